What follows belongs to an exercise in optimizing a design on an open flow for small area, a short achievable clock period and few clock cycles; a production flow would make more cautious choices.
RTL that was checked went through simulation tests only; none was proved equivalent to the original.
The runs stand in the order in which they began. Some may have run side by side, so a run need not build on the results above it, and the first need not be the original design.
Not every run is shown, and edits may drop behaviour that the tests do not exercise.
The RTL of runs 4 to 8 was laid out without a check of its function.
No activity file was given, so power comes from the tool's default toggle rates.

[config.mk]
export PLATFORM = sky130hd
export DESIGN_NAME = lsu_top
export DESIGN_NICKNAME = lsu_top
export VERILOG_FILES = /design/flow/design.v
export SDC_FILE = /design/flow/constraint.sdc
export NUM_CORES = 4
export LEC_CHECK = 0
export CAP_MARGIN = 20
export CORE_AREA = 5 5 615 615
export DIE_AREA = 0 0 620 620
export SLEW_MARGIN = 20
[constraint.sdc]
create_clock -name core_clock -period 5.5 [get_ports {clk}]
set_input_delay 1.1000 -clock core_clock [delete_from_list [all_inputs] [get_ports {clk}]]
set_output_delay 1.1000 -clock core_clock [all_outputs]
set_load 0.01 [all_outputs]
[design.v]
package lsu_pkg;
  localparam int WORD_W = 64;
  localparam int WORDS_PER_BEAT = 8;
  localparam int BEAT_W = WORD_W * WORDS_PER_BEAT;
  localparam int NUM_BANKS = 4;
  typedef logic [WORD_W-1:0] word_t;
  typedef logic [BEAT_W-1:0] beat_t;
  typedef logic [$clog2(NUM_BANKS)-1:0] bank_sel_t;
  typedef enum logic [1:0] {
    MODE_IDLE  = 2'd0,
    MODE_STORE = 2'd1,
    MODE_LOAD  = 2'd2
  } lsu_mode_t;
endpackage
import lsu_pkg::*;
module beat_unpacker (
  input  logic  clk,
  input  logic  rst_n,
  input  logic [lsu_pkg::BEAT_W-1:0] in_data,
  input  logic  in_valid,
  output logic  in_ready,
  output logic [lsu_pkg::WORD_W-1:0] word,
  output logic  word_valid,
  input  logic  word_ready
);
  localparam int CNT_W = $clog2(WORDS_PER_BEAT);
  logic [lsu_pkg::BEAT_W-1:0]            beat_q;
  logic [CNT_W-1:0] cnt;
  logic             full;
  assign in_ready   = !full && word_ready;
  assign word       = beat_q[WORD_W-1:0];
  assign word_valid = full;
  always_ff @(posedge clk) begin
    if (!rst_n) begin
      full <= 1'b0;
      cnt  <= '0;
    end else if (in_valid && in_ready) begin
      full <= 1'b1;
      cnt  <= '0;
    end else if (word_valid && word_ready) begin
      cnt <= cnt + 1'b1;
      if (cnt == CNT_W'(WORDS_PER_BEAT - 1)) begin
        full <= 1'b0;
      end
    end
  end
  always_ff @(posedge clk) begin
    if (in_valid && in_ready) begin
      beat_q <= in_data;
    end else if (word_valid && word_ready) begin
      beat_q <= beat_q >> WORD_W;
    end
  end
endmodule
import lsu_pkg::*;
module beat_packer (
  input  logic  clk,
  input  logic  rst_n,
  input  logic [lsu_pkg::WORD_W-1:0] word,
  input  logic  word_valid,
  output logic  word_ready,
  output logic [lsu_pkg::BEAT_W-1:0] out_data,
  output logic  out_valid,
  input  logic  out_ready,
  output logic  beat_done
);
  localparam int CNT_W = $clog2(WORDS_PER_BEAT);
  logic [lsu_pkg::BEAT_W-1:0]            beat_q;
  logic [CNT_W-1:0] cnt;
  logic             full;
  assign word_ready = !full;
  assign out_data   = beat_q;
  assign out_valid  = full;
  assign beat_done  = out_valid && out_ready;
  always_ff @(posedge clk) begin
    if (!rst_n) begin
      full <= 1'b0;
      cnt  <= '0;
    end else if (beat_done) begin
      full <= 1'b0;
    end else if (word_valid && word_ready) begin
      cnt <= cnt + 1'b1;
      if (cnt == CNT_W'(WORDS_PER_BEAT - 1)) begin
        full <= 1'b1;
      end
    end
  end
  always_ff @(posedge clk) begin
    if (word_valid && word_ready) begin
      beat_q <= {word, beat_q[BEAT_W-1:WORD_W]};
    end
  end
endmodule
import lsu_pkg::*;
module bank_addr_gen #(
  parameter int ADDR_W = 12
) (
  input  logic              clk,
  input  logic              rst_n,
  input  logic              start,
  input  logic [31:0]       len,
  input  logic [31:0]       block_factor,
  input  logic [31:0]       addr_offset,
  input  logic              step,
  output logic [1:0]         bank_sel,
  output logic [ADDR_W-1:0] bank_addr,
  output logic              last
);
  logic [31:0]       len_q;
  logic [31:0]       bf_q;
  logic [31:0]       idx;
  logic [31:0]       blk;
  logic [1:0]         bank;
  logic [ADDR_W-1:0] row;
  assign bank_sel  = bank;
  assign bank_addr = row + blk[ADDR_W-1:0];
  assign last      = (idx == len_q - 32'd1);
  always_ff @(posedge clk) begin
    if (!rst_n) begin
      len_q <= '0;
      bf_q  <= 32'd1;
      idx   <= '0;
      blk   <= '0;
      bank  <= '0;
      row   <= '0;
    end else if (start) begin
      len_q <= len;
      bf_q  <= block_factor;
      idx   <= '0;
      blk   <= '0;
      bank  <= '0;
      row   <= addr_offset[ADDR_W-1:0];
    end else if (step) begin
      idx <= idx + 32'd1;
      if (blk == bf_q - 32'd1) begin
        blk <= '0;
        if (bank == 2'(NUM_BANKS - 1)) begin
          bank <= '0;
          row  <= row + bf_q[ADDR_W-1:0];
        end else begin
          bank <= bank + 1'b1;
        end
      end else begin
        blk <= blk + 32'd1;
      end
    end
  end
endmodule
import lsu_pkg::*;
module result_fifo #(
  parameter int RAM_READ_LATENCY = 2
) (
  input  logic                                  clk,
  input  logic                                  rst_n,
  input  logic [lsu_pkg::WORD_W-1:0]                                 enq_data,
  input  logic                                  enq_valid,
  output logic                                  enq_ready,
  output logic [lsu_pkg::WORD_W-1:0]                                 deq_data,
  output logic                                  deq_valid,
  input  logic                                  deq_ready,
  output logic [$clog2(RAM_READ_LATENCY+1)-1:0] count
);
  localparam int DEPTH = RAM_READ_LATENCY;
  localparam int PTR_W = (DEPTH > 1) ? $clog2(DEPTH) : 1;
  logic [lsu_pkg::WORD_W-1:0]            mem [DEPTH];
  logic [PTR_W-1:0] wr_ptr;
  logic [PTR_W-1:0] rd_ptr;
  logic             enq_fire;
  logic             deq_fire;
  assign enq_ready = (count < DEPTH);
  assign deq_valid = (count != 0);
  assign deq_data  = mem[rd_ptr];
  assign enq_fire  = enq_valid && enq_ready;
  assign deq_fire  = deq_valid && deq_ready;
  always_ff @(posedge clk) begin
    if (!rst_n) begin
      wr_ptr <= '0;
      rd_ptr <= '0;
      count  <= '0;
    end else begin
      if (enq_fire) begin
        wr_ptr <= (wr_ptr == PTR_W'(DEPTH - 1)) ? '0 : wr_ptr + 1'b1;
      end
      if (deq_fire) begin
        rd_ptr <= (rd_ptr == PTR_W'(DEPTH - 1)) ? '0 : rd_ptr + 1'b1;
      end
      count <= count + enq_fire - deq_fire;
    end
  end
  always_ff @(posedge clk) begin
    if (enq_fire) begin
      mem[wr_ptr] <= enq_data;
    end
  end
endmodule
import lsu_pkg::*;
module lsu_ctrl #(
  parameter int ADDR_W = 12,
  parameter int RAM_READ_LATENCY = 2
) (
  input  logic                                  clk,
  input  logic                                  rst_n,
  input  logic                                  start,
  input  logic [1:0]                             mode,
  input  logic [lsu_pkg::WORD_W-1:0]                                 word,
  input  logic                                  word_valid,
  output logic                                  word_ready,
  output logic                                  step,
  input  logic [1:0]                             bank_sel,
  input  logic [ADDR_W-1:0]                     cur_addr,
  input  logic                                  last,
  output logic [NUM_BANKS-1:0][ADDR_W-1:0]      bank_addr,
  output logic [NUM_BANKS-1:0][lsu_pkg::WORD_W-1:0]                 bank_d,
  output logic [NUM_BANKS-1:0]                  bank_ce,
  output logic [NUM_BANKS-1:0]                  bank_we,
  input  logic [NUM_BANKS-1:0][lsu_pkg::WORD_W-1:0]                 bank_q,
  output logic [lsu_pkg::WORD_W-1:0]                                 fifo_data,
  output logic                                  fifo_valid,
  input  logic                                  fifo_ready,
  input  logic [$clog2(RAM_READ_LATENCY+1)-1:0] fifo_count,
  input  logic                                  beat_done,
  output logic                                  done
);
  localparam int LAT    = RAM_READ_LATENCY;
  localparam int CNT_W  = $clog2(2 * LAT + 2);
  localparam int PEND_W = $clog2(LAT + 2 * WORDS_PER_BEAT + 2);
  typedef enum logic [1:0] {S_IDLE, S_RUN, S_DRAIN, S_DONE} state_t;
  state_t               state;
  logic [1:0]            mode_q;
  logic                 word_fire;
  logic                 rd_issue;
  logic                 rd_port;
  logic [NUM_BANKS-1:0] bank_onehot;
  logic [1:0]            port_sel;
  logic [LAT-1:0]       vld_sh;
  logic [1:0]            sel_sh [LAT];
  logic [CNT_W-1:0]     inflight;
  logic [PEND_W-1:0]    pend;
  assign word_ready  = (state == S_RUN) && (mode_q == MODE_STORE);
  assign word_fire   = word_valid && word_ready;
  assign bank_onehot = {{(NUM_BANKS-1){1'b0}}, 1'b1} << bank_sel;
  assign rd_port     = |bank_ce && !(|bank_we);
  assign done        = (state == S_DONE);
  always_comb begin
    inflight = CNT_W'(rd_port);
    for (int i = 0; i < LAT; i++) begin
      inflight = inflight + CNT_W'(vld_sh[i]);
    end
  end
  assign rd_issue = (state == S_RUN) && (mode_q == MODE_LOAD) && fifo_ready &&
                    (inflight + fifo_count < LAT);
  assign step     = word_fire || rd_issue;
  always_ff @(posedge clk) begin
    if (!rst_n) begin
      state  <= S_IDLE;
      mode_q <= MODE_IDLE;
    end else begin
      case (state)
        S_IDLE: begin
          if (start && mode != MODE_IDLE) begin
            mode_q <= mode;
            state  <= S_RUN;
          end
        end
        S_RUN: begin
          if (step && last) begin
            state <= S_DRAIN;
          end
        end
        S_DRAIN: begin
          if (mode_q == MODE_STORE) begin
            state <= S_DONE;
          end else if (beat_done && pend == PEND_W'(WORDS_PER_BEAT)) begin
            state <= S_DONE;
          end
        end
        default: begin
          state <= S_IDLE;
        end
      endcase
    end
  end
  always_ff @(posedge clk) begin
    if (!rst_n) begin
      pend <= '0;
    end else begin
      pend <= pend + PEND_W'(rd_issue) - (beat_done ? PEND_W'(WORDS_PER_BEAT) : '0);
    end
  end
  always_ff @(posedge clk) begin
    if (!rst_n) begin
      bank_ce <= '0;
      bank_we <= '0;
    end else begin
      bank_ce <= step ? bank_onehot : '0;
      bank_we <= word_fire ? bank_onehot : '0;
    end
  end
  always_ff @(posedge clk) begin
    if (step) begin
      bank_addr <= {NUM_BANKS{cur_addr}};
      bank_d    <= {NUM_BANKS{word}};
      port_sel  <= bank_sel;
    end
  end
  always_ff @(posedge clk) begin
    if (!rst_n) begin
      vld_sh <= '0;
    end else begin
      vld_sh[0] <= rd_port;
      for (int i = 1; i < LAT; i++) begin
        vld_sh[i] <= vld_sh[i-1];
      end
    end
  end
  always_ff @(posedge clk) begin
    sel_sh[0] <= port_sel;
    for (int i = 1; i < LAT; i++) begin
      sel_sh[i] <= sel_sh[i-1];
    end
  end
  assign fifo_valid = vld_sh[LAT-1];
  assign fifo_data  = bank_q[sel_sh[LAT-1]];
endmodule
import lsu_pkg::*;
module lsu_top (
  input  logic                        clk,
  input  logic                        rst_n,
  input  logic                        start,
  input  logic [1:0]                  mode,
  input  logic [31:0]                 len,
  input  logic [31:0]                 block_factor,
  input  logic [31:0]                 addr_offset,
  output logic                        done,
  input  logic [BEAT_W-1:0]           in_data,
  input  logic                        in_valid,
  output logic                        in_ready,
  output logic [BEAT_W-1:0]           out_data,
  output logic                        out_valid,
  input  logic                        out_ready,
  output logic [NUM_BANKS*12-1:0]     bank_addr,
  output logic [NUM_BANKS*WORD_W-1:0] bank_d,
  output logic [NUM_BANKS-1:0]        bank_ce,
  output logic [NUM_BANKS-1:0]        bank_we,
  input  logic [NUM_BANKS*WORD_W-1:0] bank_q
);
  localparam int ADDR_W = 12;
  localparam int RAM_READ_LATENCY = 2;
  localparam int FCNT_W = $clog2(RAM_READ_LATENCY + 1);
  logic [lsu_pkg::WORD_W-1:0]             st_word;
  logic              st_valid;
  logic              st_ready;
  logic              step;
  logic [1:0]         bank_sel;
  logic [ADDR_W-1:0] cur_addr;
  logic              last;
  logic [lsu_pkg::WORD_W-1:0]             fifo_data;
  logic              fifo_valid;
  logic              fifo_ready;
  logic [FCNT_W-1:0] fifo_count;
  logic [lsu_pkg::WORD_W-1:0]             ld_word;
  logic              ld_valid;
  logic              ld_ready;
  logic              beat_done;
  beat_unpacker u_unpacker (
    .clk(clk), .rst_n(rst_n),
    .in_data(in_data), .in_valid(in_valid), .in_ready(in_ready),
    .word(st_word), .word_valid(st_valid), .word_ready(st_ready)
  );
  bank_addr_gen #(.ADDR_W(ADDR_W)) u_addr_gen (
    .clk(clk), .rst_n(rst_n), .start(start),
    .len(len), .block_factor(block_factor), .addr_offset(addr_offset),
    .step(step), .bank_sel(bank_sel), .bank_addr(cur_addr), .last(last)
  );
  lsu_ctrl #(.ADDR_W(ADDR_W), .RAM_READ_LATENCY(RAM_READ_LATENCY)) u_ctrl (
    .clk(clk), .rst_n(rst_n), .start(start), .mode(mode),
    .word(st_word), .word_valid(st_valid), .word_ready(st_ready),
    .step(step), .bank_sel(bank_sel), .cur_addr(cur_addr), .last(last),
    .bank_addr(bank_addr), .bank_d(bank_d), .bank_ce(bank_ce), .bank_we(bank_we),
    .bank_q(bank_q),
    .fifo_data(fifo_data), .fifo_valid(fifo_valid), .fifo_ready(fifo_ready),
    .fifo_count(fifo_count), .beat_done(beat_done), .done(done)
  );
  result_fifo #(.RAM_READ_LATENCY(RAM_READ_LATENCY)) u_fifo (
    .clk(clk), .rst_n(rst_n),
    .enq_data(fifo_data), .enq_valid(fifo_valid), .enq_ready(fifo_ready),
    .deq_data(ld_word), .deq_valid(ld_valid), .deq_ready(ld_ready),
    .count(fifo_count)
  );
  beat_packer u_packer (
    .clk(clk), .rst_n(rst_n),
    .word(ld_word), .word_valid(ld_valid), .word_ready(ld_ready),
    .out_data(out_data), .out_valid(out_valid), .out_ready(out_ready),
    .beat_done(beat_done)
  );
endmodule
[run.sh]
#!/bin/bash
# synth_recipe.tcl (not shown) runs the flow's synth.tcl, then flattens the netlist and writes it again
# the make line also repeats each setting of config.mk as NAME=value (left out here)
make -C /OpenROAD-flow-scripts/flow DESIGN_CONFIG=/design/flow/config.mk WORK_HOME=/design/flow/orfs CLKGATE_MAP_FILE= SYNTH_SCRIPT=/design/flow/synth_recipe.tcl finish
==> results of run 1 <==
-- power breakdown --
| part | switching [W] | internal, W | total, W |
|---|---|---|---|
| registers | 0.00192 | 0.0146 | 0.0166 |
| logic | 0.00525 | 0.00378 | 0.00903 |
| clock network | 0.00489 | 0.00659 | 0.0115 |
| total | 0.0121 | 0.0250 | 0.0371 |
-- per-layer routing --
layer	wire [um]	global-route usage [%]	part of all wire, %	vias to the layer above
met5	261	0.300	0.084	-
met4	11000	4.64	3.5	40
met3	34700	6.80	11	465
met2	144000	24.5	46	1822
met1	120000	18.0	39	20124
li1	-	-	-	18101
-- synth_stat cells, types with 13 or more instances --
cell | count | area share (%)
nand2_1 | 1419 | 9.3
edfxtp_1 | 1230 | 64
buf_4 | 228 | 3.0
dfxtp_1 | 177 | 6.2
clkbuf_1 | 164 | 1.1
nor2_1 | 130 | 0.85
xnor2_1 | 96 | 1.5
nor2b_1 | 86 | 0.94
and2_1 | 82 | 0.89
mux2i_1 | 71 | 1.2
mux2_2 | 69 | 1.4
mux4_2 | 64 | 2.5
xor2_1 | 61 | 0.93
ha_1 | 51 | 1.1
nor3_1 | 46 | 0.40
inv_1 | 38 | 0.25
nand3_1 | 36 | 0.31
o21ai_0 | 34 | 0.30
nor4_1 | 25 | 0.27
a21oi_1 | 22 | 0.19
nand4_1 | 22 | 0.24
and3_1 | 21 | 0.23
or3_1 | 20 | 0.22
a211oi_1 | 15 | 0.20
or4_1 | 13 | 0.17
-- state kept, by name (all words and copies together) (netlist names), 32 cells and up --
signal	count
u_packer.beat_q	512
u_fifo.mem	128
u_ctrl.bank_d	64
u_addr_gen.len_q	32
u_addr_gen.bf_q	32
u_unpacker.beat_q	512
u_addr_gen.blk	32
u_addr_gen.idx	32
-- metrics by stage --
stage	std cells	setup slack, ns	instance area [um2]	total power (W)	TNS, ns
3_3_place_gp	10660	0.755	78600	0.0261	0
5_1_grt	11007	0.437	84200	0.0387	0
3_5_place_dp	10660	0.720	78600	0.0261	0
6_report	11028	0.685	84300	0.0371	0
4_1_cts	10972	0.675	84200	0.0379	0
2_1_floorplan	4362	-4.02	57400	0.0177	-3307.13
-- area by class of cell --
cell class / count / share of cell area (%)
sequential: 1407 / 48.0
timing repair buffer: 1732 / 20.6
multi-input combinational: 2511 / 17.1
tap: 4972 / 7.38
clock buffer: 213 / 5.36
clock inverter: 99 / 1.22
inverter: 38 / 0.172
antenna: 56 / 0.166
-- logic make-up after synthesis --
family / share of synthesized area (%)
and+or+nand+nor: 14.5
muxes: 5.11
adders and majority gates: 1.27
AOI/OAI and AO/OA: 1.75
DFF: 70.6
buffers and inverters: 4.42
xor gates and xnor gates: 2.40
-- worst max-delay path by stage --
stage / end / slack (ns) / startpoint / cells after the start
finish: u_addr_gen.blk[31] / 0.69 / u_ctrl.bank_we[1] / 13
global route: u_addr_gen.blk[31] / 0.44 / u_ctrl.bank_we[1] / 13
CTS: u_addr_gen.blk[31] / 0.67 / u_ctrl.bank_we[0] / 13
detailed placement: u_addr_gen.blk[21] / 0.72 / u_ctrl.bank_we[1] / 13
global placement: u_addr_gen.blk[31] / 0.75 / u_ctrl.bank_we[1] / 13
floorplan: u_fifo.count[1] / -4.02 / u_fifo.count[1] / 8
==> impl_metrics.tcl, run 1 <==
set metrics [dict create \
    drive_above_1_share_pct 8.00 \
    postRouteWirelength_mm 309 \
    hold_depth 0 \
    die_x_um 620 \
    cp_cell_sequence "or4_1 -> nor2_1 -> fa_1 -> and2_1 -> fa_1 -> or4b_2 -> o21a_1 -> or4_1 -> nor3_1 -> nand2_1 -> nor3_1 -> xnor2_1 -> nor2_1" \
    ys_ff_latch 1407 \
    synth_edf_count 1230 \
    core_um2 371000 \
    dieArea_um2 384000 \
    hp-class "flip-flop to flip-flop" \
    critPathBufInv 0 \
    rr_startpoint "u_ctrl.bank_we[1]" \
    synthArstFlopShare_pct 0 \
    clock-sinks 1407 \
    gp_congestion 0.905 \
    clockBufferDepth 4 \
    ctsHoldBuffers 0 \
    fin_crit_ns 4.81 \
    final_cell_mix "1668 x clkdlybuf4s50_1, 1418 x nand2_1, 1230 x edfxtp_1, 173 x clkbuf_16, 172 x dfxtp_1" \
    syn_inst 4362 \
    setup_viol 0 \
    synth_area_um2 57400 \
    p_leak_nw 29.8 \
    worst_ir_drop_vdd_mv 0.467 \
    vias 40552 \
    yosysWarningCount 6 \
    grt_max_degree 169 \
    ys_types 73 \
    clkTransAtPathRegs_ns 0.06 \
    startpoint_type "flip-flop" \
    grt_use_total_pct 15.2 \
    ff_latch_area_um2 40500 \
    areaGrowthSynthToFinish_pct 46.9 \
    fmax_mhz 208 \
    postCtsSetupBuffers 0 \
    final_common_cell "clkdlybuf4s50_1" \
    crit_family "simple AND/OR/NAND/NOR gates" \
    slew_violations 0 \
    endpoint_kind "flip-flop" \
    fillCellCount 39428 \
    crit_fanout 4 \
    fin_crit_sh_pct 87.5 \
    rsz0062_at_grt "false" \
    power_density_nw_per_um2 440 \
    holdCritStartpoint "u_ctrl.sel_sh[0][0]" \
    finClkSkew_ns 0.0998 \
    cp_data_arrival_time_ns 5.51 \
    path_class "flip-flop to flip-flop" \
    reg2reg_to "u_addr_gen.blk[31]" \
    drtPass1Iterations 6 \
    antenna_found_initial 155 \
    max_stage_delay_ns 0.64 \
    cap_violations 0 \
    multi_input_area_um2 14400 \
    status "complete, no violations" \
    ff2ff_setup_slack_ns 0.69 \
    cts_max_level 4 \
    critPathSlowestCell "or4b_2" \
    synthFlopType "edfxtp_1" \
    via_per_inst 3.68 \
    hold_ws_ns 0.320 \
    cts_made_buffers 172 \
    cp.required_ns 6.20 \
    final-hold-violation-count 0 \
    cts_root_buffer "clkbuf_16" \
    final_core_util_pct 22.7 \
    start_util_pct 15.4 \
    cts_tree "done" \
    worstMarginPinSlew_ns 1.12 \
    floorplan.io_pins 1698 \
    ant_nets 0 \
    post_drt_wl_per_cell_um 28.0 \
    layout.nets 6788 \
    synth_seq_area_share_pct 70.6 \
    relSlewSlack_pct 25.4 \
    port_buffers 1677 \
    cts_resized 0 \
    drt_iter0_drc 3519 \
    ff2ff_path_depth 13 \
    grt_pass1_wl_mm 385 \
    insertion_delay_ns 0.89 \
    first_global_vias 38247 \
    rows 224 \
    dp_hpwl_mm 256 \
    dieHeight_um 620 \
    drc 0 \
    gr-total-overflow 0 \
    whs_endpoint "u_ctrl.sel_sh[1][0]" \
    synth_fp_nets 5288 \
    syn_avg_cell_area_um2 13.2 \
]
Testbench counts, summed over its fixed seeds: cycles 48,162.
==> inputs of run 2 (changes only) <==
==> design.v (replaced) <==
package lsu_pkg;
  localparam int WORD_W = 64;
  localparam int WORDS_PER_BEAT = 8;
  localparam int BEAT_W = WORD_W * WORDS_PER_BEAT;
  localparam int NUM_BANKS = 4;
  typedef logic [WORD_W-1:0] word_t;
  typedef logic [BEAT_W-1:0] beat_t;
  typedef logic [$clog2(NUM_BANKS)-1:0] bank_sel_t;
  typedef enum logic [1:0] {
    MODE_IDLE  = 2'd0,
    MODE_STORE = 2'd1,
    MODE_LOAD  = 2'd2
  } lsu_mode_t;
endpackage
import lsu_pkg::*;
module lsu_top (
  input  logic                        clk,
  input  logic                        rst_n,
  input  logic                        start,
  input  logic [1:0]                  mode,
  input  logic [31:0]                 len,
  input  logic [31:0]                 block_factor,
  input  logic [31:0]                 addr_offset,
  output logic                        done,
  input  logic [BEAT_W-1:0]           in_data,
  input  logic                        in_valid,
  output logic                        in_ready,
  output logic [BEAT_W-1:0]           out_data,
  output logic                        out_valid,
  input  logic                        out_ready,
  output logic [NUM_BANKS*12-1:0]     bank_addr,
  output logic [NUM_BANKS*WORD_W-1:0] bank_d,
  output logic [NUM_BANKS-1:0]        bank_ce,
  output logic [NUM_BANKS-1:0]        bank_we,
  input  logic [NUM_BANKS*WORD_W-1:0] bank_q
);
  logic        st_run;
  logic        ld_run;
  logic        is_store;
  logic        done_q;
  logic [11:0] bf_q;       
  logic [11:0] rem;        
  logic [1:0]  bank;
  logic [11:0] addr;
  logic [11:0] row;        
  logic [2:0]  k;          
  logic [11:0] beats;      
  logic [11:0] sn_rem;
  logic [1:0]  sn_bank;
  logic [11:0] sn_addr;
  logic [11:0] sn_row;
  logic [3:0]  ce_q;
  logic [11:0] addr_q;
  logic [63:0] d_q;
  logic        rv1, rv2, rv3;
  logic        lw1, lw2, lw3;
  logic [3:0]  oh2, oh3;
  logic        hold;
  logic [BEAT_W-1:0] obuf;
  logic [2:0]  wk;
  logic        full;
  logic        o_last;
  logic        beats_nz;
  logic        last_word;
  logic        blk_end;
  logic        st_step;
  logic        squash;
  logic        ld_issue;
  logic        step;
  logic        accept;
  logic [63:0] rd_word;
  assign beats_nz  = |beats;
  assign last_word = (beats == 12'd1) && (k == 3'd7);
  assign blk_end   = (rem == 12'd1);
  assign st_step  = st_run && in_valid && beats_nz;
  assign squash   = rv3 && full && !out_ready;
  assign ld_issue = ld_run && beats_nz && !hold && !squash;
  assign step     = st_step || ld_issue;
  assign accept   = rv3 && (!full || out_ready);
  assign in_ready  = st_run && (k == 3'd7);
  assign done      = done_q;
  assign out_valid = full;
  assign out_data  = obuf;
  assign bank_ce   = ce_q;
  assign bank_we   = {NUM_BANKS{is_store}};
  assign bank_addr = {NUM_BANKS{addr_q}};
  assign bank_d    = {NUM_BANKS{d_q}};
  always_ff @(posedge clk) begin
    if (!rst_n) begin
      st_run <= 1'b0;
      ld_run <= 1'b0;
      done_q <= 1'b0;
    end else begin
      done_q <= (st_step && last_word) || (ld_run && full && out_ready && o_last);
      if (start) begin
        st_run <= (mode == 2'd1);
        ld_run <= (mode == 2'd2);
      end else begin
        if (st_step && last_word) st_run <= 1'b0;
        if (full && out_ready && o_last) ld_run <= 1'b0;
      end
    end
  end
  always_ff @(posedge clk) begin
    if (start) is_store <= (mode == 2'd1);
  end
  always_ff @(posedge clk) begin
    if (start) begin
      bf_q  <= block_factor[11:0];
      rem   <= block_factor[11:0];
      bank  <= 2'd0;
      addr  <= addr_offset[11:0];
      row   <= addr_offset[11:0];
      k     <= 3'd0;
      beats <= len[14:3];
    end else if (squash) begin
      rem   <= sn_rem;
      bank  <= sn_bank;
      addr  <= sn_addr;
      row   <= sn_row;
      k     <= 3'd0;
    end else if (step) begin
      k <= k + 3'd1;
      if (k == 3'd7) beats <= beats - 12'd1;
      if (blk_end) begin
        rem  <= bf_q;
        bank <= bank + 2'd1;
        if (bank == 2'd3) begin
          addr <= addr + 12'd1;
          row  <= addr + 12'd1;
        end else begin
          addr <= row;
        end
      end else begin
        rem  <= rem - 12'd1;
        addr <= addr + 12'd1;
      end
    end
  end
  always_ff @(posedge clk) begin
    if (ld_issue && k == 3'd0) begin
      sn_rem  <= rem;
      sn_bank <= bank;
      sn_addr <= addr;
      sn_row  <= row;
    end
  end
  always_ff @(posedge clk) begin
    if (!rst_n) begin
      ce_q <= 4'd0;
    end else begin
      ce_q <= step ? (4'd1 << bank) : 4'd0;
    end
  end
  always_ff @(posedge clk) begin
    addr_q <= addr;
    d_q    <= in_data[64*k +: 64];
  end
  always_ff @(posedge clk) begin
    if (!rst_n) begin
      rv1  <= 1'b0;
      rv2  <= 1'b0;
      rv3  <= 1'b0;
      hold <= 1'b0;
    end else begin
      rv1  <= ld_issue;
      rv2  <= rv1 && !squash;
      rv3  <= rv2 && !squash;
      hold <= squash || (hold && !(full && out_ready));
    end
  end
  always_ff @(posedge clk) begin
    lw1 <= last_word;
    lw2 <= lw1;
    lw3 <= lw2;
    oh2 <= ce_q;
    oh3 <= oh2;
  end
  always_comb begin
    rd_word = '0;
    for (int b = 0; b < NUM_BANKS; b++) begin
      rd_word = rd_word | (bank_q[64*b +: 64] & {64{oh3[b]}});
    end
  end
  always_ff @(posedge clk) begin
    if (!rst_n) begin
      full <= 1'b0;
    end else begin
      if (accept && wk == 3'd7) begin
        full <= 1'b1;
      end else if (full && out_ready) begin
        full <= 1'b0;
      end
    end
  end
  always_ff @(posedge clk) begin
    if (start) begin
      wk <= 3'd0;
    end else if (accept) begin
      wk <= wk + 3'd1;
    end
    if (accept && wk == 3'd7) o_last <= lw3;
  end
  always_ff @(posedge clk) begin
    for (int s = 0; s < WORDS_PER_BEAT; s++) begin
      if (accept && wk == 3'(s)) obuf[64*s +: 64] <= rd_word;
    end
  end
endmodule
==> impl_metrics.tcl, run 2 <==
set metrics [dict create \
    drc 0 \
    grt_use_total_pct 11.2 \
    gr-total-overflow 0 \
    synth_most_common_cell "edfxtp_1" \
    max_stage_delay_ns 0.79 \
    fin_crit_ns 3.99 \
    yosysWarningCount 1 \
    fin_crit_sh_pct 72.5 \
    synth_fp_nets 2685 \
    clockBufferDepth 4 \
    core_um2 371000 \
    fmax_mhz 251 \
    first_global_vias 23892 \
    fin_total_pwr_w 0.0139 \
    status "complete, no violations" \
    ff2ff_path_depth 4 \
    insertion_delay_ns 0.81 \
    die_x_um 620 \
    final-hold-violation-count 0 \
    ys_ff_latch 719 \
    port_buffers 1637 \
    cp_cell_sequence "ha_1 -> and2_1 -> clkdlybuf4s50_1" \
    reg.largest.list "obuf: 512 flops, d_q: 64 flops" \
    floorplan.io_pins 1698 \
    internal_power_w 0.0105 \
    synthArstFlopShare_pct 0 \
    synthTopCellsByCount "612 x edfxtp_1, 233 x buf_4, 137 x a22oi_1" \
    synth_area_leaders "edfxtp_1 62%, mux4_2 9.7%, dfxtp_1 7.2%" \
    cts_tree "done" \
    rsz0062_at_grt "false" \
    netlist.area_leader.share_pct 61.6 \
    synth_edf_count 612 \
    cap_violations 0 \
    syn_avg_cell_area_um2 16.6 \
    cp_data_arrival_time_ns 2.89 \
    cts_made_buffers 94 \
    synth_area_um2 29800 \
    dieHeight_um 620 \
    post_drt_wl_per_cell_um 27.4 \
    drt_iter0_drc 1839 \
    final_common_cell "clkdlybuf4s50_1" \
    postRouteWirelength_mm 229 \
    dp_hpwl_mm 193 \
    combPwrFrac_pct 12.5 \
    p_sw_share_pct 24.9 \
    power_density_nw_per_um2 258 \
    clock-sinks 719 \
    via_per_inst 2.86 \
    postCtsSetupBuffers 0 \
    final_cell_mix "1636 x clkdlybuf4s50_1, 612 x edfxtp_1, 137 x a22oi_1, 128 x mux4_2" \
    setup_viol 0 \
    hold_ws_ns 0.319 \
    gp_congestion 0.864 \
    design_area_um2 53900 \
    cp.required_ns 4.40 \
    rows 224 \
    p_sw_w 0.00347 \
    whs_endpoint "oh3[1]" \
    drive_above_1_share_pct 12.2 \
    drtPass1Iterations 7 \
    ff2ff_setup_slack_ns 2.28 \
    antenna_found_initial 189 \
    vias 23915 \
    cts_resized 0 \
    worst_ir_drop_vdd_mv 0.263 \
    yosysTopAreaCell "edfxtp_1" \
    relSlewSlack_pct 14.1 \
    clkTransAtPathRegs_ns 0.06 \
    path_class "flip-flop to output pin" \
    holdCritStartpoint "oh2[1]" \
    grt_max_degree 70 \
    largest_register_ffs 512 \
    endpoint_kind "output pin" \
    setup_tns_ns 0 \
    cts_root_buffer "clkbuf_16" \
    startpoint_type "flip-flop" \
    synth_seq_area_share_pct 68.7 \
    pwr-share-clk_pct 43.0 \
    ctsHoldBuffers 0 \
    areaGrowthSynthToFinish_pct 80.7 \
    ant_nets 0 \
    slew_violations 0 \
    reg2reg_to "d_q[23]" \
    rr_startpoint "k[1]" \
    critPathSlowestCell "dfxtp_4" \
    dieArea_um2 384000 \
    hold_depth 0 \
    crit_fanout 28 \
    regMostFlops "obuf" \
    syn_inst 1799 \
    ys_types 62 \
    place_area_um2 50800 \
    p_leak_nw 16.8 \
    cts_max_level 3 \
    synthFlopType "edfxtp_1" \
    final_core_util_pct 14.5 \
    layout.nets 4139 \
    grt_pass1_wl_mm 276 \
    hp-class "flip-flop to flip-flop" \
    finClkSkew_ns 0.0863 \
    start_util_pct 8.04 \
    seqPwrFrac_pct 44.5 \
    worstMarginPinSlew_ns 1.29 \
]
==> run 2: changes by cell type in the layout (fill, tap and decap cells not counted), sizes merged, moves of 58 or more <==
cell	previous run	this run
mux4	64	128
and2	82	2
a22oi	0	137
edfxtp	1230	612
nor2b	86	6
xnor2	96	12
xor2	61	3
nand2	1419	105
dfxtp	177	107
clkbuf	213	117
nor2	130	19
mux2i	71	8
==> run 2: final cells by class <==
type / instances / area (um2)
Sequential cell: 719 / 20500
Multi-Input combinational cell: 740 / 7190
Clock buffer: 117 / 2470
Clock inverter: 50 / 447
Tap cell: 4972 / 6220
Inverter: 18 / 70.1
Timing Repair Buffer: 1680 / 16800
Antenna cell: 77 / 193
Fill cell: 41178 / 317000
==> run 2: kinds of logic (layout without fill, tap and decap cells) <==
group	Yosys count	in the layout	synth area share, %
other	0	77	0
AOI/OAI and AO/OA	263	263	6.08
adders and majority gates	15	15	0.629
xor gates and xnor gates	15	15	0.440
muxes	204	204	12.5
buffers and inverters	340	1865	7.40
and+or+nand+nor	243	243	4.21
DFF	719	719	68.7
==> run 2: how the worst max path moves through the flow <==
stage	startpoint	end	slack [ns]	cells past startpoint
after floorplan	out_ready	sn_addr[0]	1.54	3
after global placement	out_ready	row[7]	1.39	6
after detailed placement	out_ready	beats[4]	1.38	5
after CTS	k[2]	in_ready	1.11	3
after global routing	k[2]	in_ready	1.20	3
final	k[2]	in_ready	1.51	3
==> run 2: critical path, delay by kind of cell, from the launching register on <==
kind                     cells  cell delay (ns)
flip-flops                   1             0.79
buffers and inverters        1             0.58
AND/OR/NAND/NOR              1             0.23
adder cells (fa/ha/maj)      1             0.51
==> run 2: power groups by stage <==
| stage | logic (W) | registers, W | clock network (W) |
|---|---|---|---|
| floorplan | 0.000660 | 0.00621 | 0 |
| global placement | 0.00176 | 0.00631 | 0 |
| detailed placement | 0.00177 | 0.00632 | 0 |
| CTS | 0.00178 | 0.00621 | 0.00627 |
| global route | 0.00184 | 0.00621 | 0.00648 |
| finish | 0.00174 | 0.00620 | 0.00599 |
==> run 2: stage by stage <==
step | worst slack, ns | cells
6_report | 1.51 | 8373
5_1_grt | 1.20 | 8347
4_1_cts | 1.11 | 8296
3_5_place_dp | 1.38 | 8129
3_3_place_gp | 1.39 | 8129
2_1_floorplan | 1.54 | 1799
==> run 2: per-layer routing <==
layer	share of wire [%]	global-route usage, %
met1	35	11.9
met2	52	20.5
met3	9.0	3.88
met4	3.9	3.82
met5	0.14	0
Testbench counts for the RTL of run 2, summed over its fixed seeds: cycles 26,420.
==> inputs of run 3 (changes only) <==
--- a/config.mk
+++ b/config.mk
@@ -8,4 +8,4 @@
 export CAP_MARGIN = 20
-export CORE_AREA = 5 5 615 615
-export DIE_AREA = 0 0 620 620
+export CORE_AREA = 5 5 295 295
+export DIE_AREA = 0 0 300 300
 export SLEW_MARGIN = 20
==> impl_metrics.tcl, run 3 <==
set metrics [dict create \
    syn_avg_cell_area_um2 16.6 \
    firstError "[ERROR PPL-0024] Number of IO pins (1698) exceeds maximum number of available positions (1082). Increase the die perimeter from 1200.00um to 2309.28um." \
    synth_edf_count 612 \
    synthFlopType "edfxtp_1" \
    synth_area_leaders "edfxtp_1 62%, mux4_2 9.7%, dfxtp_1 7.2%" \
    start_util_pct 35.7 \
    rows 106 \
    synth_fp_nets 2685 \
    ys_types 62 \
    netlist.area_leader.share_pct 61.6 \
    die_x_um 300 \
    synthArstFlopShare_pct 0 \
    synth_most_common_cell "edfxtp_1" \
    synth_area_um2 29800 \
    ys_ff_latch 719 \
    yosysTopAreaCell "edfxtp_1" \
    synth_seq_area_share_pct 68.7 \
    yosysWarningCount 1 \
    status "aborted with a tool error" \
    lastStage "I/O pin placement" \
    syn_inst 1799 \
    dieHeight_um 300 \
    synthTopCellsByCount "612 x edfxtp_1, 233 x buf_4, 137 x a22oi_1" \
]
[run 3: cell counts after synthesis]
Identical to the previous run, type by type.
[run 3: cell families after synthesis]
family | after synthesis | synth area share (%)
adder cells (fa/ha/maj) | 15 | 0.629
multiplexers | 204 | 12.5
flip-flops | 719 | 68.7
buffers and inverters | 340 | 7.40
AND/OR/NAND/NOR | 243 | 4.21
AO/OA/AOI/OAI | 263 | 6.08
XOR/XNOR | 15 | 0.440
==> inputs of run 4 (changes only) <==
--- a/design.v
+++ b/design.v
@@ -58,2 +58,4 @@
   logic        hold;
+  logic        sq_q;       
+  logic        rdy_q;
   logic [BEAT_W-1:0] obuf;
@@ -76,6 +78,6 @@
   assign squash   = rv3 && full && !out_ready;
-  assign ld_issue = ld_run && beats_nz && !hold && !squash;
+  assign ld_issue = ld_run && beats_nz && !hold && !sq_q;
   assign step     = st_step || ld_issue;
   assign accept   = rv3 && (!full || out_ready);
-  assign in_ready  = st_run && (k == 3'd7);
+  assign in_ready  = rdy_q;
   assign done      = done_q;
@@ -115,3 +117,3 @@
       beats <= len[14:3];
-    end else if (squash) begin
+    end else if (sq_q) begin
       rem   <= sn_rem;
@@ -164,4 +166,6 @@
       hold <= 1'b0;
-    end else begin
-      rv1  <= ld_issue;
+      sq_q <= 1'b0;
+    end else begin
+      sq_q <= squash;
+      rv1  <= ld_issue && !squash;
       rv2  <= rv1 && !squash;
@@ -169,2 +173,9 @@
       hold <= squash || (hold && !(full && out_ready));
+    end
+  end
+  always_ff @(posedge clk) begin
+    if (!rst_n || start) begin
+      rdy_q <= 1'b0;
+    end else if (st_step) begin
+      rdy_q <= (k == 3'd6);
     end
==> flow/run.sh (new file) <==
#!/bin/bash
# Standard ORFS layout; the port buffers use the smallest buffer cell.
set -euo pipefail
export BUFFER_PORTS_ARGS="-buffer_cell sky130_fd_sc_hd__buf_1"
bash standard.sh > standard_flow.log 2>&1
==> standard.sh (new file) <==
#!/bin/bash
# synth_recipe.tcl (not shown) runs the flow's synth.tcl, then flattens the netlist and writes it again
# the make line also repeats each setting of config.mk as NAME=value (left out here)
make -C /OpenROAD-flow-scripts/flow DESIGN_CONFIG=/design/flow/config.mk WORK_HOME=/design/flow/orfs CLKGATE_MAP_FILE= SYNTH_SCRIPT=/design/flow/synth_recipe.tcl "${@:-finish}"
--- a/config.mk
+++ b/config.mk
@@ -8,4 +8,4 @@
 export CAP_MARGIN = 20
-export CORE_AREA = 5 5 295 295
-export DIE_AREA = 0 0 300 300
+export CORE_AREA = 5 5 615 615
+export DIE_AREA = 0 0 620 620
 export SLEW_MARGIN = 20
removed: run.sh
==> impl_metrics.tcl, run 4 <==
set metrics [dict create \
    final_cell_mix "1636 x buf_1, 612 x edfxtp_1, 138 x a22oi_1, 128 x mux4_2, 102 x dfxtp_1" \
    ant_nets 0 \
    hp-class "flip-flop to flip-flop" \
    internal_power_w 0.00990 \
    final_common_cell "buf_1" \
    fmax_mhz 336 \
    p_leak_nw 12.2 \
    synth_most_common_cell "edfxtp_1" \
    die_x_um 620 \
    grt_use_total_pct 10.4 \
    layout.nets 4117 \
    dieHeight_um 620 \
    cts_root_buffer "clkbuf_16" \
    start_util_pct 8.04 \
    ys_types 66 \
    slew_violations 0 \
    clkTransAtPathRegs_ns 0.06 \
    first_global_vias 21765 \
    synthFlopType "edfxtp_1" \
    reg.largest.list "obuf: 512 flops, d_q: 64 flops" \
    fin_cells 8402 \
    setup_tns_ns 0 \
    multi_input_area_um2 7140 \
    drc 0 \
    ys_ff_latch 721 \
    synth_comb_area_leader "multiplexers" \
    synthArstFlopShare_pct 0 \
    clock-sinks 721 \
    syn_inst 1790 \
    final-hold-violation-count 0 \
    gp_congestion 0.922 \
    status "complete, no violations" \
    synth_seq_area_share_pct 68.8 \
    fin_crit_sh_pct 54.2 \
    yosysWarningCount 1 \
    drtPass1Iterations 6 \
    synth_mux_area_share_pct 12.4 \
    insertion_delay_ns 0.79 \
    finClkSkew_ns 0.0784 \
    rsz0062_at_grt "false" \
    combPwrFrac_pct 8.5 \
    post_drt_wl_per_cell_um 25.7 \
    worstMarginPinSlew_ns 1.18 \
    endpoint_kind "flip-flop" \
    floorplan.io_pins 1698 \
    core_um2 371000 \
    synthTopCellsByCount "612 x edfxtp_1, 233 x buf_4, 138 x a22oi_1" \
    cp_data_arrival_time_ns 3.46 \
    netlist.area_leader.share_pct 61.5 \
    cts_made_buffers 88 \
    synth_area_um2 29900 \
    clockBufferDepth 4 \
    cts_resized 0 \
    ff_latch_area_um2 20600 \
    p_sw_w 0.00336 \
    synth_fp_nets 2677 \
    dp.cells 8112 \
    regMostFlops "obuf" \
    worst_ir_drop_vdd_mv 0.187 \
    fin_crit_ns 2.98 \
    synthSimpleGateAreaFrac_pct 3.49 \
    crit_fanout 10 \
    grt_max_degree 82 \
    rows 224 \
    postCtsSetupBuffers 0 \
    via_per_inst 2.86 \
    areaGrowthSynthToFinish_pct 46.6 \
    ctsHoldBuffers 0 \
    drive_above_1_share_pct 12.3 \
    cp.required_ns 5.99 \
    synth_edf_count 612 \
    cap_violations 0 \
    yosysTopAreaCell "edfxtp_1" \
    cts_tree "done" \
    fillCellCount 42235 \
    syn_avg_cell_area_um2 16.7 \
    pwr-share-clk_pct 44.7 \
    synthAdderAreaFrac_pct 0.670 \
    dp_hpwl_mm 182 \
    drt_iter0_drc 2128 \
    seqPwrFrac_pct 46.7 \
    path_class "flip-flop to flip-flop" \
    antenna_found_initial 183 \
    relSlewSlack_pct 21.6 \
    vias 23995 \
    cts_max_level 3 \
    power_density_nw_per_um2 303 \
    postRouteWirelength_mm 216 \
    gr-total-overflow 0 \
    synth_compound_area_share_pct 6.59 \
    synth_area_leaders "edfxtp_1 62%, mux4_2 9.7%, dfxtp_1 7.3%" \
    dieArea_um2 384000 \
    largest_register_ffs 512 \
    setup_viol 0 \
    p_sw_share_pct 25.3 \
    yosys.area_share.xor_xnor_pct 0.528 \
    grt_pass1_wl_mm 254 \
    startpoint_type "flip-flop" \
    port_buffers 1637 \
]
==> run 4: power by group through the flow <==
stage	clock (W)	sequential, W	combinational, W
floorplan	0	0.00622	0.000656
global placement	0	0.00631	0.00115
detailed placement	0	0.00631	0.00116
CTS	0.00618	0.00619	0.00117
global route	0.00639	0.00620	0.00122
finish	0.00593	0.00620	0.00113
==> run 4: kinds of logic after synthesis <==
logic type / after synthesis
flip-flops: 721
buffers and inverters: 353
AO/OA/AOI/OAI: 271
AND/OR/NAND/NOR: 209
multiplexers: 202
XOR/XNOR: 18
adder cells (fa/ha/maj): 16
==> run 4: cell type report <==
cell class	instances	share of cell area, %
clock buffer	103	5.20
clock inverter	56	1.39
sequential	721	47.0
antenna	131	0.749
timing repair buffer	1678	14.9
inverter	25	0.220
multi-input combinational	716	16.3
tap	4972	14.2
==> run 4: per-layer routing <==
metal  up-vias  wire (um)  global-route usage (%)
met5         -        460                   0.475
met4        70      13900                    5.59
met3       469      23800                    4.29
met2      1743     106000                    18.0
met1     11855      71600                    10.6
li1       9858          -                       -
==> run 4: stage by stage <==
| stage | hold WS (ns) | area, um2 | util (%) | power (W) | worst slack, ns |
|---|---|---|---|---|---|
| finish | 0.324 | 43800 | 11.8 | 0.0133 | 2.52 |
| global route | 0.331 | 43700 | 11.8 | 0.0138 | 2.36 |
| CTS | 0.324 | 43500 | 11.7 | 0.0135 | 2.46 |
| detailed placement | 0.312 | 40600 | 10.9 | 0.00747 | 1.89 |
| global placement | 0.310 | 40600 | 10.9 | 0.00746 | 1.95 |
| floorplan | 0.310 | 29900 | - | 0.00688 | 0.726 |
==> run 4: worst max-delay path: stages, from the launching register on <==
cell and delay (ns):
edfxtp_1 0.46, inv_1 0.09, ha_1 0.17, or3b_2 0.59, or4_1 0.71, nand2_1 0.21, o21ai_0 0.19, buf_4 0.26
==> run 4: final timing paths <==
kind	endpoint	slack, ns	cells past startpoint	from
worst min-delay path	oh3[1]	0.32	0	oh2[1]
worst min register to register	oh3[1]	0.32	0	oh2[1]
worst max-delay path	row[0]	2.52	7	beats[0]
worst max register to register	row[0]	2.52	7	beats[0]
==> inputs of run 5 (changes only) <==
--- a/config.mk
+++ b/config.mk
@@ -10,2 +10,3 @@
 export DIE_AREA = 0 0 620 620
+export SETUP_SLACK_MARGIN = 2.5
 export SLEW_MARGIN = 20
==> impl_metrics.tcl, run 5 <==
set metrics [dict create \
    syn_inst 1790 \
    dieArea_um2 384000 \
    rsz0062_at_grt "false" \
    setup_tns_ns 0 \
    gr-total-overflow 0 \
    fmax_mhz 341 \
    setup_slack_ns 2.57 \
    fin_crit_sh_pct 53.3 \
    core_um2 371000 \
    clkTransAtPathRegs_ns 0.06 \
    postRouteWirelength_mm 225 \
    final_cell_mix "1630 x buf_1, 612 x edfxtp_1, 138 x a22oi_1, 128 x mux4_2, 99 x dfxtp_1" \
    dp_slack_ns 1.78 \
    synth_most_common_cell "edfxtp_1" \
    cts_made_buffers 94 \
    cp_data_arrival_time_ns 3.36 \
    finClkSkew_ns 0.0840 \
    post_drt_wl_per_cell_um 26.8 \
    floorplan.io_pins 1698 \
    largest_register_ffs 512 \
    dieHeight_um 620 \
    yosysTopAreaCell "edfxtp_1" \
    synth_seq_area_share_pct 68.8 \
    areaGrowthSynthToFinish_pct 47.3 \
    yosysWarningCount 1 \
    worst_ir_drop_vdd_mv 0.227 \
    synthArstFlopShare_pct 0 \
    dp_hpwl_mm 188 \
    path_class "flip-flop to flip-flop" \
    crit_fanout 12 \
    grt_use_total_pct 10.8 \
    netlist.area_leader.share_pct 61.5 \
    hp-class "flip-flop to flip-flop" \
    dp.cells 8121 \
    regMostFlops "obuf" \
    synth_area_um2 29900 \
    drt_iter0_drc 2100 \
    fin_crit_ns 2.93 \
    ys_ff_latch 721 \
    critPathSlowestCell "or4_4" \
    drive_above_1_share_pct 12.9 \
    die_x_um 620 \
    final_core_util_pct 11.8 \
    slew_violations 0 \
    grt_max_degree 84 \
    grt_pass1_wl_mm 262 \
    drtPass1Iterations 6 \
    worstMarginPinSlew_ns 1.12 \
    synthTopCellsByCount "612 x edfxtp_1, 233 x buf_4, 138 x a22oi_1" \
    relSlewSlack_pct 25.0 \
    startpoint_type "flip-flop" \
    first_global_vias 21777 \
    reg.largest.list "obuf: 512 flops, d_q: 64 flops" \
    antenna_found_initial 207 \
    fin_cells 8380 \
    setup_viol 0 \
    gp_congestion 0.944 \
    layout.nets 4132 \
    insertion_delay_ns 0.83 \
    p_leak_nw 12.3 \
    cp.required_ns 5.93 \
    cts_max_level 3 \
    cts_root_buffer "clkbuf_16" \
    ys_types 66 \
    final_common_cell "buf_1" \
    synth_fp_nets 2677 \
    start_util_pct 8.04 \
    ant_nets 0 \
    clock-sinks 721 \
    cp_cell_sequence "inv_1 -> ha_1 -> or3b_2 -> or4_4 -> a41o_1" \
    endpoint_kind "flip-flop" \
    cts_tree "done" \
    ctsHoldBuffers 0 \
    status "complete, no violations" \
    rows 224 \
    power_density_nw_per_um2 307 \
    synth_area_leaders "edfxtp_1 62%, mux4_2 9.7%, dfxtp_1 7.3%" \
    port_buffers 1637 \
    via_per_inst 2.87 \
    vias 24073 \
    max_stage_delay_ns 0.69 \
    cap_violations 0 \
    drc 0 \
    clockBufferDepth 4 \
    final-hold-violation-count 0 \
    synth_edf_count 612 \
    syn_avg_cell_area_um2 16.7 \
    synthFlopType "edfxtp_1" \
]
run 5: cell counts after synthesis:
No cell type changed its count.
run 5: layout make-up:
| class | instances | area [um2] |
|---|---|---|
| multi-input cells | 716 | 7150 |
| fillers | 42261 | 327000 |
| inverters | 25 | 97.6 |
| flip-flops and latches | 721 | 20600 |
| diodes | 93 | 233 |
| well taps | 4972 | 6220 |
| repair buffers | 1687 | 6670 |
| clock inverters | 54 | 554 |
| clock buffers | 112 | 2470 |
run 5: final timing paths:
check / start / to / slack (ns) / cells past startpoint
max: beats[0] / beats[6] / 2.57 / 5
min: oh2[3] / oh3[3] / 0.32 / 0
max reg2reg: beats[0] / beats[6] / 2.57 / 5
min reg2reg: oh2[3] / oh3[3] / 0.32 / 0
run 5: routing by layer:
metal	wire (um)	share of wire, %	vias to the layer above	track usage, %
li1	-	-	9853	-
met1	75600	34	11852	11.2
met2	113000	50	1757	19.3
met3	23600	11	509	4.27
met4	11200	5.0	102	4.66
met5	938	0.42	-	0.599
run 5: where the power goes:
part	internal [W]	switching, W
sequential	0.00601	0.000199
clock	0.00359	0.00260
combinational	0.000445	0.000671
run 5: timing repair:
action                     CTS  global route
gates resized for setup     11             2
setup endpoints to repair  100            29
setup buffers                0             0
run 5: cell families after synthesis:
group                      after synthesis  share of synthesized area [%]
DFF                                    721                           68.8
buffers and inverters                  353                           7.47
AOI/OAI and AO/OA                      271                           6.59
and+or+nand+nor                        209                           3.49
muxes                                  202                           12.4
xor gates and xnor gates                18                          0.528
adders and majority gates               16                          0.670
run 5: critical path: cells and delay by family (launching register included):
kind / cells / cell delay (ns)
simple gates: 2 / 1.31
compound gates: 1 / 0.53
buf+inv: 1 / 0.09
fa+ha+maj: 1 / 0.17
flops: 1 / 0.45
run 5: through the flow:
step                total power (W)  hold slack, ns  area, um2
finish                       0.0135           0.324      44000
global route                 0.0140           0.334      43900
CTS                          0.0138           0.324      43800
detailed placement          0.00746           0.312      40700
global placement            0.00745           0.310      40700
floorplan                   0.00688           0.310      29900
==> inputs of run 6 (changes only) <==
--- a/design.v
+++ b/design.v
@@ -45,5 +45,10 @@
   logic [11:0] row;        
-  logic [2:0]  k;          
+  logic [7:0]  kh;         
   logic [11:0] beats;      
+  logic        act;        
+  logic        lastb;      
+  logic        blk_end;    
+  logic        bf_is1;
   logic [11:0] sn_rem;
+  logic        sn_blk_end;
   logic [1:0]  sn_bank;
@@ -64,5 +69,3 @@
   logic        o_last;
-  logic        beats_nz;
   logic        last_word;
-  logic        blk_end;
   logic        st_step;
@@ -73,8 +76,7 @@
   logic [63:0] rd_word;
-  assign beats_nz  = |beats;
-  assign last_word = (beats == 12'd1) && (k == 3'd7);
-  assign blk_end   = (rem == 12'd1);
-  assign st_step  = st_run && in_valid && beats_nz;
+  logic [63:0] st_word;
+  assign last_word = lastb && kh[7];
+  assign st_step  = st_run && in_valid && act;
   assign squash   = rv3 && full && !out_ready;
-  assign ld_issue = ld_run && beats_nz && !hold && !sq_q;
+  assign ld_issue = ld_run && act && !hold && !sq_q;
   assign step     = st_step || ld_issue;
@@ -112,2 +114,6 @@
       rem   <= block_factor[11:0];
+      bf_is1  <= (block_factor[11:0] == 12'd1);
+      blk_end <= (block_factor[11:0] == 12'd1);
+      act   <= 1'b1;
+      lastb <= (len[14:3] == 12'd1);
       bank  <= 2'd0;
@@ -115,3 +121,3 @@
       row   <= addr_offset[11:0];
-      k     <= 3'd0;
+      kh    <= 8'd1;
       beats <= len[14:3];
@@ -119,2 +125,3 @@
       rem   <= sn_rem;
+      blk_end <= sn_blk_end;
       bank  <= sn_bank;
@@ -122,8 +129,13 @@
       row   <= sn_row;
-      k     <= 3'd0;
+      kh    <= 8'd1;
     end else if (step) begin
-      k <= k + 3'd1;
-      if (k == 3'd7) beats <= beats - 12'd1;
+      kh <= {kh[6:0], kh[7]};
+      if (kh[7]) begin
+        beats <= beats - 12'd1;
+        lastb <= (beats == 12'd2);
+        act   <= !lastb;
+      end
       if (blk_end) begin
         rem  <= bf_q;
+        blk_end <= bf_is1;
         bank <= bank + 2'd1;
@@ -137,2 +149,3 @@
         rem  <= rem - 12'd1;
+        blk_end <= (rem == 12'd2);
         addr <= addr + 12'd1;
@@ -142,4 +155,5 @@
   always_ff @(posedge clk) begin
-    if (ld_issue && k == 3'd0) begin
+    if (ld_issue && kh[0]) begin
       sn_rem  <= rem;
+      sn_blk_end <= blk_end;
       sn_bank <= bank;
@@ -158,3 +172,11 @@
     addr_q <= addr;
-    d_q    <= in_data[64*k +: 64];
+  end
+  always_comb begin
+    st_word = '0;
+    for (int s = 0; s < WORDS_PER_BEAT; s++) begin
+      st_word = st_word | (in_data[64*s +: 64] & {64{kh[s]}});
+    end
+  end
+  always_ff @(posedge clk) begin
+    d_q <= st_word;
   end
@@ -179,3 +201,3 @@
     end else if (st_step) begin
-      rdy_q <= (k == 3'd6);
+      rdy_q <= kh[6];
     end
--- a/config.mk
+++ b/config.mk
@@ -10,3 +10,3 @@
 export DIE_AREA = 0 0 620 620
-export SETUP_SLACK_MARGIN = 2.5
+export SETUP_SLACK_MARGIN = 3.3
 export SLEW_MARGIN = 20
==> impl_metrics.tcl, run 6 <==
set metrics [dict create \
    status "complete, no violations" \
    drc 0 \
    cp_cell_sequence "buf_6" \
    startpoint_type "flip-flop" \
    regMostFlops "obuf" \
    cap_violations 0 \
    design_area_um2 46900 \
    max_stage_delay_ns 0.49 \
    synth_area_um2 28900 \
    cp.required_ns 4.40 \
    critPathSlowestCell "dfxtp_4" \
    dp_hpwl_mm 213 \
    ys_types 63 \
    gr-total-overflow 0 \
    gp_congestion 0.969 \
    ff2ff_path_depth 3 \
    hp-class "flip-flop to flip-flop" \
    synth_fp_nets 2864 \
    fmax_mhz 393 \
    ant_nets 0 \
    die_x_um 620 \
    postRouteWirelength_mm 260 \
    place_area_um2 39800 \
    critPathBufInv 1 \
    yosysTopAreaCell "edfxtp_1" \
    drive_above_1_share_pct 33.3 \
    start_util_pct 7.79 \
    synth_seq_area_share_pct 71.9 \
    worst_ir_drop_vdd_mv 0.244 \
    synth_most_common_cell "edfxtp_1" \
    cts_tree "done" \
    ys_ff_latch 731 \
    grt_pass1_wl_mm 302 \
    relSlewSlack_pct 24.4 \
    areaGrowthSynthToFinish_pct 62.2 \
    via_per_inst 3.07 \
    vias 26387 \
    drt_iter0_drc 2677 \
    first_global_vias 23994 \
    grt_use_total_pct 12.5 \
    crit_fanout 4 \
    cp_data_arrival_time_ns 1.44 \
    clkTransAtPathRegs_ns 0.07 \
    layout.nets 4341 \
    syn_inst 1981 \
    p_leak_nw 14.9 \
    final_cell_mix "841 x buf_1, 616 x edfxtp_1, 379 x a22oi_1, 352 x clkbuf_2, 337 x buf_6" \
    core_um2 371000 \
    port_buffers 1637 \
    cts_made_buffers 93 \
    largest_register_ffs 512 \
    synthTopCellsByCount "616 x edfxtp_1, 389 x a22oi_1, 233 x buf_4" \
    drtPass1Iterations 6 \
    clock-sinks 731 \
    crit_cells 1 \
    final_common_cell "buf_1" \
    synthFlopType "edfxtp_1" \
    dieArea_um2 384000 \
    post_drt_wl_per_cell_um 30.2 \
    synth_edf_count 616 \
    synthArstFlopShare_pct 0 \
    antenna_found_initial 261 \
    yosysWarningCount 1 \
    netlist.area_leader.share_pct 63.9 \
    syn_avg_cell_area_um2 14.6 \
    synth_area_leaders "edfxtp_1 64%, a22oi_1 10%, dfxtp_1 8.0%" \
    endpoint_kind "output pin" \
    power_density_nw_per_um2 292 \
    rsz0062_at_grt "true" \
    reg.largest.list "obuf: 512 flops, d_q: 64 flops" \
    cts_max_level 3 \
    slew_violations 0 \
    floorplan.io_pins 1698 \
    fin_crit_sh_pct 46.2 \
    path_class "flip-flop to output pin" \
    dieHeight_um 620 \
    worstMarginPinSlew_ns 1.13 \
    setup_tns_ns 0 \
    clockBufferDepth 4 \
    crit_family "flip-flops" \
    setup_viol 0 \
    grt_max_degree 67 \
    hold_depth 0 \
    finClkSkew_ns 0.0755 \
    rows 224 \
    ctsHoldBuffers 0 \
    insertion_delay_ns 0.83 \
    final-hold-violation-count 0 \
    cts_root_buffer "clkbuf_16" \
    fin_crit_ns 2.54 \
]
## run 6: cell count changes after synthesis, moves of 8 or more
cell,change
a22o_1,-8
a22oi_1,+251
buf_1,+19
mux2_2,-64
mux4_2,-128
nand2_1,+32
nand4_1,+60
o21ai_0,+10
o21ai_1,-8
## run 6: logic make-up (layout without fill, tap and decap cells)
family	Yosys count	in the layout	synth area share (%)
AO/OA/AOI/OAI	526	526	13.2
XOR/XNOR	24	24	0.726
adder cells (fa/ha/maj)	12	12	0.519
buffers and inverters	366	1910	7.80
flip-flops	731	731	71.9
multiplexers	9	9	0.320
other	0	98	0
AND/OR/NAND/NOR	313	315	5.56
## run 6: per-stage QoR
| stage | std cells | setup slack (ns) | util (%) | total power, W | hold WS, ns |
|---|---|---|---|---|---|
| after floorplan | 1981 | 3.03 | - | 0.00687 | 0.310 |
| after global placement | 8300 | 2.05 | 10.7 | 0.00746 | 0.310 |
| after detailed placement | 8302 | 2.01 | 10.7 | 0.00747 | 0.312 |
| after CTS | 8485 | 2.85 | 12.4 | 0.0139 | 0.324 |
| after global routing | 8574 | 2.88 | 12.6 | 0.0142 | 0.324 |
| final | 8597 | 2.96 | 12.6 | 0.0137 | 0.324 |
## run 6: layout make-up
class	instances	area [um2]
antenna	98	245
clock buffer	104	2400
clock inverter	60	494
fill	42014	324000
inverter	23	91.3
multi-input combinational	886	6140
sequential	731	21100
tap	4972	6220
timing repair buffer	1723	10200
## run 6: power by group
part	total (W)	switching [W]	internal [W]
registers	0.00635	0.000255	0.00609
clock network	0.00599	0.00268	0.00331
logic	0.00138	0.000732	0.000649
total	0.0137	0.00366	0.0101
## run 6: final timing paths
kind	from	endpoint	slack [ns]
max	d_q[53]	bank_d[117]	2.96
min	oh2[0]	oh3[0]	0.32
max reg2reg	kh[6]	d_q[59]	3.03
min reg2reg	oh2[0]	oh3[0]	0.32
## run 6: what timing repair did
| action | 4_1_cts | 5_1_grt |
|---|---|---|
| resized for setup | 988 | 392 |
| gates cloned | 2 | 2 |
| endpoints found under the setup margin | 1419 | 1117 |
| hold endpoints to repair | 0 | 0 |
| pin swaps | 7 | 6 |
| setup buffers | 17 | 12 |
## run 6: metal layers
metal	routed length (um)	GRT usage, %	vias up
met1	97000	14.3	12884
li1	-	-	10649
met3	27800	4.95	614
met4	13900	5.43	94
met5	613	0.737	-
met2	120000	20.6	2146
## run 6: worst reg2reg max path: cells and delay by family (launching register included)
kind | cells | cell delay [ns]
flip-flops | 1 | 0.42
AND/OR/NAND/NOR | 1 | 0.70
AO/OA/AOI/OAI | 1 | 0.71
buffers and inverters | 1 | 0.23
==> inputs of run 7 (changes only) <==
--- a/config.mk
+++ b/config.mk
@@ -10,3 +10,3 @@
 export DIE_AREA = 0 0 620 620
-export SETUP_SLACK_MARGIN = 3.3
+export SETUP_SLACK_MARGIN = 3.0
 export SLEW_MARGIN = 20
==> impl_metrics.tcl, run 7 <==
set metrics [dict create \
    start_util_pct 7.79 \
    layout.nets 4323 \
    fin_crit_ns 2.58 \
    reg.largest.list "obuf: 512 flops, d_q: 64 flops" \
    synth_compound_area_share_pct 13.2 \
    final_common_cell "buf_1" \
    synthArstFlopShare_pct 0 \
    crit_fanout 4 \
    drive_above_1_share_pct 20.7 \
    setup_slack_ns 2.92 \
    synthSimpleGateAreaFrac_pct 5.56 \
    synth_area_um2 28900 \
    worstMarginPinSlew_ns 1.13 \
    clkTransAtPathRegs_ns 0.06 \
    holdCritStartpoint "oh2[1]" \
    setup_viol 0 \
    path_class "flip-flop to output pin" \
    dieArea_um2 384000 \
    first_global_vias 23847 \
    fmax_mhz 388 \
    endpoint_kind "output pin" \
    fin_crit_sh_pct 46.9 \
    synth_seq_area_share_pct 71.9 \
    syn_avg_cell_area_um2 14.6 \
    grt_use_total_pct 13.0 \
    synth_most_common_cell "edfxtp_1" \
    relSlewSlack_pct 24.5 \
    p_leak_nw 13.2 \
    floorplan.io_pins 1698 \
    cts_made_buffers 89 \
    cp_cell_sequence "buf_6" \
    drc 0 \
    syn_inst 1981 \
    design_area_um2 45000 \
    startpoint_type "flip-flop" \
    yosys.area_share.xor_xnor_pct 0.726 \
    max_stage_delay_ns 0.48 \
    drtPass1Iterations 5 \
    cap_violations 0 \
    final_core_util_pct 12.1 \
    synth_comb_area_leader "compound AO/OA/AOI/OAI gates" \
    port_buffers 1637 \
    synth_mux_area_share_pct 0.320 \
    largest_register_ffs 512 \
    post_drt_wl_per_cell_um 31.3 \
    netlist.area_leader.share_pct 63.9 \
    slew_violations 0 \
    finClkSkew_ns 0.0601 \
    ys_types 63 \
    synth_fp_nets 2864 \
    yosysWarningCount 1 \
    grt_max_degree 64 \
    areaGrowthSynthToFinish_pct 55.4 \
    setup_tns_ns 0 \
    cp-startpoint "d_q[42]" \
    critPathBufInv 1 \
    hp-class "flip-flop to flip-flop" \
    ant_nets 0 \
    dieHeight_um 620 \
    postRouteWirelength_mm 268 \
    cts_tree "done" \
    worst_ir_drop_vdd_mv 0.204 \
    synthFlopType "edfxtp_1" \
    vias 26213 \
    regMostFlops "obuf" \
    crit_family "flip-flops" \
    cp_data_arrival_time_ns 1.48 \
    cts_root_buffer "clkbuf_16" \
    rows 224 \
    via_per_inst 3.06 \
    yosysTopAreaCell "edfxtp_1" \
    critPathSlowestCell "dfxtp_4" \
    core_um2 371000 \
    final-hold-violation-count 0 \
    clock-sinks 731 \
    antenna_found_initial 267 \
    grt_pass1_wl_mm 312 \
    rsz0062_at_grt "true" \
    synth_edf_count 616 \
    gp_congestion 0.973 \
    die_x_um 620 \
    power_density_nw_per_um2 297 \
    synthAdderAreaFrac_pct 0.519 \
    gr-total-overflow 0 \
    synth_area_leaders "edfxtp_1 64%, a22oi_1 10%, dfxtp_1 8.0%" \
    status "complete, no violations" \
    drt_iter0_drc 2506 \
    fillCellCount 42345 \
    ys_ff_latch 731 \
    rr_startpoint "wk[2]" \
    place_area_um2 39900 \
    cts_max_level 3 \
    final_cell_mix "1247 x buf_1, 616 x edfxtp_1, 385 x a22oi_1, 180 x buf_6, 132 x buf_2" \
    synthTopCellsByCount "616 x edfxtp_1, 389 x a22oi_1, 233 x buf_4" \
    insertion_delay_ns 0.81 \
    clockBufferDepth 4 \
    cp.required_ns 4.40 \
    dp_hpwl_mm 225 \
    dp_slack_ns 1.97 \
]
-- run 7: cell counts after synthesis --
Identical to the previous run, type by type.
-- run 7: worst paths after layout --
check                              endpoint  slack (ns)  depth (start not counted)
worst min-delay path                 oh3[1]        0.32                          0
worst min register to register       oh3[1]        0.32                          0
worst max register to register    obuf[217]        2.92                          4
worst max-delay path            bank_d[106]        2.92                          1
-- run 7: logic make-up after synthesis --
kind of cell	Yosys count
xor gates and xnor gates	24
buffers and inverters	366
AOI/OAI and AO/OA	526
DFF	731
adders and majority gates	12
muxes	9
and+or+nand+nor	313
-- run 7: layout make-up --
type / count / area (um2) / area share [%]
Antenna cell: 98 / 245 / 0.545
Multi-Input combinational cell: 889 / 6140 / 13.6
Timing Repair Buffer: 1706 / 8460 / 18.8
Clock inverter: 37 / 338 / 0.751
Clock buffer: 121 / 2410 / 5.36
Sequential cell: 731 / 21100 / 46.8
Tap cell: 4972 / 6220 / 13.8
Inverter: 23 / 93.8 / 0.209
-- run 7: repair_timing --
action                     CTS  global route
hold buffers                 0             0
setup buffers                3             2
hold endpoints to repair     0             0
setup endpoints to repair  802           370
pin swaps                    2             1
cloned                       4             1
resized for setup          656            94
-- run 7: per-stage QoR --
step | cells | total power, W | hold WS, ns
after global placement | 8311 | 0.00747 | 0.309
final | 8577 | 0.0134 | 0.323
after global routing | 8553 | 0.0139 | 0.324
after detailed placement | 8311 | 0.00748 | 0.312
after CTS | 8476 | 0.0136 | 0.324
after floorplan | 1981 | 0.00687 | 0.310
-- run 7: power by group --
group          internal (W)  switching (W)
Combinational      0.000529       0.000720
Sequential          0.00610       0.000230
Clock               0.00326        0.00251
-- run 7: per-layer routing --
| metal | global-route usage, % | part of all wire [%] | routed length, um |
|---|---|---|---|
| met5 | 0 | 0.29 | 786 |
| met4 | 7.09 | 6.7 | 18000 |
| met3 | 5.10 | 11 | 29400 |
| met2 | 21.2 | 46 | 124000 |
| met1 | 14.6 | 36 | 96500 |
==> inputs of run 8 (changes only) <==
--- a/config.mk
+++ b/config.mk
@@ -9,4 +9,6 @@
 export CORE_AREA = 5 5 615 615
+export CTS_CLUSTER_DIAMETER = 100
+export CTS_CLUSTER_SIZE = 30
 export DIE_AREA = 0 0 620 620
-export SETUP_SLACK_MARGIN = 3.0
+export SETUP_SLACK_MARGIN = 3.3
 export SLEW_MARGIN = 20
==> impl_metrics.tcl, run 8 <==
set metrics [dict create \
    yosysTopAreaCell "edfxtp_1" \
    routed-wl-met3_mm 29.5 \
    fin_crit_sh_pct 45.4 \
    synthArstFlopShare_pct 0 \
    die_x_um 620 \
    cts_max_level 2 \
    final_common_cell "buf_1" \
    insertion_delay_ns 0.78 \
    largest_register_ffs 512 \
    synth_edf_count 616 \
    cts_made_buffers 51 \
    drive_above_1_share_pct 32.7 \
    rsz0062_at_grt "true" \
    cap_violations 0 \
    ys_ff_latch 731 \
    ff_latch_area_um2 21100 \
    crit_family "flip-flops" \
    cts_tree "done" \
    port_buffers 1637 \
    startpoint_type "flip-flop" \
    antenna_found_initial 259 \
    ctsHoldBuffers 0 \
    status "complete, no violations" \
    design_area_um2 46100 \
    vias 25951 \
    grt_pass1_wl_mm 298 \
    netlist.area_leader.share_pct 63.9 \
    hp-class "flip-flop to flip-flop" \
    synth_fp_nets 2864 \
    synth_seq_area_share_pct 71.9 \
    fmax_mhz 401 \
    grt_max_degree 67 \
    grt_use_total_pct 12.4 \
    regMostFlops "obuf" \
    areaGrowthSynthToFinish_pct 59.4 \
    critPathBufInv 1 \
    multi_input_area_um2 6170 \
    synthTopCellsByCount "616 x edfxtp_1, 389 x a22oi_1, 233 x buf_4" \
    clkTransAtPathRegs_ns 0.12 \
    ys_types 63 \
    first_global_vias 23579 \
    drtPass1Iterations 6 \
    crit_fanout 4 \
    dp_slack_ns 2.01 \
    wl_met1_mm 94.3 \
    highest_layer "met5" \
    setup_viol 0 \
    path_class "flip-flop to output pin" \
    layout.nets 4305 \
    worstMarginPinSlew_ns 1.14 \
    gp_congestion 0.969 \
    post_drt_wl_per_cell_um 30.2 \
    floorplan.io_pins 1698 \
    start_util_pct 7.79 \
    syn_inst 1981 \
    max_stage_delay_ns 0.49 \
    met2_wirelength_mm 119 \
    dieArea_um2 384000 \
    endpoint_kind "output pin" \
    cp.required_ns 4.40 \
    reg.largest.list "obuf: 512 flops, d_q: 64 flops" \
    fin_crit_ns 2.50 \
    clockBufferDepth 3 \
    place_area_um2 39800 \
    synthFlopType "edfxtp_1" \
    synth_area_um2 28900 \
    critPathSlowestCell "dfxtp_4" \
    drt_iter0_drc 2574 \
    syn_avg_cell_area_um2 14.6 \
    gr-total-overflow 0 \
    fillCellCount 42068 \
    postRouteWirelength_mm 258 \
    relSlewSlack_pct 24.3 \
    core_um2 371000 \
    yosysWarningCount 1 \
    power_density_nw_per_um2 267 \
    cp_data_arrival_time_ns 1.40 \
    finClkSkew_ns 0.0555 \
    drc 0 \
    final-hold-violation-count 0 \
    clock-sinks 731 \
    via_per_inst 3.04 \
    final_cell_mix "840 x buf_1, 616 x edfxtp_1, 377 x a22oi_1, 351 x clkbuf_2, 336 x buf_6" \
    p_leak_nw 14.4 \
    dp_hpwl_mm 213 \
    rows 224 \
    dieHeight_um 620 \
    setup_tns_ns 0 \
    cp_cell_sequence "buf_6" \
    ant_nets 0 \
    synth_most_common_cell "edfxtp_1" \
    slew_violations 0 \
    worst_ir_drop_vdd_mv 0.292 \
    setup_slack_ns 3.00 \
    cts_root_buffer "clkbuf_16" \
    synth_area_leaders "edfxtp_1 64%, a22oi_1 10%, dfxtp_1 8.0%" \
]
run 8: worst paths after layout:
check                             start           to  slack (ns)  depth (start not counted)
worst max-delay path            d_q[30]  bank_d[222]        3.00                          1
worst min-delay path             oh2[0]       oh3[0]        0.33                          0
worst max register to register    kh[6]      d_q[59]        3.05                          3
worst min register to register   oh2[0]       oh3[0]        0.33                          0
run 8: layer usage:
| metal | vias up | GRT usage (%) |
|---|---|---|
| met5 | - | 0.412 |
| met4 | 86 | 5.80 |
| met3 | 551 | 5.14 |
| met2 | 2067 | 20.2 |
| met1 | 12716 | 14.0 |
| li1 | 10531 | - |
run 8: power by group:
part / internal (W) / switching, W
clock network: 0.00203 / 0.00257
logic: 0.000654 / 0.000744
registers: 0.00608 / 0.000248
run 8: cell families (layout without fill, tap and decap cells):
logic type	Yosys count	in the layout	share of synthesized area (%)
AOI/OAI and AO/OA	526	526	13.2
other	0	114	0
adders and majority gates	12	12	0.519
xor gates and xnor gates	24	24	0.726
muxes	9	9	0.320
buffers and inverters	366	1840	7.80
DFF	731	731	71.9
and+or+nand+nor	313	316	5.56
run 8: timing repair:
action,CTS,global route
resized for setup,988,398
cloned,1,2
setup buffers,12,24
endpoints found under the setup margin,1376,1064
pin swaps,7,8
run 8: area by class of cell:
class	instances	area share [%]
repair buffers	1728	22.1
multi-input cells	887	13.4
clock buffers	53	2.83
well taps	4972	13.5
flip-flops and latches	731	45.8
clock inverters	36	1.56
diodes	114	0.618
inverters	23	0.198
run 8: stage by stage:
step | utilization [%] | std cells | power [W] | hold WS [ns]
6_report | 12.4 | 8544 | 0.0123 | 0.329
5_1_grt | 12.4 | 8516 | 0.0128 | 0.329
4_1_cts | 12.1 | 8404 | 0.0125 | 0.329
3_5_place_dp | 10.7 | 8302 | 0.00747 | 0.312
3_3_place_gp | 10.7 | 8300 | 0.00746 | 0.310
2_1_floorplan | - | 1981 | 0.00687 | 0.310
==> inputs of run 9 (changes only) <==
--- a/design.v
+++ b/design.v
@@ -40,7 +40,7 @@
   logic        done_q;
-  logic [11:0] bf_q;       
+  logic [11:0] nb_q;       
   logic [11:0] rem;        
+  logic [11:0] addr_inc;
   logic [1:0]  bank;
   logic [11:0] addr;
-  logic [11:0] row;        
   logic [7:0]  kh;         
@@ -55,3 +55,2 @@
   logic [11:0] sn_addr;
-  logic [11:0] sn_row;
   logic [3:0]  ce_q;
@@ -110,6 +109,7 @@
   end
+  assign addr_inc = (blk_end && bank != 2'd3) ? nb_q : 12'd1;
   always_ff @(posedge clk) begin
     if (start) begin
-      bf_q  <= block_factor[11:0];
-      rem   <= block_factor[11:0];
+      nb_q  <= 12'd1 - block_factor[11:0];
+      rem   <= 12'd1 - block_factor[11:0];
       bf_is1  <= (block_factor[11:0] == 12'd1);
@@ -120,3 +120,2 @@
       addr  <= addr_offset[11:0];
-      row   <= addr_offset[11:0];
       kh    <= 8'd1;
@@ -128,3 +127,2 @@
       addr  <= sn_addr;
-      row   <= sn_row;
       kh    <= 8'd1;
@@ -137,16 +135,10 @@
       end
+      addr <= addr + addr_inc;
       if (blk_end) begin
-        rem  <= bf_q;
+        rem  <= nb_q;
         blk_end <= bf_is1;
         bank <= bank + 2'd1;
-        if (bank == 2'd3) begin
-          addr <= addr + 12'd1;
-          row  <= addr + 12'd1;
-        end else begin
-          addr <= row;
-        end
       end else begin
-        rem  <= rem - 12'd1;
-        blk_end <= (rem == 12'd2);
-        addr <= addr + 12'd1;
+        rem  <= rem + 12'd1;
+        blk_end <= (rem == 12'hfff);
       end
@@ -160,3 +152,2 @@
       sn_addr <= addr;
-      sn_row  <= row;
     end
@@ -237,4 +228,5 @@
   always_ff @(posedge clk) begin
-    for (int s = 0; s < WORDS_PER_BEAT; s++) begin
-      if (accept && wk == 3'(s)) obuf[64*s +: 64] <= rd_word;
+    if (accept && wk == 3'd0) obuf[63:0] <= rd_word;
+    for (int s = 1; s < WORDS_PER_BEAT; s++) begin
+      if (rv3 && wk == 3'(s)) obuf[64*s +: 64] <= rd_word;
     end
==> flow/run.sh (replaced) <==
#!/bin/bash
# Standard ORFS layout; the port buffers use the smallest buffer cell and the
# pins may sit one routing track apart, so the die can be smaller.
set -euo pipefail
export BUFFER_PORTS_ARGS="-buffer_cell sky130_fd_sc_hd__buf_1"
export PLACE_PINS_ARGS="-min_distance 1 -min_distance_in_tracks"
bash standard.sh > standard_flow.log 2>&1
--- a/config.mk
+++ b/config.mk
@@ -8,7 +8,5 @@
 export CAP_MARGIN = 20
-export CORE_AREA = 5 5 615 615
-export CTS_CLUSTER_DIAMETER = 100
-export CTS_CLUSTER_SIZE = 30
-export DIE_AREA = 0 0 620 620
-export SETUP_SLACK_MARGIN = 3.3
+export CORE_AREA = 5 5 445 445
+export DIE_AREA = 0 0 450 450
+export SETUP_SLACK_MARGIN = 3.0
 export SLEW_MARGIN = 20
==> impl_metrics.tcl, run 9 <==
set metrics [dict create \
    yosysWarningCount 1 \
    ys_types 51 \
    syn_avg_cell_area_um2 14.3 \
    synthFlopType "edfxtp_1" \
    clock-sinks 707 \
    status "aborted with a tool error" \
    floorplan.io_pins 1698 \
    first_global_vias 26126 \
    ctsHoldBuffers 0 \
    synthAdderAreaFrac_pct 1.05 \
    synth_mux_area_share_pct 0.333 \
    syn_inst 1966 \
    rows 161 \
    synth_seq_area_share_pct 71.2 \
    gr-total-overflow 5 \
    synth_most_common_cell "edfxtp_1" \
    grt_pass1_wl_mm 226 \
    yosysTopAreaCell "edfxtp_1" \
    synth_edf_count 592 \
    netlist.area_leader.share_pct 63.0 \
    start_util_pct 14.6 \
    port_buffers 1637 \
    dp_slack_ns 2.33 \
    dp_hpwl_mm 140 \
    synthSimpleGateAreaFrac_pct 5.80 \
    dieHeight_um 450 \
    place_area_um2 35700 \
    grt_use_total_pct 16.5 \
    cts_max_level 3 \
    synth_area_leaders "edfxtp_1 63%, a22oi_1 10%, dfxtp_1 8.2%" \
    synthTopCellsByCount "592 x edfxtp_1, 393 x a22oi_1, 235 x buf_4" \
    clockBufferDepth 3 \
    synth_area_um2 28200 \
    gp_congestion 0.977 \
    synth_comb_area_leader "compound AO/OA/AOI/OAI gates" \
    synth_fp_nets 2860 \
    synthArstFlopShare_pct 0 \
    lastStage "global routing" \
    firstError "[ERROR GRT-0116] Global routing finished with congestion. Check the congestion regions in the DRC Viewer." \
    cts_root_buffer "clkbuf_16" \
    ys_ff_latch 707 \
    synth_compound_area_share_pct 12.6 \
    grt_max_degree 64 \
    cts_made_buffers 82 \
    yosys.area_share.xor_xnor_pct 1.09 \
    die_x_um 450 \
]
run 9: layer usage:
metal | GRT overflow | GRT usage (%)
met1 | 0 | 17.6
met2 | 5 | 25.3
met3 | 0 | 6.69
met4 | 0 | 13.8
met5 | 0 | 1.04
run 9: cells by family after synthesis:
family / after synthesis
flops: 707
compound gates: 499
buf+inv: 358
simple gates: 335
xor+xnor: 35
fa+ha+maj: 23
mux: 9
run 9: worst min path at each step:
| stage | slack, ns | endpoint | start |
|---|---|---|---|
| after floorplan | 0.31 | lw2 | lw1 |
| after global placement | 0.31 | oh3[1] | oh2[1] |
| after detailed placement | 0.31 | oh3[0] | oh2[0] |
| after CTS | 0.32 | oh3[1] | oh2[1] |
run 9: metrics by stage:
stage / instances / total power [W]
2_1_floorplan: 1966 / 0.00674
3_3_place_gp: 5818 / 0.00717
3_5_place_dp: 5818 / 0.00717
4_1_cts: 5973 / 0.0128
run 9: timing repair:
action / CTS
resized for setup: 85
cloned: 1
setup endpoints to repair: 226
pin swaps: 9
setup buffers: 7
run 9: power by group through the flow:
stage,Sequential [W],Combinational (W),Clock [W]
floorplan,0.00611,0.000628,0
global placement,0.00616,0.00101,0
detailed placement,0.00616,0.00101,0
CTS,0.00605,0.00104,0.00571
Testbench counts for the RTL of run 9, summed over its fixed seeds: cycles 26,420.
==> inputs of run 10 (changes only) <==
==> flow/run.sh (replaced) <==
#!/bin/bash
# Standard ORFS layout; the port buffers use the smallest buffer cell.
set -euo pipefail
export BUFFER_PORTS_ARGS="-buffer_cell sky130_fd_sc_hd__buf_1"
bash standard.sh > standard_flow.log 2>&1
--- a/config.mk
+++ b/config.mk
@@ -8,4 +8,4 @@
 export CAP_MARGIN = 20
-export CORE_AREA = 5 5 445 445
-export DIE_AREA = 0 0 450 450
+export CORE_AREA = 5 5 615 615
+export DIE_AREA = 0 0 620 620
 export SETUP_SLACK_MARGIN = 3.0
==> impl_metrics.tcl, run 10 <==
set metrics [dict create \
    status "complete, no violations" \
    cts_root_buffer "clkbuf_16" \
    post_drt_wl_per_cell_um 26.8 \
    areaGrowthSynthToFinish_pct 57.3 \
    gr-usage-met1_pct 11.8 \
    gr-total-overflow 0 \
    max_stage_delay_ns 0.37 \
    fin_cells 8536 \
    syn_inst 1966 \
    final-hold-violation-count 0 \
    yosysTopAreaCell "edfxtp_1" \
    setup_viol 0 \
    gr-usage-met2_pct 19.9 \
    port_buffers 1637 \
    via_per_inst 2.96 \
    setup_tns_ns 0 \
    gp_congestion 0.968 \
    critPathSlowestCell "dfxtp_4" \
    crit_fanout 7 \
    dp.cells 8303 \
    fillCellCount 42246 \
    postRouteWirelength_mm 229 \
    synth_area_leaders "edfxtp_1 63%, a22oi_1 10%, dfxtp_1 8.2%" \
    use_met3_pct 3.55 \
    dieHeight_um 620 \
    relSlewSlack_pct 24.3 \
    insertion_delay_ns 0.82 \
    drc 0 \
    synth_seq_area_share_pct 71.2 \
    clkTransAtPathRegs_ns 0.06 \
    grt_use_total_pct 11.0 \
    die_x_um 620 \
    ys_types 51 \
    synth_area_um2 28200 \
    cp_cell_sequence "ha_4 -> nor2b_4 -> buf_4 -> buf_12 -> and2_4 -> ha_4 -> a211oi_2 -> nor2_1 -> o41ai_2 -> o31ai_2 -> xnor2_1 -> o21ai_1" \
    start_util_pct 7.60 \
    cts_made_buffers 90 \
    rows 224 \
    synthTopCellsByCount "592 x edfxtp_1, 393 x a22oi_1, 235 x buf_4" \
    combPwrFrac_pct 9.9 \
    largest_register_ffs 512 \
    crit_top_cell "ha_4" \
    power_density_nw_per_um2 300 \
    cap_violations 0 \
    place_area_um2 39100 \
    path_class "flip-flop to flip-flop" \
    seqPwrFrac_pct 46.0 \
    startpoint_type "flip-flop" \
    netlist.area_leader.share_pct 63.0 \
    ctsHoldBuffers 0 \
    first_global_vias 22984 \
    drtPass1Iterations 6 \
    synthFlopType "edfxtp_1" \
    ant_nets 0 \
    hp-class "flip-flop to flip-flop" \
    synth_fp_nets 2860 \
    yosysWarningCount 1 \
    fin_crit_ns 2.58 \
    fin_crit_sh_pct 47.0 \
    drive_above_1_share_pct 26.5 \
    antenna_found_initial 171 \
    dp_hpwl_mm 192 \
    ys_ff_latch 707 \
    grt_max_degree 62 \
    synth_most_common_cell "edfxtp_1" \
    clock-sinks 707 \
    pwr-share-clk_pct 44.1 \
    worst_ir_drop_vdd_mv 0.199 \
    p_sw_w 0.00351 \
    design_area_um2 44400 \
    p_sw_share_pct 26.3 \
    core_um2 371000 \
    reg.largest.list "obuf: 512 flops, d_q: 64 flops" \
    synthArstFlopShare_pct 0 \
    cp.required_ns 6.02 \
    synth_edf_count 592 \
    internal_power_w 0.00982 \
    vias 25251 \
    final_common_cell "buf_1" \
    fmax_mhz 387 \
    dieArea_um2 384000 \
    floorplan.io_pins 1698 \
    hold_ws_ns 0.323 \
    worstMarginPinSlew_ns 1.14 \
    rsz0062_at_grt "true" \
    drt_iter0_drc 2350 \
    cts_tree "done" \
    cp_data_arrival_time_ns 3.10 \
    endpoint_kind "flip-flop" \
    layout.nets 4331 \
    clockBufferDepth 4 \
    regMostFlops "obuf" \
    grt-busiest-layer "met2" \
    slew_violations 0 \
    grt_pass1_wl_mm 269 \
    finClkSkew_ns 0.0650 \
    p_leak_nw 14.1 \
    cts_max_level 3 \
    final_cell_mix "1089 x buf_1, 592 x edfxtp_1, 383 x a22oi_1, 222 x buf_2, 179 x clkbuf_2" \
    syn_avg_cell_area_um2 14.3 \
]
-- run 10: cell counts after synthesis --
Identical to the previous run, type by type.
-- run 10: worst max-delay path, delay by kind of cell (launching register included) --
kind	cells	cell delay (ns)
xor+xnor	1	0.22
flops	1	0.37
compound gates	4	0.68
fa+ha+maj	2	0.38
buf+inv	2	0.25
simple gates	3	0.40
-- run 10: worst paths after layout --
check	startpoint	to	slack [ns]	cells past startpoint
max	bank[0]	addr[11]	2.92	12
min	oh2[2]	oh3[2]	0.32	0
max reg2reg	bank[0]	addr[11]	2.92	12
min reg2reg	oh2[2]	oh3[2]	0.32	0
-- run 10: cell families after synthesis --
kind of cell	count (synthesis)	share of synthesized area, %
flip-flops	707	71.2
adder cells (fa/ha/maj)	23	1.05
multiplexers	9	0.333
XOR/XNOR	35	1.09
AO/OA/AOI/OAI	499	12.6
AND/OR/NAND/NOR	335	5.80
buffers and inverters	358	7.92
-- run 10: power groups by stage --
stage | combinational [W] | sequential [W] | clock (W)
2_1_floorplan | 0.000628 | 0.00611 | 0
3_3_place_gp | 0.00111 | 0.00621 | 0
3_5_place_dp | 0.00112 | 0.00621 | 0
4_1_cts | 0.00130 | 0.00612 | 0.00614
5_1_grt | 0.00140 | 0.00613 | 0.00632
6_report | 0.00132 | 0.00613 | 0.00588
-- run 10: timing repair --
item | 4_1_cts | 5_1_grt
endpoints found under the hold margin | 0 | 0
setup buffers | 7 | 7
pin swaps | 4 | 14
gates resized for setup | 694 | 211
setup endpoints to repair | 888 | 395
-- run 10: area by class of cell --
| cell class | instances | area [um2] | area share (%) |
|---|---|---|---|
| well taps | 4972 | 6220 | 14.0 |
| flip-flops and latches | 707 | 20300 | 45.9 |
| inverters | 20 | 78.8 | 0.178 |
| clock inverters | 57 | 556 | 1.25 |
| clock buffers | 101 | 2330 | 5.26 |
| multi-input cells | 901 | 6250 | 14.1 |
| repair buffers | 1717 | 8430 | 19.0 |
| diodes | 61 | 153 | 0.344 |
-- run 10: layer usage --
layer  wire length [um]  up-vias
met5                369        -
met4              10400       54
met3              20800      514
met2             116000     1956
met1              80500    12300
li1                   -    10427
-- run 10: per-stage QoR --
| step | power [W] | setup WS [ns] | utilization (%) |
|---|---|---|---|
| after global placement | 0.00732 | 1.94 | 10.5 |
| after detailed placement | 0.00732 | 1.85 | 10.5 |
| final | 0.0133 | 2.92 | 11.9 |
| after CTS | 0.0136 | 2.85 | 11.8 |
| after global routing | 0.0139 | 2.83 | 11.9 |
| after floorplan | 0.00674 | 2.96 | - |
==> inputs of run 11 (changes only) <==
--- a/config.mk
+++ b/config.mk
@@ -9,2 +9,3 @@
 export CORE_AREA = 5 5 615 615
+export CTS_BUF_LIST = sky130_fd_sc_hd__clkbuf_8
 export DIE_AREA = 0 0 620 620
==> impl_metrics.tcl, run 11 <==
set metrics [dict create \
    clockBufferDepth 4 \
    final_common_cell "buf_1" \
    port_buffers 1637 \
    syn_avg_cell_area_um2 14.3 \
    finClkSkew_ns 0.114 \
    cap_violations 0 \
    die_x_um 620 \
    hold_ws_ns 0.282 \
    synthArstFlopShare_pct 0 \
    max_stage_delay_ns 0.47 \
    drtPass1Iterations 6 \
    endpoint_kind "output pin" \
    crit_family "flip-flops" \
    slew_violations 0 \
    fin_crit_sh_pct 48.2 \
    rsz0062_at_grt "true" \
    ys_ff_latch 707 \
    vias 25672 \
    startpoint_type "flip-flop" \
    place_area_um2 39100 \
    dp_hpwl_mm 192 \
    grt_use_total_pct 11.2 \
    final_cell_mix "837 x buf_1, 592 x edfxtp_1, 382 x a22oi_1, 348 x clkbuf_2, 334 x buf_6" \
    design_area_um2 45700 \
    synthTopCellsByCount "592 x edfxtp_1, 393 x a22oi_1, 235 x buf_4" \
    synth_area_um2 28200 \
    floorplan.io_pins 1698 \
    p_leak_nw 15.3 \
    relSlewSlack_pct 24.6 \
    grt_max_degree 62 \
    ant_nets 0 \
    first_global_vias 23915 \
    largest_register_ffs 512 \
    syn_inst 1966 \
    regMostFlops "obuf" \
    layout.nets 4381 \
    core_um2 371000 \
    worstMarginPinSlew_ns 1.13 \
    ys_types 51 \
    insertion_delay_ns 0.89 \
    grt_pass1_wl_mm 274 \
    netlist.area_leader.share_pct 63.0 \
    cp_data_arrival_time_ns 1.55 \
    crit_fanout 4 \
    cp_cell_sequence "buf_6" \
    cts_made_buffers 135 \
    cts_max_level 4 \
    setup_viol 0 \
    worst_ir_drop_vdd_mv 0.194 \
    synth_seq_area_share_pct 71.2 \
    drc 0 \
    synth_edf_count 592 \
    fin_crit_ns 2.65 \
    clock-sinks 707 \
    postRouteWirelength_mm 234 \
    final-hold-violation-count 0 \
    yosysWarningCount 1 \
    post_drt_wl_per_cell_um 27.1 \
    rows 224 \
    critPathBufInv 1 \
    status "complete, no violations" \
    antenna_found_initial 173 \
    cp.required_ns 4.40 \
    drt_iter0_drc 2513 \
    synth_fp_nets 2860 \
    path_class "flip-flop to output pin" \
    start_util_pct 7.60 \
    reg.largest.list "obuf: 512 flops, d_q: 64 flops" \
    gr-total-overflow 0 \
    cts_tree "done" \
    areaGrowthSynthToFinish_pct 62.2 \
    dieArea_um2 384000 \
    fmax_mhz 377 \
    critPathSlowestCell "dfxtp_4" \
    clkTransAtPathRegs_ns 0.06 \
    synthFlopType "edfxtp_1" \
    yosysTopAreaCell "edfxtp_1" \
    power_density_nw_per_um2 284 \
    gp_congestion 0.968 \
    hp-class "flip-flop to flip-flop" \
    via_per_inst 2.98 \
    dieHeight_um 620 \
    fin_total_pwr_w 0.0130 \
    synth_most_common_cell "edfxtp_1" \
    drive_above_1_share_pct 34.6 \
    setup_tns_ns 0 \
    cts_root_buffer "clkbuf_8" \
    synth_area_leaders "edfxtp_1 63%, a22oi_1 10%, dfxtp_1 8.2%" \
    fillCellCount 42071 \
]
## run 11: cell families after synthesis
| family | share of synthesized area, % |
|---|---|
| multiplexers | 0.333 |
| XOR/XNOR | 1.09 |
| AO/OA/AOI/OAI | 12.6 |
| buffers and inverters | 7.92 |
| flip-flops | 71.2 |
| adder cells (fa/ha/maj) | 1.05 |
| AND/OR/NAND/NOR | 5.80 |
## run 11: report_power, final
group          total [W]  internal (W)  switching [W]
logic            0.00148      0.000725       0.000760
clock network    0.00535       0.00285        0.00250
registers        0.00616       0.00590       0.000264
## run 11: layer usage
layer  global-route usage [%]  share of wire, %
met2                     20.0                50
met1                     11.8                34
met5                        0              0.19
met3                     3.87               9.8
met4                     5.10               5.4
## run 11: final timing paths
path / from / to / slack (ns) / cells after the start
max reg2reg: bank[0] / addr[11] / 2.99 / 11
min: oh2[2] / oh3[2] / 0.28 / 0
min reg2reg: oh2[2] / oh3[2] / 0.28 / 0
max: d_q[54] / bank_d[118] / 2.85 / 1
## run 11: layout make-up
cell class | count | area (um2) | share of cell area [%]
tap | 4972 | 6220 | 13.6
timing repair buffer | 1721 | 9960 | 21.8
clock inverter | 88 | 658 | 1.44
sequential | 707 | 20400 | 44.7
clock buffer | 144 | 1980 | 4.33
multi-input combinational | 902 | 6250 | 13.7
inverter | 20 | 78.8 | 0.172
antenna | 62 | 155 | 0.339
## run 11: metrics by stage
stage          cells  util (%)  worst slack (ns)
3_5_place_dp    8303      10.5              1.85
2_1_floorplan   1966         -              2.96
5_1_grt         8583      12.3              2.66
3_3_place_gp    8302      10.5              1.94
6_report        8616      12.3              2.85
4_1_cts         8543      12.1              2.55
## run 11: what timing repair did
| item | 4_1_cts | 5_1_grt |
|---|---|---|
| setup endpoints to repair | 1222 | 965 |
| cloned | 0 | 1 |
| pin swaps | 5 | 13 |
| resized for setup | 1017 | 383 |
| hold buffers | 0 | 0 |
| setup buffers | 8 | 10 |
==> inputs of run 12 (changes only) <==
--- a/design.v
+++ b/design.v
@@ -51,4 +51,6 @@
   logic        bf_is1;
+  logic        use_nb;     
   logic [11:0] sn_rem;
   logic        sn_blk_end;
+  logic        sn_use_nb;
   logic [1:0]  sn_bank;
@@ -66,2 +68,3 @@
   logic [2:0]  wk;
+  logic [7:0]  wen;        
   logic        full;
@@ -109,3 +112,3 @@
   end
-  assign addr_inc = (blk_end && bank != 2'd3) ? nb_q : 12'd1;
+  assign addr_inc = use_nb ? nb_q : 12'd1;
   always_ff @(posedge clk) begin
@@ -116,2 +119,3 @@
       blk_end <= (block_factor[11:0] == 12'd1);
+      use_nb  <= (block_factor[11:0] == 12'd1);
       act   <= 1'b1;
@@ -125,2 +129,3 @@
       blk_end <= sn_blk_end;
+      use_nb  <= sn_use_nb;
       bank  <= sn_bank;
@@ -139,2 +144,3 @@
         blk_end <= bf_is1;
+        use_nb  <= bf_is1 && (bank != 2'd2);
         bank <= bank + 2'd1;
@@ -143,2 +149,3 @@
         blk_end <= (rem == 12'hfff);
+        use_nb  <= (rem == 12'hfff) && (bank != 2'd3);
       end
@@ -150,2 +157,3 @@
       sn_blk_end <= blk_end;
+      sn_use_nb  <= use_nb;
       sn_bank <= bank;
@@ -220,2 +228,9 @@
   always_ff @(posedge clk) begin
+    if (!rst_n) begin
+      wen <= 8'd0;
+    end else begin
+      wen <= (rv2 && !squash) ? (8'd1 << (accept ? wk + 3'd1 : wk)) : 8'd0;
+    end
+  end
+  always_ff @(posedge clk) begin
     if (start) begin
@@ -228,5 +243,5 @@
   always_ff @(posedge clk) begin
-    if (accept && wk == 3'd0) obuf[63:0] <= rd_word;
+    if (wen[0] && (!full || out_ready)) obuf[63:0] <= rd_word;
     for (int s = 1; s < WORDS_PER_BEAT; s++) begin
-      if (rv3 && wk == 3'(s)) obuf[64*s +: 64] <= rd_word;
+      if (wen[s]) obuf[64*s +: 64] <= rd_word;
     end
--- a/config.mk
+++ b/config.mk
@@ -9,3 +9,2 @@
 export CORE_AREA = 5 5 615 615
-export CTS_BUF_LIST = sky130_fd_sc_hd__clkbuf_8
 export DIE_AREA = 0 0 620 620
==> impl_metrics.tcl, run 12 <==
set metrics [dict create \
    status "complete, no violations" \
    hp-class "flip-flop to flip-flop" \
    post_drt_wl_per_cell_um 28.6 \
    fmax_mhz 391 \
    start_util_pct 7.66 \
    syn_inst 1986 \
    place_area_um2 39300 \
    dieHeight_um 620 \
    grt_use_total_pct 11.8 \
    crit_fanout 4 \
    dp.cells 8317 \
    endpoint "bank_we[1]" \
    finClkSkew_ns 0.0922 \
    seqPwrFrac_pct 46.1 \
    layout.nets 4334 \
    yosysTopAreaCell "edfxtp_1" \
    dieArea_um2 384000 \
    cts_made_buffers 89 \
    p_leak_nw 13.7 \
    path_class "flip-flop to output pin" \
    synth_fp_nets 2877 \
    cap_violations 0 \
    ff2ff_setup_slack_ns 3.01 \
    ys_ff_latch 717 \
    drt_iter0_drc 2268 \
    rsz0062_at_grt "true" \
    drive_above_1_share_pct 21.2 \
    startpoint_type "flip-flop" \
    drtPass1Iterations 6 \
    relSlewSlack_pct 20.3 \
    rr_startpoint "use_nb" \
    combPwrFrac_pct 9.7 \
    slew_violations 0 \
    endpoint_kind "output pin" \
    fin_crit_sh_pct 46.5 \
    setup_tns_ns 0 \
    synth_area_um2 28500 \
    synth_most_common_cell "edfxtp_1" \
    pwr-share-clk_pct 44.3 \
    vias 25329 \
    postRouteWirelength_mm 245 \
    cp_data_arrival_time_ns 1.46 \
    die_x_um 620 \
    largest_register_ffs 512 \
    synthArstFlopShare_pct 0 \
    final_core_util_pct 12.0 \
    cp-startpoint "is_store" \
    gp_congestion 0.932 \
    reg.largest.list "obuf: 512 flops, d_q: 64 flops" \
    final_cell_mix "1221 x buf_1, 594 x edfxtp_1, 387 x a22oi_1, 191 x buf_6, 132 x buf_2" \
    first_global_vias 22952 \
    synth_edf_count 594 \
    via_per_inst 2.96 \
    ff2ff_path_depth 10 \
    netlist.area_leader.share_pct 62.7 \
    synth_seq_area_share_pct 71.3 \
    final-hold-violation-count 0 \
    fin_cells 8563 \
    p_sw_share_pct 26.4 \
    p_sw_w 0.00357 \
    grt_pass1_wl_mm 285 \
    cts_max_level 3 \
    dp_hpwl_mm 207 \
    reg2reg_to "addr[8]" \
    cts_root_buffer "clkbuf_16" \
    antenna_found_initial 221 \
    clockBufferDepth 4 \
    design_area_um2 44500 \
    areaGrowthSynthToFinish_pct 56.3 \
    cp.required_ns 4.40 \
    clock-sinks 717 \
    rows 224 \
    syn_avg_cell_area_um2 14.3 \
    final_common_cell "buf_1" \
    synth_area_leaders "edfxtp_1 63%, a22oi_1 10%, dfxtp_1 8.7%" \
    yosysWarningCount 1 \
    dp_slack_ns 2.05 \
    floorplan.io_pins 1698 \
    synthFlopType "edfxtp_1" \
    core_um2 371000 \
    synthTopCellsByCount "594 x edfxtp_1, 390 x a22oi_1, 232 x buf_4" \
    internal_power_w 0.00994 \
    setup_viol 0 \
    power_density_nw_per_um2 304 \
    port_buffers 1637 \
    ys_types 54 \
    gr-total-overflow 0 \
    drc 0 \
    ctsHoldBuffers 0 \
    worst_ir_drop_vdd_mv 0.241 \
    insertion_delay_ns 0.82 \
    regMostFlops "obuf" \
    worstMarginPinSlew_ns 1.20 \
    clkTransAtPathRegs_ns 0.06 \
    setup_slack_ns 2.94 \
    cts_tree "done" \
    ant_nets 0 \
    fin_crit_ns 2.56 \
    grt_max_degree 52 \
]
==> run 12: changes by cell type in the layout (fill, tap and decap cells not counted), sizes merged, moves of 5 or more <==
cell / change
and2: -5
inv: -23
a21oi: +11
clkbuf: -293
nor3: +6
nand2: -6
buf: +245
dfxtp: +8
clkinv: -13
diode: +18
nand3: +6
==> run 12: final cells by class <==
cell class / instances / area (um2)
Fill cell: 42305 / 327000
Timing Repair Buffer: 1706 / 8460
Clock inverter: 48 / 505
Inverter: 19 / 72.6
Sequential cell: 717 / 20600
Tap cell: 4972 / 6220
Clock buffer: 111 / 2350
Multi-Input combinational cell: 910 / 6060
Antenna cell: 80 / 200
==> run 12: worst min-delay path by stage <==
| stage | start | to | slack (ns) | depth (start not counted) |
|---|---|---|---|---|
| 5_1_grt | oh2[3] | oh3[3] | 0.33 | 0 |
| 3_3_place_gp | oh2[1] | oh3[1] | 0.31 | 0 |
| 3_5_place_dp | oh2[3] | oh3[3] | 0.31 | 0 |
| 4_1_cts | oh2[1] | oh3[1] | 0.32 | 0 |
| 2_1_floorplan | lw1 | lw2 | 0.31 | 0 |
| 6_report | oh2[1] | oh3[1] | 0.32 | 0 |
==> run 12: what timing repair did <==
| item | CTS | global route |
|---|---|---|
| gates cloned | 0 | 0 |
| pin swaps | 1 | 2 |
| resized for setup | 688 | 101 |
| endpoints found under the setup margin | 569 | 263 |
| setup buffers | 5 | 2 |
==> run 12: cell families after synthesis <==
family | synth area share, %
AO/OA/AOI/OAI | 12.7
XOR/XNOR | 0.985
adder cells (fa/ha/maj) | 0.906
buffers and inverters | 7.80
flip-flops | 71.3
multiplexers | 0.365
AND/OR/NAND/NOR | 5.95
==> run 12: per-layer routing <==
metal / vias to the layer above / routed length, um / GRT usage, % / part of all wire [%]
li1: 10491 / - / - / -
met1: 12219 / 90900 / 13.6 / 37
met2: 2007 / 116000 / 19.7 / 47
met3: 530 / 25100 / 4.31 / 10
met4: 82 / 11900 / 5.00 / 4.9
met5: - / 573 / 0 / 0.23
==> run 12: through the flow <==
step / power (W) / hold slack, ns
5_1_grt: 0.0140 / 0.331
3_5_place_dp: 0.00740 / 0.312
2_1_floorplan: 0.00680 / 0.310
3_3_place_gp: 0.00739 / 0.310
6_report: 0.0135 / 0.324
4_1_cts: 0.0138 / 0.324
==> run 12: power groups by stage <==
stage	Sequential, W	Clock, W	Combinational (W)
2_1_floorplan	0.00618	0	0.000613
3_3_place_gp	0.00631	0	0.00108
3_5_place_dp	0.00631	0	0.00109
4_1_cts	0.00622	0.00623	0.00130
5_1_grt	0.00623	0.00640	0.00139
6_report	0.00622	0.00598	0.00130
==> run 12: critical path, cell delays in order, from the launching register on <==
cell and delay [ns]:
edfxtp_1 0.41, buf_12 0.17, buf_6 0.12
Testbench counts for the RTL of run 12, summed over its fixed seeds: cycles 26,420.
==> inputs of run 13 (changes only) <==
--- a/config.mk
+++ b/config.mk
@@ -10,3 +10,3 @@
 export DIE_AREA = 0 0 620 620
-export SETUP_SLACK_MARGIN = 3.0
+export SETUP_SLACK_MARGIN = 2.85
 export SLEW_MARGIN = 20
==> impl_metrics.tcl, run 13 <==
set metrics [dict create \
    fillCellCount 42485 \
    dp_hpwl_mm 207 \
    floorplan.io_pins 1698 \
    crit_fanout 42 \
    dp_slack_ns 2.05 \
    worstMarginPinSlew_ns 1.15 \
    syn_avg_cell_area_um2 14.3 \
    areaGrowthSynthToFinish_pct 49.8 \
    setup_slack_ns 2.83 \
    yosysTopAreaCell "edfxtp_1" \
    synth_edf_count 594 \
    first_global_vias 22505 \
    combPwrFrac_pct 8.3 \
    power_density_nw_per_um2 312 \
    cp_data_arrival_time_ns 3.06 \
    synth_mux_area_share_pct 0.365 \
    drtPass1Iterations 5 \
    multi_input_area_um2 5990 \
    clkTransAtPathRegs_ns 0.06 \
    layout.nets 4330 \
    reg.largest.list "obuf: 512 flops, d_q: 64 flops" \
    pwr-share-clk_pct 45.1 \
    post_drt_wl_per_cell_um 28.4 \
    dieArea_um2 384000 \
    endpoint_kind "flip-flop" \
    p_sw_share_pct 26.7 \
    fin_crit_sh_pct 48.6 \
    cts_max_level 3 \
    synth_fp_nets 2877 \
    synth_seq_area_share_pct 71.3 \
    relSlewSlack_pct 23.3 \
    fin_crit_ns 2.67 \
    final_cell_mix "1616 x buf_1, 594 x edfxtp_1, 387 x a22oi_1, 127 x nand2_1, 90 x clkbuf_16" \
    via_per_inst 2.96 \
    synthFlopType "edfxtp_1" \
    slew_violations 0 \
    start_util_pct 7.66 \
    dp.cells 8317 \
    gp_congestion 0.932 \
    path_class "flip-flop to flip-flop" \
    drt_iter0_drc 2259 \
    hp-class "flip-flop to flip-flop" \
    synth_compound_area_share_pct 12.7 \
    insertion_delay_ns 0.81 \
    clock-sinks 717 \
    synthSimpleGateAreaFrac_pct 5.95 \
    synth_area_leaders "edfxtp_1 63%, a22oi_1 10%, dfxtp_1 8.7%" \
    finClkSkew_ns 0.0918 \
    setup_tns_ns 0 \
    synth_area_um2 28500 \
    hold_ws_ns 0.323 \
    p_sw_w 0.00354 \
    syn_inst 1986 \
    core_um2 371000 \
    gr-total-overflow 0 \
    synthArstFlopShare_pct 0 \
    seqPwrFrac_pct 46.7 \
    worst_ir_drop_vdd_mv 0.242 \
    cts_made_buffers 89 \
    ff_latch_area_um2 20500 \
    drc 0 \
    yosysWarningCount 1 \
    status "complete, no violations" \
    p_leak_nw 12.1 \
    synthAdderAreaFrac_pct 0.906 \
    rsz0062_at_grt "true" \
    netlist.area_leader.share_pct 62.7 \
    cts_tree "done" \
    final-hold-violation-count 0 \
    die_x_um 620 \
    largest_register_ffs 512 \
    final_common_cell "buf_1" \
    cap_violations 0 \
    port_buffers 1637 \
    grt_max_degree 52 \
    yosys.area_share.xor_xnor_pct 0.985 \
    grt_use_total_pct 11.7 \
    fmax_mhz 374 \
    drive_above_1_share_pct 8.75 \
    synth_comb_area_leader "compound AO/OA/AOI/OAI gates" \
    postRouteWirelength_mm 243 \
    ys_ff_latch 717 \
    ctsHoldBuffers 0 \
    cts_root_buffer "clkbuf_16" \
    fin_cells 8572 \
    fin_total_pwr_w 0.0133 \
    antenna_found_initial 226 \
    internal_power_w 0.00974 \
    synthTopCellsByCount "594 x edfxtp_1, 390 x a22oi_1, 232 x buf_4" \
    synth_most_common_cell "edfxtp_1" \
    ys_types 54 \
    ant_nets 0 \
    clockBufferDepth 4 \
    startpoint_type "flip-flop" \
    grt_pass1_wl_mm 282 \
    rows 224 \
    cp.required_ns 5.89 \
    vias 25382 \
    setup_viol 0 \
    dieHeight_um 620 \
    regMostFlops "obuf" \
]
-- run 13: cell type report --
| type | count | area share [%] |
|---|---|---|
| flip-flops and latches | 717 | 48.0 |
| diodes | 93 | 0.546 |
| clock inverters | 48 | 1.19 |
| well taps | 4972 | 14.6 |
| repair buffers | 1702 | 15.9 |
| clock buffers | 111 | 5.52 |
| multi-input cells | 910 | 14.1 |
| inverters | 19 | 0.176 |
-- run 13: metal layers --
layer	up-vias	routed length, um	GRT usage, %
li1	10511	-	-
met1	12236	91400	13.6
met2	2028	114000	19.2
met3	533	24800	4.25
met4	74	12600	5.64
met5	-	488	0.337
-- run 13: power groups by stage --
stage | Sequential [W] | Combinational [W] | Clock (W)
CTS | 0.00620 | 0.00111 | 0.00623
floorplan | 0.00618 | 0.000613 | 0
finish | 0.00620 | 0.00110 | 0.00598
global route | 0.00621 | 0.00118 | 0.00640
detailed placement | 0.00631 | 0.00109 | 0
global placement | 0.00631 | 0.00108 | 0
-- run 13: through the flow --
stage	instance area [um2]	util (%)
final	42600	11.5
after global routing	42500	11.4
after CTS	42400	11.4
after detailed placement	39300	10.6
after global placement	39300	10.6
after floorplan	28500	-
-- run 13: path summary, 6_finish.rpt --
kind / slack (ns) / to / start / cells after the start
worst min-delay path: 0.32 / oh3[1] / oh2[1] / 0
worst min register to register: 0.32 / oh3[1] / oh2[1] / 0
worst max-delay path: 2.83 / obuf[390] / oh3[0] / 3
worst max register to register: 2.83 / obuf[390] / oh3[0] / 3
-- run 13: worst max-delay path, cell delays in order (launching register included) --
cell     delay, ns
dfxtp_4       0.84
buf_4         0.44
a22oi_1       0.15
nand2_1       0.79
-- run 13: cell families after synthesis --
family,after synthesis
compound gates,508
simple gates,340
buf+inv,359
mux,10
flops,717
xor+xnor,32
fa+ha+maj,20
-- run 13: timing repair --
action / CTS / global route
endpoints found under the setup margin: 184 / 10
pin swaps: 0 / 1
resized for setup: 91 / 8
setup buffers: 3 / 0
==> inputs of run 14 (changes only) <==
--- a/config.mk
+++ b/config.mk
@@ -9,4 +9,6 @@
 export CORE_AREA = 5 5 615 615
+export CTS_CLUSTER_DIAMETER = 100
+export CTS_CLUSTER_SIZE = 20
 export DIE_AREA = 0 0 620 620
-export SETUP_SLACK_MARGIN = 2.85
+export SETUP_SLACK_MARGIN = 3.0
 export SLEW_MARGIN = 20
==> impl_metrics.tcl, run 14 <==
set metrics [dict create \
    dp_hpwl_mm 207 \
    drt_iter0_drc 2384 \
    vias 25133 \
    clkTransAtPathRegs_ns 0.08 \
    final_cell_mix "1349 x buf_1, 594 x edfxtp_1, 386 x a22oi_1, 196 x buf_6, 120 x nand2_1" \
    final_common_cell "buf_1" \
    fin_crit_ns 2.55 \
    dp.cells 8317 \
    gr-total-overflow 0 \
    cp.required_ns 4.40 \
    grt_pass1_wl_mm 283 \
    relSlewSlack_pct 22.1 \
    regMostFlops "obuf" \
    synth_area_leaders "edfxtp_1 63%, a22oi_1 10%, dfxtp_1 8.7%" \
    ys_ff_latch 717 \
    gp_congestion 0.932 \
    setup_tns_ns 0 \
    drtPass1Iterations 6 \
    port_buffers 1637 \
    reg.largest.list "obuf: 512 flops, d_q: 64 flops" \
    cts_made_buffers 56 \
    fin_cells 8507 \
    setup_viol 0 \
    synthArstFlopShare_pct 0 \
    postRouteWirelength_mm 243 \
    ys_types 54 \
    cts_root_buffer "clkbuf_16" \
    synth_most_common_cell "edfxtp_1" \
    grt_use_total_pct 11.7 \
    netlist.area_leader.share_pct 62.7 \
    floorplan.io_pins 1698 \
    die_x_um 620 \
    clock-sinks 717 \
    start_util_pct 7.66 \
    hold_ws_ns 0.324 \
    insertion_delay_ns 0.75 \
    first_global_vias 22717 \
    grt_max_degree 52 \
    startpoint_type "flip-flop" \
    yosysWarningCount 1 \
    syn_avg_cell_area_um2 14.3 \
    cap_violations 0 \
    syn_inst 1986 \
    synth_edf_count 594 \
    post_drt_wl_per_cell_um 28.5 \
    slew_violations 0 \
    worst_ir_drop_vdd_mv 0.244 \
    cts_tree "done" \
    drive_above_1_share_pct 16.8 \
    largest_register_ffs 512 \
    synth_fp_nets 2877 \
    crit_fanout 4 \
    finClkSkew_ns 0.0352 \
    synth_seq_area_share_pct 71.3 \
    critPathSlowestCell "edfxtp_1" \
    ant_nets 0 \
    path_class "flip-flop to output pin" \
    synth_area_um2 28500 \
    yosysTopAreaCell "edfxtp_1" \
    layout.nets 4302 \
    synthFlopType "edfxtp_1" \
    rows 224 \
    cp_cell_sequence "buf_12 -> buf_6" \
    max_stage_delay_ns 0.42 \
    fin_total_pwr_w 0.0119 \
    fmax_mhz 392 \
    cp_data_arrival_time_ns 1.45 \
    cts_max_level 2 \
    dieArea_um2 384000 \
    antenna_found_initial 218 \
    p_leak_nw 12.8 \
    worstMarginPinSlew_ns 1.17 \
    core_um2 371000 \
    power_density_nw_per_um2 274 \
    design_area_um2 43400 \
    rsz0062_at_grt "true" \
    final-hold-violation-count 0 \
    place_area_um2 39300 \
    drc 0 \
    hp-class "flip-flop to flip-flop" \
    synthTopCellsByCount "594 x edfxtp_1, 390 x a22oi_1, 232 x buf_4" \
    via_per_inst 2.95 \
    fin_crit_sh_pct 46.4 \
    endpoint_kind "output pin" \
    areaGrowthSynthToFinish_pct 52.5 \
    dieHeight_um 620 \
    clockBufferDepth 3 \
    status "complete, no violations" \
]
[run 14: cell counts after synthesis]
Identical to the previous run, type by type.
[run 14: critical path: cells and delay by family (launching register included)]
kind	cells	cell delay [ns]
flip-flops	1	0.42
buffers and inverters	2	0.29
[run 14: report_power, final]
part           internal, W  switching, W
logic             0.000577      0.000726
clock network      0.00203       0.00235
registers          0.00595      0.000263
total              0.00856       0.00334
[run 14: kinds of logic after synthesis]
group	share of synthesized area, %
adders and majority gates	0.906
buffers and inverters	7.80
xor gates and xnor gates	0.985
muxes	0.365
DFF	71.3
AOI/OAI and AO/OA	12.7
and+or+nand+nor	5.95
[run 14: layout make-up]
class,count,area [um2]
diodes,76,190
clock buffers,79,1490
clock inverters,27,397
fillers,42423,328000
inverters,19,72.6
multi-input cells,910,6070
flip-flops and latches,717,20600
well taps,4972,6220
repair buffers,1707,8330
[run 14: worst paths after layout]
check | from | to | slack [ns] | depth (start not counted)
setup / recovery | is_store | bank_we[1] | 2.95 | 2
hold / removal | oh2[1] | oh3[1] | 0.32 | 0
setup reg to reg | oh3[3] | obuf[357] | 3.06 | 3
hold reg to reg | oh2[1] | oh3[1] | 0.32 | 0
[run 14: through the flow]
| stage | utilization [%] | setup WS [ns] |
|---|---|---|
| 2_1_floorplan | - | 3.01 |
| 4_1_cts | 11.6 | 2.81 |
| 5_1_grt | 11.7 | 2.86 |
| 3_3_place_gp | 10.6 | 2.14 |
| 3_5_place_dp | 10.6 | 2.05 |
| 6_report | 11.7 | 2.95 |
[run 14: metal layers]
layer  up-vias  part of all wire (%)  global-route usage, %
li1      10425                     -                      -
met1     12126                    37                   13.5
met2      1981                    47                   19.5
met3       529                    10                   4.16
met4        72                   5.3                   5.29
met5         -                  0.20                  0.362
[run 14: timing repair]
action | CTS | global route
endpoints found under the setup margin | 426 | 154
setup buffers | 6 | 1
pin swaps | 1 | 6
endpoints found under the hold margin | 0 | 0
gates resized for setup | 649 | 21
hold buffers | 0 | 0
gates cloned | 0 | 0
==> inputs of run 15 (changes only) <==
--- a/design.v
+++ b/design.v
@@ -38,3 +38,3 @@
   logic        ld_run;
-  logic        is_store;
+  logic        we_q;       
   logic        done_q;
@@ -90,3 +90,3 @@
   assign bank_ce   = ce_q;
-  assign bank_we   = {NUM_BANKS{is_store}};
+  assign bank_we   = {NUM_BANKS{we_q}};
   assign bank_addr = {NUM_BANKS{addr_q}};
@@ -110,3 +110,3 @@
   always_ff @(posedge clk) begin
-    if (start) is_store <= (mode == 2'd1);
+    we_q <= st_run;
   end
--- a/config.mk
+++ b/config.mk
@@ -8,6 +8,6 @@
 export CAP_MARGIN = 20
-export CORE_AREA = 5 5 615 615
+export CORE_AREA = 5 5 580 580
 export CTS_CLUSTER_DIAMETER = 100
 export CTS_CLUSTER_SIZE = 20
-export DIE_AREA = 0 0 620 620
+export DIE_AREA = 0 0 585 585
 export SETUP_SLACK_MARGIN = 3.0
==> impl_metrics.tcl, run 15 <==
set metrics [dict create \
    ant_nets 0 \
    place_area_um2 38500 \
    synth_fp_nets 2871 \
    finClkSkew_ns 0.0767 \
    die_x_um 585 \
    setup_viol 0 \
    fin_crit_sh_pct 46.2 \
    power_density_nw_per_um2 293 \
    relSlewSlack_pct 30.6 \
    cts_made_buffers 70 \
    ys_types 58 \
    netlist.area_leader.share_pct 62.5 \
    synth_area_leaders "edfxtp_1 63%, a22oi_1 10%, dfxtp_1 8.7%" \
    dieHeight_um 585 \
    port_buffers 1637 \
    ys_ff_latch 717 \
    layout.nets 4295 \
    final-hold-violation-count 0 \
    drt_iter0_drc 2911 \
    syn_avg_cell_area_um2 14.4 \
    post_drt_wl_per_cell_um 31.6 \
    rows 211 \
    p_leak_nw 13.3 \
    clock-sinks 717 \
    core_um2 330000 \
    setup_tns_ns 0 \
    rsz0062_at_grt "true" \
    final_cell_mix "1291 x buf_1, 593 x edfxtp_1, 385 x a22oi_1, 186 x buf_6, 133 x nand2_1" \
    reg.largest.list "obuf: 512 flops, d_q: 64 flops" \
    yosysTopAreaCell "edfxtp_1" \
    slew_violations 0 \
    hold_ws_ns 0.310 \
    cp-startpoint "oh3[3]" \
    cts_max_level 3 \
    fin_crit_ns 2.54 \
    crit_fanout 37 \
    start_util_pct 8.63 \
    startpoint_type "flip-flop" \
    clkTransAtPathRegs_ns 0.08 \
    regMostFlops "obuf" \
    floorplan.io_pins 1698 \
    worstMarginPinSlew_ns 1.04 \
    grt_max_degree 59 \
    areaGrowthSynthToFinish_pct 50.8 \
    largest_register_ffs 512 \
    postRouteWirelength_mm 249 \
    synth_area_um2 28500 \
    via_per_inst 3.21 \
    grt_pass1_wl_mm 291 \
    grt_use_total_pct 13.6 \
    synthTopCellsByCount "593 x edfxtp_1, 386 x a22oi_1, 232 x buf_4" \
    syn_inst 1980 \
    rr_startpoint "oh3[3]" \
    final_common_cell "buf_1" \
    drtPass1Iterations 6 \
    fmax_mhz 393 \
    synthFlopType "edfxtp_1" \
    synth_seq_area_share_pct 71.3 \
    ff_latch_area_um2 20600 \
    path_class "flip-flop to flip-flop" \
    antenna_found_initial 239 \
    drc 0 \
    ctsHoldBuffers 0 \
    gr-total-overflow 0 \
    yosysWarningCount 1 \
    insertion_delay_ns 0.78 \
    dp_hpwl_mm 212 \
    vias 25340 \
    design_area_um2 42900 \
    synthArstFlopShare_pct 0 \
    fillCellCount 37407 \
    status "complete, no violations" \
    cp.required_ns 5.93 \
    first_global_vias 23606 \
    drive_above_1_share_pct 18.4 \
    multi_input_area_um2 6130 \
    gp_congestion 0.948 \
    synth_edf_count 593 \
    dieArea_um2 342000 \
    cap_violations 0 \
    endpoint_kind "flip-flop" \
    cts_tree "done" \
    synth_most_common_cell "edfxtp_1" \
    clockBufferDepth 4 \
    cp_data_arrival_time_ns 2.97 \
    hp-class "flip-flop to flip-flop" \
    worst_ir_drop_vdd_mv 0.226 \
    cts_root_buffer "clkbuf_16" \
    holdCritStartpoint "oh2[2]" \
]
## run 15: cell count changes after synthesis, sizes merged, moves of 5 or more
cell	change
and3	+5
buf	+13
or3	-5
nor3	-6
clkbuf	-15
nand3	-5
## run 15: through the flow
stage	setup WS [ns]	instances	utilization [%]	power, W
5_1_grt	2.88	7855	13.0	0.0131
6_report	2.96	7883	13.0	0.0126
3_3_place_gp	2.30	7691	11.7	0.00739
3_5_place_dp	2.26	7692	11.7	0.00739
4_1_cts	2.81	7806	12.9	0.0128
2_1_floorplan	3.01	1980	-	0.00681
## run 15: kinds of logic (layout without fill, tap and decap cells)
kind of cell,Yosys count,in the layout,synth area share (%)
flops,717,717,71.3
compound gates,503,503,12.6
buf+inv,354,1818,7.73
simple gates,337,337,5.93
xor+xnor,36,36,1.11
fa+ha+maj,20,20,0.905
mux,13,13,0.470
other cells,0,73,0
## run 15: layout make-up
class	instances	area share, %
Clock buffer	83	4.32
Timing Repair Buffer	1690	19.2
Multi-Input combinational cell	909	14.3
Clock inverter	29	0.927
Sequential cell	717	48.0
Antenna cell	73	0.425
Inverter	16	0.140
Tap cell	4366	12.7
## run 15: report_power, final
group | total (W) | switching [W] | internal (W)
Sequential | 0.00621 | 0.000253 | 0.00596
Combinational | 0.00130 | 0.000723 | 0.000581
Clock | 0.00507 | 0.00253 | 0.00254
Total | 0.0126 | 0.00351 | 0.00908
## run 15: final timing paths
check	to	slack [ns]	cells past startpoint
max	obuf[399]	2.96	3
min	oh3[2]	0.31	0
max reg2reg	obuf[399]	2.96	3
min reg2reg	oh3[2]	0.31	0
## run 15: timing repair
action / in CTS / in global routing
resized for setup: 642 / 73
setup buffers: 2 / 3
pin swaps: 0 / 9
gates cloned: 0 / 1
setup endpoints to repair: 485 / 178
## run 15: critical path, stage by stage, from the launching register on
cell and delay [ns]:
dfxtp_4 0.68, buf_4 0.57, a22oi_1 0.14, nand2_1 0.67
## run 15: routing by layer
layer | global-route usage, % | part of all wire (%) | vias to the layer above
li1 | - | - | 10377
met1 | 14.1 | 34 | 12247
met2 | 23.2 | 48 | 1961
met3 | 6.66 | 12 | 627
met4 | 5.85 | 5.4 | 128
met5 | 0.364 | 0.34 | -
Testbench counts for the RTL of run 15, summed over its fixed seeds: cycles 26,420.
==> inputs of run 16 (changes only) <==
--- a/config.mk
+++ b/config.mk
@@ -8,7 +8,7 @@
 export CAP_MARGIN = 20
-export CORE_AREA = 5 5 580 580
+export CORE_AREA = 5 5 615 615
 export CTS_CLUSTER_DIAMETER = 100
 export CTS_CLUSTER_SIZE = 20
-export DIE_AREA = 0 0 585 585
-export SETUP_SLACK_MARGIN = 3.0
+export DIE_AREA = 0 0 620 620
+export SETUP_SLACK_MARGIN = 3.1
 export SLEW_MARGIN = 20
==> impl_metrics.tcl, run 16 <==
set metrics [dict create \
    critPathBufInv 1 \
    highest_layer "met5" \
    drc 0 \
    drt_iter0_drc 2652 \
    final_common_cell "buf_1" \
    areaGrowthSynthToFinish_pct 58.9 \
    ys_types 58 \
    critPathSlowestCell "dfxtp_4" \
    synth_area_um2 28500 \
    synth_area_leaders "edfxtp_1 63%, a22oi_1 10%, dfxtp_1 8.7%" \
    final_cell_mix "834 x buf_1, 593 x edfxtp_1, 384 x a22oi_1, 339 x buf_6, 327 x clkbuf_2" \
    first_global_vias 23467 \
    syn_inst 1980 \
    synthTopCellsByCount "593 x edfxtp_1, 386 x a22oi_1, 232 x buf_4" \
    path_class "flip-flop to output pin" \
    p_leak_nw 14.9 \
    dp_hpwl_mm 215 \
    synthFlopType "edfxtp_1" \
    endpoint_kind "output pin" \
    gr-total-overflow 0 \
    synth_edf_count 593 \
    met2_wirelength_mm 116 \
    dp.cells 8299 \
    postRouteWirelength_mm 254 \
    vias 26015 \
    routed-wl-met3_mm 31.6 \
    clkTransAtPathRegs_ns 0.09 \
    synth_fp_nets 2871 \
    fmax_mhz 396 \
    die_x_um 620 \
    core_um2 371000 \
    fin_cells 8511 \
    hp-class "flip-flop to flip-flop" \
    post_drt_wl_per_cell_um 29.9 \
    crit_family "flip-flops" \
    start_util_pct 7.67 \
    crit_fanout 4 \
    ctsHoldBuffers 0 \
    gp_congestion 0.926 \
    clock-sinks 717 \
    setup_slack_ns 2.98 \
    final-hold-violation-count 0 \
    port_buffers 1637 \
    max_stage_delay_ns 0.47 \
    status "complete, no violations" \
    cp_cell_sequence "buf_6" \
    relSlewSlack_pct 18.5 \
    antenna_found_initial 272 \
    fin_total_pwr_w 0.0123 \
    finClkSkew_ns 0.0590 \
    synth_seq_area_share_pct 71.3 \
    dieArea_um2 384000 \
    yosysWarningCount 1 \
    clockBufferDepth 3 \
    dp_slack_ns 2.41 \
    via_per_inst 3.06 \
    synth_most_common_cell "edfxtp_1" \
    syn_avg_cell_area_um2 14.4 \
    floorplan.io_pins 1698 \
    grt_use_total_pct 12.3 \
    startpoint_type "flip-flop" \
    ys_ff_latch 717 \
    worstMarginPinSlew_ns 1.22 \
    regMostFlops "obuf" \
    reg.largest.list "obuf: 512 flops, d_q: 64 flops" \
    power_density_nw_per_um2 272 \
    drtPass1Iterations 6 \
    synthArstFlopShare_pct 0 \
    rows 224 \
    cts_made_buffers 57 \
    cts_tree "done" \
    setup_viol 0 \
    yosysTopAreaCell "edfxtp_1" \
    cts_root_buffer "clkbuf_16" \
    fin_crit_ns 2.52 \
    layout.nets 4287 \
    dieHeight_um 620 \
    grt_pass1_wl_mm 297 \
    drive_above_1_share_pct 32.8 \
    worst_ir_drop_vdd_mv 0.302 \
    setup_tns_ns 0 \
    cap_violations 0 \
    fin_crit_sh_pct 45.9 \
    cp.required_ns 4.40 \
    wl_met1_mm 92.0 \
    slew_violations 0 \
    grt_max_degree 69 \
    netlist.area_leader.share_pct 62.5 \
    ant_nets 0 \
    fillCellCount 42064 \
    cts_max_level 2 \
    insertion_delay_ns 0.80 \
    largest_register_ffs 512 \
    rsz0062_at_grt "true" \
    cp_data_arrival_time_ns 1.42 \
]
[run 16: cell types whose count changed in the layout (fill, tap and decap cells not counted), sizes merged]
| cell | previous run | this run |
|---|---|---|
| bufinv | 0 | 1 |
| clkinvlp | 3 | 1 |
| diode | 73 | 106 |
| inv | 34 | 32 |
| clkbuf | 130 | 396 |
| buf | 1643 | 1369 |
[run 16: metal layers]
layer,vias to the layer above,track usage (%)
li1,10398,-
met1,12594,13.9
met2,2257,19.7
met3,644,5.86
met4,122,5.69
met5,-,0
[run 16: layout make-up]
class / count / area [um2] / area share [%]
Multi-Input combinational cell: 909 / 6310 / 13.9
Antenna cell: 106 / 265 / 0.586
Timing Repair Buffer: 1695 / 9760 / 21.6
Inverter: 16 / 62.6 / 0.138
Sequential cell: 717 / 20700 / 45.7
Clock buffer: 70 / 1520 / 3.35
Clock inverter: 26 / 452 / 0.998
Tap cell: 4972 / 6220 / 13.7
[run 16: repair_timing]
| item | in CTS | in global routing |
|---|---|---|
| setup endpoints to repair | 1112 | 881 |
| gates resized for setup | 1032 | 381 |
| gates cloned | 0 | 1 |
| pin swaps | 3 | 15 |
| setup buffers | 6 | 3 |
[run 16: per-stage QoR]
stage | instance area [um2] | hold slack (ns) | util (%)
3_5_place_dp | 39200 | 0.313 | 10.6
6_report | 45200 | 0.315 | 12.2
4_1_cts | 44300 | 0.319 | 11.9
2_1_floorplan | 28500 | 0.310 | -
3_3_place_gp | 39200 | 0.309 | 10.6
5_1_grt | 45200 | 0.328 | 12.2
[run 16: report_power, final]
part	internal (W)	leakage (nW)	switching [W]
Clock	0.00215	0.955	0.00245
Sequential	0.00596	6.70	0.000280
Combinational	0.000722	7.21	0.000753
Total	0.00883	14.9	0.00349
[run 16: cell families after synthesis]
family	Yosys count	synth area share, %
adder cells (fa/ha/maj)	20	0.905
XOR/XNOR	36	1.11
multiplexers	13	0.470
AND/OR/NAND/NOR	337	5.93
buffers and inverters	354	7.73
flip-flops	717	71.3
AO/OA/AOI/OAI	503	12.6
[run 16: worst paths after layout]
path | end | start | cells after the start | slack [ns]
setup / recovery | bank_d[22] | d_q[22] | 1 | 2.98
hold / removal | lw3 | lw2 | 0 | 0.31
setup reg to reg | d_q[47] | kh[0] | 3 | 3.01
hold reg to reg | lw3 | lw2 | 0 | 0.31
==> inputs of run 17 (changes only) <==
--- a/config.mk
+++ b/config.mk
@@ -12,3 +12,3 @@
 export DIE_AREA = 0 0 620 620
-export SETUP_SLACK_MARGIN = 3.1
+export SETUP_SLACK_MARGIN = 3.0
 export SLEW_MARGIN = 20
==> impl_metrics.tcl, run 17 <==
set metrics [dict create \
    status "complete, no violations" \
    port_buffers 1637 \
    synthAdderAreaFrac_pct 0.905 \
    core_um2 371000 \
    fmax_mhz 393 \
    clkTransAtPathRegs_ns 0.10 \
    reg.largest.list "obuf: 512 flops, d_q: 64 flops" \
    grt_use_total_pct 12.3 \
    final-hold-violation-count 0 \
    setup_slack_ns 2.96 \
    final_cell_mix "1309 x buf_1, 593 x edfxtp_1, 384 x a22oi_1, 156 x buf_2, 106 x nand2_1" \
    slew_violations 0 \
    start_util_pct 7.67 \
    startpoint_type "flip-flop" \
    crit_cells 1 \
    cap_violations 0 \
    post_drt_wl_per_cell_um 29.9 \
    synth_area_leaders "edfxtp_1 63%, a22oi_1 10%, dfxtp_1 8.7%" \
    largest_register_ffs 512 \
    drc 0 \
    grt_pass1_wl_mm 296 \
    postRouteWirelength_mm 255 \
    dieHeight_um 620 \
    cts_root_buffer "clkbuf_16" \
    layout.nets 4290 \
    cp.required_ns 4.40 \
    synth_mux_area_share_pct 0.470 \
    dieArea_um2 384000 \
    drive_above_1_share_pct 18.3 \
    hold_ws_ns 0.281 \
    first_global_vias 23111 \
    regMostFlops "obuf" \
    cp-startpoint "d_q[34]" \
    cp_data_arrival_time_ns 1.44 \
    hp-class "flip-flop to flip-flop" \
    rows 224 \
    ys_types 58 \
    fillCellCount 42518 \
    clockBufferDepth 3 \
    drt_iter0_drc 2745 \
    yosysTopAreaCell "edfxtp_1" \
    synthArstFlopShare_pct 0 \
    rsz0062_at_grt "true" \
    cts_made_buffers 55 \
    vias 25603 \
    path_class "flip-flop to output pin" \
    rr_startpoint "kh[5]" \
    synth_area_um2 28500 \
    gp_congestion 0.964 \
    syn_inst 1980 \
    max_stage_delay_ns 0.52 \
    areaGrowthSynthToFinish_pct 51.0 \
    worstMarginPinSlew_ns 1.13 \
    relSlewSlack_pct 24.4 \
    synth_edf_count 593 \
    cts_tree "done" \
    die_x_um 620 \
    fin_total_pwr_w 0.0118 \
    reg2reg_to "d_q[5]" \
    synthSimpleGateAreaFrac_pct 5.93 \
    crit_fanout 4 \
    ant_nets 0 \
    insertion_delay_ns 0.78 \
    synthTopCellsByCount "593 x edfxtp_1, 386 x a22oi_1, 232 x buf_4" \
    gr-total-overflow 0 \
    endpoint "bank_d[34]" \
    ctsHoldBuffers 0 \
    synth_compound_area_share_pct 12.6 \
    drtPass1Iterations 5 \
    yosys.area_share.xor_xnor_pct 1.11 \
    p_leak_nw 13.0 \
    dp_hpwl_mm 216 \
    via_per_inst 3.00 \
    synth_fp_nets 2871 \
    cts_max_level 2 \
    synth_most_common_cell "edfxtp_1" \
    dp_slack_ns 2.34 \
    synth_seq_area_share_pct 71.3 \
    endpoint_kind "output pin" \
    netlist.area_leader.share_pct 62.5 \
    synth_comb_area_leader "compound AO/OA/AOI/OAI gates" \
    syn_avg_cell_area_um2 14.4 \
    cp_cell_sequence "buf_6" \
    setup_viol 0 \
    critPathSlowestCell "dfxtp_4" \
    final_common_cell "buf_1" \
    power_density_nw_per_um2 275 \
    ff2ff_setup_slack_ns 3.00 \
    setup_tns_ns 0 \
    antenna_found_initial 253 \
    crit_family "flip-flops" \
    fin_crit_sh_pct 46.3 \
    synthFlopType "edfxtp_1" \
    grt_max_degree 74 \
    yosysWarningCount 1 \
    worst_ir_drop_vdd_mv 0.261 \
    finClkSkew_ns 0.0771 \
    ys_ff_latch 717 \
    clock-sinks 717 \
    critPathBufInv 1 \
    ff2ff_path_depth 3 \
    fin_crit_ns 2.54 \
    floorplan.io_pins 1698 \
]
run 17: layer usage:
layer / part of all wire (%) / GRT usage [%]
met1: 37 / 14.1
met2: 47 / 20.1
met3: 11 / 4.74
met4: 4.8 / 5.68
met5: 0.25 / 0.699
run 17: stage by stage:
stage | cells | util, % | area [um2]
2_1_floorplan | 1980 | - | 28500
3_3_place_gp | 8301 | 10.6 | 39200
3_5_place_dp | 8302 | 10.6 | 39200
4_1_cts | 8406 | 11.4 | 42400
5_1_grt | 8492 | 11.6 | 42900
6_report | 8524 | 11.6 | 43000
run 17: cells by family (layout without fill, tap and decap cells):
kind of cell	after synthesis	in the layout
AND/OR/NAND/NOR	337	337
buffers and inverters	354	1816
XOR/XNOR	36	36
AO/OA/AOI/OAI	503	503
adder cells (fa/ha/maj)	20	20
multiplexers	13	13
flip-flops	717	717
other	0	110
run 17: worst min path at each step:
stage / depth (start not counted) / slack, ns / from / endpoint
global route: 0 / 0.27 / oh2[2] / oh3[2]
CTS: 0 / 0.26 / oh2[2] / oh3[2]
finish: 0 / 0.28 / oh2[2] / oh3[2]
global placement: 0 / 0.31 / oh2[2] / oh3[2]
detailed placement: 0 / 0.31 / oh2[3] / oh3[3]
floorplan: 0 / 0.31 / lw1 / lw2
run 17: final cells by class:
type                       instances  area (um2)  share of cell area [%]
tap                             4972        6220                    14.5
antenna                          110         275                   0.640
timing repair buffer            1700        7760                    18.0
clock inverter                    25         437                    1.02
sequential                       717       20500                    47.8
inverter                          16        60.1                   0.140
multi-input combinational        909        6230                    14.5
clock buffer                      75        1470                    3.42
run 17: timing repair:
item / CTS / global route
gates cloned: 0 / 0
endpoints found under the setup margin: 796 / 211
pin swaps: 0 / 6
gates resized for setup: 511 / 100
setup buffers: 4 / 8
run 17: power breakdown:
part           internal (W)  switching, W
registers           0.00596      0.000215
clock network       0.00205       0.00236
logic              0.000490      0.000766
==> inputs of run 18 (changes only) <==
--- a/config.mk
+++ b/config.mk
@@ -14 +14,2 @@
 export SLEW_MARGIN = 20
+export TNS_END_PERCENT = 10
==> impl_metrics.tcl, run 18 <==
set metrics [dict create \
    status "complete, no violations" \
    final-hold-violation-count 0 \
    max_stage_delay_ns 0.60 \
    grt_use_total_pct 12.2 \
    grt_max_degree 60 \
    netlist.area_leader.share_pct 62.5 \
    final_common_cell "buf_1" \
    cts_made_buffers 59 \
    combPwrFrac_pct 10.2 \
    finClkSkew_ns 0.0404 \
    p_leak_nw 12.4 \
    drive_above_1_share_pct 10.4 \
    via_per_inst 2.99 \
    path_class "flip-flop to output pin" \
    ys_types 58 \
    start_util_pct 7.67 \
    post_drt_wl_per_cell_um 29.7 \
    synth_area_um2 28500 \
    internal_power_w 0.00865 \
    cp_data_arrival_time_ns 1.57 \
    synth_fp_nets 2871 \
    synth_comb_area_leader "compound AO/OA/AOI/OAI gates" \
    synth_most_common_cell "edfxtp_1" \
    largest_register_ffs 512 \
    seqPwrFrac_pct 51.0 \
    fin_crit_ns 2.67 \
    fin_cells 8490 \
    rows 224 \
    critPathSlowestCell "dfxtp_1" \
    die_x_um 620 \
    ant_nets 0 \
    critPathBufInv 1 \
    synth_area_leaders "edfxtp_1 63%, a22oi_1 10%, dfxtp_1 8.7%" \
    setup_viol 0 \
    cap_violations 0 \
    whs_endpoint "oh3[3]" \
    slew_violations 0 \
    relSlewSlack_pct 26.0 \
    pwr-share-clk_pct 38.8 \
    fillCellCount 42419 \
    core_um2 371000 \
    reg2reg_to "obuf[57]" \
    setup_tns_ns 0 \
    startpoint_type "flip-flop" \
    regMostFlops "obuf" \
    cts_max_level 2 \
    rsz0062_at_grt "true" \
    final_cell_mix "1522 x buf_1, 593 x edfxtp_1, 381 x a22oi_1, 131 x nand2_1, 109 x buf_6" \
    floorplan.io_pins 1698 \
    synth_seq_area_share_pct 71.3 \
    dp.cells 8311 \
    p_sw_w 0.00353 \
    holdCritStartpoint "oh2[3]" \
    worstMarginPinSlew_ns 1.11 \
    hold_ws_ns 0.327 \
    layout.nets 4294 \
    synth_compound_area_share_pct 12.6 \
    synthSimpleGateAreaFrac_pct 5.93 \
    ff_latch_area_um2 20500 \
    ff2ff_setup_slack_ns 2.91 \
    gp_congestion 0.962 \
    areaGrowthSynthToFinish_pct 49.5 \
    antenna_found_initial 235 \
    insertion_delay_ns 0.78 \
    ys_ff_latch 717 \
    power_density_nw_per_um2 286 \
    hp-class "flip-flop to flip-flop" \
    crit_family "flip-flops" \
    vias 25385 \
    fin_crit_sh_pct 48.5 \
    synthAdderAreaFrac_pct 0.905 \
    cts_root_buffer "clkbuf_16" \
    first_global_vias 22894 \
    dp_hpwl_mm 214 \
    synthFlopType "edfxtp_1" \
    drc 0 \
    port_buffers 1637 \
    synthArstFlopShare_pct 0 \
    yosysWarningCount 1 \
    synthTopCellsByCount "593 x edfxtp_1, 386 x a22oi_1, 232 x buf_4" \
    p_sw_share_pct 29.0 \
    syn_inst 1980 \
    dieArea_um2 384000 \
    worst_ir_drop_vdd_mv 0.275 \
    drt_iter0_drc 2612 \
    clkTransAtPathRegs_ns 0.09 \
    gr-total-overflow 0 \
    postRouteWirelength_mm 252 \
    yosys.area_share.xor_xnor_pct 1.11 \
    cp.required_ns 4.40 \
    drtPass1Iterations 5 \
    crit_fanout 4 \
    dieHeight_um 620 \
    hold_depth 0 \
    ff2ff_path_depth 3 \
    yosysTopAreaCell "edfxtp_1" \
    grt_pass1_wl_mm 293 \
    clockBufferDepth 3 \
    syn_avg_cell_area_um2 14.4 \
    reg.largest.list "obuf: 512 flops, d_q: 64 flops" \
    clock-sinks 717 \
    rr_startpoint "oh3[3]" \
    endpoint_kind "output pin" \
    cp_cell_sequence "buf_1" \
    multi_input_area_um2 6100 \
    synth_mux_area_share_pct 0.470 \
    fmax_mhz 375 \
    cts_tree "done" \
    synth_edf_count 593 \
]
run 18: changes by cell type in the layout (fill, tap and decap cells not counted), moves of 25 or more:
| cell | delta |
|---|---|
| dfxtp_1 | +37 |
| clkbuf_2 | -63 |
| nand2_1 | +25 |
| buf_2 | -155 |
| buf_1 | +213 |
| diode_2 | -44 |
| dfxtp_2 | -28 |
run 18: worst max-delay path by stage:
stage	startpoint	to	slack [ns]	cells past startpoint
4_1_cts	d_q[12]	bank_d[140]	2.75	1
6_report	d_q[45]	bank_d[45]	2.83	1
5_1_grt	addr_q[2]	bank_addr[14]	2.80	1
2_1_floorplan	in_valid	addr[0]	2.80	3
3_5_place_dp	out_ready	obuf[62]	2.35	4
3_3_place_gp	out_ready	obuf[62]	2.38	4
run 18: per-layer routing:
layer  track usage, %  share of wire, %  vias up  routed length [um]
li1                 -                 -    10367                   -
met4             5.53               5.0      108               12600
met3             5.18                11      585               27600
met1             14.0                37    12359               94100
met2             19.7                46     1966              117000
met5            0.375              0.26        -                 658
run 18: cell type report:
type                       instances  share of cell area [%]
antenna                           66                   0.388
clock buffer                      81                    3.74
clock inverter                    29                    1.16
inverter                          16                   0.141
multi-input combinational        909                    14.3
sequential                       717                    48.1
tap                             4972                    14.6
timing repair buffer            1700                    17.5
run 18: cells by family after synthesis:
| logic type | count (synthesis) |
|---|---|
| buf+inv | 354 |
| fa+ha+maj | 20 |
| mux | 13 |
| flops | 717 |
| xor+xnor | 36 |
| simple gates | 337 |
| compound gates | 503 |
run 18: power by group through the flow:
stage / Clock [W] / Sequential (W) / Combinational [W]
2_1_floorplan: 0 / 0.00619 / 0.000616
6_report: 0.00472 / 0.00621 / 0.00125
5_1_grt: 0.00513 / 0.00622 / 0.00133
4_1_cts: 0.00494 / 0.00619 / 0.00121
3_5_place_dp: 0 / 0.00631 / 0.00114
3_3_place_gp: 0 / 0.00630 / 0.00113
run 18: metrics by stage:
stage | area [um2] | setup slack, ns | power (W) | util (%)
after floorplan | 28500 | 2.80 | 0.00681 | -
after global placement | 39300 | 2.38 | 0.00743 | 10.6
after detailed placement | 39300 | 2.35 | 0.00744 | 10.6
after CTS | 42000 | 2.75 | 0.0123 | 11.3
after global routing | 42500 | 2.80 | 0.0127 | 11.4
final | 42600 | 2.83 | 0.0122 | 11.5
run 18: what timing repair did:
action,CTS,global route
hold buffers,0,0
endpoints found under the setup margin,707,633
gates resized for setup,186,178
setup buffers,3,0
pin swaps,0,2
==> inputs of run 19 (changes only) <==
==> flow/run.sh (replaced) <==
#!/bin/bash
# Standard ORFS layout, with two changes to how it is made:
# - the port buffers use the smallest buffer cell;
# - the four bank_d / bank_addr / bank_we pins that one register drives are
#   placed next to each other, so that register drives short wires.
set -euo pipefail
export BUFFER_PORTS_ARGS="-buffer_cell sky130_fd_sc_hd__buf_1"
args=""
for i in $(seq 0 63); do
  args+=" -group_pins {bank_d[$i] bank_d[$((64+i))] bank_d[$((128+i))] bank_d[$((192+i))]}"
done
for i in $(seq 0 11); do
  args+=" -group_pins {bank_addr[$i] bank_addr[$((12+i))] bank_addr[$((24+i))] bank_addr[$((36+i))]}"
done
args+=" -group_pins {bank_we[0] bank_we[1] bank_we[2] bank_we[3]}"
export PLACE_PINS_ARGS="$args"
bash standard.sh > standard_flow.log 2>&1
--- a/config.mk
+++ b/config.mk
@@ -14,2 +14 @@
 export SLEW_MARGIN = 20
-export TNS_END_PERCENT = 10
==> impl_metrics.tcl, run 19 <==
set metrics [dict create \
    status "complete, no violations" \
    rows 224 \
    synth_area_um2 28500 \
    cts_root_buffer "clkbuf_16" \
    die_x_um 620 \
    power_density_nw_per_um2 278 \
    drc 0 \
    vias 25047 \
    synth_edf_count 593 \
    port_buffers 1637 \
    hold_depth 0 \
    first_global_vias 22652 \
    endpoint_kind "flip-flop" \
    dp.cells 8301 \
    worst_ir_drop_vdd_mv 0.282 \
    holdCritStartpoint "lw2" \
    insertion_delay_ns 0.77 \
    yosysTopAreaCell "edfxtp_1" \
    final_common_cell "buf_1" \
    synth_seq_area_share_pct 71.3 \
    ctsHoldBuffers 0 \
    dieHeight_um 620 \
    clkTransAtPathRegs_ns 0.09 \
    areaGrowthSynthToFinish_pct 50.4 \
    fin_cells 8501 \
    cts_max_level 2 \
    dieArea_um2 384000 \
    floorplan.io_pins 1698 \
    synthFlopType "edfxtp_1" \
    rr_startpoint "kh[0]" \
    via_per_inst 2.95 \
    whs_endpoint "lw3" \
    startpoint_type "flip-flop" \
    final_cell_mix "1325 x buf_1, 593 x edfxtp_1, 384 x a22oi_1, 140 x buf_2, 122 x nand2_1" \
    synth_area_leaders "edfxtp_1 63%, a22oi_1 10%, dfxtp_1 8.7%" \
    postRouteWirelength_mm 245 \
    dp_hpwl_mm 209 \
    cts_made_buffers 56 \
    ant_nets 0 \
    clockBufferDepth 3 \
    hp-class "flip-flop to flip-flop" \
    relSlewSlack_pct 32.7 \
    cap_violations 0 \
    gr-total-overflow 0 \
    start_util_pct 7.67 \
    syn_inst 1980 \
    clock-sinks 717 \
    synthTopCellsByCount "593 x edfxtp_1, 386 x a22oi_1, 232 x buf_4" \
    crit_fanout 36 \
    worstMarginPinSlew_ns 1.01 \
    layout.nets 4284 \
    grt_pass1_wl_mm 285 \
    grt_max_degree 53 \
    synth_fp_nets 2871 \
    netlist.area_leader.share_pct 62.5 \
    fmax_mhz 392 \
    gp_congestion 0.952 \
    setup_tns_ns 0 \
    grt_use_total_pct 11.9 \
    cp_data_arrival_time_ns 3.00 \
    core_um2 371000 \
    fin_crit_ns 2.55 \
    largest_register_ffs 512 \
    drt_iter0_drc 2248 \
    reg2reg_to "d_q[9]" \
    setup_viol 0 \
    synthArstFlopShare_pct 0 \
    finClkSkew_ns 0.0700 \
    cp.required_ns 5.95 \
    ff2ff_setup_slack_ns 2.95 \
    antenna_found_initial 247 \
    p_leak_nw 12.9 \
    syn_avg_cell_area_um2 14.4 \
    fin_crit_sh_pct 46.4 \
    synth_most_common_cell "edfxtp_1" \
    drive_above_1_share_pct 16.5 \
    rsz0062_at_grt "true" \
    post_drt_wl_per_cell_um 28.8 \
    cts_tree "done" \
    path_class "flip-flop to flip-flop" \
    regMostFlops "obuf" \
    ff2ff_path_depth 3 \
    slew_violations 0 \
    yosysWarningCount 1 \
    drtPass1Iterations 6 \
    ys_types 58 \
    ys_ff_latch 717 \
    reg.largest.list "obuf: 512 flops, d_q: 64 flops" \
    final-hold-violation-count 0 \
]
[run 19: cell counts after synthesis]
No cell type changed its count.
[run 19: how the worst max path moves through the flow]
stage               depth (start not counted)  startpoint  slack (ns)       endpoint
floorplan                                   2   out_ready        3.01        obuf[0]
global placement                            3       start        2.06        addr[2]
detailed placement                          3       start        2.04        addr[3]
CTS                                         1   obuf[249]        2.85  out_data[249]
global route                                1   obuf[249]        2.87  out_data[249]
finish                                      3       kh[0]        2.95         d_q[9]
[run 19: per-layer routing]
metal / GRT usage (%) / part of all wire (%) / vias to the layer above / wire, um
li1: - / - / 10386 / -
met1: 13.5 / 38 / 12208 / 93600
met2: 20.0 / 48 / 1867 / 117000
met3: 4.54 / 9.5 / 512 / 23100
met4: 4.53 / 4.3 / 74 / 10400
met5: 0 / 0.20 / - / 485
[run 19: critical path, cell delays in order, from the launching register on]
cell,delay (ns)
dfxtp_4,0.54
buf_4,0.42
a22oi_1,0.76
nand4_1,0.48
[run 19: repair_timing]
item                                    4_1_cts  5_1_grt
resized for setup                           471       80
pin swaps                                     1        4
endpoints found under the setup margin      567      192
setup buffers                                 4        2
[run 19: cell families after synthesis]
family | after synthesis | synth area share (%)
AND/OR/NAND/NOR | 337 | 5.93
adder cells (fa/ha/maj) | 20 | 0.905
buffers and inverters | 354 | 7.73
AO/OA/AOI/OAI | 503 | 12.6
flip-flops | 717 | 71.3
multiplexers | 13 | 0.470
XOR/XNOR | 36 | 1.11
[run 19: power by group]
group	switching, W	leakage, nW	total, W	internal, W
combinational	0.000757	5.28	0.00125	0.000491
sequential	0.000194	6.68	0.00615	0.00595
clock	0.00238	0.939	0.00449	0.00211
total	0.00333	12.9	0.0119	0.00856
[run 19: final cells by class]
class                      count  area [um2]
sequential                   717       20500
inverter                      16        60.1
multi-input combinational    909        6160
fill                       42468      329000
clock inverter                28         462
timing repair buffer        1693        7690
antenna                       92         230
tap                         4972        6220
clock buffer                  74        1500
[run 19: per-stage QoR]
| step | power, W | hold slack [ns] | worst slack (ns) | area, um2 | util [%] |
|---|---|---|---|---|---|
| after floorplan | 0.00681 | 0.310 | 3.01 | 28500 | - |
| after global placement | 0.00738 | 0.310 | 2.06 | 39200 | 10.6 |
| after detailed placement | 0.00739 | 0.313 | 2.04 | 39200 | 10.6 |
| after CTS | 0.0121 | 0.320 | 2.85 | 42400 | 11.4 |
| after global routing | 0.0124 | 0.323 | 2.87 | 42700 | 11.5 |
| final | 0.0119 | 0.312 | 2.95 | 42800 | 11.5 |
==> inputs of run 20 (changes only) <==
--- a/flow/run.sh
+++ b/flow/run.sh
@@ -3,4 +3,6 @@
 # - the port buffers use the smallest buffer cell;
-# - the four bank_d / bank_addr / bank_we pins that one register drives are
-#   placed next to each other, so that register drives short wires.
+# - the pins of one bit slice (bit i of every in_data word, bank_q word,
+#   out_data word and bank_d word) are placed next to each other, as are the
+#   four bank_addr pins of one address bit and the four bank_we pins, so the
+#   logic of a slice sits together at the edge.
 set -euo pipefail
@@ -9,3 +11,8 @@
 for i in $(seq 0 63); do
-  args+=" -group_pins {bank_d[$i] bank_d[$((64+i))] bank_d[$((128+i))] bank_d[$((192+i))]}"
+  g=""
+  for s in $(seq 0 7); do g+=" in_data[$((64*s+i))]"; done
+  for b in $(seq 0 3); do g+=" bank_q[$((64*b+i))]"; done
+  for s in $(seq 0 7); do g+=" out_data[$((64*s+i))]"; done
+  for b in $(seq 0 3); do g+=" bank_d[$((64*b+i))]"; done
+  args+=" -group_pins {${g# }}"
 done
==> impl_metrics.tcl, run 20 <==
set metrics [dict create \
    final-hold-violation-count 0 \
    synthArstFlopShare_pct 0 \
    worstMarginPinSlew_ns 1.13 \
    combPwrFrac_pct 8.6 \
    internal_power_w 0.00817 \
    power_density_nw_per_um2 267 \
    layout.nets 4254 \
    rsz0062_at_grt "true" \
    vias 22754 \
    cts_max_level 2 \
    rr_startpoint "use_nb" \
    startpoint_type "flip-flop" \
    gr-total-overflow 0 \
    dieArea_um2 384000 \
    cap_violations 0 \
    clock-sinks 717 \
    reg.largest.list "obuf: 512 flops, d_q: 64 flops" \
    start_util_pct 7.67 \
    ys_ff_latch 717 \
    setup_viol 0 \
    postRouteWirelength_mm 125 \
    fin_crit_sh_pct 45.1 \
    netlist.area_leader.share_pct 62.5 \
    synth_most_common_cell "edfxtp_1" \
    clkTransAtPathRegs_ns 0.08 \
    drt_iter0_drc 2158 \
    synthFlopType "edfxtp_1" \
    post_drt_wl_per_cell_um 14.9 \
    cp_cell_sequence "buf_2" \
    cts_made_buffers 49 \
    antenna_found_initial 18 \
    cp_data_arrival_time_ns 1.38 \
    status "complete, no violations" \
    path_class "flip-flop to output pin" \
    cp.required_ns 4.40 \
    syn_inst 1980 \
    yosysTopAreaCell "edfxtp_1" \
    synth_fp_nets 2871 \
    dieHeight_um 620 \
    drc 0 \
    synth_edf_count 593 \
    hp-class "flip-flop to flip-flop" \
    final_common_cell "buf_1" \
    max_stage_delay_ns 0.47 \
    endpoint_kind "output pin" \
    crit_fanout 4 \
    crit_cells 1 \
    dp_slack_ns 2.45 \
    grt_pass1_wl_mm 156 \
    worst_ir_drop_vdd_mv 0.235 \
    endpoint "bank_addr[4]" \
    syn_avg_cell_area_um2 14.4 \
    ff2ff_setup_slack_ns 3.08 \
    dp_hpwl_mm 94.9 \
    largest_register_ffs 512 \
    p_sw_share_pct 25.7 \
    reg2reg_to "addr[11]" \
    grt_use_total_pct 5.75 \
    fmax_mhz 403 \
    critPathSlowestCell "dfxtp_4" \
    ant_nets 0 \
    rows 224 \
    regMostFlops "obuf" \
    fin_crit_ns 2.48 \
    ff2ff_path_depth 10 \
    drive_above_1_share_pct 7.82 \
    port_buffers 1637 \
    critPathBufInv 1 \
    gp_congestion 0.733 \
    synth_area_leaders "edfxtp_1 63%, a22oi_1 10%, dfxtp_1 8.7%" \
    final_cell_mix "1554 x buf_1, 593 x edfxtp_1, 386 x a22oi_1, 142 x nand2_1, 70 x nand4_1" \
    ys_types 58 \
    clockBufferDepth 3 \
    final_core_util_pct 11.1 \
    seqPwrFrac_pct 55.7 \
    p_leak_nw 11.8 \
    cp-startpoint "addr_q[4]" \
    yosysWarningCount 1 \
    pwr-share-clk_pct 35.7 \
    synth_seq_area_share_pct 71.3 \
    fillCellCount 42429 \
    finClkSkew_ns 0.0327 \
    cts_tree "done" \
    relSlewSlack_pct 24.5 \
    cts_root_buffer "clkbuf_16" \
    floorplan.io_pins 1698 \
    via_per_inst 2.72 \
    areaGrowthSynthToFinish_pct 44.6 \
    insertion_delay_ns 0.73 \
    holdCritStartpoint "oh2[0]" \
    setup_tns_ns 0 \
    first_global_vias 20156 \
    setup_slack_ns 3.02 \
    synth_area_um2 28500 \
    die_x_um 620 \
    synthTopCellsByCount "593 x edfxtp_1, 386 x a22oi_1, 232 x buf_4" \
    slew_violations 0 \
    p_sw_w 0.00282 \
    crit_family "flip-flops" \
    drtPass1Iterations 5 \
    fin_total_pwr_w 0.0110 \
    core_um2 371000 \
    grt_max_degree 57 \
]
## run 20: cell count changes in the layout (fill, tap and decap cells not counted), moves of 22 or more
cell      previous run  this run
buf_6              115        22
buf_2              140        36
buf_1             1325      1554
diode_2             92         7
dfxtp_4             51        29
buf_4               52        26
clkbuf_2            59        20
## run 20: power groups by stage
stage          logic (W)  clock network (W)  registers [W]
3_5_place_dp    0.000890                  0        0.00625
6_report        0.000946            0.00392        0.00612
5_1_grt          0.00104            0.00433        0.00615
4_1_cts         0.000929            0.00417        0.00613
3_3_place_gp    0.000888                  0        0.00624
2_1_floorplan   0.000617                  0        0.00619
## run 20: cell type report
| class | count | area [um2] | share of cell area (%) |
|---|---|---|---|
| diodes | 7 | 17.5 | 0.0426 |
| repair buffers | 1670 | 6790 | 16.5 |
| clock inverters | 18 | 260 | 0.632 |
| clock buffers | 70 | 1360 | 3.30 |
| flip-flops and latches | 717 | 20400 | 49.6 |
| well taps | 4972 | 6220 | 15.1 |
| inverters | 16 | 60.1 | 0.146 |
| multi-input cells | 909 | 6020 | 14.6 |
## run 20: per-stage QoR
stage | cell area [um2] | hold slack (ns) | instances
floorplan | 28500 | 0.310 | 1980
global placement | 39100 | 0.311 | 8280
detailed placement | 39100 | 0.313 | 8280
CTS | 41000 | 0.327 | 8369
global route | 41100 | 0.336 | 8375
finish | 41200 | 0.325 | 8379
## run 20: what timing repair did
item,4_1_cts,5_1_grt
pin swaps,0,3
setup endpoints to repair,137,68
resized for setup,151,38
setup buffers,1,3
hold buffers,0,0
## run 20: worst register-to-register path: stages (launching register included)
cell      delay, ns
edfxtp_1       0.39
buf_6          0.15
nand2_1        0.11
inv_1          0.05
ha_1           0.26
a21o_1         0.13
and4_1         0.25
a211oi_4       0.06
o31ai_2        0.38
nor3_1         0.11
a311o_1        0.27
## run 20: logic make-up (layout without fill, tap and decap cells)
family                     Yosys count  after routing  synth area share (%)
and+or+nand+nor                    337            337                  5.93
other                                0              7                     0
muxes                               13             13                 0.470
xor gates and xnor gates            36             36                  1.11
DFF                                717            717                  71.3
buffers and inverters              354           1774                  7.73
AOI/OAI and AO/OA                  503            503                  12.6
adders and majority gates           20             20                 0.905
## run 20: worst min-delay path by stage
stage               endpoint  slack [ns]  depth (start not counted)
floorplan                lw2        0.31                          0
global placement      oh3[2]        0.31                          0
detailed placement    oh3[0]        0.31                          0
CTS                   oh3[0]        0.33                          0
global route          oh3[0]        0.34                          0
finish                oh3[0]        0.32                          0
## run 20: metal layers
layer / wire length [um] / GRT usage, % / vias to the layer above
met2: 61200 / 9.70 / 1390
met5: 7 / 0 / -
met4: 4620 / 2.33 / 2
met1: 47700 / 6.95 / 10973
met3: 11500 / 1.46 / 195
li1: - / - / 10194
==> inputs of run 21 (changes only) <==
--- a/config.mk
+++ b/config.mk
@@ -12,3 +12,3 @@
 export DIE_AREA = 0 0 620 620
-export SETUP_SLACK_MARGIN = 3.0
+export SETUP_SLACK_MARGIN = 3.2
 export SLEW_MARGIN = 20
==> impl_metrics.tcl, run 21 <==
set metrics [dict create \
    grt_pass1_wl_mm 170 \
    p_leak_nw 14.7 \
    endpoint_kind "output pin" \
    syn_avg_cell_area_um2 14.4 \
    drc 0 \
    dp.cells 8280 \
    setup_tns_ns 0 \
    final_cell_mix "820 x buf_1, 593 x edfxtp_1, 386 x a22oi_1, 322 x clkbuf_2, 312 x buf_6" \
    crit_family "flip-flops" \
    final_core_util_pct 12.0 \
    finClkSkew_ns 0.0612 \
    rows 224 \
    worstMarginPinSlew_ns 1.20 \
    setup_viol 0 \
    reg.largest.list "obuf: 512 flops, d_q: 64 flops" \
    yosysWarningCount 1 \
    fin_crit_sh_pct 44.2 \
    syn_inst 1980 \
    power_density_nw_per_um2 255 \
    dp_hpwl_mm 94.8 \
    cp_cell_sequence "buf_6" \
    hp-class "flip-flop to flip-flop" \
    rsz0062_at_grt "true" \
    final-hold-violation-count 0 \
    ctsHoldBuffers 0 \
    postRouteWirelength_mm 137 \
    cts_made_buffers 48 \
    synth_most_common_cell "edfxtp_1" \
    final_common_cell "buf_1" \
    cap_violations 0 \
    cts_root_buffer "clkbuf_16" \
    clockBufferDepth 3 \
    fillCellCount 42022 \
    port_buffers 1637 \
    grt_use_total_pct 6.33 \
    multi_input_area_um2 6220 \
    hold_ws_ns 0.326 \
    synthTopCellsByCount "593 x edfxtp_1, 386 x a22oi_1, 232 x buf_4" \
    synth_seq_area_share_pct 71.3 \
    dieHeight_um 620 \
    synth_area_leaders "edfxtp_1 63%, a22oi_1 10%, dfxtp_1 8.7%" \
    grt_max_degree 49 \
    first_global_vias 21441 \
    synthArstFlopShare_pct 0 \
    fin_total_pwr_w 0.0113 \
    synthFlopType "edfxtp_1" \
    synth_edf_count 593 \
    ant_nets 0 \
    worst_ir_drop_vdd_mv 0.237 \
    floorplan.io_pins 1698 \
    fmax_mhz 411 \
    gp_congestion 0.719 \
    crit_fanout 4 \
    fin_crit_ns 2.43 \
    drt_iter0_drc 2298 \
    layout.nets 4267 \
    post_drt_wl_per_cell_um 16.3 \
    ys_ff_latch 717 \
    synth_area_um2 28500 \
    synth_fp_nets 2871 \
    clkTransAtPathRegs_ns 0.07 \
    regMostFlops "obuf" \
    relSlewSlack_pct 20.2 \
    drtPass1Iterations 5 \
    yosysTopAreaCell "edfxtp_1" \
    via_per_inst 2.76 \
    critPathBufInv 1 \
    gr-total-overflow 0 \
    ys_types 58 \
    antenna_found_initial 22 \
    core_um2 371000 \
    path_class "flip-flop to output pin" \
    cts_tree "done" \
    critPathSlowestCell "dfxtp_4" \
    fin_cells 8392 \
    areaGrowthSynthToFinish_pct 56.3 \
    insertion_delay_ns 0.72 \
    startpoint_type "flip-flop" \
    clock-sinks 717 \
    max_stage_delay_ns 0.46 \
    dieArea_um2 384000 \
    ff_latch_area_um2 20700 \
    largest_register_ffs 512 \
    slew_violations 0 \
    cp.required_ns 4.40 \
    netlist.area_leader.share_pct 62.5 \
    vias 23140 \
    drive_above_1_share_pct 31.7 \
    status "complete, no violations" \
    cts_max_level 2 \
    start_util_pct 7.67 \
    die_x_um 620 \
    cp_data_arrival_time_ns 1.33 \
]
## run 21: cell counts after synthesis
Identical to the previous run, type by type.
## run 21: layout make-up
cell class | count | share of cell area, %
diodes | 7 | 0.0394
flip-flops and latches | 717 | 46.5
repair buffers | 1683 | 21.9
multi-input cells | 910 | 14.0
clock inverters | 17 | 0.593
inverters | 16 | 0.143
well taps | 4972 | 14.0
clock buffers | 70 | 2.88
## run 21: cell families after synthesis
kind of cell / Yosys count / share of synthesized area (%)
muxes: 13 / 0.470
xor gates and xnor gates: 36 / 1.11
adders and majority gates: 20 / 0.905
DFF: 717 / 71.3
AOI/OAI and AO/OA: 503 / 12.6
buffers and inverters: 354 / 7.73
and+or+nand+nor: 337 / 5.93
## run 21: timing repair
action / CTS / global route
setup endpoints to repair: 1052 / 853
setup buffers: 11 / 6
pin swaps: 7 / 19
cloned: 1 / 0
resized for setup: 993 / 368
## run 21: where the power goes
part	internal, W	leakage (nW)	switching [W]
Clock	0.00175	0.738	0.00212
Sequential	0.00595	6.70	0.000211
Combinational	0.000727	7.22	0.000573
## run 21: path summary, 6_finish.rpt
| check | depth (start not counted) | start | to | slack, ns |
|---|---|---|---|---|
| min | 0 | oh2[0] | oh3[0] | 0.33 |
| min reg2reg | 0 | oh2[0] | oh3[0] | 0.33 |
| max | 1 | addr_q[8] | bank_addr[32] | 3.07 |
| max reg2reg | 8 | use_nb | addr[11] | 3.17 |
## run 21: layer usage
layer	global-route usage, %	share of wire [%]
met3	1.74	9.3
met5	0	0
met2	10.8	50
met1	7.29	36
met4	2.98	4.6
## run 21: stage by stage
stage	cell area (um2)	setup slack, ns
floorplan	28500	3.19
global placement	39100	2.45
detailed placement	39100	2.39
CTS	43800	2.84
global route	44500	2.92
finish	44500	3.07
==> inputs of run 22 (changes only) <==
--- a/config.mk
+++ b/config.mk
@@ -9,6 +9,6 @@
 export CORE_AREA = 5 5 615 615
-export CTS_CLUSTER_DIAMETER = 100
-export CTS_CLUSTER_SIZE = 20
+export CTS_CLUSTER_DIAMETER = 80
+export CTS_CLUSTER_SIZE = 16
 export DIE_AREA = 0 0 620 620
-export SETUP_SLACK_MARGIN = 3.2
+export SETUP_SLACK_MARGIN = 3.0
 export SLEW_MARGIN = 20
==> impl_metrics.tcl, run 22 <==
set metrics [dict create \
    grt_use_total_pct 5.76 \
    yosys.area_share.xor_xnor_pct 1.11 \
    drtPass1Iterations 5 \
    p_leak_nw 12.3 \
    clock-sinks 717 \
    insertion_delay_ns 0.76 \
    final-hold-violation-count 0 \
    max_stage_delay_ns 0.48 \
    ys_types 58 \
    rsz0062_at_grt "true" \
    grt_pass1_wl_mm 156 \
    setup_viol 0 \
    dieHeight_um 620 \
    cts_root_buffer "clkbuf_16" \
    status "complete, no violations" \
    cts_max_level 2 \
    finClkSkew_ns 0.0960 \
    die_x_um 620 \
    startpoint_type "flip-flop" \
    clkTransAtPathRegs_ns 0.07 \
    worstMarginPinSlew_ns 1.17 \
    port_buffers 1637 \
    drive_above_1_share_pct 11.5 \
    cp_cell_sequence "buf_6" \
    p_sw_w 0.00284 \
    vias 22835 \
    ff_latch_area_um2 20400 \
    reg.largest.list "obuf: 512 flops, d_q: 64 flops" \
    grt_max_degree 57 \
    synth_edf_count 593 \
    synthTopCellsByCount "593 x edfxtp_1, 386 x a22oi_1, 232 x buf_4" \
    first_global_vias 20282 \
    layout.nets 4264 \
    fin_crit_sh_pct 45.5 \
    crit_fanout 4 \
    synthAdderAreaFrac_pct 0.905 \
    synthSimpleGateAreaFrac_pct 5.93 \
    critPathSlowestCell "dfxtp_4" \
    regMostFlops "obuf" \
    cap_violations 0 \
    dieArea_um2 384000 \
    rows 224 \
    multi_input_area_um2 6070 \
    internal_power_w 0.00855 \
    floorplan.io_pins 1698 \
    drt_iter0_drc 2087 \
    pwr-share-clk_pct 37.7 \
    gr-total-overflow 0 \
    p_sw_share_pct 25.0 \
    cts_made_buffers 58 \
    cp.required_ns 4.40 \
    ant_nets 0 \
    synthFlopType "edfxtp_1" \
    post_drt_wl_per_cell_um 14.9 \
    ys_ff_latch 717 \
    endpoint_kind "output pin" \
    critPathBufInv 1 \
    syn_avg_cell_area_um2 14.4 \
    final_cell_mix "1440 x buf_1, 593 x edfxtp_1, 386 x a22oi_1, 142 x nand2_1, 118 x buf_2" \
    fin_crit_ns 2.50 \
    drc 0 \
    largest_register_ffs 512 \
    slew_violations 0 \
    syn_inst 1980 \
    synthArstFlopShare_pct 0 \
    fmax_mhz 399 \
    crit_family "flip-flops" \
    synth_comb_area_leader "compound AO/OA/AOI/OAI gates" \
    clockBufferDepth 3 \
    yosysTopAreaCell "edfxtp_1" \
    seqPwrFrac_pct 53.7 \
    combPwrFrac_pct 8.5 \
    relSlewSlack_pct 21.9 \
    hp-class "flip-flop to flip-flop" \
    cp_data_arrival_time_ns 1.40 \
    via_per_inst 2.72 \
    postRouteWirelength_mm 125 \
    cts_tree "done" \
    synth_mux_area_share_pct 0.470 \
    areaGrowthSynthToFinish_pct 46.3 \
    final_common_cell "buf_1" \
    synth_area_leaders "edfxtp_1 63%, a22oi_1 10%, dfxtp_1 8.7%" \
    synth_most_common_cell "edfxtp_1" \
    yosysWarningCount 1 \
    setup_tns_ns 0 \
    hold_ws_ns 0.324 \
    worst_ir_drop_vdd_mv 0.273 \
    core_um2 371000 \
    antenna_found_initial 19 \
    synth_area_um2 28500 \
    start_util_pct 7.67 \
    synth_seq_area_share_pct 71.3 \
    gp_congestion 0.733 \
    fillCellCount 42359 \
    dp_hpwl_mm 94.9 \
    path_class "flip-flop to output pin" \
    synth_fp_nets 2871 \
    netlist.area_leader.share_pct 62.5 \
    synth_compound_area_share_pct 12.6 \
    power_density_nw_per_um2 274 \
]
[run 22: cell counts after synthesis]
Identical to the previous run, type by type.
[run 22: kinds of logic after synthesis]
kind of cell	Yosys count
xor gates and xnor gates	36
adders and majority gates	20
and+or+nand+nor	337
buffers and inverters	354
AOI/OAI and AO/OA	503
DFF	717
muxes	13
[run 22: metrics by stage]
step	std cells	setup WS (ns)	total power (W)	utilization [%]	area, um2
after floorplan	1980	3.01	0.00681	-	28500
after global placement	8280	2.49	0.00713	10.5	39100
after detailed placement	8280	2.45	0.00714	10.5	39100
after CTS	8390	2.85	0.0116	11.2	41400
after global routing	8396	2.87	0.0119	11.2	41600
final	8403	3.00	0.0114	11.2	41700
[run 22: routing by layer]
| layer | GRT usage, % | vias up | part of all wire [%] |
|---|---|---|---|
| li1 | - | 10224 | - |
| met1 | 6.95 | 11058 | 38 |
| met2 | 9.71 | 1349 | 49 |
| met3 | 1.47 | 202 | 9.1 |
| met4 | 2.35 | 2 | 3.6 |
| met5 | 0 | - | 0.0056 |
[run 22: layout make-up]
type | instances | area share, %
clock inverters | 18 | 0.655
repair buffers | 1671 | 16.7
multi-input cells | 909 | 14.6
clock buffers | 90 | 3.87
well taps | 4972 | 14.9
inverters | 16 | 0.144
diodes | 10 | 0.0601
flip-flops and latches | 717 | 49.0
[run 22: worst paths after layout]
| kind | from | to | slack [ns] | cells after the start |
|---|---|---|---|---|
| setup / recovery | addr_q[4] | bank_addr[16] | 3.00 | 1 |
| hold / removal | oh2[0] | oh3[0] | 0.32 | 0 |
| setup reg to reg | use_nb | addr[5] | 3.04 | 10 |
| hold reg to reg | oh2[0] | oh3[0] | 0.32 | 0 |
[run 22: power by group through the flow]
| stage | clock network (W) | logic, W | registers (W) |
|---|---|---|---|
| after floorplan | 0 | 0.000617 | 0.00619 |
| after global placement | 0 | 0.000888 | 0.00624 |
| after detailed placement | 0 | 0.000890 | 0.00625 |
| after CTS | 0.00455 | 0.000946 | 0.00613 |
| after global routing | 0.00473 | 0.00107 | 0.00615 |
| final | 0.00430 | 0.000973 | 0.00612 |
[run 22: timing repair]
| action | CTS | global route |
|---|---|---|
| resized for setup | 241 | 74 |
| pin swaps | 0 | 5 |
| endpoints found under the setup margin | 250 | 98 |
| hold buffers | 0 | 0 |
| setup buffers | 2 | 3 |
==> inputs of run 23 (changes only) <==
--- a/config.mk
+++ b/config.mk
@@ -9,4 +9,2 @@
 export CORE_AREA = 5 5 615 615
-export CTS_CLUSTER_DIAMETER = 80
-export CTS_CLUSTER_SIZE = 16
 export DIE_AREA = 0 0 620 620
==> impl_metrics.tcl, run 23 <==
set metrics [dict create \
    syn_avg_cell_area_um2 14.4 \
    path_class "flip-flop to output pin" \
    netlist.area_leader.share_pct 62.5 \
    areaGrowthSynthToFinish_pct 51.0 \
    fin_crit_sh_pct 46.0 \
    yosysWarningCount 1 \
    setup_slack_ns 2.97 \
    reg.largest.list "obuf: 512 flops, d_q: 64 flops" \
    drive_above_1_share_pct 16.3 \
    port_buffers 1637 \
    max_stage_delay_ns 0.44 \
    synth_fp_nets 2871 \
    layout.nets 4297 \
    critPathSlowestCell "dfxtp_4" \
    final-hold-violation-count 0 \
    final_cell_mix "1340 x buf_1, 593 x edfxtp_1, 386 x a22oi_1, 142 x nand2_1, 122 x buf_2" \
    clkTransAtPathRegs_ns 0.08 \
    dp_hpwl_mm 94.9 \
    synth_area_um2 28500 \
    startpoint_type "flip-flop" \
    ys_types 58 \
    floorplan.io_pins 1698 \
    crit_family "flip-flops" \
    insertion_delay_ns 0.81 \
    fillCellCount 42307 \
    critPathBufInv 1 \
    setup_tns_ns 0 \
    synth_most_common_cell "edfxtp_1" \
    power_density_nw_per_um2 297 \
    synth_comb_area_leader "compound AO/OA/AOI/OAI gates" \
    synth_compound_area_share_pct 12.6 \
    synthArstFlopShare_pct 0 \
    fmax_mhz 395 \
    cts_root_buffer "clkbuf_16" \
    synth_seq_area_share_pct 71.3 \
    cts_tree "done" \
    cts_max_level 3 \
    cp_cell_sequence "buf_6" \
    hold_depth 0 \
    antenna_found_initial 18 \
    dieArea_um2 384000 \
    endpoint_kind "output pin" \
    cp_data_arrival_time_ns 1.43 \
    status "complete, no violations" \
    postRouteWirelength_mm 127 \
    dp_slack_ns 2.45 \
    synthSimpleGateAreaFrac_pct 5.93 \
    reg2reg_to "obuf[143]" \
    grt_pass1_wl_mm 158 \
    yosysTopAreaCell "edfxtp_1" \
    rr_startpoint "oh3[2]" \
    die_x_um 620 \
    ctsHoldBuffers 0 \
    grt_use_total_pct 5.83 \
    cp.required_ns 4.40 \
    final_common_cell "buf_1" \
    start_util_pct 7.67 \
    ff2ff_path_depth 3 \
    clock-sinks 717 \
    slew_violations 0 \
    relSlewSlack_pct 22.0 \
    p_leak_nw 13.1 \
    synthTopCellsByCount "593 x edfxtp_1, 386 x a22oi_1, 232 x buf_4" \
    gp_congestion 0.733 \
    synth_mux_area_share_pct 0.470 \
    rsz0062_at_grt "true" \
    worstMarginPinSlew_ns 1.17 \
    synthFlopType "edfxtp_1" \
    crit_fanout 4 \
    first_global_vias 20712 \
    syn_inst 1980 \
    drc 0 \
    drt_iter0_drc 1974 \
    post_drt_wl_per_cell_um 15.0 \
    ys_ff_latch 717 \
    rows 224 \
    yosys.area_share.xor_xnor_pct 1.11 \
    cap_violations 0 \
    regMostFlops "obuf" \
    fin_crit_ns 2.53 \
    gr-total-overflow 0 \
    cts_made_buffers 90 \
    cp-startpoint "addr_q[7]" \
    synthAdderAreaFrac_pct 0.905 \
    vias 23145 \
    drtPass1Iterations 5 \
    grt_max_degree 57 \
    setup_viol 0 \
    ff2ff_setup_slack_ns 3.07 \
    synth_area_leaders "edfxtp_1 63%, a22oi_1 10%, dfxtp_1 8.7%" \
    dieHeight_um 620 \
    core_um2 371000 \
    via_per_inst 2.74 \
    holdCritStartpoint "oh2[0]" \
    clockBufferDepth 4 \
    finClkSkew_ns 0.105 \
    hp-class "flip-flop to flip-flop" \
    worst_ir_drop_vdd_mv 0.217 \
    synth_edf_count 593 \
    whs_endpoint "oh3[0]" \
    ant_nets 0 \
    largest_register_ffs 512 \
]
## run 23: cell counts after synthesis
Identical to the previous run, type by type.
## run 23: kinds of logic after synthesis
logic type / Yosys count
flops: 717
xor+xnor: 36
simple gates: 337
compound gates: 503
fa+ha+maj: 20
buf+inv: 354
mux: 13
## run 23: final cells by class
cell class	instances	area, um2	share of cell area [%]
Tap cell	4972	6220	14.5
Clock buffer	116	2480	5.77
Antenna cell	10	25.0	0.0582
Clock inverter	41	304	0.707
Sequential cell	717	20500	47.6
Inverter	16	60.1	0.140
Timing Repair Buffer	1672	7380	17.2
Multi-Input combinational cell	909	6040	14.0
## run 23: through the flow
step	utilization [%]	cells	cell area, um2	total power (W)	hold slack (ns)
after detailed placement	10.5	8280	39100	0.00714	0.313
after global placement	10.5	8280	39100	0.00713	0.311
after floorplan	-	1980	28500	0.00681	0.310
after global routing	11.6	8445	43000	0.0134	0.334
after CTS	11.5	8439	42800	0.0131	0.325
final	11.6	8453	43000	0.0128	0.323
## run 23: how the worst max path moves through the flow
stage               slack (ns)  depth (start not counted)       endpoint
detailed placement        2.45                          3       beats[5]
floorplan                 3.01                          2        obuf[0]
CTS                       2.78                          1   bank_addr[7]
global placement          2.49                          3       beats[5]
global route              2.84                          1  bank_addr[43]
finish                    2.97                          1  bank_addr[31]
## run 23: metal layers
layer	GRT usage, %	wire, um	share of wire, %	vias to the layer above
li1	-	-	-	10313
met1	7.04	48500	38	11161
met2	9.81	62000	49	1444
met3	1.47	11500	9.0	225
met4	2.47	4790	3.8	2
met5	0	7	0.0055	-
## run 23: timing repair
item | CTS | global route
endpoints found under the hold margin | 0 | 0
resized for setup | 369 | 116
gates cloned | 0 | 0
setup buffers | 2 | 4
pin swaps | 0 | 4
endpoints found under the setup margin | 403 | 185
## run 23: report_power, final
part           switching, W  internal, W  total [W]
Clock               0.00240      0.00323    0.00564
Sequential         0.000170      0.00597    0.00614
Combinational      0.000542     0.000470    0.00101
Total               0.00311      0.00967     0.0128
==> inputs of run 24 (changes only) <==
--- a/flow/run.sh
+++ b/flow/run.sh
@@ -4,5 +4,5 @@
 # - the pins of one bit slice (bit i of every in_data word, bank_q word,
-#   out_data word and bank_d word) are placed next to each other, as are the
-#   four bank_addr pins of one address bit and the four bank_we pins, so the
-#   logic of a slice sits together at the edge.
+#   out_data word and bank_d word) are placed next to each other, and the
+#   control pins (bank addresses and enables, transfer parameters, handshakes)
+#   form one more group, so the logic behind each group sits together.
 set -euo pipefail
@@ -18,6 +18,11 @@
 done
+g=""
 for i in $(seq 0 11); do
-  args+=" -group_pins {bank_addr[$i] bank_addr[$((12+i))] bank_addr[$((24+i))] bank_addr[$((36+i))]}"
+  for b in $(seq 0 3); do g+=" bank_addr[$((12*b+i))]"; done
 done
-args+=" -group_pins {bank_we[0] bank_we[1] bank_we[2] bank_we[3]}"
+for b in $(seq 0 3); do g+=" bank_ce[$b] bank_we[$b]"; done
+g+=" start mode[0] mode[1] in_valid in_ready out_valid out_ready done"
+for i in $(seq 3 14); do g+=" len[$i]"; done
+for i in $(seq 0 11); do g+=" block_factor[$i] addr_offset[$i]"; done
+args+=" -group_pins {${g# }}"
 export PLACE_PINS_ARGS="$args"
--- a/config.mk
+++ b/config.mk
@@ -9,2 +9,4 @@
 export CORE_AREA = 5 5 615 615
+export CTS_CLUSTER_DIAMETER = 100
+export CTS_CLUSTER_SIZE = 20
 export DIE_AREA = 0 0 620 620
==> impl_metrics.tcl, run 24 <==
set metrics [dict create \
    status "complete, no violations" \
    die_x_um 620 \
    synth_most_common_cell "edfxtp_1" \
    vias 22717 \
    clkTransAtPathRegs_ns 0.09 \
    insertion_delay_ns 0.73 \
    power_density_nw_per_um2 263 \
    synth_mux_area_share_pct 0.470 \
    core_um2 371000 \
    grt_use_total_pct 5.28 \
    path_class "flip-flop to flip-flop" \
    synth_edf_count 593 \
    cap_violations 0 \
    synth_fp_nets 2871 \
    synth_area_leaders "edfxtp_1 63%, a22oi_1 10%, dfxtp_1 8.7%" \
    drive_above_1_share_pct 6.40 \
    final_common_cell "buf_1" \
    relSlewSlack_pct 29.1 \
    drtPass1Iterations 5 \
    p_sw_w 0.00270 \
    final-hold-violation-count 0 \
    regMostFlops "obuf" \
    netlist.area_leader.share_pct 62.5 \
    gr-total-overflow 0 \
    cts_made_buffers 46 \
    endpoint_kind "flip-flop" \
    combPwrFrac_pct 8.4 \
    rows 224 \
    hp-class "flip-flop to flip-flop" \
    fin_cells 8369 \
    synth_compound_area_share_pct 12.6 \
    dp_hpwl_mm 85.8 \
    drc 0 \
    syn_avg_cell_area_um2 14.4 \
    internal_power_w 0.00800 \
    floorplan.io_pins 1698 \
    p_sw_share_pct 25.2 \
    dieHeight_um 620 \
    p_leak_nw 11.6 \
    start_util_pct 7.67 \
    cts_root_buffer "clkbuf_16" \
    cts_max_level 2 \
    cp_data_arrival_time_ns 3.01 \
    dieArea_um2 384000 \
    layout.nets 4249 \
    grt_pass1_wl_mm 147 \
    clockBufferDepth 3 \
    areaGrowthSynthToFinish_pct 42.9 \
    seqPwrFrac_pct 56.8 \
    ctsHoldBuffers 0 \
    antenna_found_initial 6 \
    synthTopCellsByCount "593 x edfxtp_1, 386 x a22oi_1, 232 x buf_4" \
    cp.required_ns 6.01 \
    largest_register_ffs 512 \
    worstMarginPinSlew_ns 1.06 \
    synth_seq_area_share_pct 71.3 \
    syn_inst 1980 \
    ant_nets 0 \
    reg.largest.list "obuf: 512 flops, d_q: 64 flops" \
    fmax_mhz 400 \
    synthAdderAreaFrac_pct 0.905 \
    startpoint_type "flip-flop" \
    drt_iter0_drc 2000 \
    worst_ir_drop_vdd_mv 0.245 \
    first_global_vias 20081 \
    synth_comb_area_leader "compound AO/OA/AOI/OAI gates" \
    setup_tns_ns 0 \
    gp_congestion 0.749 \
    cts_tree "done" \
    rsz0062_at_grt "true" \
    grt_max_degree 73 \
    fin_crit_ns 2.50 \
    port_buffers 1637 \
    yosysWarningCount 1 \
    slew_violations 0 \
    synthArstFlopShare_pct 0 \
    crit_fanout 37 \
    yosys.area_share.xor_xnor_pct 1.11 \
    yosysTopAreaCell "edfxtp_1" \
    via_per_inst 2.71 \
    synth_area_um2 28500 \
    clock-sinks 717 \
    final_cell_mix "1579 x buf_1, 593 x edfxtp_1, 386 x a22oi_1, 142 x nand2_1, 84 x dfxtp_1" \
    hold_ws_ns 0.319 \
    fin_crit_sh_pct 45.5 \
    dp.cells 8278 \
    postRouteWirelength_mm 116 \
    synthSimpleGateAreaFrac_pct 5.93 \
    synthFlopType "edfxtp_1" \
    pwr-share-clk_pct 34.7 \
    finClkSkew_ns 0.0815 \
    post_drt_wl_per_cell_um 13.9 \
    ys_ff_latch 717 \
    setup_viol 0 \
    ys_types 58 \
]
## run 24: critical path, stage by stage (launching register included)
cell     delay (ns)
dfxtp_4        0.83
buf_4          0.74
a22oi_1        0.23
nand2_1        0.27
## run 24: worst paths after layout
check | startpoint | slack (ns) | depth (start not counted) | end
setup / recovery | oh3[0] | 3.00 | 3 | obuf[183]
hold / removal | lw1 | 0.32 | 0 | lw2
setup reg to reg | oh3[0] | 3.00 | 3 | obuf[183]
hold reg to reg | lw1 | 0.32 | 0 | lw2
## run 24: power groups by stage
stage / Sequential [W] / Combinational (W) / Clock (W)
2_1_floorplan: 0.00619 / 0.000617 / 0
3_3_place_gp: 0.00620 / 0.000868 / 0
3_5_place_dp: 0.00620 / 0.000873 / 0
4_1_cts: 0.00608 / 0.000892 / 0.00394
5_1_grt: 0.00610 / 0.000993 / 0.00410
6_report: 0.00608 / 0.000903 / 0.00371
## run 24: logic make-up (layout without fill, tap and decap cells)
family	after synthesis	count (layout)
mux	13	13
flops	717	717
simple gates	337	337
fa+ha+maj	20	20
xor+xnor	36	36
other cells	0	4
buf+inv	354	1767
compound gates	503	503
## run 24: what timing repair did
| action | 4_1_cts | 5_1_grt |
|---|---|---|
| setup buffers | 2 | 2 |
| resized for setup | 75 | 18 |
| pin swaps | 2 | 8 |
| setup endpoints to repair | 173 | 30 |
## run 24: layer usage
metal / track usage (%) / up-vias / routed length (um)
li1: - / 10174 / -
met1: 6.43 / 11056 / 44600
met2: 8.87 / 1306 / 56500
met3: 1.18 / 181 / 10200
met4: 2.38 / 0 / 4780
met5: 0 / - / 0
## run 24: through the flow
stage | worst slack [ns] | utilization, % | area [um2] | power [W]
floorplan | 3.01 | - | 28500 | 0.00681
detailed placement | 2.28 | 10.5 | 39000 | 0.00707
global route | 2.94 | 11.0 | 40700 | 0.0112
finish | 3.00 | 11.0 | 40700 | 0.0107
global placement | 2.34 | 10.5 | 39000 | 0.00707
CTS | 2.97 | 10.9 | 40600 | 0.0109
## run 24: final cells by class
class                   instances  area, um2
well taps                    4972       6220
diodes                          4       10.0
clock inverters                12        186
multi-input cells             909       6040
fillers                     42480     331000
repair buffers               1668       6510
inverters                      16       60.1
clock buffers                  71       1270
flip-flops and latches        717      20400

==> afterwards: timing with drivers on the ports <==
The results above use ideal ports. As a check the final layouts listed here were re-extracted and re-timed, cells and wires unchanged.
Step 1: set_driving_cell puts a clkbuf_16 on clk and a buf_2 on each other input, an assumption about the parent block.
Step 2 times the ports against the registers' clock, not the clock port: input delays grow and output delays shrink by t, the midpoint of the rising clock arrivals with the driver on.
Slacks: no drivers / after step 1 / after step 2; pairs: no drivers / after step 1.
run	t, ns	setup WS [ns]	worst register clock-pin slew, ns	worst data-port slew with drivers (ns)
run 1	0.938	0.685 / 0.685 / 0.685	0.07 / 0.07	0.46
run 2	0.843	1.513 / 1.434 / 1.174	0.08 / 0.08	0.42
run 4	0.833	2.520 / 2.520 / 1.875	0.06 / 0.06	0.52
run 5	0.865	2.566 / 2.454 / 1.589	0.07 / 0.07	0.51
run 6	0.865	2.958 / 2.879 / 2.436	0.07 / 0.07	0.46
run 7	0.857	2.922 / 2.844 / 2.255	0.07 / 0.07	0.49
run 8	0.816	3.005 / 2.926 / 2.453	0.12 / 0.12	0.54
run 10	0.853	2.916 / 2.907 / 2.107	0.08 / 0.08	0.45
run 11	0.906	2.848 / 2.777 / 2.073	0.07 / 0.07	0.47
run 12	0.844	2.944 / 2.866 / 2.266	0.08 / 0.08	0.49
run 13	0.837	2.825 / 2.801 / 2.266	0.08 / 0.08	0.48
run 14	0.810	2.949 / 2.871 / 2.311	0.09 / 0.09	0.47
run 15	0.826	2.956 / 2.896 / 2.316	0.09 / 0.09	0.57
run 16	0.841	2.976 / 2.894 / 2.454	0.09 / 0.09	0.43
run 17	0.817	2.956 / 2.878 / 2.410	0.10 / 0.10	0.46
run 18	0.829	2.833 / 2.758 / 2.277	0.10 / 0.10	0.55
run 19	0.815	2.950 / 2.884 / 2.335	0.10 / 0.10	0.53
run 20	0.803	3.022 / 2.929 / 2.510	0.09 / 0.09	0.36
run 21	0.792	3.069 / 2.975 / 2.233	0.09 / 0.09	0.36
run 22	0.818	2.995 / 2.891 / 2.515	0.08 / 0.08	0.37
run 23	0.867	2.971 / 2.878 / 2.537	0.08 / 0.08	0.37
run 24	0.785	2.997 / 2.997 / 2.404	0.09 / 0.09	0.12
After both steps setup and hold are still met in every run listed. For run 5, which loses most, drivers alone change the setup slack by -0.112 ns; drivers and shift together by -0.977 ns.
